What follows belongs to an exercise in optimizing a design on an open flow for small area, a short achievable clock period and few clock cycles per item; a production flow would make more cautious choices.
RTL that was checked went through simulation tests only; none was proved equivalent to the original.
The runs stand in the order in which they began. Some may have run side by side, so a run need not build on the results above it, and the first need not be the original design.
The series may have gaps, and a smaller design here may also do less where the tests do not look.
No functional check of the RTL was part of runs 3, 5 to 7, 11 and 12.

### run.sh
#!/bin/bash
# synth_recipe.tcl (not shown) runs the flow's synth.tcl, then flattens the netlist and writes it again
# the make line also repeats each setting of config.mk as NAME=value (left out here)
make -C /OpenROAD-flow-scripts/flow DESIGN_CONFIG=/design/flow/config.mk WORK_HOME=/design/flow/orfs CLKGATE_MAP_FILE= SYNTH_SCRIPT=/design/flow/synth_recipe.tcl finish
### config.mk
export PLATFORM = sky130hd
export DESIGN_NAME = selectable_string_hash
export DESIGN_NICKNAME = selectable_string_hash
export VERILOG_FILES = /design/flow/design.v
export SDC_FILE = /design/flow/constraint.sdc
export NUM_CORES = 4
export LEC_CHECK = 0
export CAP_MARGIN = 20
export CORE_MARGIN = 2
export CORE_UTILIZATION = 40
export SLEW_MARGIN = 20
### constraint.sdc
create_clock -name core_clock -period 11.0 [get_ports {clk_i}]
set_input_delay 2.2000 -clock core_clock [delete_from_list [all_inputs] [get_ports {clk_i}]]
set_output_delay 2.2000 -clock core_clock [all_outputs]
set_load 0.01 [all_outputs]
### design.v
`timescale 1ns / 1ps
package ssh_pkg;
  localparam int unsigned HashW = 32;
  localparam int unsigned ByteW = 8;
  localparam int unsigned ModeW = 3;
  localparam int unsigned CfgIdxW = 2;
  localparam logic [HashW-1:0] RsInitA   = 32'd63689;
  localparam logic [HashW-1:0] RsStepB   = 32'd378551;
  localparam logic [HashW-1:0] JsInit    = 32'd1315423911;
  localparam logic [HashW-1:0] ElfHigh   = 32'hF000_0000;
  localparam logic [HashW-1:0] MultReset = 32'd65599;
  localparam logic [HashW-1:0] SeedReset = 32'd0;
  typedef enum logic [ModeW-1:0] {
    MODE_MULADD = 3'd0,
    MODE_RS     = 3'd1,
    MODE_JS     = 3'd2,
    MODE_ELF    = 3'd3,
    MODE_AP     = 3'd4,
    MODE_OAAT   = 3'd5
  } hash_mode_e;
  typedef enum logic [CfgIdxW-1:0] {
    CFG_HASH_MODE   = 2'd0,
    CFG_MULT_FACTOR = 2'd1,
    CFG_SEED_VALUE  = 2'd2,
    CFG_CHAR_SIGNED = 2'd3
  } cfg_index_e;
  typedef struct packed {
    logic [ModeW-1:0] hash_mode;
    logic [HashW-1:0] mult_factor;
    logic [HashW-1:0] seed_value;
    logic             char_signed;
  } cfg_t;
  typedef struct packed {
    logic [ByteW-1:0] data_byte;
    logic             last;
    logic             no_byte;
  } item_t;
  function automatic logic [HashW-1:0] finish_hash(input logic [HashW-1:0] h,
                                                   input logic oaat);
    logic [HashW-1:0] t;
    t = h;
    if (oaat) begin
      t = t + (t << 3);
      t = t ^ (t >> 11);
      t = t + (t << 15);
    end
    finish_hash = t;
  endfunction
endpackage
`timescale 1ns / 1ps
module ssh_cfg_regs (
  input  logic                        clk_i,
  input  logic                        rst_ni,
  input  logic                        cfg_valid_i,
  output logic                        cfg_ready_o,
  input  logic [ssh_pkg::CfgIdxW-1:0] cfg_index_i,
  input  logic [ssh_pkg::HashW-1:0]   cfg_data_i,
  output ssh_pkg::cfg_t               cfg_o
);
  ssh_pkg::cfg_t cfg_q, cfg_d;
  assign cfg_ready_o = 1'b1;
  always_comb begin
    cfg_d = cfg_q;
    if (cfg_valid_i) begin
      case (cfg_index_i)
        ssh_pkg::CFG_HASH_MODE:   cfg_d.hash_mode   = cfg_data_i[ssh_pkg::ModeW-1:0];
        ssh_pkg::CFG_MULT_FACTOR: cfg_d.mult_factor = cfg_data_i;
        ssh_pkg::CFG_SEED_VALUE:  cfg_d.seed_value  = cfg_data_i;
        ssh_pkg::CFG_CHAR_SIGNED: cfg_d.char_signed = cfg_data_i[0];
        default:                  cfg_d = cfg_q;
      endcase
    end
  end
  always_ff @(posedge clk_i or negedge rst_ni) begin
    if (!rst_ni) begin
      cfg_q.hash_mode   <= ssh_pkg::MODE_MULADD;
      cfg_q.mult_factor <= ssh_pkg::MultReset;
      cfg_q.seed_value  <= ssh_pkg::SeedReset;
      cfg_q.char_signed <= 1'b1;
    end else begin
      cfg_q <= cfg_d;
    end
  end
  assign cfg_o = cfg_q;
endmodule
`timescale 1ns / 1ps
module ssh_core (
  input  logic                      clk_i,
  input  logic                      rst_ni,
  input  ssh_pkg::cfg_t             cfg_i,
  input  ssh_pkg::item_t            item_i,
  input  logic                      step_i,
  output logic [ssh_pkg::HashW-1:0] hash_o
);
  logic [ssh_pkg::HashW-1:0] hash_acc_q, hash_acc_d;
  logic [ssh_pkg::HashW-1:0] rs_factor_q, rs_factor_d;
  logic                      odd_q, odd_d;
  logic                      in_string_q, in_string_d;
  logic [ssh_pkg::HashW-1:0] h0, rs0, ch, mul_b, prod, rs_next, mixed, elf_t, elf_x;
  logic                      odd0;
  always_comb begin
    if (in_string_q) begin
      h0   = hash_acc_q;
      rs0  = rs_factor_q;
      odd0 = odd_q;
    end else begin
      rs0  = ssh_pkg::RsInitA;
      odd0 = 1'b0;
      case (cfg_i.hash_mode)
        ssh_pkg::MODE_JS:   h0 = ssh_pkg::JsInit;
        ssh_pkg::MODE_RS,
        ssh_pkg::MODE_ELF,
        ssh_pkg::MODE_AP,
        ssh_pkg::MODE_OAAT: h0 = '0;
        default:            h0 = cfg_i.seed_value;
      endcase
    end
  end
  assign ch = {{(ssh_pkg::HashW-ssh_pkg::ByteW){cfg_i.char_signed & item_i.data_byte[7]}},
               item_i.data_byte};
  assign mul_b   = (cfg_i.hash_mode == ssh_pkg::MODE_RS) ? rs0 : cfg_i.mult_factor;
  assign prod    = h0 * mul_b;
  assign rs_next = rs0 * ssh_pkg::RsStepB;
  assign elf_t = (h0 << 4) + ch;
  assign elf_x = elf_t & ssh_pkg::ElfHigh;
  always_comb begin
    logic [ssh_pkg::HashW-1:0] oa;
    oa = h0 + ch;
    oa = oa + (oa << 10);
    oa = oa ^ (oa >> 6);
    case (cfg_i.hash_mode)
      ssh_pkg::MODE_RS:   mixed = prod + ch;
      ssh_pkg::MODE_JS:   mixed = h0 ^ ((h0 << 5) + ch + (h0 >> 2));
      ssh_pkg::MODE_ELF:  mixed = (elf_t ^ (elf_x >> 24)) & ~elf_x;
      ssh_pkg::MODE_AP:   mixed = odd0 ? (h0 ^ ~((h0 << 11) ^ ch ^ (h0 >> 5)))
                                       : (h0 ^ ((h0 << 7) ^ ch ^ (h0 >> 3)));
      ssh_pkg::MODE_OAAT: mixed = oa;
      default:            mixed = prod + ch;
    endcase
  end
  always_comb begin
    hash_acc_d  = h0;
    rs_factor_d = rs0;
    odd_d       = odd0;
    if (!item_i.no_byte) begin
      hash_acc_d = mixed;
      if (cfg_i.hash_mode == ssh_pkg::MODE_RS) begin
        rs_factor_d = rs_next;
      end
      if (cfg_i.hash_mode == ssh_pkg::MODE_AP) begin
        odd_d = ~odd0;
      end
    end
    in_string_d = ~item_i.last;
  end
  always_ff @(posedge clk_i or negedge rst_ni) begin
    if (!rst_ni) begin
      hash_acc_q  <= '0;
      rs_factor_q <= ssh_pkg::RsInitA;
      odd_q       <= 1'b0;
      in_string_q <= 1'b0;
    end else if (step_i) begin
      hash_acc_q  <= hash_acc_d;
      rs_factor_q <= rs_factor_d;
      odd_q       <= odd_d;
      in_string_q <= in_string_d;
    end
  end
  assign hash_o = hash_acc_d;
endmodule
`timescale 1ns / 1ps
module selectable_string_hash (
  input  logic                        clk_i,
  input  logic                        rst_ni,
  input  logic                        cfg_valid_i,
  output logic                        cfg_ready_o,
  input  logic [ssh_pkg::CfgIdxW-1:0] cfg_index_i,
  input  logic [ssh_pkg::HashW-1:0]   cfg_data_i,
  input  logic                        in_valid_i,
  output logic                        in_stall_o,
  input  logic [ssh_pkg::ByteW-1:0]   data_byte_i,
  input  logic                        last_i,
  input  logic                        no_byte_i,
  output logic                        out_valid_o,
  input  logic                        out_stall_i,
  output logic [ssh_pkg::HashW-1:0]   hash_value_o
);
  ssh_pkg::cfg_t             cfg;
  ssh_pkg::item_t            item_q;
  logic                      item_valid_q, item_valid_d;
  logic [ssh_pkg::HashW-1:0] mixed_hash;
  logic [ssh_pkg::HashW-1:0] out_hash_q;
  logic                      out_oaat_q;
  logic                      out_valid_q, out_valid_d;
  logic                      in_accept, out_free, step, out_load;
  ssh_cfg_regs u_cfg (
    .clk_i       (clk_i),
    .rst_ni      (rst_ni),
    .cfg_valid_i (cfg_valid_i),
    .cfg_ready_o (cfg_ready_o),
    .cfg_index_i (cfg_index_i),
    .cfg_data_i  (cfg_data_i),
    .cfg_o       (cfg)
  );
  assign out_free = ~out_valid_q | ~out_stall_i;
  assign step     = item_valid_q & (~item_q.last | out_free);
  assign out_load = step & item_q.last;
  assign in_stall_o = item_valid_q & ~step;
  assign in_accept  = in_valid_i & ~in_stall_o;
  ssh_core u_core (
    .clk_i  (clk_i),
    .rst_ni (rst_ni),
    .cfg_i  (cfg),
    .item_i (item_q),
    .step_i (step),
    .hash_o (mixed_hash)
  );
  always_comb begin
    item_valid_d = item_valid_q;
    if (in_accept) begin
      item_valid_d = 1'b1;
    end else if (step) begin
      item_valid_d = 1'b0;
    end
  end
  always_comb begin
    out_valid_d = out_valid_q;
    if (out_load) begin
      out_valid_d = 1'b1;
    end else if (~out_stall_i) begin
      out_valid_d = 1'b0;
    end
  end
  always_ff @(posedge clk_i or negedge rst_ni) begin
    if (!rst_ni) begin
      item_valid_q <= 1'b0;
      out_valid_q  <= 1'b0;
    end else begin
      item_valid_q <= item_valid_d;
      out_valid_q  <= out_valid_d;
    end
  end
  always_ff @(posedge clk_i) begin
    if (in_accept) begin
      item_q.data_byte <= data_byte_i;
      item_q.last      <= last_i;
      item_q.no_byte   <= no_byte_i;
    end
    if (out_load) begin
      out_hash_q <= mixed_hash;
      out_oaat_q <= (cfg.hash_mode == ssh_pkg::MODE_OAAT);
    end
  end
  assign out_valid_o  = out_valid_q;
  assign hash_value_o = ssh_pkg::finish_hash(out_hash_q, out_oaat_q);
endmodule
==> metrics.csv, run 1 <==
stage;metric;value;unit
clock_network;cts_tree;done;
timing;setup_viol;0;
global_routing;grt_pass1_wl;231700;um
detailed_routing;vias;34932;
clock_network;ctsResizeCount;0;
clock_network;cts.clk_slew.worst_paths;0.10;ns
floorplan;io_pins;84;
clock_network;cts_sinks;179;
synthesis;synth_edf_count;43;
clock_network;htreeDepth;4;
floorplan;std_cell_rows;119;
detailed_routing;dr.pass1.iters;5;
worst_setup_path;worstPathArrival;10.35;ns
place;gp_congestion;1.004;
detailed_routing;route.final.wire_length;153200;um
synthesis;avgSynthCellArea;8.879;sq um
synthesis;syn-num-nets;5917;
place;dp_hpwl;126700;um
timing;fmax;100.3;MHz
synthesis;ys.flop_type;dfrtp_1;
place;pre_cts_ws;1.087;ns
floorplan;dieArea;0.1091;sq mm
detailed_routing;drc;0;
global_routing;grt_pass1_vias;35551;
worst_setup_path;worst_r2r_path_depth;31;
global_routing;grt_max_degree;75;
timing;maxSlewViolCount;0;
worst_setup_path;crit_slowest_cell;dfrtp_2;
timing;fin_crit_sh;90.64;%
timing;tns;0;ns
floorplan;core;0.1054;sq mm
floorplan;initial_utilization;40.41;%
floorplan;die_x;330.3;um
min_path;min_path_type;flip-flop to flip-flop;
cells_and_area;n_fill_cell;10396;
clock_network;clock_path_buffers;2;
cells_and_area;fin_nets;5953;
place;io_buffer_count;82;
timing;setup_slack;1.030;ns
synthesis;synthCells;4798;
worst_setup_path;r2r_slack;1.03;ns
global_routing;grtUsageTotal;28.71;%
synthesis;yosysUniqueCellTypes;101;
job;max-cap-violations;0;
detailed_routing;via_per_inst;5.594;
run_status;status;complete, no violations;
synthesis;yosysSeqAreaShare;11.07;%
detailed_routing;ant_nets;0;
timing;slew_headroom;12.69;%
cells_and_area;final_layout_size_suffix_gt1_share;8.005;%
clock_network;clock-root-buffer;clkbuf_16;
cells_and_area;syn2layout_area_growth;7.948;%
cells_and_area;most-common-layout-cells;inv_1 (848), fa_1 (668), nor2_1 (491);
worst_setup_path;critPathMaxStageDelay;0.83;ns
worst_setup_path;r2r-start;u_core.in_string_q;
timing;clock_skew;0.02974;ns
worst_setup_path;startpoint;u_core.in_string_q;
timing;worst_pin_slew;1.310;ns
synthesis;synth.ff_latch_count;179;
synthesis;yosysTopAreaCell;fa_1;
timing;rsz0062_at_grt;false;
floorplan;die-height;330.3;um
synthesis;yosys-top-cells-area;fa_1 (31%), ha_1 (12%), inv_1 (7.5%);
global_routing;grt_antenna_before_repair;7;
worst_setup_path;crit_path_end_kind;flip-flop;
worst_setup_path;crit_fanout;31;
global_routing;overflow;0;
timing;hold_viol;0;
worst_setup_path;worst_ep_required_time;11.38;ns
synthesis;yosysTopAreaCellShare;31.39;%
synthesis;synthArstFlopShare;75.98;%
cells_and_area;final_common_cell;inv_1;
min_path;holdPathEnd;u_core.rs_factor_q[27];
detailed_routing;drt-initial-drc-count;3481;
worst_setup_path;crit_top_cell;fa_1;
worst_setup_path;cp-start-kind;flip-flop;
synthesis;synth_area;0.04260;sq mm
detailed_routing;post_drt_wl_per_cell;24.53;um
clock_network;cts_buffers;17;
min_path;hold_depth;2;
timing;finalCriticalPeriod;9.970;ns
worst_setup_path;reg2reg_to;u_core.hash_acc_q[31];
worst_setup_path;crit_type;flip-flop to flip-flop;
clock_network;clk_latency;0.48;ns
min_path;min-delay-start;u_core.rs_factor_q[27];
clock_network;postCtsSetupBuffers;0;
synthesis;synth_warnings;3;
clock_network;hold_buffers;0;
[sequential cells by signal, summed over array words and instances (netlist names)]
register,cells
u_cfg.cfg_q,68
u_core.rs_factor_q,32
out_valid_q,1
u_core.odd_q,1
out_hash_q,32
out_oaat_q,1
item_q,10
item_valid_q,1
u_core.in_string_q,1
u_core.hash_acc_q,32
[cell families after synthesis]
kind of cell               count (synthesis)  synth area share [%]
and+or+nand+nor                         1188                 12.36
adders and majority gates               1070                 43.20
buffers and inverters                   1048                 9.460
AOI/OAI and AO/OA                        799                 12.36
xor gates and xnor gates                 367                 7.742
DFF                                      179                 11.07
muxes                                    146                 3.806
other                                      1              0.008803
[worst max path at each step]
stage	end	slack [ns]	depth (start not counted)
after floorplan	u_core.hash_acc_q[29]	1.36	28
after global placement	u_core.hash_acc_q[27]	1.24	28
after detailed placement	u_core.hash_acc_q[27]	1.09	28
after CTS	u_core.hash_acc_q[31]	1.05	30
after global routing	u_core.hash_acc_q[31]	0.58	31
final	u_core.hash_acc_q[31]	1.03	31
[through the flow]
step	util (%)	cell area [sq um]	hold WS, ns	cells
floorplan	-	42600	0.4398	4798
global placement	43.02	45350	0.4642	6206
detailed placement	43.04	45370	0.4676	6206
CTS	43.60	45960	0.4868	6238
global route	43.61	45980	0.5167	6240
finish	43.62	45990	0.4832	6244
[cell usage after synthesis (8+ instances only)]
cell / number
inv_1: 849
fa_1: 668
nor2_1: 492
ha_1: 402
nand2_1: 371
xnor2_1: 247
a21oi_1: 213
o21ai_0: 162
clkbuf_1: 138
mux2_2: 121
dfrtp_1: 119
xor2_1: 113
a21o_1: 73
nand2b_1: 48
and2_1: 46
edfxtp_1: 43
nor3_1: 42
a211oi_1: 39
a31oi_1: 37
and3_1: 36
nand3_1: 33
o21a_1: 32
or2_2: 27
o211ai_1: 24
mux2i_1: 23
nor2b_1: 21
o22ai_1: 20
o21bai_1: 19
nand4_1: 18
buf_2: 17
dfstp_2: 17
buf_1: 15
a221oi_1: 13
o31ai_1: 12
a22oi_1: 11
or3_1: 11
a21boi_0: 10
a22o_1: 10
o31a_1: 10
clkinv_1: 9
o221ai_1: 8
[metal layers]
layer | routed length [um] | global-route usage [%]
met1 | 64330 | 39.29
met3 | 11540 | 4.312
met5 | 28 | 0
met4 | 6971 | 10.92
met2 | 70310 | 45.96
[area by class of cell]
cell class | count | area, sq um | share of cell area [%]
sequential | 179 | 4717 | 10.26
clock inverter | 14 | 165.2 | 0.3591
multi-input combinational | 3571 | 33970 | 73.86
tap | 1391 | 1740 | 3.785
clock buffer | 18 | 429.2 | 0.9332
inverter | 865 | 3247 | 7.060
antenna | 6 | 15.01 | 0.03265
timing repair buffer | 200 | 1708 | 3.714
[critical path, delay by kind of cell (launching register included)]
family,cells,cell delay [ns]
DFF,1,0.83
and+or+nand+nor,3,0.54
adders and majority gates,9,4.41
buffers and inverters,8,1.21
AOI/OAI and AO/OA,10,2.43
xor gates and xnor gates,1,0.41
Testbench counts, summed over its fixed seeds: cycles 13,854, bytes 13,438.
Power of run 1 is not shown: default switching activity piles up to over one toggle a cycle in this logic, so the estimate is an artifact.
--- run 2: outline of the changes from run 1 ---
design.v: 256 -> 2034 lines; modules unchanged: 0
  ssh_cfg_regs: edited, 35 -> 29 lines
  ssh_core: edited, 84 -> 143 lines
  ssh_tree: new, 1781 lines, shown in part
  selectable_string_hash: edited, 85 -> 51 lines
  code outside the modules changed too, not shown
==> module ssh_cfg_regs as of run 2 <==
module ssh_cfg_regs (
  input  logic                        clk_i,
  input  logic                        rst_ni,
  input  logic                        cfg_valid_i,
  output logic                        cfg_ready_o,
  input  logic [ssh_pkg::CfgIdxW-1:0] cfg_index_i,
  input  logic [ssh_pkg::HashW-1:0]   cfg_data_i,
  output logic [ssh_pkg::ModeW-1:0]   mode_o,
  output logic [ssh_pkg::HashW-1:0]   mult_o,
  output logic [ssh_pkg::HashW-1:0]   seed_o,
  output logic                        sgn_o
);
  assign cfg_ready_o = 1'b1;
  always_ff @(posedge clk_i or negedge rst_ni) begin
    if (!rst_ni) begin
      mode_o <= ssh_pkg::MODE_MULADD;
      mult_o <= ssh_pkg::MultReset;
      seed_o <= ssh_pkg::SeedReset;
      sgn_o  <= 1'b1;
    end else if (cfg_valid_i) begin
      case (cfg_index_i)
        ssh_pkg::CFG_HASH_MODE:   mode_o <= cfg_data_i[ssh_pkg::ModeW-1:0];
        ssh_pkg::CFG_MULT_FACTOR: mult_o <= cfg_data_i;
        ssh_pkg::CFG_SEED_VALUE:  seed_o <= cfg_data_i;
        default:                  sgn_o  <= cfg_data_i[0];
      endcase
    end
  end
endmodule
==> module ssh_core as of run 2 <==
module ssh_core (
  input  logic                        clk_i,
  input  logic                        rst_ni,
  input  logic [ssh_pkg::ModeW-1:0]   mode_i,
  input  logic [ssh_pkg::HashW-1:0]   mult_i,
  input  logic [ssh_pkg::HashW-1:0]   seed_i,
  input  logic                        sgn_i,
  input  logic                        cfg_valid_i,
  input  logic [ssh_pkg::CfgIdxW-1:0] cfg_index_i,
  input  logic [ssh_pkg::HashW-1:0]   cfg_data_i,
  input  logic                        in_valid_i,
  output logic                        in_stall_o,
  input  logic [ssh_pkg::ByteW-1:0]   data_byte_i,
  input  logic                        last_i,
  input  logic                        no_byte_i,
  output logic                        out_valid_o,
  input  logic                        out_stall_i,
  output logic [ssh_pkg::HashW-1:0]   hash_value_o
);
  logic [31:0] acc_q, acc_d, m_q, m_d;
  logic        in_str_q, in_str_d, hsel_d, sel_acc_q, sel_seed_q, sel_js_q, odd_q, odd_d, ovalid_q, ovalid_d, fin1_q, fin2_q;
  logic        is_rs, is_js, is_elf, is_ap, is_oaat, is_mm;
  logic [ssh_pkg::ModeW-1:0] mode_n;
  logic        fin, accept, take, cen, ksig;
  logic [31:0] h0, xe, sa, sb, s, cext, ap, mixed, m_rs, m_mode;
  logic [7:0]  cl, xl;
  assign is_rs   = (mode_i == ssh_pkg::MODE_RS);
  assign is_js   = (mode_i == ssh_pkg::MODE_JS);
  assign is_elf  = (mode_i == ssh_pkg::MODE_ELF);
  assign is_ap   = (mode_i == ssh_pkg::MODE_AP);
  assign is_oaat = (mode_i == ssh_pkg::MODE_OAAT);
  assign is_mm   = ~(is_rs | is_js | is_elf | is_ap | is_oaat);
  assign fin        = fin1_q | fin2_q;
  assign in_stall_o = fin | (ovalid_q & out_stall_i);
  assign accept     = in_valid_i & ~in_stall_o;
  assign take       = ovalid_q & ~out_stall_i;
  assign h0 = ({32{sel_acc_q}} & acc_q) | ({32{sel_seed_q}} & seed_i)
            | ({32{sel_js_q}} & ssh_pkg::JsInit);
  assign mode_n = (cfg_valid_i && cfg_index_i == ssh_pkg::CFG_HASH_MODE) ?
                  cfg_data_i[ssh_pkg::ModeW-1:0] : mode_i;
  assign hsel_d = in_str_d | (accept & last_i & is_oaat) | fin1_q;
  assign cen  = ~fin;
  assign cl   = {(data_byte_i[7] ^ sgn_i), data_byte_i[6:0]} & {8{cen}};
  assign ksig = sgn_i & cen;
  assign cext = {{24{sgn_i & data_byte_i[7]}}, data_byte_i};
  assign xe   = ({32{is_js}} & (h0 >> 2)) | ({32{is_oaat & ksig}} & 32'hFFFE_0000);
  assign xl   = cl & {8{is_oaat}};
  ssh_tree u_tree (
    .h0   (h0),
    .m    (m_q),
    .ksig (ksig),
    .cl   (cl),
    .xe   (xe),
    .xl   (xl),
    .sa   (sa),
    .sb   (sb)
  );
  assign s = sa + sb;
  assign ap = odd_q ? (h0 ^ ~((h0 << 11) ^ cext ^ (h0 >> 5)))
                    : (h0 ^ ((h0 << 7) ^ cext ^ (h0 >> 3)));
  always_comb begin
    mixed = s;
    if (fin1_q) begin
      mixed = s ^ (s >> 11);
    end else if (!fin2_q) begin
      if (is_js)   mixed = s ^ h0;
      if (is_elf)  mixed = {4'h0, s[27:8], s[7:4] ^ s[31:28], s[3:0]};
      if (is_ap)   mixed = ap;
      if (is_oaat) mixed = s ^ (s >> 6);
    end
  end
  assign acc_d = (no_byte_i & ~fin) ? h0 : mixed;
  assign m_rs = (m_q << 19) - (m_q << 17) - (m_q << 14) + (m_q << 11)
              - (m_q << 8) - (m_q << 6) - (m_q << 3) - m_q;
  always_comb begin
    case (cfg_data_i[ssh_pkg::ModeW-1:0])
      ssh_pkg::MODE_RS:   m_mode = ssh_pkg::RsInitA;
      ssh_pkg::MODE_JS:   m_mode = ssh_pkg::MulJs;
      ssh_pkg::MODE_ELF:  m_mode = ssh_pkg::MulElf;
      ssh_pkg::MODE_OAAT: m_mode = ssh_pkg::MulOaat;
      default:            m_mode = mult_i;
    endcase
  end
  always_comb begin
    m_d = m_q;
    if (cfg_valid_i && cfg_index_i == ssh_pkg::CFG_HASH_MODE) begin
      m_d = m_mode;
    end else if (cfg_valid_i && cfg_index_i == ssh_pkg::CFG_MULT_FACTOR) begin
      if (is_mm) m_d = cfg_data_i;
    end else if (accept && is_rs) begin
      if (last_i)          m_d = ssh_pkg::RsInitA;
      else if (!no_byte_i) m_d = m_rs;
    end else if (accept && is_oaat && last_i) begin
      m_d = ssh_pkg::MulFin1;
    end else if (fin1_q) begin
      m_d = ssh_pkg::MulFin2;
    end else if (fin2_q) begin
      m_d = ssh_pkg::MulOaat;
    end
  end
  always_comb begin
    in_str_d = in_str_q;
    odd_d    = odd_q;
    ovalid_d = ovalid_q & ~take;
    if (accept) begin
      in_str_d = ~last_i;
      if (last_i)                  odd_d = 1'b0;
      else if (is_ap & ~no_byte_i) odd_d = ~odd_q;
      if (last_i & ~is_oaat)       ovalid_d = 1'b1;
    end
    if (fin2_q) ovalid_d = 1'b1;
  end
  always_ff @(posedge clk_i or negedge rst_ni) begin
    if (!rst_ni) begin
      m_q      <= ssh_pkg::MultReset;
      in_str_q <= 1'b0;
      sel_acc_q  <= 1'b0;
      sel_seed_q <= 1'b1;
      sel_js_q   <= 1'b0;
      odd_q    <= 1'b0;
      ovalid_q <= 1'b0;
      fin1_q   <= 1'b0;
      fin2_q   <= 1'b0;
    end else begin
      m_q      <= m_d;
      in_str_q <= in_str_d;
      sel_acc_q  <= hsel_d;
      sel_seed_q <= ~hsel_d & (mode_n == 3'd0 || mode_n == 3'd6 || mode_n == 3'd7);
      sel_js_q   <= ~hsel_d & (mode_n == ssh_pkg::MODE_JS);
      odd_q    <= odd_d;
      ovalid_q <= ovalid_d;
      fin1_q   <= accept & last_i & is_oaat;
      fin2_q   <= fin1_q;
    end
  end
  always_ff @(posedge clk_i) begin
    if (accept | fin) begin
      acc_q <= acc_d;
    end
  end
  assign out_valid_o  = ovalid_q;
  assign hash_value_o = acc_q;
endmodule
==> module ssh_tree as of run 2, first 99 of 1781 lines <==
module ssh_tree (
  input  logic [31:0] h0,
  input  logic [31:0] m,
  input  logic        ksig,
  input  logic [7:0]  cl,
  input  logic [31:0] xe,
  input  logic [7:0]  xl,
  output logic [31:0] sa,
  output logic [31:0] sb
);
  logic [15:0] one, two, neg;
  logic [32:0] me;
  assign me = {m, 1'b0};
  for (genvar i = 0; i < 16; i++) begin : g_rec
    assign one[i] = me[2*i+1] ^ me[2*i];
    assign two[i] = (me[2*i+2] & ~me[2*i+1] & ~me[2*i]) | (~me[2*i+2] & me[2*i+1] & me[2*i]);
    assign neg[i] = me[2*i+2];
  end
  logic pp0_0;
  logic pp0_1;
  logic pp0_2;
  logic pp0_3;
  logic pp0_4;
  logic pp0_5;
  logic pp0_6;
  logic pp0_7;
  logic pp0_8;
  logic pp0_9;
  logic pp0_10;
  logic pp0_11;
  logic pp0_12;
  logic pp0_13;
  logic pp0_14;
  logic pp0_15;
  logic pp0_16;
  logic pp0_17;
  logic pp0_18;
  logic pp0_19;
  logic pp0_20;
  logic pp0_21;
  logic pp0_22;
  logic pp0_23;
  logic pp0_24;
  logic pp0_25;
  logic pp0_26;
  logic pp0_27;
  logic pp0_28;
  logic pp0_29;
  logic pp0_30;
  logic pp0_31;
  logic pp1_2;
  logic pp1_3;
  logic pp1_4;
  logic pp1_5;
  logic pp1_6;
  logic pp1_7;
  logic pp1_8;
  logic pp1_9;
  logic pp1_10;
  logic pp1_11;
  logic pp1_12;
  logic pp1_13;
  logic pp1_14;
  logic pp1_15;
  logic pp1_16;
  logic pp1_17;
  logic pp1_18;
  logic pp1_19;
  logic pp1_20;
  logic pp1_21;
  logic pp1_22;
  logic pp1_23;
  logic pp1_24;
  logic pp1_25;
  logic pp1_26;
  logic pp1_27;
  logic pp1_28;
  logic pp1_29;
  logic pp1_30;
  logic pp1_31;
  logic pp2_4;
  logic pp2_5;
  logic pp2_6;
  logic pp2_7;
  logic pp2_8;
  logic pp2_9;
  logic pp2_10;
  logic pp2_11;
  logic pp2_12;
  logic pp2_13;
  logic pp2_14;
  logic pp2_15;
  logic pp2_16;
  logic pp2_17;
  logic pp2_18;
  logic pp2_19;
  logic pp2_20;
  logic pp2_21;
  logic pp2_22;
==> module selectable_string_hash as of run 2 <==
module selectable_string_hash (
  input  logic                        clk_i,
  input  logic                        rst_ni,
  input  logic                        cfg_valid_i,
  output logic                        cfg_ready_o,
  input  logic [ssh_pkg::CfgIdxW-1:0] cfg_index_i,
  input  logic [ssh_pkg::HashW-1:0]   cfg_data_i,
  input  logic                        in_valid_i,
  output logic                        in_stall_o,
  input  logic [ssh_pkg::ByteW-1:0]   data_byte_i,
  input  logic                        last_i,
  input  logic                        no_byte_i,
  output logic                        out_valid_o,
  input  logic                        out_stall_i,
  output logic [ssh_pkg::HashW-1:0]   hash_value_o
);
  logic [ssh_pkg::ModeW-1:0] mode;
  logic [ssh_pkg::HashW-1:0] mult, seed;
  logic                      sgn;
  ssh_cfg_regs u_cfg (
    .clk_i       (clk_i),
    .rst_ni      (rst_ni),
    .cfg_valid_i (cfg_valid_i),
    .cfg_ready_o (cfg_ready_o),
    .cfg_index_i (cfg_index_i),
    .cfg_data_i  (cfg_data_i),
    .mode_o      (mode),
    .mult_o      (mult),
    .seed_o      (seed),
    .sgn_o       (sgn)
  );
  ssh_core u_core (
    .clk_i        (clk_i),
    .rst_ni       (rst_ni),
    .mode_i       (mode),
    .mult_i       (mult),
    .seed_i       (seed),
    .sgn_i        (sgn),
    .cfg_valid_i  (cfg_valid_i),
    .cfg_index_i  (cfg_index_i),
    .cfg_data_i   (cfg_data_i),
    .in_valid_i   (in_valid_i),
    .in_stall_o   (in_stall_o),
    .data_byte_i  (data_byte_i),
    .last_i       (last_i),
    .no_byte_i    (no_byte_i),
    .out_valid_o  (out_valid_o),
    .out_stall_i  (out_stall_i),
    .hash_value_o (hash_value_o)
  );
endmodule
==> run 2 against run 1 <==
  * Flip-flop and latch count down 39
  * Cell count is 17% lower
  * Cell area down 23%
  * Non-clock buffer count rose by 53
  * Via count up 0.58%
  * Critical path type unchanged
==> metrics.csv, run 2 <==
stage;metric;value;unit
worst_setup_path;crit_slowest_cell;a221o_1;
detailed_routing;route.final.wire_length;152300;um
timing;tns;0;ns
cells_and_area;fin_nets;4639;
synthesis;synthArstFlopShare;77.14;%
clock_network;hold_buffers;0;
place;postPlaceCellArea;0.03486;sq mm
synthesis;synthMuxAreaShare;1.638;%
timing;worst_pin_slew;1.210;ns
detailed_routing;vias;35136;
clock_network;clock-root-buffer;clkbuf_16;
timing;hold_viol;0;
global_routing;grt_pass1_wl;223700;um
synthesis;synth-compound-area-share;31.06;%
floorplan;die-height;291.6;um
cells_and_area;fin_cells;5186;
cells_and_area;most-common-layout-cells;a21oi_1 (523), inv_1 (378), fa_1 (373);
worst_setup_path;critPathMaxStageDelay;1.02;ns
place;dp_hpwl;107400;um
clock_network;cts_buffers;17;
synthesis;yosysSeqAreaShare;11.14;%
synthesis;yosysTopAreaCell;fa_1;
timing;slew_headroom;19.36;%
detailed_routing;drc;0;
synthesis;synth_area;0.03308;sq mm
synthesis;yosysUniqueCellTypes;82;
cells_and_area;syn2layout_area_growth;7.399;%
timing;fmax;106.4;MHz
detailed_routing;ant_nets;0;
global_routing;grt_max_degree;74;
clock_network;clock_path_buffers;2;
clock_network;cts.clk_slew.worst_paths;0.07;ns
detailed_routing;post_drt_wl_per_cell;29.37;um
synthesis;yosys-top-cells-area;fa_1 (23%), a21oi_1 (7.9%), dfrtp_1 (7.0%);
worst_setup_path;cp_top_family;compound AO/OA/AOI/OAI gates;
place;gp_congestion;1.012;
synthesis;avgSynthCellArea;7.685;sq um
global_routing;grt_pass1_vias;32499;
min_path;min_path_type;flip-flop to flip-flop;
timing;clock_skew;0.01672;ns
job;max-cap-violations;0;
timing;setup_slack;1.600;ns
floorplan;io_pins;84;
synthesis;yosys-top-cells-count;a21oi_1 (523), inv_1 (383), clkbuf_1 (378);
place;dp_cells;5149;
cells_and_area;final_layout_size_suffix_gt1_share;8.753;%
detailed_routing;dr.pass1.iters;14;
synthesis;synth_warnings;2;
timing;maxSlewViolCount;0;
clock_network;postCtsSetupBuffers;0;
synthesis;synthCells;4304;
synthesis;ys.flop_type;dfrtp_1;
global_routing;grtUsageTotal;35.08;%
worst_setup_path;cp-start-kind;flip-flop;
floorplan;dieArea;0.08501;sq mm
synthesis;synth_comb_area_leader;compound AO/OA/AOI/OAI gates;
synthesis;yosysTopAreaCellShare;22.58;%
cells_and_area;final_area;0.03552;sq mm
clock_network;htreeDepth;4;
timing;finalCriticalPeriod;9.400;ns
place;io_buffer_count;82;
synthesis;syn-num-nets;4843;
timing;setup_viol;0;
cells_and_area;final_common_cell;a21oi_1;
synthesis;synth.ff_latch_count;140;
synthesis;yosysMostFrequentCell;a21oi_1;
detailed_routing;drt-initial-drc-count;5636;
floorplan;initial_utilization;40.35;%
place;pre_cts_ws;1.880;ns
run_status;status;complete, no violations;
worst_setup_path;crit_fanout;35;
global_routing;overflow;0;
cells_and_area;n_fill_cell;8394;
synthesis;synth_edf_count;32;
worst_setup_path;crit_type;flip-flop to flip-flop;
floorplan;die_x;291.6;um
synthesis;synthXorXnorAreaFrac;7.838;%
clock_network;ctsResizeCount;0;
clock_network;cts_sinks;140;
clock_network;cts_tree;done;
detailed_routing;via_per_inst;6.775;
worst_setup_path;worstPathArrival;9.64;ns
global_routing;grt_antenna_before_repair;5;
floorplan;core;0.08198;sq mm
synthesis;synth-adder-area-share;27.00;%
worst_setup_path;crit_path_end_kind;flip-flop;
synthesis;synth_simple_gate_area_share;11.31;%
timing;rsz0062_at_grt;false;
timing;fin_crit_sh;85.46;%
clock_network;clk_latency;0.45;ns
worst_setup_path;worst_ep_required_time;11.24;ns
worst_setup_path;crit_buf_inv;7;
floorplan;std_cell_rows;105;
-- run 2: final cells by class --
class / count / area [sq um] / area share, %
well taps: 1070 / 1339 / 3.769
inverters: 390 / 1464 / 4.121
multi-input cells: 3298 / 26270 / 73.94
flip-flops and latches: 140 / 3709 / 10.44
repair buffers: 253 / 2121 / 5.970
clock buffers: 18 / 450.4 / 1.268
clock inverters: 14 / 167.7 / 0.4720
diodes: 3 / 7.507 / 0.02113
-- run 2: kinds of logic after synthesis --
kind of cell               Yosys count
other                                1
DFF                                140
xor gates and xnor gates           292
and+or+nand+nor                    861
AOI/OAI and AO/OA                 1605
buffers and inverters              866
muxes                               49
adders and majority gates          490
-- run 2: worst paths after layout --
| check | start | to | slack [ns] | cells past startpoint |
|---|---|---|---|---|
| max in group asynchronous | rst_ni | u_core.m_q[17] | 7.90 | 2 |
| min reg2reg | u_cfg.mult_o[4] | u_cfg.mult_o[4] | 0.46 | 2 |
| min | u_cfg.mult_o[4] | u_cfg.mult_o[4] | 0.46 | 2 |
| min in group asynchronous | rst_ni | u_cfg.seed_o[7] | 1.74 | 1 |
| max reg2reg | u_core.sel_acc_q | u_core.acc_q[6] | 1.60 | 29 |
| max | u_core.sel_acc_q | u_core.acc_q[6] | 1.60 | 29 |
-- run 2: routing by layer --
metal	vias to the layer above	wire length [um]	global-route usage, %
li1	14825	-	-
met1	16919	56530	45.90
met2	2797	64310	51.35
met3	593	20600	10.28
met4	2	10750	20.54
met5	-	120	0
-- run 2: worst register-to-register path, delay by kind of cell (launching register included) --
family,cells,cell delay [ns]
XOR/XNOR,1,0.40
AO/OA/AOI/OAI,14,4.13
flip-flops,1,0.82
buffers and inverters,7,1.20
adder cells (fa/ha/maj),7,2.64
-- run 2: stage by stage --
| stage | util (%) | hold WS, ns |
|---|---|---|
| floorplan | - | 0.3730 |
| global placement | 42.50 | 0.4455 |
| detailed placement | 42.53 | 0.4498 |
| CTS | 43.28 | 0.4616 |
| global route | 43.32 | 0.4817 |
| finish | 43.33 | 0.4578 |
Testbench counts for the RTL of run 2, summed over its fixed seeds: cycles 13,980, bytes 13,438.
Power of run 2 is left out for the same reason.
## Run 3: large edit since run 2, in outline
design.v: 2034 -> 2951 lines; modules unchanged: 0
  ssh_cfg_regs: edited, 29 -> 31 lines
  ssh_core: edited, 143 -> 155 lines
  ssh_tree: edited, 1781 -> 1443 lines, shown in part
  ssh_rstep: new, 445 lines, not shown
  ssh_add_main: new, 537 lines
  ssh_add_rs: new, 249 lines
  selectable_string_hash: edited, 51 -> 51 lines
  code outside the modules changed too, not shown
==> module ssh_cfg_regs as of run 3 <==
module ssh_cfg_regs (
  input  logic                        clk_i,
  input  logic                        rst_ni,
  input  logic                        cfg_valid_i,
  output logic                        cfg_ready_o,
  input  logic [ssh_pkg::CfgIdxW-1:0] cfg_index_i,
  input  logic [ssh_pkg::HashW-1:0]   cfg_data_i,
  output logic [5:0]                  flags_o,   
  output logic [ssh_pkg::HashW-1:0]   mult_o,
  output logic [ssh_pkg::HashW-1:0]   seed_o,
  output logic                        sgn_o
);
  assign cfg_ready_o = 1'b1;
  always_ff @(posedge clk_i or negedge rst_ni) begin
    if (!rst_ni) begin
      flags_o <= 6'b000001;
      mult_o <= ssh_pkg::MultReset;
      seed_o <= ssh_pkg::SeedReset;
      sgn_o  <= 1'b1;
    end else if (cfg_valid_i) begin
      case (cfg_index_i)
        ssh_pkg::CFG_HASH_MODE: begin
          flags_o <= ssh_pkg::decode_mode(cfg_data_i[ssh_pkg::ModeW-1:0]);
        end
        ssh_pkg::CFG_MULT_FACTOR: mult_o <= cfg_data_i;
        ssh_pkg::CFG_SEED_VALUE:  seed_o <= cfg_data_i;
        default:                  sgn_o  <= cfg_data_i[0];
      endcase
    end
  end
endmodule
==> module ssh_core as of run 3 <==
module ssh_core (
  input  logic                        clk_i,
  input  logic                        rst_ni,
  input  logic [5:0]                  flags_i,
  input  logic [ssh_pkg::HashW-1:0]   mult_i,
  input  logic [ssh_pkg::HashW-1:0]   seed_i,
  input  logic                        sgn_i,
  input  logic                        cfg_valid_i,
  input  logic [ssh_pkg::CfgIdxW-1:0] cfg_index_i,
  input  logic [ssh_pkg::HashW-1:0]   cfg_data_i,
  input  logic                        in_valid_i,
  output logic                        in_stall_o,
  input  logic [ssh_pkg::ByteW-1:0]   data_byte_i,
  input  logic                        last_i,
  input  logic                        no_byte_i,
  output logic                        out_valid_o,
  input  logic                        out_stall_i,
  output logic [ssh_pkg::HashW-1:0]   hash_value_o
);
  logic [31:0] acc_q, acc_d, out_q, m_q, m_d;
  logic        odd_q, odd_d, ovalid_q, ovalid_d, fin1_q, fin2_q, fin2_go;
  logic        is_rs, is_js, is_elf, is_ap, is_oaat, is_mm, cfg_w;
  logic        fin, accept, out_busy, out_load, cen, ksig;
  logic [5:0]  flags_n;
  logic [31:0] seed_n, start, start_n, kk, sa, sb, s, cext, apx, hx, mixed, m_rs, rs_a, rs_b, m_mode;
  logic [7:0]  cl, xl;
  assign {is_oaat, is_ap, is_elf, is_js, is_rs, is_mm} = flags_i;
  assign out_busy   = ovalid_q & out_stall_i;
  assign fin        = fin1_q | fin2_q;
  assign in_stall_o = fin | (last_i & out_busy);
  assign accept     = in_valid_i & ~in_stall_o;
  assign fin2_go    = fin2_q & ~out_busy;
  assign out_load   = (accept & last_i & ~is_oaat) | fin2_go;
  assign start   = is_mm ? seed_i : (is_js ? ssh_pkg::JsInit : 32'd0);
  assign cfg_w   = cfg_valid_i;
  assign flags_n = (cfg_index_i == ssh_pkg::CFG_HASH_MODE) ?
                   ssh_pkg::decode_mode(cfg_data_i[ssh_pkg::ModeW-1:0]) : flags_i;
  assign seed_n  = (cfg_index_i == ssh_pkg::CFG_SEED_VALUE) ? cfg_data_i : seed_i;
  assign start_n = flags_n[0] ? seed_n : (flags_n[2] ? ssh_pkg::JsInit : 32'd0);
  assign cen  = ~fin;
  assign cl   = {(data_byte_i[7] ^ sgn_i), data_byte_i[6:0]} & {8{cen}};
  assign ksig = sgn_i & cen;
  assign cext = {{24{sgn_i & data_byte_i[7]}}, data_byte_i};
  assign kk   = {32{ksig}} & (is_oaat ? 32'hFFFD_FF80 : 32'hFFFF_FF80);
  assign xl   = cl & {8{is_oaat}};
  ssh_tree u_tree (
    .h0   (acc_q),
    .m    (m_q),
    .kk   (kk),
    .js   (is_js),
    .cl   (cl),
    .xl   (xl),
    .sa   (sa),
    .sb   (sb)
  );
  ssh_add_main u_add (
    .a (sa),
    .b (sb),
    .y (s)
  );
  assign apx = odd_q ? ~((acc_q << 11) ^ (acc_q >> 5)) : ((acc_q << 7) ^ (acc_q >> 3));
  assign hx  = acc_q ^ ({32{is_ap}} & apx);
  always_comb begin
    mixed = s;
    if (fin1_q) begin
      mixed = s ^ (s >> 11);
    end else if (!fin2_q) begin
      if (is_js | is_ap) mixed = s ^ hx;
      if (is_elf)  mixed = {4'h0, s[27:8], s[7:4] ^ s[31:28], s[3:0]};
      if (is_oaat) mixed = s ^ (s >> 6);
    end
  end
  always_comb begin
    acc_d = acc_q;
    if (cfg_w) begin
      acc_d = start_n;
    end else if (fin1_q) begin
      acc_d = mixed;
    end else if (fin2_go) begin
      acc_d = start;
    end else if (accept) begin
      if (last_i & ~is_oaat) acc_d = start;
      else if (!no_byte_i)   acc_d = mixed;
    end
  end
  ssh_rstep u_rstep (
    .a  (m_q),
    .ra (rs_a),
    .rb (rs_b)
  );
  ssh_add_rs u_add_rs (
    .a (rs_a),
    .b (rs_b),
    .y (m_rs)
  );
  always_comb begin
    case (cfg_data_i[ssh_pkg::ModeW-1:0])
      ssh_pkg::MODE_RS:   m_mode = ssh_pkg::RsInitA;
      ssh_pkg::MODE_JS:   m_mode = ssh_pkg::MulJs;
      ssh_pkg::MODE_ELF:  m_mode = ssh_pkg::MulElf;
      ssh_pkg::MODE_OAAT: m_mode = ssh_pkg::MulOaat;
      ssh_pkg::MODE_AP:   m_mode = 32'd0;
      default:            m_mode = mult_i;
    endcase
  end
  always_comb begin
    m_d = m_q;
    if (cfg_valid_i && cfg_index_i == ssh_pkg::CFG_HASH_MODE) begin
      m_d = m_mode;
    end else if (cfg_valid_i && cfg_index_i == ssh_pkg::CFG_MULT_FACTOR) begin
      if (is_mm) m_d = cfg_data_i;
    end else if (accept && is_rs) begin
      if (last_i)          m_d = ssh_pkg::RsInitA;
      else if (!no_byte_i) m_d = m_rs;
    end else if (accept && is_oaat && last_i) begin
      m_d = ssh_pkg::MulFin1;
    end else if (fin1_q) begin
      m_d = ssh_pkg::MulFin2;
    end else if (fin2_go) begin
      m_d = ssh_pkg::MulOaat;
    end
  end
  always_comb begin
    odd_d    = odd_q;
    ovalid_d = out_busy | out_load;
    if (accept) begin
      if (last_i)                  odd_d = 1'b0;
      else if (is_ap & ~no_byte_i) odd_d = ~odd_q;
    end
  end
  always_ff @(posedge clk_i or negedge rst_ni) begin
    if (!rst_ni) begin
      acc_q    <= ssh_pkg::SeedReset;
      m_q      <= ssh_pkg::MultReset;
      odd_q    <= 1'b0;
      ovalid_q <= 1'b0;
      fin1_q   <= 1'b0;
      fin2_q   <= 1'b0;
    end else begin
      acc_q    <= acc_d;
      m_q      <= m_d;
      odd_q    <= odd_d;
      ovalid_q <= ovalid_d;
      fin1_q   <= accept & last_i & is_oaat;
      fin2_q   <= fin1_q | (fin2_q & out_busy);
    end
  end
  always_ff @(posedge clk_i) begin
    if (out_load) begin
      out_q <= (no_byte_i & ~fin2_q) ? acc_q : mixed;
    end
  end
  assign out_valid_o  = ovalid_q;
  assign hash_value_o = out_q;
endmodule
==> module ssh_tree as of run 3, first 98 of 1443 lines <==
module ssh_tree (
  input  logic [31:0] h0,
  input  logic [31:0] m,
  input  logic [31:0] kk,
  input  logic        js,
  input  logic [7:0]  cl,
  input  logic [7:0]  xl,
  output logic [31:0] sa,
  output logic [31:0] sb
);
  logic [15:0] one, two, neg;
  logic [32:0] me;
  assign me = {m, 1'b0};
  for (genvar i = 0; i < 16; i++) begin : g_rec
    assign one[i] = me[2*i+1] ^ me[2*i];
    assign two[i] = (me[2*i+2] & ~me[2*i+1] & ~me[2*i]) | (~me[2*i+2] & me[2*i+1] & me[2*i]);
    assign neg[i] = me[2*i+2];
  end
  logic pp0_1;
  logic pp0_2;
  logic pp0_3;
  logic pp0_4;
  logic pp0_5;
  logic pp0_6;
  logic pp0_7;
  logic pp0_8;
  logic pp0_9;
  logic pp0_10;
  logic pp0_11;
  logic pp0_12;
  logic pp0_13;
  logic pp0_14;
  logic pp0_15;
  logic pp0_16;
  logic pp0_17;
  logic pp0_18;
  logic pp0_19;
  logic pp0_20;
  logic pp0_21;
  logic pp0_22;
  logic pp0_23;
  logic pp0_24;
  logic pp0_25;
  logic pp0_26;
  logic pp0_27;
  logic pp0_28;
  logic pp0_29;
  logic pp0_30;
  logic pp0_31;
  logic pp0_32;
  logic pp1_33;
  logic pp1_34;
  logic pp1_35;
  logic pp1_36;
  logic pp1_37;
  logic pp1_38;
  logic pp1_39;
  logic pp1_40;
  logic pp1_41;
  logic pp1_42;
  logic pp1_43;
  logic pp1_44;
  logic pp1_45;
  logic pp1_46;
  logic pp1_47;
  logic pp1_48;
  logic pp1_49;
  logic pp1_50;
  logic pp1_51;
  logic pp1_52;
  logic pp1_53;
  logic pp1_54;
  logic pp1_55;
  logic pp1_56;
  logic pp1_57;
  logic pp1_58;
  logic pp1_59;
  logic pp1_60;
  logic pp1_61;
  logic pp1_62;
  logic pp2_63;
  logic pp2_64;
  logic pp2_65;
  logic pp2_66;
  logic pp2_67;
  logic pp2_68;
  logic pp2_69;
  logic pp2_70;
  logic pp2_71;
  logic pp2_72;
  logic pp2_73;
  logic pp2_74;
  logic pp2_75;
  logic pp2_76;
  logic pp2_77;
  logic pp2_78;
  logic pp2_79;
  logic pp2_80;
==> module ssh_add_main as of run 3 <==
module ssh_add_main (
  input  logic [31:0] a,
  input  logic [31:0] b,
  output logic [31:0] y
);
  logic [31:0] p, g;
  assign p = a ^ b;
  assign g = a & b;
  logic G1;
  logic P2;
  logic G3;
  logic P4;
  logic G5;
  logic P6;
  logic G7;
  logic P8;
  logic G9;
  logic P10;
  logic G11;
  logic P12;
  logic G13;
  logic P14;
  logic G15;
  logic P16;
  logic G17;
  logic P18;
  logic G19;
  logic P20;
  logic G21;
  logic P22;
  logic G23;
  logic P24;
  logic G25;
  logic P26;
  logic G27;
  logic P28;
  logic G29;
  logic P30;
  logic G31;
  logic P32;
  logic G33;
  logic P34;
  logic G35;
  logic P36;
  logic G37;
  logic P38;
  logic G39;
  logic P40;
  logic G41;
  logic P42;
  logic G43;
  logic P44;
  logic G45;
  logic P46;
  logic G47;
  logic P48;
  logic G49;
  logic P50;
  logic G51;
  logic P52;
  logic G53;
  logic P54;
  logic G55;
  logic P56;
  logic G57;
  logic P58;
  logic G59;
  logic P60;
  logic G61;
  logic P62;
  logic G63;
  logic P64;
  logic G65;
  logic P66;
  logic G67;
  logic P68;
  logic G69;
  logic P70;
  logic G71;
  logic P72;
  logic G73;
  logic P74;
  logic G75;
  logic P76;
  logic G77;
  logic P78;
  logic G79;
  logic P80;
  logic G81;
  logic P82;
  logic G83;
  logic P84;
  logic G85;
  logic P86;
  logic G87;
  logic P88;
  logic G89;
  logic P90;
  logic G91;
  logic P92;
  logic G93;
  logic P94;
  logic G95;
  logic P96;
  logic G97;
  logic P98;
  logic G99;
  logic P100;
  logic G101;
  logic P102;
  logic G103;
  logic P104;
  logic G105;
  logic P106;
  logic G107;
  logic P108;
  logic G109;
  logic P110;
  logic G111;
  logic P112;
  logic G113;
  logic P114;
  logic G115;
  logic P116;
  logic G117;
  logic P118;
  logic G119;
  logic P120;
  logic G121;
  logic P122;
  logic G123;
  logic P124;
  logic G125;
  logic P126;
  logic G127;
  logic P128;
  logic G129;
  logic P130;
  logic G131;
  logic P132;
  logic G133;
  logic P134;
  logic G135;
  logic P136;
  logic G137;
  logic P138;
  logic G139;
  logic P140;
  logic G141;
  logic P142;
  logic G143;
  logic P144;
  logic G145;
  logic P146;
  logic G147;
  logic P148;
  logic G149;
  logic P150;
  logic G151;
  logic P152;
  logic G153;
  logic P154;
  logic G155;
  logic P156;
  logic G157;
  logic P158;
  logic G159;
  logic P160;
  logic G161;
  logic P162;
  logic G163;
  logic P164;
  logic G165;
  logic P166;
  logic G167;
  logic P168;
  logic G169;
  logic P170;
  logic G171;
  logic P172;
  logic G173;
  logic P174;
  logic G175;
  logic P176;
  logic G177;
  logic P178;
  logic G179;
  logic P180;
  logic G181;
  logic P182;
  logic G183;
  logic P184;
  logic G185;
  logic P186;
  logic G187;
  logic P188;
  logic G189;
  logic P190;
  logic G191;
  logic P192;
  logic G193;
  logic P194;
  logic G195;
  logic P196;
  logic G197;
  logic P198;
  logic G199;
  logic P200;
  logic G201;
  logic P202;
  logic G203;
  logic P204;
  logic G205;
  logic P206;
  logic G207;
  logic P208;
  logic G209;
  logic P210;
  logic G211;
  logic P212;
  logic G213;
  logic P214;
  logic G215;
  logic P216;
  logic G217;
  logic P218;
  logic G219;
  logic P220;
  logic G221;
  logic P222;
  logic G223;
  logic P224;
  logic G225;
  logic P226;
  logic G227;
  logic P228;
  logic G229;
  logic P230;
  logic G231;
  logic P232;
  logic G233;
  logic P234;
  logic G235;
  logic P236;
  logic G237;
  logic P238;
  logic G239;
  logic P240;
  logic G241;
  logic P242;
  logic G243;
  logic P244;
  logic G245;
  logic P246;
  logic G247;
  logic P248;
  assign G1 = g[1] | (p[1] & g[0]);
  assign P2 = p[1] & p[0];
  assign G3 = g[2] | (p[2] & g[1]);
  assign P4 = p[2] & p[1];
  assign G5 = g[3] | (p[3] & g[2]);
  assign P6 = p[3] & p[2];
  assign G7 = g[4] | (p[4] & g[3]);
  assign P8 = p[4] & p[3];
  assign G9 = g[5] | (p[5] & g[4]);
  assign P10 = p[5] & p[4];
  assign G11 = g[6] | (p[6] & g[5]);
  assign P12 = p[6] & p[5];
  assign G13 = g[7] | (p[7] & g[6]);
  assign P14 = p[7] & p[6];
  assign G15 = g[8] | (p[8] & g[7]);
  assign P16 = p[8] & p[7];
  assign G17 = g[9] | (p[9] & g[8]);
  assign P18 = p[9] & p[8];
  assign G19 = g[10] | (p[10] & g[9]);
  assign P20 = p[10] & p[9];
  assign G21 = g[11] | (p[11] & g[10]);
  assign P22 = p[11] & p[10];
  assign G23 = g[12] | (p[12] & g[11]);
  assign P24 = p[12] & p[11];
  assign G25 = g[13] | (p[13] & g[12]);
  assign P26 = p[13] & p[12];
  assign G27 = g[14] | (p[14] & g[13]);
  assign P28 = p[14] & p[13];
  assign G29 = g[15] | (p[15] & g[14]);
  assign P30 = p[15] & p[14];
  assign G31 = g[16] | (p[16] & g[15]);
  assign P32 = p[16] & p[15];
  assign G33 = g[17] | (p[17] & g[16]);
  assign P34 = p[17] & p[16];
  assign G35 = g[18] | (p[18] & g[17]);
  assign P36 = p[18] & p[17];
  assign G37 = g[19] | (p[19] & g[18]);
  assign P38 = p[19] & p[18];
  assign G39 = g[20] | (p[20] & g[19]);
  assign P40 = p[20] & p[19];
  assign G41 = g[21] | (p[21] & g[20]);
  assign P42 = p[21] & p[20];
  assign G43 = g[22] | (p[22] & g[21]);
  assign P44 = p[22] & p[21];
  assign G45 = g[23] | (p[23] & g[22]);
  assign P46 = p[23] & p[22];
  assign G47 = g[24] | (p[24] & g[23]);
  assign P48 = p[24] & p[23];
  assign G49 = g[25] | (p[25] & g[24]);
  assign P50 = p[25] & p[24];
  assign G51 = g[26] | (p[26] & g[25]);
  assign P52 = p[26] & p[25];
  assign G53 = g[27] | (p[27] & g[26]);
  assign P54 = p[27] & p[26];
  assign G55 = g[28] | (p[28] & g[27]);
  assign P56 = p[28] & p[27];
  assign G57 = g[29] | (p[29] & g[28]);
  assign P58 = p[29] & p[28];
  assign G59 = g[30] | (p[30] & g[29]);
  assign P60 = p[30] & p[29];
  assign G61 = G3 | (P4 & g[0]);
  assign P62 = P4 & p[0];
  assign G63 = G5 | (P6 & G1);
  assign P64 = P6 & P2;
  assign G65 = G7 | (P8 & G3);
  assign P66 = P8 & P4;
  assign G67 = G9 | (P10 & G5);
  assign P68 = P10 & P6;
  assign G69 = G11 | (P12 & G7);
  assign P70 = P12 & P8;
  assign G71 = G13 | (P14 & G9);
  assign P72 = P14 & P10;
  assign G73 = G15 | (P16 & G11);
  assign P74 = P16 & P12;
  assign G75 = G17 | (P18 & G13);
  assign P76 = P18 & P14;
  assign G77 = G19 | (P20 & G15);
  assign P78 = P20 & P16;
  assign G79 = G21 | (P22 & G17);
  assign P80 = P22 & P18;
  assign G81 = G23 | (P24 & G19);
  assign P82 = P24 & P20;
  assign G83 = G25 | (P26 & G21);
  assign P84 = P26 & P22;
  assign G85 = G27 | (P28 & G23);
  assign P86 = P28 & P24;
  assign G87 = G29 | (P30 & G25);
  assign P88 = P30 & P26;
  assign G89 = G31 | (P32 & G27);
  assign P90 = P32 & P28;
  assign G91 = G33 | (P34 & G29);
  assign P92 = P34 & P30;
  assign G93 = G35 | (P36 & G31);
  assign P94 = P36 & P32;
  assign G95 = G37 | (P38 & G33);
  assign P96 = P38 & P34;
  assign G97 = G39 | (P40 & G35);
  assign P98 = P40 & P36;
  assign G99 = G41 | (P42 & G37);
  assign P100 = P42 & P38;
  assign G101 = G43 | (P44 & G39);
  assign P102 = P44 & P40;
  assign G103 = G45 | (P46 & G41);
  assign P104 = P46 & P42;
  assign G105 = G47 | (P48 & G43);
  assign P106 = P48 & P44;
  assign G107 = G49 | (P50 & G45);
  assign P108 = P50 & P46;
  assign G109 = G51 | (P52 & G47);
  assign P110 = P52 & P48;
  assign G111 = G53 | (P54 & G49);
  assign P112 = P54 & P50;
  assign G113 = G55 | (P56 & G51);
  assign P114 = P56 & P52;
  assign G115 = G57 | (P58 & G53);
  assign P116 = P58 & P54;
  assign G117 = G59 | (P60 & G55);
  assign P118 = P60 & P56;
  assign G119 = G65 | (P66 & g[0]);
  assign P120 = P66 & p[0];
  assign G121 = G67 | (P68 & G1);
  assign P122 = P68 & P2;
  assign G123 = G69 | (P70 & G61);
  assign P124 = P70 & P62;
  assign G125 = G71 | (P72 & G63);
  assign P126 = P72 & P64;
  assign G127 = G73 | (P74 & G65);
  assign P128 = P74 & P66;
  assign G129 = G75 | (P76 & G67);
  assign P130 = P76 & P68;
  assign G131 = G77 | (P78 & G69);
  assign P132 = P78 & P70;
  assign G133 = G79 | (P80 & G71);
  assign P134 = P80 & P72;
  assign G135 = G81 | (P82 & G73);
  assign P136 = P82 & P74;
  assign G137 = G83 | (P84 & G75);
  assign P138 = P84 & P76;
  assign G139 = G85 | (P86 & G77);
  assign P140 = P86 & P78;
  assign G141 = G87 | (P88 & G79);
  assign P142 = P88 & P80;
  assign G143 = G89 | (P90 & G81);
  assign P144 = P90 & P82;
  assign G145 = G91 | (P92 & G83);
  assign P146 = P92 & P84;
  assign G147 = G93 | (P94 & G85);
  assign P148 = P94 & P86;
  assign G149 = G95 | (P96 & G87);
  assign P150 = P96 & P88;
  assign G151 = G97 | (P98 & G89);
  assign P152 = P98 & P90;
  assign G153 = G99 | (P100 & G91);
  assign P154 = P100 & P92;
  assign G155 = G101 | (P102 & G93);
  assign P156 = P102 & P94;
  assign G157 = G103 | (P104 & G95);
  assign P158 = P104 & P96;
  assign G159 = G105 | (P106 & G97);
  assign P160 = P106 & P98;
  assign G161 = G107 | (P108 & G99);
  assign P162 = P108 & P100;
  assign G163 = G109 | (P110 & G101);
  assign P164 = P110 & P102;
  assign G165 = G111 | (P112 & G103);
  assign P166 = P112 & P104;
  assign G167 = G113 | (P114 & G105);
  assign P168 = P114 & P106;
  assign G169 = G115 | (P116 & G107);
  assign P170 = P116 & P108;
  assign G171 = G117 | (P118 & G109);
  assign P172 = P118 & P110;
  assign G173 = G127 | (P128 & g[0]);
  assign P174 = P128 & p[0];
  assign G175 = G129 | (P130 & G1);
  assign P176 = P130 & P2;
  assign G177 = G131 | (P132 & G61);
  assign P178 = P132 & P62;
  assign G179 = G133 | (P134 & G63);
  assign P180 = P134 & P64;
  assign G181 = G135 | (P136 & G119);
  assign P182 = P136 & P120;
  assign G183 = G137 | (P138 & G121);
  assign P184 = P138 & P122;
  assign G185 = G139 | (P140 & G123);
  assign P186 = P140 & P124;
  assign G187 = G141 | (P142 & G125);
  assign P188 = P142 & P126;
  assign G189 = G143 | (P144 & G127);
  assign P190 = P144 & P128;
  assign G191 = G145 | (P146 & G129);
  assign P192 = P146 & P130;
  assign G193 = G147 | (P148 & G131);
  assign P194 = P148 & P132;
  assign G195 = G149 | (P150 & G133);
  assign P196 = P150 & P134;
  assign G197 = G151 | (P152 & G135);
  assign P198 = P152 & P136;
  assign G199 = G153 | (P154 & G137);
  assign P200 = P154 & P138;
  assign G201 = G155 | (P156 & G139);
  assign P202 = P156 & P140;
  assign G203 = G157 | (P158 & G141);
  assign P204 = P158 & P142;
  assign G205 = G159 | (P160 & G143);
  assign P206 = P160 & P144;
  assign G207 = G161 | (P162 & G145);
  assign P208 = P162 & P146;
  assign G209 = G163 | (P164 & G147);
  assign P210 = P164 & P148;
  assign G211 = G165 | (P166 & G149);
  assign P212 = P166 & P150;
  assign G213 = G167 | (P168 & G151);
  assign P214 = P168 & P152;
  assign G215 = G169 | (P170 & G153);
  assign P216 = P170 & P154;
  assign G217 = G171 | (P172 & G155);
  assign P218 = P172 & P156;
  assign G219 = G189 | (P190 & g[0]);
  assign P220 = P190 & p[0];
  assign G221 = G191 | (P192 & G1);
  assign P222 = P192 & P2;
  assign G223 = G193 | (P194 & G61);
  assign P224 = P194 & P62;
  assign G225 = G195 | (P196 & G63);
  assign P226 = P196 & P64;
  assign G227 = G197 | (P198 & G119);
  assign P228 = P198 & P120;
  assign G229 = G199 | (P200 & G121);
  assign P230 = P200 & P122;
  assign G231 = G201 | (P202 & G123);
  assign P232 = P202 & P124;
  assign G233 = G203 | (P204 & G125);
  assign P234 = P204 & P126;
  assign G235 = G205 | (P206 & G173);
  assign P236 = P206 & P174;
  assign G237 = G207 | (P208 & G175);
  assign P238 = P208 & P176;
  assign G239 = G209 | (P210 & G177);
  assign P240 = P210 & P178;
  assign G241 = G211 | (P212 & G179);
  assign P242 = P212 & P180;
  assign G243 = G213 | (P214 & G181);
  assign P244 = P214 & P182;
  assign G245 = G215 | (P216 & G183);
  assign P246 = P216 & P184;
  assign G247 = G217 | (P218 & G185);
  assign P248 = P218 & P186;
  assign y[0] = p[0];
  assign y[1] = p[1] ^ g[0];
  assign y[2] = p[2] ^ G1;
  assign y[3] = p[3] ^ G61;
  assign y[4] = p[4] ^ G63;
  assign y[5] = p[5] ^ G119;
  assign y[6] = p[6] ^ G121;
  assign y[7] = p[7] ^ G123;
  assign y[8] = p[8] ^ G125;
  assign y[9] = p[9] ^ G173;
  assign y[10] = p[10] ^ G175;
  assign y[11] = p[11] ^ G177;
  assign y[12] = p[12] ^ G179;
  assign y[13] = p[13] ^ G181;
  assign y[14] = p[14] ^ G183;
  assign y[15] = p[15] ^ G185;
  assign y[16] = p[16] ^ G187;
  assign y[17] = p[17] ^ G219;
  assign y[18] = p[18] ^ G221;
  assign y[19] = p[19] ^ G223;
  assign y[20] = p[20] ^ G225;
  assign y[21] = p[21] ^ G227;
  assign y[22] = p[22] ^ G229;
  assign y[23] = p[23] ^ G231;
  assign y[24] = p[24] ^ G233;
  assign y[25] = p[25] ^ G235;
  assign y[26] = p[26] ^ G237;
  assign y[27] = p[27] ^ G239;
  assign y[28] = p[28] ^ G241;
  assign y[29] = p[29] ^ G243;
  assign y[30] = p[30] ^ G245;
  assign y[31] = p[31] ^ G247;
endmodule
==> module ssh_add_rs as of run 3 <==
module ssh_add_rs (
  input  logic [31:0] a,
  input  logic [31:0] b,
  output logic [31:0] y
);
  logic [31:0] p, g;
  assign p = a ^ b;
  assign g = a & b;
  logic G1;
  logic P2;
  logic G3;
  logic P4;
  logic G5;
  logic P6;
  logic G7;
  logic P8;
  logic G9;
  logic P10;
  logic G11;
  logic P12;
  logic G13;
  logic P14;
  logic G15;
  logic P16;
  logic G17;
  logic P18;
  logic G19;
  logic P20;
  logic G21;
  logic P22;
  logic G23;
  logic P24;
  logic G25;
  logic P26;
  logic G27;
  logic P28;
  logic G29;
  logic P30;
  logic G31;
  logic P32;
  logic G33;
  logic P34;
  logic G35;
  logic P36;
  logic G37;
  logic P38;
  logic G39;
  logic P40;
  logic G41;
  logic P42;
  logic G43;
  logic P44;
  logic G45;
  logic P46;
  logic G47;
  logic P48;
  logic G49;
  logic P50;
  logic G51;
  logic P52;
  logic G53;
  logic P54;
  logic G55;
  logic P56;
  logic G57;
  logic P58;
  logic G59;
  logic P60;
  logic G61;
  logic P62;
  logic G63;
  logic P64;
  logic G65;
  logic P66;
  logic G67;
  logic P68;
  logic G69;
  logic P70;
  logic G71;
  logic P72;
  logic G73;
  logic P74;
  logic G75;
  logic P76;
  logic G77;
  logic P78;
  logic G79;
  logic P80;
  logic G81;
  logic P82;
  logic G83;
  logic P84;
  logic G85;
  logic P86;
  logic G87;
  logic P88;
  logic G89;
  logic P90;
  logic G91;
  logic P92;
  logic G93;
  logic P94;
  logic G95;
  logic P96;
  logic G97;
  logic P98;
  logic G99;
  logic P100;
  logic G101;
  logic P102;
  logic G103;
  logic P104;
  assign G1 = g[1] | (p[1] & g[0]);
  assign P2 = p[1] & p[0];
  assign G3 = g[3] | (p[3] & g[2]);
  assign P4 = p[3] & p[2];
  assign G5 = g[5] | (p[5] & g[4]);
  assign P6 = p[5] & p[4];
  assign G7 = g[7] | (p[7] & g[6]);
  assign P8 = p[7] & p[6];
  assign G9 = g[9] | (p[9] & g[8]);
  assign P10 = p[9] & p[8];
  assign G11 = g[11] | (p[11] & g[10]);
  assign P12 = p[11] & p[10];
  assign G13 = g[13] | (p[13] & g[12]);
  assign P14 = p[13] & p[12];
  assign G15 = g[15] | (p[15] & g[14]);
  assign P16 = p[15] & p[14];
  assign G17 = g[17] | (p[17] & g[16]);
  assign P18 = p[17] & p[16];
  assign G19 = g[19] | (p[19] & g[18]);
  assign P20 = p[19] & p[18];
  assign G21 = g[21] | (p[21] & g[20]);
  assign P22 = p[21] & p[20];
  assign G23 = g[23] | (p[23] & g[22]);
  assign P24 = p[23] & p[22];
  assign G25 = g[25] | (p[25] & g[24]);
  assign P26 = p[25] & p[24];
  assign G27 = g[27] | (p[27] & g[26]);
  assign P28 = p[27] & p[26];
  assign G29 = g[29] | (p[29] & g[28]);
  assign P30 = p[29] & p[28];
  assign G31 = G3 | (P4 & G1);
  assign P32 = P4 & P2;
  assign G33 = G7 | (P8 & G5);
  assign P34 = P8 & P6;
  assign G35 = G11 | (P12 & G9);
  assign P36 = P12 & P10;
  assign G37 = G15 | (P16 & G13);
  assign P38 = P16 & P14;
  assign G39 = G19 | (P20 & G17);
  assign P40 = P20 & P18;
  assign G41 = G23 | (P24 & G21);
  assign P42 = P24 & P22;
  assign G43 = G27 | (P28 & G25);
  assign P44 = P28 & P26;
  assign G45 = G33 | (P34 & G31);
  assign P46 = P34 & P32;
  assign G47 = G37 | (P38 & G35);
  assign P48 = P38 & P36;
  assign G49 = G41 | (P42 & G39);
  assign P50 = P42 & P40;
  assign G51 = G47 | (P48 & G45);
  assign P52 = P48 & P46;
  assign G53 = G49 | (P50 & G51);
  assign P54 = P50 & P52;
  assign G55 = G35 | (P36 & G45);
  assign P56 = P36 & P46;
  assign G57 = G39 | (P40 & G51);
  assign P58 = P40 & P52;
  assign G59 = G43 | (P44 & G53);
  assign P60 = P44 & P54;
  assign G61 = G5 | (P6 & G31);
  assign P62 = P6 & P32;
  assign G63 = G9 | (P10 & G45);
  assign P64 = P10 & P46;
  assign G65 = G13 | (P14 & G55);
  assign P66 = P14 & P56;
  assign G67 = G17 | (P18 & G51);
  assign P68 = P18 & P52;
  assign G69 = G21 | (P22 & G57);
  assign P70 = P22 & P58;
  assign G71 = G25 | (P26 & G53);
  assign P72 = P26 & P54;
  assign G73 = G29 | (P30 & G59);
  assign P74 = P30 & P60;
  assign G75 = g[2] | (p[2] & G1);
  assign P76 = p[2] & P2;
  assign G77 = g[4] | (p[4] & G31);
  assign P78 = p[4] & P32;
  assign G79 = g[6] | (p[6] & G61);
  assign P80 = p[6] & P62;
  assign G81 = g[8] | (p[8] & G45);
  assign P82 = p[8] & P46;
  assign G83 = g[10] | (p[10] & G63);
  assign P84 = p[10] & P64;
  assign G85 = g[12] | (p[12] & G55);
  assign P86 = p[12] & P56;
  assign G87 = g[14] | (p[14] & G65);
  assign P88 = p[14] & P66;
  assign G89 = g[16] | (p[16] & G51);
  assign P90 = p[16] & P52;
  assign G91 = g[18] | (p[18] & G67);
  assign P92 = p[18] & P68;
  assign G93 = g[20] | (p[20] & G57);
  assign P94 = p[20] & P58;
  assign G95 = g[22] | (p[22] & G69);
  assign P96 = p[22] & P70;
  assign G97 = g[24] | (p[24] & G53);
  assign P98 = p[24] & P54;
  assign G99 = g[26] | (p[26] & G71);
  assign P100 = p[26] & P72;
  assign G101 = g[28] | (p[28] & G59);
  assign P102 = p[28] & P60;
  assign G103 = g[30] | (p[30] & G73);
  assign P104 = p[30] & P74;
  assign y[0] = p[0];
  assign y[1] = p[1] ^ g[0];
  assign y[2] = p[2] ^ G1;
  assign y[3] = p[3] ^ G75;
  assign y[4] = p[4] ^ G31;
  assign y[5] = p[5] ^ G77;
  assign y[6] = p[6] ^ G61;
  assign y[7] = p[7] ^ G79;
  assign y[8] = p[8] ^ G45;
  assign y[9] = p[9] ^ G81;
  assign y[10] = p[10] ^ G63;
  assign y[11] = p[11] ^ G83;
  assign y[12] = p[12] ^ G55;
  assign y[13] = p[13] ^ G85;
  assign y[14] = p[14] ^ G65;
  assign y[15] = p[15] ^ G87;
  assign y[16] = p[16] ^ G51;
  assign y[17] = p[17] ^ G89;
  assign y[18] = p[18] ^ G67;
  assign y[19] = p[19] ^ G91;
  assign y[20] = p[20] ^ G57;
  assign y[21] = p[21] ^ G93;
  assign y[22] = p[22] ^ G69;
  assign y[23] = p[23] ^ G95;
  assign y[24] = p[24] ^ G53;
  assign y[25] = p[25] ^ G97;
  assign y[26] = p[26] ^ G71;
  assign y[27] = p[27] ^ G99;
  assign y[28] = p[28] ^ G59;
  assign y[29] = p[29] ^ G101;
  assign y[30] = p[30] ^ G73;
  assign y[31] = p[31] ^ G103;
endmodule
==> module selectable_string_hash, changes in run 3 <==
@@ -14,7 +14,7 @@
   input  logic                        out_stall_i,
   output logic [ssh_pkg::HashW-1:0]   hash_value_o
 );
-  logic [ssh_pkg::ModeW-1:0] mode;
+  logic [5:0]                flags;
   logic [ssh_pkg::HashW-1:0] mult, seed;
   logic                      sgn;
   ssh_cfg_regs u_cfg (
@@ -24,7 +24,7 @@
     .cfg_ready_o (cfg_ready_o),
     .cfg_index_i (cfg_index_i),
     .cfg_data_i  (cfg_data_i),
-    .mode_o      (mode),
+    .flags_o     (flags),
     .mult_o      (mult),
     .seed_o      (seed),
     .sgn_o       (sgn)
@@ -32,7 +32,7 @@
   ssh_core u_core (
     .clk_i        (clk_i),
     .rst_ni       (rst_ni),
-    .mode_i       (mode),
+    .flags_i      (flags),
     .mult_i       (mult),
     .seed_i       (seed),
     .sgn_i        (sgn),
--- a/config.mk
+++ b/config.mk
@@ -5,7 +5,10 @@
 export SDC_FILE = /design/flow/constraint.sdc
 export NUM_CORES = 4
 export LEC_CHECK = 0
+export ABC_AREA = 1
 export CAP_MARGIN = 20
 export CORE_MARGIN = 2
-export CORE_UTILIZATION = 40
+export CORE_UTILIZATION = 45
+export SETUP_SLACK_MARGIN = 3.5
 export SLEW_MARGIN = 20
+export TNS_END_PERCENT = 100
==> run 3 against run 2 <==
  * Still clean on timing, DRC and antenna
  * Worst setup slack better by 2.0 ns
  * First-iteration DRC count down 41%
  * Hold slack better by 0.011 ns
  * Cell count down 16%
  * Sequential share of layout area up 4.1 points
  * Routed wire length down 24%
  * Maximum frequency up 27%
  * Utilization up 7.8 points
  * Area after synthesis down 16%
  * Flip-flop and latch count up 31
==> metrics.csv, run 3 <==
stage;metric;value;unit
run_status;status;complete, no violations;
clock_network;clock-root-buffer;clkbuf_16;
synthesis;ys.flop_type;dfrtp_1;
clock_network;hold_buffers;0;
floorplan;die-height;252.0;um
worst_setup_path;crit_path_end_kind;flip-flop;
timing;hold_viol;0;
timing;slew_headroom;20.77;%
floorplan;initial_utilization;45.69;%
synthesis;yosysMostFrequentCell;nand2_1;
place;io_buffer_count;82;
global_routing;grt_pass1_vias;25541;
place;dp_hpwl;85320;um
clock_network;cts.clk_slew.worst_paths;0.08;ns
floorplan;die_x;252.0;um
cells_and_area;syn2layout_area_growth;11.91;%
synthesis;avgSynthCellArea;7.773;sq um
detailed_routing;route.final.wire_length;115900;um
clock_network;clk_latency;0.48;ns
synthesis;yosys-top-cells-count;nand2_1 (667), inv_1 (450), fa_1 (354);
floorplan;dieArea;0.06351;sq mm
timing;fin_crit_sh;67.43;%
detailed_routing;ant_nets;0;
min_path;min_path_type;flip-flop to flip-flop;
timing;setup_viol;0;
clock_network;cts_buffers;17;
synthesis;synth.ff_latch_count;171;
clock_network;cts_tree;done;
cells_and_area;final_area;0.03098;sq mm
timing;fmax;134.8;MHz
clock_network;clock_path_buffers;2;
synthesis;yosysSeqAreaShare;16.11;%
global_routing;grt_util_met3;8.790;%
synthesis;yosysTopAreaCellShare;25.60;%
cells_and_area;fin_util;51.13;%
cells_and_area;regArea;0.004498;sq mm
detailed_routing;dr.pass1.iters;7;
global_routing;use_met1;48.03;%
place;postPlaceCellArea;0.02905;sq mm
synthesis;synthArstFlopShare;81.29;%
cells_and_area;most-common-layout-cells;nand2_1 (651), inv_1 (435), fa_1 (353);
synthesis;yosysUniqueCellTypes;61;
timing;clock_skew;0.02493;ns
cells_and_area;n_fill_cell;5837;
floorplan;io_pins;84;
worst_setup_path;cp-start-kind;flip-flop;
global_routing;overflow;0;
job;max-cap-violations;0;
place;gp_congestion;1.006;
worst_setup_path;worst_ep_required_time;11.35;ns
detailed_routing;drc;0;
timing;hold_slack;0.4690;ns
worst_setup_path;crit_type;flip-flop to flip-flop;
cells_and_area;final_layout_size_suffix_gt1_share;9.913;%
detailed_routing;post_drt_wl_per_cell;26.55;um
synthesis;synth_area;0.02768;sq mm
global_routing;grtUsageTotal;36.27;%
cells_and_area;multi_input_area;0.02087;sq mm
timing;finalCriticalPeriod;7.418;ns
synthesis;synthCells;3561;
global_routing;grt_antenna_before_repair;1;
synthesis;yosysTopAreaCell;fa_1;
floorplan;core;0.06058;sq mm
timing;tns;0;ns
worst_setup_path;worstPathArrival;7.76;ns
synthesis;synth_edf_count;32;
floorplan;std_cell_rows;90;
timing;maxSlewViolCount;0;
synthesis;syn-num-nets;4058;
synthesis;yosys-top-cells-area;fa_1 (26%), dfrtp_1 (11%), xor2_1 (9.2%);
detailed_routing;vias;26742;
cells_and_area;final_common_cell;nand2_1;
worst_setup_path;crit_fanout;11;
clock_network;cts_sinks;171;
cells_and_area;fin_nets;4065;
global_routing;grt_pass1_wl;168700;um
global_routing;top_usage_layer;met2;
synthesis;synth_warnings;2;
global_routing;grtUsageMet2;55.15;%
timing;worst_pin_slew;1.181;ns
timing;rsz0062_at_grt;true;
detailed_routing;drt-initial-drc-count;3313;
clock_network;htreeDepth;4;
global_routing;grt_max_degree;78;
detailed_routing;via_per_inst;6.128;
==> run 3: per-stage QoR <==
| stage | setup slack [ns] | std cells |
|---|---|---|
| after CTS | 3.502 | 4327 |
| final | 3.582 | 4364 |
| after global placement | 2.511 | 4265 |
| after global routing | 3.436 | 4363 |
| after floorplan | 3.779 | 3561 |
| after detailed placement | 2.506 | 4265 |
==> run 3: final timing paths <==
| check | start | endpoint | slack (ns) | depth (start not counted) |
|---|---|---|---|---|
| max | u_core.acc_q[18] | u_core.acc_q[20] | 3.58 | 26 |
| max reg2reg | u_core.acc_q[18] | u_core.acc_q[20] | 3.58 | 26 |
| min reg2reg | u_cfg.mult_o[5] | u_cfg.mult_o[5] | 0.47 | 2 |
| min | u_cfg.mult_o[5] | u_cfg.mult_o[5] | 0.47 | 2 |
| min in group asynchronous | rst_ni | u_cfg.seed_o[13] | 1.77 | 1 |
| max in group asynchronous | rst_ni | u_core.m_q[21] | 7.80 | 2 |
==> run 3: worst max-delay path: stages (launching register included) <==
cell and delay, ns:
dfrtp_1 0.75, clkinvlp_4 0.49, o22ai_1 0.30, o21ai_0 0.22
fa_1 0.63, inv_1 0.08, fa_1 0.44, fa_1 0.40
fa_1 0.55, inv_1 0.07, fa_1 0.41, ha_1 0.31
ha_1 0.39, a21oi_2 0.20, o21ai_0 0.09, a21oi_1 0.12
nand3_1 0.16, a21o_1 0.24, a21oi_2 0.28, inv_1 0.09
nand3_2 0.12, nand2_2 0.12, xor2_1 0.16, nand2_1 0.14
nand3_2 0.16, a21oi_2 0.28, nor2_1 0.08
==> run 3: final cells by class <==
type | instances | share of cell area (%)
diodes | 1 | 0.008079
clock buffers | 17 | 1.373
clock inverters | 15 | 0.6180
inverters | 491 | 6.342
multi-input cells | 2673 | 67.38
flip-flops and latches | 171 | 14.52
well taps | 782 | 3.159
repair buffers | 211 | 6.531
repair inverters | 3 | 0.06867
==> run 3: cells by family (layout without fill, tap and decap cells) <==
group,count (synthesis),in the layout,share of synthesized area [%]
simple gates,1045,1045,15.59
xor+xnor,318,318,10.12
mux,3,3,0.1085
other cells,1,2,0.01355
buf+inv,717,737,10.06
compound gates,858,858,18.15
flops,171,171,16.11
fa+ha+maj,448,448,29.85
==> run 3: what timing repair did <==
item / CTS / global route
setup endpoints to repair: 58 / 52
setup buffers: 26 / 34
cloned: 4 / 2
pin swaps: 3 / 14
gates resized for setup: 75 / 97
==> run 3: metal layers <==
layer,wire (um),up-vias
met5,0,-
met4,7254,0
met3,13480,383
met2,50500,1814
met1,44640,12886
li1,-,11659
Power of run 3 is left out for the same reason.
==> run 4, diff against run 3 <==
--- a/design.v
+++ b/design.v
@@ -77,7 +77,6 @@
   input  logic                        sgn_i,
   input  logic                        cfg_valid_i,
   input  logic [ssh_pkg::CfgIdxW-1:0] cfg_index_i,
-  input  logic [ssh_pkg::HashW-1:0]   cfg_data_i,
   input  logic                        in_valid_i,
   output logic                        in_stall_o,
   input  logic [ssh_pkg::ByteW-1:0]   data_byte_i,
@@ -89,28 +88,24 @@
 );
   logic [31:0] acc_q, acc_d, out_q, m_q, m_d;
   logic        odd_q, odd_d, ovalid_q, ovalid_d, fin1_q, fin2_q, fin2_go;
-  logic        is_rs, is_js, is_elf, is_ap, is_oaat, is_mm, cfg_w;
-  logic        fin, accept, out_busy, out_load, cen, ksig;
-  logic [5:0]  flags_n;
-  logic [31:0] seed_n, start, start_n, kk, sa, sb, s, cext, apx, hx, mixed, m_rs, rs_a, rs_b, m_mode;
+  logic        is_rs, is_js, is_elf, is_ap, is_oaat, is_mm;
+  logic        fin, accept, out_busy, out_load, cen, ksig, dirty_q;
+  logic [31:0] start, m_init, kk, sa, sb, s, apx, hx, mixed, m_rs, rs_a, rs_b;
   logic [7:0]  cl, xl;
   assign {is_oaat, is_ap, is_elf, is_js, is_rs, is_mm} = flags_i;
   assign out_busy   = ovalid_q & out_stall_i;
   assign fin        = fin1_q | fin2_q;
-  assign in_stall_o = fin | (last_i & out_busy);
+  assign in_stall_o = fin | dirty_q | (last_i & out_busy);
   assign accept     = in_valid_i & ~in_stall_o;
   assign fin2_go    = fin2_q & ~out_busy;
   assign out_load   = (accept & last_i & ~is_oaat) | fin2_go;
-  assign start   = is_mm ? seed_i : (is_js ? ssh_pkg::JsInit : 32'd0);
-  assign cfg_w   = cfg_valid_i;
-  assign flags_n = (cfg_index_i == ssh_pkg::CFG_HASH_MODE) ?
-                   ssh_pkg::decode_mode(cfg_data_i[ssh_pkg::ModeW-1:0]) : flags_i;
-  assign seed_n  = (cfg_index_i == ssh_pkg::CFG_SEED_VALUE) ? cfg_data_i : seed_i;
-  assign start_n = flags_n[0] ? seed_n : (flags_n[2] ? ssh_pkg::JsInit : 32'd0);
+  assign start  = is_mm ? seed_i : (is_js ? ssh_pkg::JsInit : 32'd0);
+  assign m_init = ({32{is_mm}}   & mult_i)           | ({32{is_rs}}  & ssh_pkg::RsInitA)
+                | ({32{is_js}}   & ssh_pkg::MulJs)   | ({32{is_elf}} & ssh_pkg::MulElf)
+                | ({32{is_oaat}} & ssh_pkg::MulOaat);
   assign cen  = ~fin;
   assign cl   = {(data_byte_i[7] ^ sgn_i), data_byte_i[6:0]} & {8{cen}};
   assign ksig = sgn_i & cen;
-  assign cext = {{24{sgn_i & data_byte_i[7]}}, data_byte_i};
   assign kk   = {32{ksig}} & (is_oaat ? 32'hFFFD_FF80 : 32'hFFFF_FF80);
   assign xl   = cl & {8{is_oaat}};
   ssh_tree u_tree (
@@ -142,8 +137,8 @@
   end
   always_comb begin
     acc_d = acc_q;
-    if (cfg_w) begin
-      acc_d = start_n;
+    if (dirty_q) begin
+      acc_d = start;
     end else if (fin1_q) begin
       acc_d = mixed;
     end else if (fin2_go) begin
@@ -164,30 +159,18 @@
     .y (m_rs)
   );
   always_comb begin
-    case (cfg_data_i[ssh_pkg::ModeW-1:0])
-      ssh_pkg::MODE_RS:   m_mode = ssh_pkg::RsInitA;
-      ssh_pkg::MODE_JS:   m_mode = ssh_pkg::MulJs;
-      ssh_pkg::MODE_ELF:  m_mode = ssh_pkg::MulElf;
-      ssh_pkg::MODE_OAAT: m_mode = ssh_pkg::MulOaat;
-      ssh_pkg::MODE_AP:   m_mode = 32'd0;
-      default:            m_mode = mult_i;
-    endcase
-  end
-  always_comb begin
     m_d = m_q;
-    if (cfg_valid_i && cfg_index_i == ssh_pkg::CFG_HASH_MODE) begin
-      m_d = m_mode;
-    end else if (cfg_valid_i && cfg_index_i == ssh_pkg::CFG_MULT_FACTOR) begin
-      if (is_mm) m_d = cfg_data_i;
+    if (dirty_q) begin
+      m_d = m_init;
     end else if (accept && is_rs) begin
-      if (last_i)          m_d = ssh_pkg::RsInitA;
+      if (last_i)          m_d = m_init;
       else if (!no_byte_i) m_d = m_rs;
     end else if (accept && is_oaat && last_i) begin
       m_d = ssh_pkg::MulFin1;
     end else if (fin1_q) begin
       m_d = ssh_pkg::MulFin2;
     end else if (fin2_go) begin
-      m_d = ssh_pkg::MulOaat;
+      m_d = m_init;
     end
   end
   always_comb begin
@@ -206,6 +189,7 @@
       ovalid_q <= 1'b0;
       fin1_q   <= 1'b0;
       fin2_q   <= 1'b0;
+      dirty_q  <= 1'b0;
     end else begin
       acc_q    <= acc_d;
       m_q      <= m_d;
@@ -213,6 +197,7 @@
       ovalid_q <= ovalid_d;
       fin1_q   <= accept & last_i & is_oaat;
       fin2_q   <= fin1_q | (fin2_q & out_busy);
+      dirty_q  <= cfg_valid_i & (cfg_index_i != ssh_pkg::CFG_CHAR_SIGNED);
     end
   end
   always_ff @(posedge clk_i) begin
@@ -2938,7 +2923,6 @@
     .sgn_i        (sgn),
     .cfg_valid_i  (cfg_valid_i),
     .cfg_index_i  (cfg_index_i),
-    .cfg_data_i   (cfg_data_i),
     .in_valid_i   (in_valid_i),
     .in_stall_o   (in_stall_o),
     .data_byte_i  (data_byte_i),
==> run 4 against run 3 <==
  * Global-route usage rose by 0.74 points
  * Critical path depth rose by 2
  * Register-to-register slack better by 0.13 ns
  * Cell count down 3.0%
  * Worst setup slack better by 0.13 ns
  * Non-clock buffer count grew 32
  * Still clean
==> metrics.csv, run 4 <==
stage;metric;value;unit
worst_setup_path;crit_top_cell;nand2_1;
timing;hold_slack;0.4901;ns
synthesis;yosysSeqAreaShare;16.64;%
place;gp_congestion;0.9963;
floorplan;initial_utilization;45.56;%
worst_setup_path;worst_r2r_path_depth;28;
timing;finalCriticalPeriod;7.291;ns
timing;slew_headroom;25.43;%
place;io_buffer_count;82;
timing;worst_pin_slew;1.114;ns
min_path;min-delay-start;u_cfg.seed_o[31];
detailed_routing;drt-initial-drc-count;3316;
cells_and_area;syn2layout_area_growth;13.88;%
synthesis;yosys-top-cells-area;fa_1 (26%), dfrtp_1 (12%), xor2_1 (9.6%);
clock_network;clock_path_buffers;2;
synthesis;synth_area;0.02694;sq mm
worst_setup_path;cp-start-kind;flip-flop;
run_status;status;complete, no violations;
place;pre_cts_ws;2.573;ns
floorplan;std_cell_rows;89;
place;dp_hpwl;86750;um
detailed_routing;post_drt_wl_per_cell;27.74;um
place;postPlaceCellArea;0.02832;sq mm
synthesis;synthCells;3395;
worst_setup_path;crit_slowest_cell;dfstp_4;
clock_network;clock-root-buffer;clkbuf_16;
global_routing;grtUsageTotal;37.01;%
synthesis;yosysUniqueCellTypes;59;
cells_and_area;final_area;0.03068;sq mm
synthesis;yosys-top-cells-count;nand2_1 (604), inv_1 (448), fa_1 (354);
worst_setup_path;crit_fanout;14;
timing;setup_slack;3.709;ns
cells_and_area;most-common-layout-cells;nand2_1 (584), inv_1 (421), fa_1 (346);
worst_setup_path;r2r_slack;3.71;ns
clock_network;hold_buffers;0;
synthesis;synth_edf_count;32;
detailed_routing;dr.pass1.iters;7;
timing;maxSlewViolCount;0;
clock_network;cts_buffers;17;
timing;hold_viol;0;
floorplan;core;0.05913;sq mm
synthesis;ys.flop_type;dfrtp_1;
cells_and_area;final_layout_size_suffix_gt1_share;11.25;%
timing;fin_crit_sh;66.28;%
worst_setup_path;worstPathArrival;7.64;ns
detailed_routing;via_per_inst;6.200;
clock_network;cts.clk_slew.worst_paths;0.07;ns
synthesis;avgSynthCellArea;7.935;sq um
floorplan;io_pins;84;
cells_and_area;fin_nets;3942;
worst_setup_path;crit_path_end_kind;flip-flop;
clock_network;cts_tree;done;
synthesis;synthArstFlopShare;81.40;%
global_routing;overflow;0;
clock_network;clk_latency;0.47;ns
global_routing;grtUsageMet2;57.29;%
timing;clock_skew;0.01879;ns
worst_setup_path;crit_type;flip-flop to flip-flop;
cells_and_area;final_common_cell;nand2_1;
synthesis;syn-num-nets;3892;
floorplan;die-height;248.7;um
timing;tns;0;ns
global_routing;grt_pass1_vias;25732;
detailed_routing;drc;0;
clock_network;htreeDepth;4;
clock_network;cts_sinks;172;
min_path;min_path_type;flip-flop to flip-flop;
worst_setup_path;critPathMaxStageDelay;0.65;ns
global_routing;use_met1;48.21;%
timing;rsz0062_at_grt;false;
min_path;holdPathEnd;u_cfg.seed_o[31];
detailed_routing;ant_nets;0;
worst_setup_path;r2r-start;u_core.m_q[3];
synthesis;synth.ff_latch_count;172;
detailed_routing;route.final.wire_length;117400;um
timing;fmax;137.2;MHz
job;max-cap-violations;0;
synthesis;yosysMostFrequentCell;nand2_1;
synthesis;synth_warnings;2;
synthesis;yosysTopAreaCell;fa_1;
worst_setup_path;reg2reg_to;u_core.acc_q[15];
floorplan;dieArea;0.06184;sq mm
global_routing;top_usage_layer;met2;
worst_setup_path;worst_ep_required_time;11.35;ns
min_path;hold_depth;2;
worst_setup_path;cp_top_family;adder cells;
synthesis;yosysTopAreaCellShare;26.31;%
detailed_routing;vias;26231;
cells_and_area;antenna_cells;0;
timing;setup_viol;0;
global_routing;grt_util_met3;7.380;%
global_routing;grt_max_degree;74;
floorplan;die_x;248.7;um
global_routing;grt_pass1_wl;170100;um
global_routing;grt_antenna_before_repair;2;
worst_setup_path;crit_buf_inv;4;
-- run 4: changes by cell type after synthesis, sizes merged, moves of 10 or more --
cell / previous run / this run
a31oi: 25 / 9
inv: 473 / 463
o21ai: 300 / 243
buf: 74 / 64
nand3: 152 / 193
nand2: 682 / 610
nor2: 158 / 109
o32ai: 0 / 10
-- run 4: worst max path at each step --
stage                              start  slack [ns]  depth (start not counted)          endpoint
after global placement     u_core.m_q[7]        2.33                         30  u_core.out_q[20]
final                      u_core.m_q[3]        3.71                         28  u_core.acc_q[15]
after detailed placement   u_core.m_q[3]        2.57                         32  u_core.out_q[20]
after global routing      u_core.m_q[19]        3.48                         35   u_core.out_q[7]
after CTS                 u_core.m_q[11]        3.50                         34  u_core.out_q[20]
after floorplan            u_core.m_q[0]        3.92                         36   u_core.out_q[7]
-- run 4: through the flow --
stage          util, %  std cells
2_1_floorplan        -       3395
3_3_place_gp     47.84       4088
3_5_place_dp     47.89       4089
4_1_cts          49.98       4156
5_1_grt          51.89       4231
6_report         51.89       4231
-- run 4: logic make-up after synthesis --
family                     Yosys count  share of synthesized area (%)
and+or+nand+nor                    984                          15.45
AOI/OAI and AO/OA                  773                          16.82
buffers and inverters              694                          9.906
adders and majority gates          448                          30.67
xor gates and xnor gates           323                          10.50
DFF                                172                          16.64
other                                1                        0.01392
-- run 4: final cells by class --
class / instances / area, sq um
Fill cell: 5642 / 28450
Multi-Input combinational cell: 2531 / 20220
Sequential cell: 172 / 4527
Timing Repair Buffer: 243 / 2290
Inverter: 475 / 1962
Tap cell: 773 / 967.2
Clock buffer: 19 / 464.2
Clock inverter: 13 / 217.7
Timing Repair inverter: 5 / 36.28
-- run 4: timing repair --
item,4_1_cts,5_1_grt
setup endpoints to repair,60,49
gates cloned,3,8
setup buffers,32,67
resized for setup,84,136
endpoints found under the hold margin,0,0
pin swaps,2,14
-- run 4: layer usage --
layer | vias to the layer above | wire length [um]
li1 | 11253 | -
met1 | 12868 | 45190
met2 | 1679 | 52220
met3 | 429 | 11650
met4 | 2 | 8252
met5 | - | 66
-- run 4: worst register-to-register path: cells and delay by family (launching register included) --
| family | cells | cell delay [ns] |
|---|---|---|
| XOR/XNOR | 3 | 0.81 |
| flip-flops | 1 | 0.65 |
| AO/OA/AOI/OAI | 6 | 1.23 |
| AND/OR/NAND/NOR | 9 | 1.05 |
| buffers and inverters | 4 | 0.60 |
| adder cells (fa/ha/maj) | 6 | 2.87 |
Testbench counts for the RTL of run 4, summed over its fixed seeds: cycles 13,980, bytes 13,438.
Power of run 4 is left out for the same reason.
==> run 5, diff against run 4 <==
--- a/design.v
+++ b/design.v
@@ -90,7 +90,7 @@
   logic        odd_q, odd_d, ovalid_q, ovalid_d, fin1_q, fin2_q, fin2_go;
   logic        is_rs, is_js, is_elf, is_ap, is_oaat, is_mm;
   logic        fin, accept, out_busy, out_load, cen, ksig, dirty_q;
-  logic [31:0] start, m_init, kk, sa, sb, s, apx, hx, mixed, m_rs, rs_a, rs_b;
+  logic [31:0] start, m_init, post_x, kk, sa, sb, s, apx, hx, mixed, m_rs, rs_a, rs_b;
   logic [7:0]  cl, xl;
   assign {is_oaat, is_ap, is_elf, is_js, is_rs, is_mm} = flags_i;
   assign out_busy   = ovalid_q & out_stall_i;
@@ -125,16 +125,11 @@
   );
   assign apx = odd_q ? ~((acc_q << 11) ^ (acc_q >> 5)) : ((acc_q << 7) ^ (acc_q >> 3));
   assign hx  = acc_q ^ ({32{is_ap}} & apx);
-  always_comb begin
-    mixed = s;
-    if (fin1_q) begin
-      mixed = s ^ (s >> 11);
-    end else if (!fin2_q) begin
-      if (is_js | is_ap) mixed = s ^ hx;
-      if (is_elf)  mixed = {4'h0, s[27:8], s[7:4] ^ s[31:28], s[3:0]};
-      if (is_oaat) mixed = s ^ (s >> 6);
-    end
-  end
+  assign post_x = ({32{is_js | is_ap}} & hx)
+                | ({32{is_oaat & ~fin}} & (s >> 6))
+                | ({32{fin1_q}} & (s >> 11))
+                | ({32{is_elf}} & {s[31:28], 20'd0, s[31:28], 4'd0});
+  assign mixed  = s ^ post_x;
   always_comb begin
     acc_d = acc_q;
     if (dirty_q) begin
@@ -183,16 +178,12 @@
   end
   always_ff @(posedge clk_i or negedge rst_ni) begin
     if (!rst_ni) begin
-      acc_q    <= ssh_pkg::SeedReset;
-      m_q      <= ssh_pkg::MultReset;
       odd_q    <= 1'b0;
       ovalid_q <= 1'b0;
       fin1_q   <= 1'b0;
       fin2_q   <= 1'b0;
-      dirty_q  <= 1'b0;
+      dirty_q  <= 1'b1;
     end else begin
-      acc_q    <= acc_d;
-      m_q      <= m_d;
       odd_q    <= odd_d;
       ovalid_q <= ovalid_d;
       fin1_q   <= accept & last_i & is_oaat;
@@ -201,6 +192,8 @@
     end
   end
   always_ff @(posedge clk_i) begin
+    acc_q <= acc_d;
+    m_q   <= m_d;
     if (out_load) begin
       out_q <= (no_byte_i & ~fin2_q) ? acc_q : mixed;
     end
==> run 5 against run 4 <==
  * Largest cell class unchanged
  * Sequential share of layout area up 1.5 points
  * Global-route usage is 1.2 points lower
  * Flip-flop and latch count did not move
  * Still clean
  * Critical path depth shrank 2
  * Area after synthesis shrank 2.9%
  * Synthesized cell count fell by 6.6%
  * Non-clock buffer count fell by 21
  * Clock skew fell by 0.0054 ns
  * Worst setup slack got worse by 0.20 ns
  * Clock-buffer cell count is 1 higher
==> metrics.csv, run 5 <==
stage;metric;value;unit
run_status;status;complete, no violations;
timing;hold_slack;0.4910;ns
cells_and_area;n_fill_cell;5450;
worst_setup_path;crit_type;flip-flop to flip-flop;
global_routing;grt_max_degree;77;
cells_and_area;most-common-layout-cells;nand2_1 (555), inv_1 (422), fa_1 (354);
worst_setup_path;worstPathArrival;7.70;ns
cells_and_area;final_layout_size_suffix_gt1_share;9.985;%
clock_network;clk_latency;0.46;ns
global_routing;grt_antenna_before_repair;2;
synthesis;yosysSeqAreaShare;18.33;%
clock_network;cts_tree;done;
place;gp_congestion;1.002;
synthesis;yosysTopAreaCellShare;27.16;%
clock_network;clock_path_buffers;2;
synthesis;syn-num-nets;3670;
synthesis;synth_edf_count;96;
synthesis;synth-compound-area-share;15.75;%
global_routing;grt_pass1_wl;158600;um
cells_and_area;fin_nets;3731;
detailed_routing;topRoutingLayerUsed;met5;
timing;fmax;133.5;MHz
detailed_routing;wl_met1;40670;um
detailed_routing;drc;0;
detailed_routing;post_drt_wl_per_cell;26.88;um
clock_network;hold_buffers;0;
synthesis;yosys-top-cells-count;nand2_1 (570), inv_1 (443), fa_1 (355);
timing;fin_crit_sh;68.12;%
detailed_routing;ant_nets;0;
synthesis;synth.ff_latch_count;172;
global_routing;overflow;0;
timing;slew_headroom;32.96;%
timing;maxSlewViolCount;0;
clock_network;clock-root-buffer;clkbuf_16;
synthesis;synthArstFlopShare;44.19;%
cells_and_area;fin_util;51.22;%
detailed_routing;dr_wl_met3;11420;um
detailed_routing;dr.pass1.iters;8;
global_routing;grt_pass1_vias;24570;
synthesis;synth_comb_area_leader;adder cells;
floorplan;die_x;245.2;um
global_routing;grtUsageTotal;35.85;%
detailed_routing;drt-initial-drc-count;2860;
synthesis;synth_warnings;2;
timing;setup_viol;0;
timing;rsz0062_at_grt;true;
worst_setup_path;crit_fanout;14;
worst_setup_path;cp-start-kind;flip-flop;
cells_and_area;syn2layout_area_growth;12.71;%
synthesis;synth_area;0.02617;sq mm
detailed_routing;route.final.wire_length;107800;um
cells_and_area;antenna_cells;0;
clock_network;cts_sinks;172;
detailed_routing;dr_wl_met2;47960;um
floorplan;core;0.05759;sq mm
floorplan;std_cell_rows;88;
synthesis;synth_simple_gate_area_share;14.05;%
synthesis;yosysMostFrequentCell;nand2_1;
floorplan;die-height;245.2;um
clock_network;cts_buffers;17;
synthesis;synthXorXnorAreaFrac;10.44;%
synthesis;yosysUniqueCellTypes;59;
clock_network;cts.clk_slew.worst_paths;0.07;ns
timing;hold_viol;0;
synthesis;yosys-top-cells-area;fa_1 (27%), edfxtp_1 (11%), xor2_1 (9.2%);
place;io_buffer_count;82;
cells_and_area;fin_cells;4010;
synthesis;avgSynthCellArea;8.253;sq um
detailed_routing;via_per_inst;6.114;
worst_setup_path;crit_path_end_kind;flip-flop;
worst_setup_path;worst_ep_required_time;11.20;ns
job;max-cap-violations;0;
min_path;min_path_type;flip-flop to flip-flop;
clock_network;htreeDepth;4;
timing;finalCriticalPeriod;7.493;ns
synthesis;synthCells;3171;
timing;clock_skew;0.01335;ns
synthesis;synthMuxAreaShare;0;%
place;dp_hpwl;77960;um
synthesis;yosysTopAreaCell;fa_1;
floorplan;initial_utilization;45.44;%
place;dp_cells;3879;
synthesis;ys.flop_type;edfxtp_1;
timing;tns;0;ns
timing;worst_pin_slew;1.002;ns
cells_and_area;final_common_cell;nand2_1;
floorplan;dieArea;0.06010;sq mm
detailed_routing;vias;24516;
floorplan;io_pins;84;
synthesis;synth-adder-area-share;31.70;%
## run 5: repair_timing
action	in CTS	in global routing
gates resized for setup	93	57
pin swaps	2	8
setup endpoints to repair	63	41
gates cloned	4	2
setup buffers	55	38
## run 5: metal layers
metal	track usage (%)	up-vias
li1	-	10521
met1	46.26	12000
met2	54.89	1572
met3	7.708	419
met4	22.42	4
met5	0	-
## run 5: layout make-up
cell class              instances  area (sq um)  share of cell area (%)
multi-input cells            2340         19190                   65.05
flip-flops and latches        172          4801                   16.28
inverters                     474          2003                   6.791
repair buffers                222          1936                   6.562
well taps                     765         957.2                   3.245
clock buffers                  20         456.7                   1.548
clock inverters                12         118.9                  0.4030
repair inverters                5         37.54                  0.1273
## run 5: kinds of logic (layout without fill, tap and decap cells)
kind of cell,count (synthesis),count (layout)
adder cells (fa/ha/maj),450,450
buffers and inverters,660,733
AO/OA/AOI/OAI,699,699
flip-flops,172,172
other,1,1
AND/OR/NAND/NOR,877,878
XOR/XNOR,312,312
## run 5: worst paths after layout
kind                             startpoint          endpoint  slack [ns]  cells after the start
setup / recovery            u_core.acc_q[5]  u_core.out_q[20]        3.51                     26
min in group asynchronous            rst_ni  u_cfg.mult_o[19]        1.89                      1
hold / removal             u_cfg.seed_o[22]  u_cfg.seed_o[22]        0.49                      2
max in group asynchronous            rst_ni     u_core.fin1_q        8.43                      1
hold reg to reg            u_cfg.seed_o[22]  u_cfg.seed_o[22]        0.49                      2
setup reg to reg            u_core.acc_q[5]  u_core.out_q[20]        3.51                     26
## run 5: critical path, cell delays in order (launching register included)
cell	delay [ns]
edfxtp_1	0.77
clkinvlp_4	0.27
buf_4	0.27
o22ai_1	0.18
xor2_1	0.23
fa_1	0.46
fa_1	0.47
fa_1	0.47
fa_1	0.47
fa_1	0.55
inv_1	0.06
fa_1	0.58
ha_1	0.27
ha_1	0.34
inv_2	0.13
o21bai_1	0.10
a21oi_2	0.21
o221ai_2	0.14
a31oi_4	0.28
buf_4	0.18
nand3_4	0.13
nand3_1	0.17
nand2_1	0.08
nand2_1	0.06
nand2_1	0.16
nand2_1	0.11
nand2_1	0.06
## run 5: metrics by stage
step           cell area [sq um]  setup WS, ns
2_1_floorplan              26170         3.903
3_3_place_gp               27550         1.589
6_report                   29500         3.507
5_1_grt                    29500         3.429
4_1_cts                    28920         3.512
3_5_place_dp               27560         1.775
Power of run 5 is left out for the same reason.
==> run 6, diff against run 5 <==
--- a/config.mk
+++ b/config.mk
@@ -9,6 +9,6 @@
 export CAP_MARGIN = 20
 export CORE_MARGIN = 2
 export CORE_UTILIZATION = 45
-export SETUP_SLACK_MARGIN = 3.5
+export SETUP_SLACK_MARGIN = 4.2
 export SLEW_MARGIN = 20
 export TNS_END_PERCENT = 100
==> run 6 against run 5 <==
  * First-iteration DRC count grew 5.3%
  * Utilization up 4.1 points
  * Hold slack better by 0.0018 ns
  * Critical path depth is the same
  * Critical path type unchanged
==> metrics.csv, run 6 <==
stage;metric;value;unit
floorplan;die-height;245.2;um
synthesis;yosysSeqAreaShare;18.33;%
detailed_routing;via_per_inst;6.254;
global_routing;grt_util_met3;11.14;%
detailed_routing;drt-initial-drc-count;3013;
synthesis;ys.flop_type;edfxtp_1;
run_status;status;complete, no violations;
synthesis;synth_edf_count;96;
worst_setup_path;crit_fanout;10;
synthesis;synth-adder-area-share;31.70;%
timing;fmax;143.9;MHz
timing;worst_pin_slew;1.019;ns
floorplan;die_x;245.2;um
timing;tns;0;ns
min_path;min-delay-start;u_cfg.seed_o[16];
clock_network;cts_sinks;172;
cells_and_area;fin_cells;4098;
timing;finalCriticalPeriod;6.949;ns
synthesis;synth_warnings;2;
floorplan;std_cell_rows;88;
cells_and_area;final_layout_size_suffix_gt1_share;19.24;%
global_routing;overflow;0;
detailed_routing;route.final.wire_length;115200;um
worst_setup_path;worstPathArrival;7.16;ns
global_routing;use_met1;48.37;%
detailed_routing;drc;0;
floorplan;initial_utilization;45.44;%
synthesis;synth-compound-area-share;15.75;%
synthesis;yosys-top-cells-count;nand2_1 (570), inv_1 (443), fa_1 (355);
synthesis;avgSynthCellArea;8.253;sq um
cells_and_area;fin_nets;3818;
floorplan;dieArea;0.06010;sq mm
global_routing;grt_max_degree;77;
place;io_buffer_count;82;
timing;rsz0062_at_grt;true;
clock_network;cts_buffers;17;
global_routing;grtUsageMet2;58.03;%
synthesis;synth_comb_area_leader;adder cells;
min_path;holdPathEnd;u_cfg.seed_o[16];
detailed_routing;dr.pass1.iters;7;
worst_setup_path;reg2reg_to;u_core.acc_q[20];
worst_setup_path;cp-start-kind;flip-flop;
synthesis;synth_area;0.02617;sq mm
min_path;hold_depth;2;
worst_setup_path;r2r-start;u_core.acc_q[25];
clock_network;cts_tree;done;
worst_setup_path;worst_ep_required_time;11.21;ns
synthesis;synth_simple_gate_area_share;14.05;%
place;gp_congestion;1.008;
clock_network;clock_path_buffers;2;
clock_network;htreeDepth;4;
timing;clock_skew;0.01917;ns
clock_network;hold_buffers;0;
synthesis;synthMuxAreaShare;0;%
timing;maxSlewViolCount;0;
synthesis;yosysTopAreaCellShare;27.16;%
synthesis;yosysTopAreaCell;fa_1;
cells_and_area;syn2layout_area_growth;21.69;%
timing;setup_viol;0;
min_path;min_path_type;flip-flop to flip-flop;
global_routing;grt_antenna_before_repair;0;
timing;hold_viol;0;
clock_network;cts.clk_slew.worst_paths;0.08;ns
synthesis;synth.ff_latch_count;172;
global_routing;grt_pass1_wl;168800;um
place;dp_hpwl;78610;um
detailed_routing;post_drt_wl_per_cell;28.11;um
place;dp_cells;3882;
detailed_routing;ant_nets;0;
synthesis;synthCells;3171;
clock_network;clock-root-buffer;clkbuf_16;
worst_setup_path;crit_type;flip-flop to flip-flop;
timing;slew_headroom;31.82;%
synthesis;synthArstFlopShare;44.19;%
global_routing;grt_pass1_vias;25823;
floorplan;core;0.05759;sq mm
floorplan;io_pins;84;
detailed_routing;vias;25628;
synthesis;synthXorXnorAreaFrac;10.44;%
worst_setup_path;worst_r2r_path_depth;26;
synthesis;syn-num-nets;3670;
global_routing;top_usage_layer;met2;
job;max-cap-violations;0;
clock_network;clk_latency;0.47;ns
worst_setup_path;r2r_slack;4.05;ns
cells_and_area;final_common_cell;nand2_1;
synthesis;yosys-top-cells-area;fa_1 (27%), edfxtp_1 (11%), xor2_1 (9.2%);
cells_and_area;most-common-layout-cells;nand2_1 (507), inv_1 (406), fa_1 (304);
timing;fin_crit_sh;63.17;%
synthesis;yosysMostFrequentCell;nand2_1;
synthesis;yosysUniqueCellTypes;59;
worst_setup_path;crit_path_end_kind;flip-flop;
global_routing;grtUsageTotal;38.53;%
[run 6: what timing repair did]
action,4_1_cts,5_1_grt
pin swaps,47,104
gates cloned,15,0
gates resized for setup,290,206
setup buffers,130,38
endpoints found under the setup margin,64,62
[run 6: per-layer routing]
| layer | part of all wire, % | vias to the layer above |
|---|---|---|
| li1 | - | 10692 |
| met2 | 43 | 1856 |
| met3 | 12 | 564 |
| met4 | 8.2 | 2 |
| met1 | 37 | 12514 |
| met5 | 0.079 | - |
[run 6: cell type report]
| cell class | count | area (sq um) |
|---|---|---|
| Fill cell | 5235 | 25740 |
| Multi-Input combinational cell | 2342 | 20590 |
| Sequential cell | 172 | 4800 |
| Timing Repair Buffer | 305 | 2849 |
| Inverter | 474 | 1974 |
| Tap cell | 765 | 957.2 |
| Clock buffer | 19 | 454.2 |
| Clock inverter | 13 | 162.7 |
| Timing Repair inverter | 7 | 53.80 |
| Antenna cell | 1 | 2.502 |
[run 6: metrics by stage]
| stage | instance area [sq um] | utilization, % | setup WS (ns) | hold WS, ns |
|---|---|---|---|---|
| after global placement | 27570 | 47.88 | 2.000 | 0.4677 |
| after CTS | 30740 | 53.38 | 4.211 | 0.4953 |
| after floorplan | 26170 | - | 4.209 | 0.4529 |
| after detailed placement | 27580 | 47.89 | 2.014 | 0.4765 |
| after global routing | 31840 | 55.30 | 3.913 | 0.5069 |
| final | 31840 | 55.30 | 4.051 | 0.4928 |
[run 6: how the worst max path moves through the flow]
| stage | startpoint | to | depth (start not counted) |
|---|---|---|---|
| final | u_core.acc_q[25] | u_core.acc_q[20] | 26 |
| after global routing | u_core.m_q[1] | u_core.acc_q[7] | 30 |
| after CTS | u_core.m_q[6] | u_core.acc_q[5] | 29 |
| after detailed placement | u_core.fin1_q | u_core.out_q[20] | 25 |
| after floorplan | u_core.m_q[0] | u_core.acc_q[5] | 31 |
| after global placement | u_core.fin1_q | u_core.acc_q[20] | 25 |
[run 6: cell families (layout without fill, tap and decap cells)]
family          Yosys count  count (layout)
flops                   172             172
compound gates          699             699
other cells               1               2
buf+inv                 660             818
xor+xnor                312             312
simple gates            877             880
fa+ha+maj               450             450
[run 6: critical path, cell delays in order, from the launching register on]
cell and delay (ns):
edfxtp_1 0.63, clkinv_2 0.37, o22ai_2 0.27, o22ai_1 0.14, a21oi_2 0.21, fa_1 0.47, fa_1 0.51, fa_2 0.43
fa_2 0.37, fa_1 0.51, inv_2 0.05, fa_2 0.59, ha_4 0.23, ha_4 0.27, a21oi_4 0.13, o21bai_1 0.10
a21oi_2 0.17, o221ai_2 0.14, a31oi_4 0.31, buf_6 0.15, nand3_4 0.13, nand3_4 0.13, nand2_2 0.06, nand2_2 0.08
nand2_4 0.08, nand2_1 0.07, nand2_1 0.05
Power of run 6 is left out for the same reason.
==> run 7, diff against run 6 <==
--- a/config.mk
+++ b/config.mk
@@ -8,7 +8,7 @@
 export ABC_AREA = 1
 export CAP_MARGIN = 20
 export CORE_MARGIN = 2
-export CORE_UTILIZATION = 45
-export SETUP_SLACK_MARGIN = 4.2
+export CORE_UTILIZATION = 58
+export SETUP_SLACK_MARGIN = 3.5
 export SLEW_MARGIN = 20
 export TNS_END_PERCENT = 100
==> run 7 against run 6 <==
  * Still clean
  * Global-route usage increased by 5.9 points
  * Hold slack about the same
  * Clock skew increased by 0.0033 ns
  * Area after synthesis unchanged
  * Critical path type unchanged
  * Largest cell class unchanged
==> metrics.csv, run 7 <==
stage;metric;value;unit
run_status;status;complete, no violations;
clock_network;cts_buffers;17;
worst_setup_path;worstPathArrival;7.53;ns
floorplan;dieArea;0.04683;sq mm
synthesis;yosys-top-cells-count;nand2_1 (570), inv_1 (443), fa_1 (355);
timing;worst_pin_slew;1.014;ns
cells_and_area;n_fill_cell;3787;
synthesis;synthArstFlopShare;44.19;%
cells_and_area;most-common-layout-cells;nand2_1 (556), inv_1 (428), fa_1 (355);
detailed_routing;dr.pass1.iters;7;
min_path;min_path_type;flip-flop to flip-flop;
synthesis;synthCells;3171;
worst_setup_path;crit_type;flip-flop to flip-flop;
cells_and_area;final_layout_size_suffix_gt1_share;9.492;%
timing;maxSlewViolCount;0;
worst_setup_path;crit_fanout;11;
timing;setup_viol;0;
worst_setup_path;crit_path_end_kind;flip-flop;
synthesis;synth_edf_count;96;
job;max-cap-violations;0;
synthesis;ys.flop_type;edfxtp_1;
clock_network;hold_buffers;0;
place;dp_hpwl;76210;um
worst_setup_path;crit_top_cell;fa_1;
floorplan;die_x;216.4;um
worst_setup_path;r2r-start;u_core.m_q[19];
timing;finalCriticalPeriod;7.352;ns
synthesis;synth.ff_latch_count;172;
synthesis;syn-num-nets;3670;
clock_network;cts_sinks;172;
synthesis;synth_area;0.02617;sq mm
floorplan;initial_utilization;58.92;%
detailed_routing;ant_nets;0;
detailed_routing;vias;24958;
worst_setup_path;critPathMaxStageDelay;0.60;ns
cells_and_area;final_common_cell;nand2_1;
global_routing;overflow;0;
synthesis;yosysTopAreaCell;fa_1;
synthesis;yosysTopAreaCellShare;27.16;%
synthesis;yosysMostFrequentCell;nand2_1;
min_path;min-delay-start;u_cfg.seed_o[0];
detailed_routing;drc;0;
detailed_routing;drt-initial-drc-count;3835;
global_routing;grt_antenna_before_repair;2;
synthesis;yosysUniqueCellTypes;59;
detailed_routing;route.final.wire_length;104300;um
synthesis;synth_warnings;2;
timing;slew_headroom;32.16;%
global_routing;grt_max_degree;77;
floorplan;std_cell_rows;77;
worst_setup_path;startpoint;u_core.m_q[19];
synthesis;avgSynthCellArea;8.253;sq um
detailed_routing;post_drt_wl_per_cell;27.16;um
clock_network;clock_path_buffers;2;
global_routing;grt_pass1_vias;25098;
timing;fmax;136.0;MHz
global_routing;grt_pass1_wl;154200;um
cells_and_area;syn2layout_area_growth;11.72;%
floorplan;core;0.04441;sq mm
clock_network;clk_latency;0.47;ns
timing;clock_skew;0.02243;ns
synthesis;yosysSeqAreaShare;18.33;%
timing;fin_crit_sh;66.84;%
clock_network;clock-root-buffer;clkbuf_16;
place;gp_congestion;1.023;
timing;rsz0062_at_grt;false;
clock_network;htreeDepth;4;
detailed_routing;via_per_inst;6.503;
worst_setup_path;worst_ep_required_time;11.18;ns
worst_setup_path;cp-start-kind;flip-flop;
place;io_buffer_count;82;
cells_and_area;fin_nets;3731;
timing;tns;0;ns
clock_network;cts_tree;done;
global_routing;grtUsageTotal;44.45;%
worst_setup_path;crit_slowest_cell;fa_1;
floorplan;die-height;216.4;um
synthesis;yosys-top-cells-area;fa_1 (27%), edfxtp_1 (11%), xor2_1 (9.2%);
floorplan;io_pins;84;
timing;hold_viol;0;
clock_network;cts.clk_slew.worst_paths;0.08;ns
## run 7: metal layers
metal,routed length [um],global-route usage [%],part of all wire (%),vias up
met4,8465,29.38,8.1,2
met5,13,0,0.012,-
met2,45480,67.13,44,1945
li1,-,-,-,10504
met3,13390,12.24,13,521
met1,36910,56.18,35,11986
## run 7: cell families after synthesis
family          after synthesis  share of synthesized area (%)
buf+inv                     660                          9.706
other cells                   1                        0.01433
simple gates                877                          14.05
flops                       172                          18.33
compound gates              699                          15.75
fa+ha+maj                   450                          31.70
xor+xnor                    312                          10.44
## run 7: repair_timing
| action | 4_1_cts | 5_1_grt |
|---|---|---|
| hold endpoints to repair | 0 | 0 |
| gates resized for setup | 42 | 89 |
| pin swaps | 0 | 5 |
| setup buffers | 18 | 61 |
| gates cloned | 1 | 5 |
| setup endpoints to repair | 38 | 51 |
## run 7: path summary, 6_finish.rpt
check	cells after the start	to	slack, ns
max	30	u_core.out_q[7]	3.65
min reg2reg	2	u_cfg.seed_o[0]	0.49
min	2	u_cfg.seed_o[0]	0.49
min in group asynchronous	1	u_cfg.seed_o[21]	1.86
max reg2reg	30	u_core.out_q[7]	3.65
max in group asynchronous	1	u_core.fin1_q	8.42
## run 7: final cells by class
class | count | area, sq um | area share, %
antenna | 1 | 2.502 | 0.008559
clock buffer | 17 | 425.4 | 1.455
clock inverter | 15 | 152.6 | 0.5221
inverter | 474 | 1889 | 6.462
multi-input combinational | 2339 | 19120 | 65.39
sequential | 172 | 4802 | 16.42
tap | 592 | 740.7 | 2.533
timing repair buffer | 226 | 2093 | 7.160
timing repair inverter | 2 | 12.51 | 0.04280
## run 7: per-stage QoR
stage	util [%]	std cells	area [sq um]	setup WS [ns]	hold slack (ns)
final	65.83	3838	29240	3.648	0.4932
after global routing	65.82	3837	29230	3.431	0.5176
after CTS	63.72	3771	28300	3.510	0.4915
after detailed placement	61.78	3720	27440	2.962	0.4737
after global placement	61.78	3720	27440	2.953	0.4679
after floorplan	-	3171	26170	3.903	0.4529
## run 7: critical path, delay by kind of cell (launching register included)
kind                       cells  cell delay [ns]
and+or+nand+nor                8             0.92
AOI/OAI and AO/OA              6             0.92
xor gates and xnor gates       1             0.23
buffers and inverters          7             0.92
adders and majority gates      8             3.54
DFF                            1             0.49
Power of run 7 is left out for the same reason.
==> run 8, diff against run 7 <==
--- a/design.v
+++ b/design.v
@@ -2247,384 +2247,188 @@
   logic P148;
   logic G149;
   logic P150;
-  logic G151;
-  logic P152;
-  logic G153;
-  logic P154;
-  logic G155;
-  logic P156;
-  logic G157;
-  logic P158;
-  logic G159;
-  logic P160;
-  logic G161;
-  logic P162;
-  logic G163;
-  logic P164;
-  logic G165;
-  logic P166;
-  logic G167;
-  logic P168;
-  logic G169;
-  logic P170;
-  logic G171;
-  logic P172;
-  logic G173;
-  logic P174;
-  logic G175;
-  logic P176;
-  logic G177;
-  logic P178;
-  logic G179;
-  logic P180;
-  logic G181;
-  logic P182;
-  logic G183;
-  logic P184;
-  logic G185;
-  logic P186;
-  logic G187;
-  logic P188;
-  logic G189;
-  logic P190;
-  logic G191;
-  logic P192;
-  logic G193;
-  logic P194;
-  logic G195;
-  logic P196;
-  logic G197;
-  logic P198;
-  logic G199;
-  logic P200;
-  logic G201;
-  logic P202;
-  logic G203;
-  logic P204;
-  logic G205;
-  logic P206;
-  logic G207;
-  logic P208;
-  logic G209;
-  logic P210;
-  logic G211;
-  logic P212;
-  logic G213;
-  logic P214;
-  logic G215;
-  logic P216;
-  logic G217;
-  logic P218;
-  logic G219;
-  logic P220;
-  logic G221;
-  logic P222;
-  logic G223;
-  logic P224;
-  logic G225;
-  logic P226;
-  logic G227;
-  logic P228;
-  logic G229;
-  logic P230;
-  logic G231;
-  logic P232;
-  logic G233;
-  logic P234;
-  logic G235;
-  logic P236;
-  logic G237;
-  logic P238;
-  logic G239;
-  logic P240;
-  logic G241;
-  logic P242;
-  logic G243;
-  logic P244;
-  logic G245;
-  logic P246;
-  logic G247;
-  logic P248;
   assign G1 = g[1] | (p[1] & g[0]);
   assign P2 = p[1] & p[0];
-  assign G3 = g[2] | (p[2] & g[1]);
-  assign P4 = p[2] & p[1];
-  assign G5 = g[3] | (p[3] & g[2]);
-  assign P6 = p[3] & p[2];
-  assign G7 = g[4] | (p[4] & g[3]);
-  assign P8 = p[4] & p[3];
-  assign G9 = g[5] | (p[5] & g[4]);
-  assign P10 = p[5] & p[4];
-  assign G11 = g[6] | (p[6] & g[5]);
-  assign P12 = p[6] & p[5];
-  assign G13 = g[7] | (p[7] & g[6]);
-  assign P14 = p[7] & p[6];
-  assign G15 = g[8] | (p[8] & g[7]);
-  assign P16 = p[8] & p[7];
-  assign G17 = g[9] | (p[9] & g[8]);
-  assign P18 = p[9] & p[8];
-  assign G19 = g[10] | (p[10] & g[9]);
-  assign P20 = p[10] & p[9];
-  assign G21 = g[11] | (p[11] & g[10]);
-  assign P22 = p[11] & p[10];
-  assign G23 = g[12] | (p[12] & g[11]);
-  assign P24 = p[12] & p[11];
-  assign G25 = g[13] | (p[13] & g[12]);
-  assign P26 = p[13] & p[12];
-  assign G27 = g[14] | (p[14] & g[13]);
-  assign P28 = p[14] & p[13];
-  assign G29 = g[15] | (p[15] & g[14]);
-  assign P30 = p[15] & p[14];
-  assign G31 = g[16] | (p[16] & g[15]);
-  assign P32 = p[16] & p[15];
-  assign G33 = g[17] | (p[17] & g[16]);
-  assign P34 = p[17] & p[16];
-  assign G35 = g[18] | (p[18] & g[17]);
-  assign P36 = p[18] & p[17];
-  assign G37 = g[19] | (p[19] & g[18]);
-  assign P38 = p[19] & p[18];
-  assign G39 = g[20] | (p[20] & g[19]);
-  assign P40 = p[20] & p[19];
-  assign G41 = g[21] | (p[21] & g[20]);
-  assign P42 = p[21] & p[20];
-  assign G43 = g[22] | (p[22] & g[21]);
-  assign P44 = p[22] & p[21];
-  assign G45 = g[23] | (p[23] & g[22]);
-  assign P46 = p[23] & p[22];
-  assign G47 = g[24] | (p[24] & g[23]);
-  assign P48 = p[24] & p[23];
-  assign G49 = g[25] | (p[25] & g[24]);
-  assign P50 = p[25] & p[24];
-  assign G51 = g[26] | (p[26] & g[25]);
-  assign P52 = p[26] & p[25];
-  assign G53 = g[27] | (p[27] & g[26]);
-  assign P54 = p[27] & p[26];
-  assign G55 = g[28] | (p[28] & g[27]);
-  assign P56 = p[28] & p[27];
-  assign G57 = g[29] | (p[29] & g[28]);
-  assign P58 = p[29] & p[28];
-  assign G59 = g[30] | (p[30] & g[29]);
-  assign P60 = p[30] & p[29];
-  assign G61 = G3 | (P4 & g[0]);
-  assign P62 = P4 & p[0];
-  assign G63 = G5 | (P6 & G1);
-  assign P64 = P6 & P2;
-  assign G65 = G7 | (P8 & G3);
-  assign P66 = P8 & P4;
-  assign G67 = G9 | (P10 & G5);
-  assign P68 = P10 & P6;
-  assign G69 = G11 | (P12 & G7);
-  assign P70 = P12 & P8;
-  assign G71 = G13 | (P14 & G9);
-  assign P72 = P14 & P10;
-  assign G73 = G15 | (P16 & G11);
-  assign P74 = P16 & P12;
-  assign G75 = G17 | (P18 & G13);
-  assign P76 = P18 & P14;
-  assign G77 = G19 | (P20 & G15);
-  assign P78 = P20 & P16;
-  assign G79 = G21 | (P22 & G17);
-  assign P80 = P22 & P18;
-  assign G81 = G23 | (P24 & G19);
-  assign P82 = P24 & P20;
-  assign G83 = G25 | (P26 & G21);
-  assign P84 = P26 & P22;
-  assign G85 = G27 | (P28 & G23);
-  assign P86 = P28 & P24;
-  assign G87 = G29 | (P30 & G25);
-  assign P88 = P30 & P26;
-  assign G89 = G31 | (P32 & G27);
-  assign P90 = P32 & P28;
-  assign G91 = G33 | (P34 & G29);
-  assign P92 = P34 & P30;
-  assign G93 = G35 | (P36 & G31);
-  assign P94 = P36 & P32;
-  assign G95 = G37 | (P38 & G33);
-  assign P96 = P38 & P34;
-  assign G97 = G39 | (P40 & G35);
-  assign P98 = P40 & P36;
-  assign G99 = G41 | (P42 & G37);
-  assign P100 = P42 & P38;
-  assign G101 = G43 | (P44 & G39);
-  assign P102 = P44 & P40;
-  assign G103 = G45 | (P46 & G41);
-  assign P104 = P46 & P42;
-  assign G105 = G47 | (P48 & G43);
-  assign P106 = P48 & P44;
-  assign G107 = G49 | (P50 & G45);
-  assign P108 = P50 & P46;
-  assign G109 = G51 | (P52 & G47);
-  assign P110 = P52 & P48;
-  assign G111 = G53 | (P54 & G49);
-  assign P112 = P54 & P50;
-  assign G113 = G55 | (P56 & G51);
-  assign P114 = P56 & P52;
-  assign G115 = G57 | (P58 & G53);
-  assign P116 = P58 & P54;
-  assign G117 = G59 | (P60 & G55);
-  assign P118 = P60 & P56;
-  assign G119 = G65 | (P66 & g[0]);
-  assign P120 = P66 & p[0];
-  assign G121 = G67 | (P68 & G1);
-  assign P122 = P68 & P2;
-  assign G123 = G69 | (P70 & G61);
-  assign P124 = P70 & P62;
-  assign G125 = G71 | (P72 & G63);
-  assign P126 = P72 & P64;
-  assign G127 = G73 | (P74 & G65);
-  assign P128 = P74 & P66;
-  assign G129 = G75 | (P76 & G67);
-  assign P130 = P76 & P68;
-  assign G131 = G77 | (P78 & G69);
-  assign P132 = P78 & P70;
-  assign G133 = G79 | (P80 & G71);
-  assign P134 = P80 & P72;
-  assign G135 = G81 | (P82 & G73);
-  assign P136 = P82 & P74;
-  assign G137 = G83 | (P84 & G75);
-  assign P138 = P84 & P76;
-  assign G139 = G85 | (P86 & G77);
-  assign P140 = P86 & P78;
-  assign G141 = G87 | (P88 & G79);
-  assign P142 = P88 & P80;
-  assign G143 = G89 | (P90 & G81);
-  assign P144 = P90 & P82;
-  assign G145 = G91 | (P92 & G83);
-  assign P146 = P92 & P84;
-  assign G147 = G93 | (P94 & G85);
-  assign P148 = P94 & P86;
-  assign G149 = G95 | (P96 & G87);
-  assign P150 = P96 & P88;
-  assign G151 = G97 | (P98 & G89);
-  assign P152 = P98 & P90;
-  assign G153 = G99 | (P100 & G91);
-  assign P154 = P100 & P92;
-  assign G155 = G101 | (P102 & G93);
-  assign P156 = P102 & P94;
-  assign G157 = G103 | (P104 & G95);
-  assign P158 = P104 & P96;
-  assign G159 = G105 | (P106 & G97);
-  assign P160 = P106 & P98;
-  assign G161 = G107 | (P108 & G99);
-  assign P162 = P108 & P100;
-  assign G163 = G109 | (P110 & G101);
-  assign P164 = P110 & P102;
-  assign G165 = G111 | (P112 & G103);
-  assign P166 = P112 & P104;
-  assign G167 = G113 | (P114 & G105);
-  assign P168 = P114 & P106;
-  assign G169 = G115 | (P116 & G107);
-  assign P170 = P116 & P108;
-  assign G171 = G117 | (P118 & G109);
-  assign P172 = P118 & P110;
-  assign G173 = G127 | (P128 & g[0]);
-  assign P174 = P128 & p[0];
-  assign G175 = G129 | (P130 & G1);
-  assign P176 = P130 & P2;
-  assign G177 = G131 | (P132 & G61);
-  assign P178 = P132 & P62;
-  assign G179 = G133 | (P134 & G63);
-  assign P180 = P134 & P64;
-  assign G181 = G135 | (P136 & G119);
-  assign P182 = P136 & P120;
-  assign G183 = G137 | (P138 & G121);
-  assign P184 = P138 & P122;
-  assign G185 = G139 | (P140 & G123);
-  assign P186 = P140 & P124;
-  assign G187 = G141 | (P142 & G125);
-  assign P188 = P142 & P126;
-  assign G189 = G143 | (P144 & G127);
-  assign P190 = P144 & P128;
-  assign G191 = G145 | (P146 & G129);
-  assign P192 = P146 & P130;
-  assign G193 = G147 | (P148 & G131);
-  assign P194 = P148 & P132;
-  assign G195 = G149 | (P150 & G133);
-  assign P196 = P150 & P134;
-  assign G197 = G151 | (P152 & G135);
-  assign P198 = P152 & P136;
-  assign G199 = G153 | (P154 & G137);
-  assign P200 = P154 & P138;
-  assign G201 = G155 | (P156 & G139);
-  assign P202 = P156 & P140;
-  assign G203 = G157 | (P158 & G141);
-  assign P204 = P158 & P142;
-  assign G205 = G159 | (P160 & G143);
-  assign P206 = P160 & P144;
-  assign G207 = G161 | (P162 & G145);
-  assign P208 = P162 & P146;
-  assign G209 = G163 | (P164 & G147);
-  assign P210 = P164 & P148;
-  assign G211 = G165 | (P166 & G149);
-  assign P212 = P166 & P150;
-  assign G213 = G167 | (P168 & G151);
-  assign P214 = P168 & P152;
-  assign G215 = G169 | (P170 & G153);
-  assign P216 = P170 & P154;
-  assign G217 = G171 | (P172 & G155);
-  assign P218 = P172 & P156;
-  assign G219 = G189 | (P190 & g[0]);
-  assign P220 = P190 & p[0];
-  assign G221 = G191 | (P192 & G1);
-  assign P222 = P192 & P2;
-  assign G223 = G193 | (P194 & G61);
-  assign P224 = P194 & P62;
-  assign G225 = G195 | (P196 & G63);
-  assign P226 = P196 & P64;
-  assign G227 = G197 | (P198 & G119);
-  assign P228 = P198 & P120;
-  assign G229 = G199 | (P200 & G121);
-  assign P230 = P200 & P122;
-  assign G231 = G201 | (P202 & G123);
-  assign P232 = P202 & P124;
-  assign G233 = G203 | (P204 & G125);
-  assign P234 = P204 & P126;
-  assign G235 = G205 | (P206 & G173);
-  assign P236 = P206 & P174;
-  assign G237 = G207 | (P208 & G175);
-  assign P238 = P208 & P176;
-  assign G239 = G209 | (P210 & G177);
-  assign P240 = P210 & P178;
-  assign G241 = G211 | (P212 & G179);
-  assign P242 = P212 & P180;
-  assign G243 = G213 | (P214 & G181);
-  assign P244 = P214 & P182;
-  assign G245 = G215 | (P216 & G183);
-  assign P246 = P216 & P184;
-  assign G247 = G217 | (P218 & G185);
-  assign P248 = P218 & P186;
+  assign G3 = g[3] | (p[3] & g[2]);
+  assign P4 = p[3] & p[2];
+  assign G5 = g[5] | (p[5] & g[4]);
+  assign P6 = p[5] & p[4];
+  assign G7 = g[7] | (p[7] & g[6]);
+  assign P8 = p[7] & p[6];
+  assign G9 = g[9] | (p[9] & g[8]);
+  assign P10 = p[9] & p[8];
+  assign G11 = g[11] | (p[11] & g[10]);
+  assign P12 = p[11] & p[10];
+  assign G13 = g[13] | (p[13] & g[12]);
+  assign P14 = p[13] & p[12];
+  assign G15 = g[15] | (p[15] & g[14]);
+  assign P16 = p[15] & p[14];
+  assign G17 = g[17] | (p[17] & g[16]);
+  assign P18 = p[17] & p[16];
+  assign G19 = g[19] | (p[19] & g[18]);
+  assign P20 = p[19] & p[18];
+  assign G21 = g[21] | (p[21] & g[20]);
+  assign P22 = p[21] & p[20];
+  assign G23 = g[23] | (p[23] & g[22]);
+  assign P24 = p[23] & p[22];
+  assign G25 = g[25] | (p[25] & g[24]);
+  assign P26 = p[25] & p[24];
+  assign G27 = g[27] | (p[27] & g[26]);
+  assign P28 = p[27] & p[26];
+  assign G29 = g[29] | (p[29] & g[28]);
+  assign P30 = p[29] & p[28];
+  assign G31 = g[2] | (p[2] & G1);
+  assign P32 = p[2] & P2;
+  assign G33 = G3 | (P4 & G1);
+  assign P34 = P4 & P2;
+  assign G35 = g[6] | (p[6] & G5);
+  assign P36 = p[6] & P6;
+  assign G37 = G7 | (P8 & G5);
+  assign P38 = P8 & P6;
+  assign G39 = g[10] | (p[10] & G9);
+  assign P40 = p[10] & P10;
+  assign G41 = G11 | (P12 & G9);
+  assign P42 = P12 & P10;
+  assign G43 = g[14] | (p[14] & G13);
+  assign P44 = p[14] & P14;
+  assign G45 = G15 | (P16 & G13);
+  assign P46 = P16 & P14;
+  assign G47 = g[18] | (p[18] & G17);
+  assign P48 = p[18] & P18;
+  assign G49 = G19 | (P20 & G17);
+  assign P50 = P20 & P18;
+  assign G51 = g[22] | (p[22] & G21);
+  assign P52 = p[22] & P22;
+  assign G53 = G23 | (P24 & G21);
+  assign P54 = P24 & P22;
+  assign G55 = g[26] | (p[26] & G25);
+  assign P56 = p[26] & P26;
+  assign G57 = G27 | (P28 & G25);
+  assign P58 = P28 & P26;
+  assign G59 = g[30] | (p[30] & G29);
+  assign P60 = p[30] & P30;
+  assign G61 = g[4] | (p[4] & G33);
+  assign P62 = p[4] & P34;
+  assign G63 = G5 | (P6 & G33);
+  assign P64 = P6 & P34;
+  assign G65 = G35 | (P36 & G33);
+  assign P66 = P36 & P34;
+  assign G67 = G37 | (P38 & G33);
+  assign P68 = P38 & P34;
+  assign G69 = g[12] | (p[12] & G41);
+  assign P70 = p[12] & P42;
+  assign G71 = G13 | (P14 & G41);
+  assign P72 = P14 & P42;
+  assign G73 = G43 | (P44 & G41);
+  assign P74 = P44 & P42;
+  assign G75 = G45 | (P46 & G41);
+  assign P76 = P46 & P42;
+  assign G77 = g[20] | (p[20] & G49);
+  assign P78 = p[20] & P50;
+  assign G79 = G21 | (P22 & G49);
+  assign P80 = P22 & P50;
+  assign G81 = G51 | (P52 & G49);
+  assign P82 = P52 & P50;
+  assign G83 = G53 | (P54 & G49);
+  assign P84 = P54 & P50;
+  assign G85 = g[28] | (p[28] & G57);
+  assign P86 = p[28] & P58;
+  assign G87 = G29 | (P30 & G57);
+  assign P88 = P30 & P58;
+  assign G89 = G59 | (P60 & G57);
+  assign P90 = P60 & P58;
+  assign G91 = g[8] | (p[8] & G67);
+  assign P92 = p[8] & P68;
+  assign G93 = G9 | (P10 & G67);
+  assign P94 = P10 & P68;
+  assign G95 = G39 | (P40 & G67);
+  assign P96 = P40 & P68;
+  assign G97 = G41 | (P42 & G67);
+  assign P98 = P42 & P68;
+  assign G99 = G69 | (P70 & G67);
+  assign P100 = P70 & P68;
+  assign G101 = G71 | (P72 & G67);
+  assign P102 = P72 & P68;
+  assign G103 = G73 | (P74 & G67);
+  assign P104 = P74 & P68;
+  assign G105 = G75 | (P76 & G67);
+  assign P106 = P76 & P68;
+  assign G107 = g[24] | (p[24] & G83);
+  assign P108 = p[24] & P84;
+  assign G109 = G25 | (P26 & G83);
+  assign P110 = P26 & P84;
+  assign G111 = G55 | (P56 & G83);
+  assign P112 = P56 & P84;
+  assign G113 = G57 | (P58 & G83);
+  assign P114 = P58 & P84;
+  assign G115 = G85 | (P86 & G83);
+  assign P116 = P86 & P84;
+  assign G117 = G87 | (P88 & G83);
+  assign P118 = P88 & P84;
+  assign G119 = G89 | (P90 & G83);
+  assign P120 = P90 & P84;
+  assign G121 = g[16] | (p[16] & G105);
+  assign P122 = p[16] & P106;
+  assign G123 = G17 | (P18 & G105);
+  assign P124 = P18 & P106;
+  assign G125 = G47 | (P48 & G105);
+  assign P126 = P48 & P106;
+  assign G127 = G49 | (P50 & G105);
+  assign P128 = P50 & P106;
+  assign G129 = G77 | (P78 & G105);
+  assign P130 = P78 & P106;
+  assign G131 = G79 | (P80 & G105);
+  assign P132 = P80 & P106;
+  assign G133 = G81 | (P82 & G105);
+  assign P134 = P82 & P106;
+  assign G135 = G83 | (P84 & G105);
+  assign P136 = P84 & P106;
+  assign G137 = G107 | (P108 & G105);
+  assign P138 = P108 & P106;
+  assign G139 = G109 | (P110 & G105);
+  assign P140 = P110 & P106;
+  assign G141 = G111 | (P112 & G105);
+  assign P142 = P112 & P106;
+  assign G143 = G113 | (P114 & G105);
+  assign P144 = P114 & P106;
+  assign G145 = G115 | (P116 & G105);
+  assign P146 = P116 & P106;
+  assign G147 = G117 | (P118 & G105);
+  assign P148 = P118 & P106;
+  assign G149 = G119 | (P120 & G105);
+  assign P150 = P120 & P106;
   assign y[0] = p[0];
   assign y[1] = p[1] ^ g[0];
   assign y[2] = p[2] ^ G1;
-  assign y[3] = p[3] ^ G61;
-  assign y[4] = p[4] ^ G63;
-  assign y[5] = p[5] ^ G119;
-  assign y[6] = p[6] ^ G121;
-  assign y[7] = p[7] ^ G123;
-  assign y[8] = p[8] ^ G125;
-  assign y[9] = p[9] ^ G173;
-  assign y[10] = p[10] ^ G175;
-  assign y[11] = p[11] ^ G177;
-  assign y[12] = p[12] ^ G179;
-  assign y[13] = p[13] ^ G181;
-  assign y[14] = p[14] ^ G183;
-  assign y[15] = p[15] ^ G185;
-  assign y[16] = p[16] ^ G187;
-  assign y[17] = p[17] ^ G219;
-  assign y[18] = p[18] ^ G221;
-  assign y[19] = p[19] ^ G223;
-  assign y[20] = p[20] ^ G225;
-  assign y[21] = p[21] ^ G227;
-  assign y[22] = p[22] ^ G229;
-  assign y[23] = p[23] ^ G231;
-  assign y[24] = p[24] ^ G233;
-  assign y[25] = p[25] ^ G235;
-  assign y[26] = p[26] ^ G237;
-  assign y[27] = p[27] ^ G239;
-  assign y[28] = p[28] ^ G241;
-  assign y[29] = p[29] ^ G243;
-  assign y[30] = p[30] ^ G245;
-  assign y[31] = p[31] ^ G247;
+  assign y[3] = p[3] ^ G31;
+  assign y[4] = p[4] ^ G33;
+  assign y[5] = p[5] ^ G61;
+  assign y[6] = p[6] ^ G63;
+  assign y[7] = p[7] ^ G65;
+  assign y[8] = p[8] ^ G67;
+  assign y[9] = p[9] ^ G91;
+  assign y[10] = p[10] ^ G93;
+  assign y[11] = p[11] ^ G95;
+  assign y[12] = p[12] ^ G97;
+  assign y[13] = p[13] ^ G99;
+  assign y[14] = p[14] ^ G101;
+  assign y[15] = p[15] ^ G103;
+  assign y[16] = p[16] ^ G105;
+  assign y[17] = p[17] ^ G121;
+  assign y[18] = p[18] ^ G123;
+  assign y[19] = p[19] ^ G125;
+  assign y[20] = p[20] ^ G127;
+  assign y[21] = p[21] ^ G129;
+  assign y[22] = p[22] ^ G131;
+  assign y[23] = p[23] ^ G133;
+  assign y[24] = p[24] ^ G135;
+  assign y[25] = p[25] ^ G137;
+  assign y[26] = p[26] ^ G139;
+  assign y[27] = p[27] ^ G141;
+  assign y[28] = p[28] ^ G143;
+  assign y[29] = p[29] ^ G145;
+  assign y[30] = p[30] ^ G147;
+  assign y[31] = p[31] ^ G149;
 endmodule
 module ssh_add_rs (
   input  logic [31:0] a,
--- a/config.mk
+++ b/config.mk
@@ -8,7 +8,7 @@
 export ABC_AREA = 1
 export CAP_MARGIN = 20
 export CORE_MARGIN = 2
-export CORE_UTILIZATION = 58
-export SETUP_SLACK_MARGIN = 3.5
+export CORE_UTILIZATION = 45
+export SETUP_SLACK_MARGIN = 3.8
 export SLEW_MARGIN = 20
 export TNS_END_PERCENT = 100
==> run 8 against run 7 <==
  * Still clean on timing, DRC and antenna
  * Clock-buffer cell count unchanged
  * Non-clock buffer count up 32
  * Critical path type unchanged
  * Via count down 1.6%
  * First-iteration DRC count down 20%
==> metrics.csv, run 8 <==
stage;metric;value;unit
run_status;status;complete, no violations;
timing;setup_viol;0;
detailed_routing;dr.pass1.iters;6;
timing;maxSlewViolCount;0;
clock_network;cts.clk_slew.worst_paths;0.09;ns
detailed_routing;via_per_inst;6.119;
worst_setup_path;critPathMaxStageDelay;0.57;ns
global_routing;grtUsageTotal;35.84;%
timing;hold_viol;0;
synthesis;yosysMostFrequentCell;nand2_1;
detailed_routing;drt-initial-drc-count;3073;
worst_setup_path;crit_path_end_kind;flip-flop;
timing;tns;0;ns
min_path;min_path_type;flip-flop to flip-flop;
cells_and_area;n_fill_cell;5512;
floorplan;io_pins;84;
job;max-cap-violations;0;
place;gp_congestion;1.018;
floorplan;initial_utilization;45.39;%
clock_network;clk_latency;0.48;ns
detailed_routing;ant_nets;0;
synthesis;yosys-top-cells-count;nand2_1 (567), inv_1 (451), fa_1 (359);
worst_setup_path;crit_top_cell;nand2_1;
timing;worst_pin_slew;0.9616;ns
clock_network;cts_tree;done;
cells_and_area;syn2layout_area_growth;13.59;%
global_routing;grt_pass1_vias;24561;
place;io_buffer_count;82;
floorplan;core;0.05748;sq mm
worst_setup_path;crit_type;flip-flop to flip-flop;
global_routing;overflow;0;
synthesis;synthArstFlopShare;44.19;%
place;dp_hpwl;78960;um
worst_setup_path;worstPathArrival;7.20;ns
synthesis;avgSynthCellArea;8.298;sq um
clock_network;clock_path_buffers;2;
timing;rsz0062_at_grt;true;
worst_setup_path;crit_fanout;15;
clock_network;clock-root-buffer;clkbuf_16;
synthesis;synth_warnings;2;
synthesis;yosysTopAreaCellShare;27.55;%
cells_and_area;antenna_cells;0;
worst_setup_path;startpoint;u_core.acc_q[17];
cells_and_area;fin_nets;3739;
synthesis;synthCells;3144;
worst_setup_path;cp-start-kind;flip-flop;
synthesis;synth_edf_count;96;
floorplan;die_x;244.8;um
clock_network;htreeDepth;4;
timing;finalCriticalPeriod;6.991;ns
floorplan;dieArea;0.05992;sq mm
cells_and_area;final_layout_size_suffix_gt1_share;11.14;%
worst_setup_path;worst_ep_required_time;11.21;ns
global_routing;grt_pass1_wl;157300;um
detailed_routing;post_drt_wl_per_cell;26.72;um
timing;hold_slack;0.4916;ns
synthesis;syn-num-nets;3646;
detailed_routing;vias;24568;
global_routing;grt_antenna_before_repair;0;
floorplan;die-height;244.8;um
synthesis;yosysUniqueCellTypes;58;
timing;slew_headroom;35.89;%
synthesis;yosysTopAreaCell;fa_1;
min_path;min-delay-start;u_cfg.mult_o[6];
timing;clock_skew;0.01850;ns
detailed_routing;route.final.wire_length;107300;um
global_routing;grt_max_degree;77;
synthesis;ys.flop_type;edfxtp_1;
floorplan;std_cell_rows;88;
timing;fin_crit_sh;63.55;%
cells_and_area;final_common_cell;nand2_1;
detailed_routing;drc;0;
synthesis;yosys-top-cells-area;fa_1 (28%), edfxtp_1 (11%), xor2_1 (9.0%);
synthesis;yosysSeqAreaShare;18.39;%
synthesis;synth_area;0.02609;sq mm
clock_network;hold_buffers;0;
worst_setup_path;crit_slowest_cell;fa_1;
synthesis;synth.ff_latch_count;172;
cells_and_area;most-common-layout-cells;nand2_1 (556), inv_1 (429), fa_1 (354);
worst_setup_path;r2r-start;u_core.acc_q[17];
clock_network;cts_sinks;172;
clock_network;cts_buffers;17;
timing;fmax;143.0;MHz
[run 8: cell types whose count changed in the layout (fill, tap and decap cells not counted), sizes merged, moves of 5 or more]
cell    before  now
buf        141  174
nand3      152  177
nor2        93   71
a21oi      114  102
inv        453  463
o21ai      215  205
nand3b       5   13
nor3        14    6
a31oi       16   10
xor2       274  268
a32o         2    7
[run 8: routing by layer]
| layer | up-vias | GRT usage [%] | wire, um |
|---|---|---|---|
| met1 | 12147 | 47.02 | 41880 |
| li1 | 10462 | - | - |
| met3 | 398 | 8.386 | 11210 |
| met5 | - | 0 | 0 |
| met2 | 1561 | 53.40 | 46320 |
| met4 | 0 | 22.70 | 7875 |
[run 8: metrics by stage]
stage	instances	setup slack [ns]	instance area (sq um)	util (%)
floorplan	3144	4.073	26090	-
detailed placement	3870	2.930	27600	48.03
finish	4015	4.009	29640	51.56
CTS	3943	3.801	28690	49.92
global route	4015	3.766	29640	51.56
global placement	3869	2.963	27580	47.99
[run 8: repair_timing]
item,CTS,global route
gates resized for setup,48,94
endpoints found under the hold margin,0,0
gates cloned,0,3
pin swaps,0,13
setup buffers,41,69
endpoints found under the setup margin,56,52
[run 8: area by class of cell]
class | count | area, sq um | area share (%)
clock buffer | 17 | 425.4 | 1.435
clock inverter | 15 | 190.2 | 0.6417
inverter | 489 | 1962 | 6.620
multi-input combinational | 2299 | 18980 | 64.06
sequential | 172 | 4802 | 16.20
tap | 765 | 957.2 | 3.230
timing repair buffer | 258 | 2315 | 7.811
[run 8: critical path, delay by kind of cell, from the launching register on]
kind	cells	cell delay, ns
fa+ha+maj	7	3.01
compound gates	2	0.30
buf+inv	5	0.85
xor+xnor	1	0.21
simple gates	19	1.80
flops	1	0.55
[run 8: logic make-up (layout without fill, tap and decap cells)]
group                      after synthesis  after routing  synth area share (%)
and+or+nand+nor                        879            879                 14.36
buffers and inverters                  673            779                 9.980
xor gates and xnor gates               302            302                 10.17
DFF                                    172            172                 18.39
AOI/OAI and AO/OA                      664            664                 15.03
adders and majority gates              453            453                 32.05
other                                    1              1               0.01437
[run 8: worst paths after layout]
| kind | end | slack [ns] | cells past startpoint |
|---|---|---|---|
| max | u_core.out_q[7] | 4.01 | 34 |
| min | u_cfg.mult_o[6] | 0.49 | 2 |
| max reg2reg | u_core.out_q[7] | 4.01 | 34 |
| min reg2reg | u_cfg.mult_o[6] | 0.49 | 2 |
| max in group asynchronous | u_core.fin1_q | 8.40 | 1 |
| min in group asynchronous | u_cfg.seed_o[7] | 1.89 | 1 |
Testbench counts for the RTL of run 8, summed over its fixed seeds: cycles 13,980, bytes 13,438.
Power of run 8 is left out for the same reason.
==> run 9, diff against run 8 <==
==> flow/run.sh (new file) <==
#!/bin/bash
# The standard layout, with one change to synthesis: Yosys's synth runs
# without its early ABC pass (-noabc), so the adder trees reach extract_fa
# as written and map to full-adder cells with fewer polarity inverters.
# Registers, their names and the rest of the flow are the standard ones.
set -euo pipefail
sed 's/synth -nofsm -noshare /synth -nofsm -noshare -noabc /' synth_recipe.tcl > flow_synth.tcl
grep -q -- '-noabc' flow_synth.tcl
bash standard.sh SYNTH_SCRIPT="$PWD/flow_synth.tcl" finish > standard.log 2>&1
==> standard.sh (new file) <==
#!/bin/bash
# synth_recipe.tcl (not shown) runs the flow's synth.tcl, then flattens the netlist and writes it again
# the make line also repeats each setting of config.mk as NAME=value (left out here)
make -C /OpenROAD-flow-scripts/flow DESIGN_CONFIG=/design/flow/config.mk WORK_HOME=/design/flow/orfs CLKGATE_MAP_FILE= SYNTH_SCRIPT=/design/flow/synth_recipe.tcl "${@:-finish}"
removed: run.sh
==> run 9 against run 8 <==
  * Still clean on timing, DRC and antenna
  * Synthesized cell count is 3.9% lower
  * Cell area is 3.1% lower
  * Routed wire length is 3.3% lower
  * Sequential share of layout area is 0.50 points higher
  * Flip-flop and latch count stayed put
  * First-iteration DRC count is 10% lower
  * Die area is 1.2% lower
  * Worst setup slack worse by 0.15 ns
  * Global-route usage is 1.3 points lower
  * Clock skew is 0.0036 ns lower
  * Non-clock buffer count is 72 lower
  * Via count is 3.0% lower
  * Highest routed layer unchanged
==> metrics.csv, run 9 <==
stage;metric;value;unit
place;dp_hpwl;72750;um
global_routing;overflow;0;
clock_network;cts_tree;done;
detailed_routing;post_drt_wl_per_cell;27.23;um
timing;setup_viol;0;
synthesis;synth_edf_count;96;
cells_and_area;regArea;0.004798;sq mm
detailed_routing;vias;23822;
worst_setup_path;critPathMaxStageDelay;0.88;ns
synthesis;synthXorXnorAreaFrac;10.56;%
timing;fin_crit_sh;64.92;%
cells_and_area;final_layout_size_suffix_gt1_share;10.88;%
floorplan;dieArea;0.05923;sq mm
worst_setup_path;r2r_slack;3.86;ns
clock_network;clk_latency;0.46;ns
timing;maxSlewViolCount;0;
synthesis;yosys-top-cells-count;nand2_1 (566), fa_1 (362), inv_1 (317);
detailed_routing;dr.pass1.iters;6;
synthesis;avgSynthCellArea;8.532;sq um
worst_setup_path;crit_type;flip-flop to flip-flop;
synthesis;synthMuxAreaShare;0;%
detailed_routing;via_per_inst;6.254;
worst_setup_path;worstPathArrival;7.36;ns
synthesis;synthCells;3022;
clock_network;cts.clk_slew.worst_paths;0.07;ns
cells_and_area;fin_util;50.83;%
clock_network;hold_buffers;0;
synthesis;yosysMostFrequentCell;nand2_1;
min_path;min-delay-start;u_cfg.seed_o[4];
synthesis;synth_simple_gate_area_share;15.34;%
cells_and_area;n_fill_cell;5331;
synthesis;synthArstFlopShare;44.19;%
cells_and_area;fin_nets;3550;
place;pre_cts_ws;2.315;ns
floorplan;die-height;243.4;um
place;dp_cells;3724;
synthesis;syn-num-nets;3533;
clock_network;clock-root-buffer;clkbuf_16;
synthesis;synth.ff_latch_count;172;
detailed_routing;drc;0;
worst_setup_path;crit_fanout;10;
worst_setup_path;path_cells;clkinvlp_2 -> o22ai_1 -> xor2_1 -> fa_1 -> fa_1 -> fa_2 -> fa_1 -> fa_2 -> fa_1 -> ha_1 -> ha_1 -> nand2_1 -> o21ai_0 -> a21oi_1 -> nand3_1 -> inv_1 -> nand3_2 -> nand2_4 -> nand2_4 -> nand2_1 -> nand2_1 -> nand3_2 -> nand2_1 -> inv_1;
synthesis;synth-compound-area-share;14.32;%
cells_and_area;syn2layout_area_growth;11.38;%
worst_setup_path;worst_ep_required_time;11.22;ns
timing;worst_pin_slew;1.060;ns
worst_setup_path;crit_path_end_kind;flip-flop;
worst_setup_path;crit_slowest_cell;clkinvlp_2;
detailed_routing;ant_nets;0;
detailed_routing;drt-initial-drc-count;2757;
global_routing;grt_antenna_before_repair;0;
worst_setup_path;reg2reg_to;u_core.acc_q[25];
clock_network;cts_sinks;172;
synthesis;ys.flop_type;edfxtp_1;
worst_setup_path;cp-start-kind;flip-flop;
floorplan;io_pins;84;
clock_network;htreeDepth;4;
synthesis;synth_warnings;2;
timing;hold_viol;0;
floorplan;die_x;243.4;um
cells_and_area;fin_cells;3809;
synthesis;synth-adder-area-share;32.96;%
timing;setup_slack;3.858;ns
worst_setup_path;worst_r2r_path_depth;24;
timing;slew_headroom;28.91;%
min_path;min_path_type;flip-flop to flip-flop;
floorplan;core;0.05650;sq mm
synthesis;yosysUniqueCellTypes;55;
cells_and_area;multi_input_area;0.01919;sq mm
timing;finalCriticalPeriod;7.142;ns
clock_network;clock_path_buffers;2;
synthesis;yosysSeqAreaShare;18.61;%
worst_setup_path;r2r-start;u_core.acc_q[18];
synthesis;synth_area;0.02578;sq mm
detailed_routing;route.final.wire_length;103700;um
floorplan;initial_utilization;45.64;%
timing;rsz0062_at_grt;true;
min_path;holdPathEnd;u_cfg.seed_o[4];
global_routing;grt_pass1_wl;152300;um
min_path;hold_depth;2;
place;io_buffer_count;82;
place;gp_congestion;0.9873;
timing;tns;0;ns
synthesis;synth_comb_area_leader;adder cells;
synthesis;yosysTopAreaCellShare;28.11;%
cells_and_area;most-common-layout-cells;nand2_1 (544), fa_1 (353), inv_1 (305);
global_routing;grt_pass1_vias;23968;
synthesis;yosysTopAreaCell;fa_1;
cells_and_area;final_common_cell;nand2_1;
run_status;status;complete, no violations;
timing;fmax;140.0;MHz
job;max-cap-violations;0;
floorplan;std_cell_rows;87;
timing;clock_skew;0.01490;ns
synthesis;yosys-top-cells-area;fa_1 (28%), edfxtp_1 (11%), xor2_1 (9.4%);
global_routing;grt_max_degree;77;
clock_network;cts_buffers;17;
global_routing;grtUsageTotal;34.53;%
==> run 9: cell count changes after synthesis, sizes merged, moves of 17 or more <==
cell | previous run | this run
a21oi | 102 | 63
nor2 | 71 | 105
inv | 474 | 343
o211ai | 6 | 31
or2 | 7 | 36
nand3 | 177 | 157
a22oi | 18 | 1
==> run 9: cells by family after synthesis <==
kind of cell	count (synthesis)
compound gates	604
xor+xnor	311
fa+ha+maj	462
buf+inv	544
flops	172
other cells	1
simple gates	928
==> run 9: worst max-delay path by stage <==
stage,start,slack [ns],cells past startpoint,endpoint
2_1_floorplan,u_core.m_q[0],4.11,28,u_core.out_q[11]
3_3_place_gp,u_core.m_q[1],2.50,26,u_core.out_q[11]
3_5_place_dp,u_core.m_q[1],2.31,26,u_core.out_q[11]
4_1_cts,u_core.m_q[0],3.80,28,u_core.out_q[23]
5_1_grt,u_core.m_q[0],3.73,28,u_core.out_q[11]
6_report,u_core.acc_q[18],3.86,24,u_core.acc_q[25]
==> run 9: worst max-delay path, delay by kind of cell, from the launching register on <==
| family | cells | cell delay (ns) |
|---|---|---|
| AO/OA/AOI/OAI | 3 | 0.73 |
| buffers and inverters | 3 | 0.98 |
| flip-flops | 1 | 0.73 |
| XOR/XNOR | 1 | 0.13 |
| AND/OR/NAND/NOR | 9 | 0.91 |
| adder cells (fa/ha/maj) | 8 | 3.40 |
==> run 9: cell type report <==
cell class                      count  share of cell area (%)
Timing Repair inverter              2                 0.04792
Inverter                          354                   4.840
Clock buffer                       17                   1.481
Antenna cell                        1                0.008713
Multi-Input combinational cell   2306                   66.84
Timing Repair Buffer              186                   6.165
Tap cell                          756                   3.294
Sequential cell                   172                   16.71
Clock inverter                     15                  0.6187
==> run 9: layer usage <==
metal  wire, um  track usage, %  vias to the layer above  share of wire (%)
met5          0               0                        -                  0
met4       6686           19.70                        0                6.4
met3      10620           6.488                      410                 10
met2      46750           54.19                     1688                 45
met1      39660           44.86                    11718                 38
li1           -               -                    10006                  -
==> run 9: through the flow <==
stage / hold WS (ns) / area, sq um
6_report: 0.4883 / 28720
3_5_place_dp: 0.4739 / 27170
3_3_place_gp: 0.4673 / 27170
2_1_floorplan: 0.4529 / 25780
5_1_grt: 0.5100 / 28720
4_1_cts: 0.4906 / 28170
==> run 9: repair_timing <==
action | CTS | global route
cloned | 2 | 4
setup endpoints to repair | 64 | 55
setup buffers | 26 | 20
pin swaps | 1 | 31
gates resized for setup | 47 | 81
Power of run 9 is left out for the same reason.
==> run 10, diff against run 9 <==
==> run.sh (new file) <==
#!/bin/bash
# synth_recipe.tcl (not shown) runs the flow's synth.tcl, then flattens the netlist and writes it again
# the make line also repeats each setting of config.mk as NAME=value (left out here)
make -C /OpenROAD-flow-scripts/flow DESIGN_CONFIG=/design/flow/config.mk WORK_HOME=/design/flow/orfs CLKGATE_MAP_FILE= SYNTH_SCRIPT=/design/flow/synth_recipe.tcl finish
--- a/config.mk
+++ b/config.mk
@@ -8,7 +8,7 @@
 export ABC_AREA = 1
 export CAP_MARGIN = 20
 export CORE_MARGIN = 2
-export CORE_UTILIZATION = 45
+export CORE_UTILIZATION = 58
 export SETUP_SLACK_MARGIN = 3.8
 export SLEW_MARGIN = 20
 export TNS_END_PERCENT = 100
removed: flow/run.sh
removed: standard.sh
==> run 10 against run 9 <==
  * Still clean
  * First-iteration DRC count up 42%
  * Cell area up 3.8%
  * Sequential share of layout area down 0.59 points
  * Register-to-register slack better by 0.02 ns
==> metrics.csv, run 10 <==
stage;metric;value;unit
floorplan;dieArea;0.04669;sq mm
worst_setup_path;crit_buf_inv;4;
run_status;status;complete, no violations;
synthesis;yosysUniqueCellTypes;58;
place;io_buffer_count;82;
synthesis;synthArstFlopShare;44.19;%
timing;clock_skew;0.01406;ns
global_routing;grt_pass1_wl;154300;um
synthesis;yosys-top-cells-area;fa_1 (28%), edfxtp_1 (11%), xor2_1 (9.0%);
clock_network;htreeDepth;4;
timing;tns;0;ns
clock_network;cts_sinks;172;
worst_setup_path;crit_path_end_kind;flip-flop;
detailed_routing;vias;24977;
global_routing;grtUsageTotal;44.96;%
worst_setup_path;worstPathArrival;7.28;ns
synthesis;yosysTopAreaCell;fa_1;
timing;finalCriticalPeriod;7.118;ns
clock_network;clock-root-buffer;clkbuf_16;
worst_setup_path;crit_type;flip-flop to flip-flop;
cells_and_area;fin_nets;3741;
clock_network;hold_buffers;0;
timing;maxSlewViolCount;0;
timing;worst_pin_slew;1.209;ns
worst_setup_path;crit_fanout;13;
clock_network;cts_tree;done;
timing;setup_viol;0;
floorplan;std_cell_rows;77;
worst_setup_path;cp_top_family;adder cells;
worst_setup_path;r2r_slack;3.88;ns
worst_setup_path;critPathMaxStageDelay;0.61;ns
floorplan;die_x;216.1;um
worst_setup_path;r2r-start;u_core.acc_q[18];
timing;hold_viol;0;
worst_setup_path;cp-endpoint;u_core.out_q[28];
timing;slew_headroom;18.90;%
synthesis;synthCells;3144;
synthesis;yosysSeqAreaShare;18.39;%
synthesis;yosysTopAreaCellShare;27.55;%
synthesis;syn-num-nets;3646;
place;dp_cells;3681;
worst_setup_path;worst-path-stages;25;
timing;rsz0062_at_grt;true;
place;gp_congestion;1.052;
place;dp_hpwl;76020;um
detailed_routing;post_drt_wl_per_cell;27.45;um
synthesis;synth.ff_latch_count;172;
cells_and_area;final_layout_size_suffix_gt1_share;12.21;%
detailed_routing;route.final.wire_length;105600;um
worst_setup_path;startpoint;u_core.acc_q[18];
detailed_routing;via_per_inst;6.496;
detailed_routing;drt-initial-drc-count;3903;
synthesis;synth_warnings;2;
min_path;min_path_type;flip-flop to flip-flop;
clock_network;cts_buffers;17;
floorplan;io_pins;84;
synthesis;avgSynthCellArea;8.298;sq um
worst_setup_path;cp-start-kind;flip-flop;
synthesis;synth_edf_count;96;
synthesis;ys.flop_type;edfxtp_1;
worst_setup_path;reg2reg_to;u_core.out_q[28];
clock_network;cts.clk_slew.worst_paths;0.07;ns
worst_setup_path;worst_r2r_path_depth;25;
worst_setup_path;worst_ep_required_time;11.17;ns
clock_network;clock_path_buffers;2;
global_routing;grt_pass1_vias;24383;
cells_and_area;final_common_cell;nand2_1;
timing;fin_crit_sh;64.71;%
cells_and_area;syn2layout_area_growth;14.23;%
floorplan;core;0.04432;sq mm
synthesis;synth_area;0.02609;sq mm
detailed_routing;dr.pass1.iters;9;
floorplan;initial_utilization;58.87;%
global_routing;grt_antenna_before_repair;4;
cells_and_area;most-common-layout-cells;nand2_1 (546), inv_1 (429), fa_1 (348);
floorplan;die-height;216.1;um
job;max-cap-violations;0;
cells_and_area;n_fill_cell;3636;
synthesis;yosysMostFrequentCell;nand2_1;
cells_and_area;fin_cells;3845;
detailed_routing;drc;0;
timing;fmax;140.5;MHz
timing;hold_slack;0.4922;ns
global_routing;overflow;0;
clock_network;clk_latency;0.47;ns
global_routing;grt_max_degree;77;
synthesis;yosys-top-cells-count;nand2_1 (567), inv_1 (451), fa_1 (359);
detailed_routing;ant_nets;0;
worst_setup_path;crit_slowest_cell;fa_1;
[run 10: layout make-up]
type                       count  area (sq um)  share of cell area (%)
timing repair buffer         257          2362                   7.926
timing repair inverter         3         22.52                 0.07557
clock inverter                14         171.4                  0.5751
inverter                     489          2048                   6.872
antenna                        1         2.502                0.008396
tap                          592         740.7                   2.485
multi-input combinational   2299         19220                   64.50
sequential                   172          4803                   16.12
clock buffer                  18         429.2                   1.440
[run 10: what timing repair did]
item                                    4_1_cts  5_1_grt
setup buffers                                34       91
gates cloned                                  3        2
endpoints found under the setup margin       62       54
gates resized for setup                      77      147
endpoints found under the hold margin         0        0
pin swaps                                     0       26
[run 10: per-layer routing]
layer / wire, um / global-route usage (%) / up-vias
met2: 44880 / 65.96 / 2082
met3: 14700 / 14.75 / 545
li1: - / - / 10460
met1: 37800 / 58.08 / 11886
met4: 8145 / 27.01 / 4
met5: 28 / 0 / -
[run 10: cell families (layout without fill, tap and decap cells)]
family	count (synthesis)	after routing	synth area share (%)
and+or+nand+nor	879	879	14.36
buffers and inverters	673	781	9.980
AOI/OAI and AO/OA	664	664	15.03
adders and majority gates	453	453	32.05
xor gates and xnor gates	302	302	10.17
DFF	172	172	18.39
other	1	2	0.01437
[run 10: worst min-delay path by stage]
| stage | startpoint | end | slack, ns | cells past startpoint |
|---|---|---|---|---|
| after floorplan | u_cfg.mult_o[10] | u_cfg.mult_o[10] | 0.45 | 2 |
| after global placement | u_cfg.seed_o[7] | u_cfg.seed_o[7] | 0.47 | 2 |
| after detailed placement | u_cfg.seed_o[8] | u_cfg.seed_o[8] | 0.47 | 2 |
| after CTS | u_cfg.seed_o[8] | u_cfg.seed_o[8] | 0.49 | 2 |
| final | u_cfg.seed_o[8] | u_cfg.seed_o[8] | 0.49 | 2 |
| after global routing | u_cfg.seed_o[16] | u_cfg.seed_o[16] | 0.51 | 2 |
[run 10: worst reg2reg max path, stage by stage, from the launching register on]
cell and delay, ns:
edfxtp_1 0.57, clkinvlp_4 0.35, buf_4 0.30, o22ai_1 0.25, a21oi_1 0.14, fa_1 0.50
fa_1 0.46, fa_1 0.61, fa_1 0.55, inv_1 0.06, fa_1 0.49, ha_1 0.34
ha_4 0.31, nand2_1 0.08, nor2_2 0.14, nand2_2 0.10, nor4_4 0.46, buf_4 0.19
nand3_1 0.09, nand2_1 0.07, nand2_1 0.08, nand2_1 0.18, nor3_1 0.07, a21o_1 0.22
nand2_1 0.06, o21ai_0 0.15
[run 10: through the flow]
stage	setup slack (ns)	area, sq um	utilization (%)
final	3.882	29800	67.25
after global routing	3.671	29800	67.24
after CTS	3.777	28420	64.12
after detailed placement	2.456	27250	61.50
after global placement	2.571	27250	61.50
after floorplan	4.073	26090	-
Power of run 10 is left out for the same reason.
==> run 11, diff against run 10 <==
--- a/design.v
+++ b/design.v
@@ -86,20 +86,21 @@
   input  logic                        out_stall_i,
   output logic [ssh_pkg::HashW-1:0]   hash_value_o
 );
-  logic [31:0] acc_q, acc_d, out_q, m_q, m_d;
-  logic        odd_q, odd_d, ovalid_q, ovalid_d, fin1_q, fin2_q, fin2_go;
+  logic [31:0] acc_q, acc_d, m_q, m_d, h0;
+  logic        odd_q, odd_d, ovalid_q, ovalid_d, fin1_q, fin2_q, in_str_q, in_str_d;
+  logic        sel_acc_q, sel_seed_q, sel_js_q, sel_acc_d;
   logic        is_rs, is_js, is_elf, is_ap, is_oaat, is_mm;
-  logic        fin, accept, out_busy, out_load, cen, ksig, dirty_q;
-  logic [31:0] start, m_init, post_x, kk, sa, sb, s, apx, hx, mixed, m_rs, rs_a, rs_b;
+  logic        fin, accept, out_busy, cen, ksig, dirty_q;
+  logic [31:0] m_init, post_x, kk, sa, sb, s, apx, hx, mixed, m_rs, rs_a, rs_b;
   logic [7:0]  cl, xl;
   assign {is_oaat, is_ap, is_elf, is_js, is_rs, is_mm} = flags_i;
   assign out_busy   = ovalid_q & out_stall_i;
   assign fin        = fin1_q | fin2_q;
-  assign in_stall_o = fin | dirty_q | (last_i & out_busy);
+  assign in_stall_o = fin | dirty_q | out_busy;
   assign accept     = in_valid_i & ~in_stall_o;
-  assign fin2_go    = fin2_q & ~out_busy;
-  assign out_load   = (accept & last_i & ~is_oaat) | fin2_go;
-  assign start  = is_mm ? seed_i : (is_js ? ssh_pkg::JsInit : 32'd0);
+  assign h0 = ({32{sel_acc_q}} & acc_q) | ({32{sel_seed_q}} & seed_i)
+            | ({32{sel_js_q}} & ssh_pkg::JsInit);
+  assign sel_acc_d = in_str_d | fin1_q | (accept & last_i & is_oaat);
   assign m_init = ({32{is_mm}}   & mult_i)           | ({32{is_rs}}  & ssh_pkg::RsInitA)
                 | ({32{is_js}}   & ssh_pkg::MulJs)   | ({32{is_elf}} & ssh_pkg::MulElf)
                 | ({32{is_oaat}} & ssh_pkg::MulOaat);
@@ -109,7 +110,7 @@
   assign kk   = {32{ksig}} & (is_oaat ? 32'hFFFD_FF80 : 32'hFFFF_FF80);
   assign xl   = cl & {8{is_oaat}};
   ssh_tree u_tree (
-    .h0   (acc_q),
+    .h0   (h0),
     .m    (m_q),
     .kk   (kk),
     .js   (is_js),
@@ -123,8 +124,8 @@
     .b (sb),
     .y (s)
   );
-  assign apx = odd_q ? ~((acc_q << 11) ^ (acc_q >> 5)) : ((acc_q << 7) ^ (acc_q >> 3));
-  assign hx  = acc_q ^ ({32{is_ap}} & apx);
+  assign apx = odd_q ? ~((h0 << 11) ^ (h0 >> 5)) : ((h0 << 7) ^ (h0 >> 3));
+  assign hx  = h0 ^ ({32{is_ap}} & apx);
   assign post_x = ({32{is_js | is_ap}} & hx)
                 | ({32{is_oaat & ~fin}} & (s >> 6))
                 | ({32{fin1_q}} & (s >> 11))
@@ -132,15 +133,10 @@
   assign mixed  = s ^ post_x;
   always_comb begin
     acc_d = acc_q;
-    if (dirty_q) begin
-      acc_d = start;
-    end else if (fin1_q) begin
+    if (fin) begin
       acc_d = mixed;
-    end else if (fin2_go) begin
-      acc_d = start;
     end else if (accept) begin
-      if (last_i & ~is_oaat) acc_d = start;
-      else if (!no_byte_i)   acc_d = mixed;
+      acc_d = no_byte_i ? h0 : mixed;
     end
   end
   ssh_rstep u_rstep (
@@ -164,14 +160,16 @@
       m_d = ssh_pkg::MulFin1;
     end else if (fin1_q) begin
       m_d = ssh_pkg::MulFin2;
-    end else if (fin2_go) begin
+    end else if (fin2_q) begin
       m_d = m_init;
     end
   end
   always_comb begin
     odd_d    = odd_q;
-    ovalid_d = out_busy | out_load;
+    ovalid_d = out_busy | (accept & last_i & ~is_oaat) | fin2_q;
+    in_str_d = in_str_q;
     if (accept) begin
+      in_str_d = ~last_i;
       if (last_i)                  odd_d = 1'b0;
       else if (is_ap & ~no_byte_i) odd_d = ~odd_q;
     end
@@ -180,26 +178,31 @@
     if (!rst_ni) begin
       odd_q    <= 1'b0;
       ovalid_q <= 1'b0;
+      in_str_q <= 1'b0;
+      sel_acc_q  <= 1'b0;
+      sel_seed_q <= 1'b1;
+      sel_js_q   <= 1'b0;
       fin1_q   <= 1'b0;
       fin2_q   <= 1'b0;
       dirty_q  <= 1'b1;
     end else begin
       odd_q    <= odd_d;
       ovalid_q <= ovalid_d;
+      in_str_q <= in_str_d;
+      sel_acc_q  <= sel_acc_d;
+      sel_seed_q <= ~sel_acc_d & is_mm;
+      sel_js_q   <= ~sel_acc_d & is_js;
       fin1_q   <= accept & last_i & is_oaat;
-      fin2_q   <= fin1_q | (fin2_q & out_busy);
+      fin2_q   <= fin1_q;
       dirty_q  <= cfg_valid_i & (cfg_index_i != ssh_pkg::CFG_CHAR_SIGNED);
     end
   end
   always_ff @(posedge clk_i) begin
     acc_q <= acc_d;
     m_q   <= m_d;
-    if (out_load) begin
-      out_q <= (no_byte_i & ~fin2_q) ? acc_q : mixed;
-    end
   end
   assign out_valid_o  = ovalid_q;
-  assign hash_value_o = out_q;
+  assign hash_value_o = acc_q;
 endmodule
 module ssh_tree (
   input  logic [31:0] h0,
--- a/config.mk
+++ b/config.mk
@@ -8,7 +8,7 @@
 export ABC_AREA = 1
 export CAP_MARGIN = 20
 export CORE_MARGIN = 2
-export CORE_UTILIZATION = 58
+export CORE_UTILIZATION = 45
 export SETUP_SLACK_MARGIN = 3.8
 export SLEW_MARGIN = 20
 export TNS_END_PERCENT = 100
==> run 11 against run 10 <==
  * Utilization is 14 points lower
  * Maximum frequency up 1.2%
  * Sequential share of layout area fell by 2.8 points
  * Global-route usage decreased by 9.0 points
  * Area after synthesis decreased by 2.4%
  * Via count shrank 1.7%
  * Critical endpoint is now u_core.acc_q[26]
  * Worst setup slack better by 0.082 ns
  * First-iteration DRC count down 22%
  * Cell area down 0.47%
  * Non-clock buffer count increased by 21
==> metrics.csv, run 11 <==
stage;metric;value;unit
synthesis;yosysTopAreaCell;fa_1;
synthesis;yosysSeqAreaShare;15.46;%
synthesis;synthCells;3182;
worst_setup_path;crit_path_end_kind;flip-flop;
detailed_routing;ant_nets;0;
worst_setup_path;crit_fanout;15;
timing;tns;0;ns
synthesis;yosys-top-cells-count;nand2_1 (622), inv_1 (478), fa_1 (358);
synthesis;syn-num-nets;3683;
place;dp_hpwl;76520;um
min_path;hold_depth;2;
synthesis;yosysUniqueCellTypes;54;
place;io_buffer_count;82;
cells_and_area;final_common_cell;nand2_1;
synthesis;yosysTopAreaCellShare;28.13;%
timing;clock_skew;0.01587;ns
floorplan;io_pins;84;
clock_network;cts_buffers;17;
synthesis;avgSynthCellArea;8.006;sq um
synthesis;synth_warnings;2;
global_routing;grt_pass1_vias;24301;
run_status;status;complete, no violations;
global_routing;grt_pass1_wl;156100;um
worst_setup_path;crit_slowest_cell;dfstp_4;
floorplan;core;0.05617;sq mm
timing;hold_viol;0;
clock_network;clk_latency;0.45;ns
synthesis;synth_edf_count;64;
place;dp_cells;3896;
cells_and_area;fin_cells;4075;
detailed_routing;post_drt_wl_per_cell;26.31;um
timing;maxSlewViolCount;0;
detailed_routing;vias;24557;
worst_setup_path;worst_ep_required_time;11.14;ns
timing;fmax;142.1;MHz
timing;finalCriticalPeriod;7.036;ns
global_routing;grt_max_degree;81;
detailed_routing;route.final.wire_length;107200;um
clock_network;clock-root-buffer;clkbuf_16;
synthesis;synth.ff_latch_count;144;
cells_and_area;antenna_cells;0;
synthesis;yosys-top-cells-area;fa_1 (28%), xor2_1 (9.8%), nand2_1 (9.2%);
worst_setup_path;crit_type;flip-flop to flip-flop;
timing;slew_headroom;24.64;%
clock_network;cts.clk_slew.worst_paths;0.07;ns
clock_network;cts_tree;done;
worst_setup_path;worstPathArrival;7.18;ns
global_routing;grtUsageTotal;35.93;%
worst_setup_path;worst_r2r_path_depth;26;
place;gp_congestion;1.012;
detailed_routing;via_per_inst;6.026;
synthesis;synthArstFlopShare;55.56;%
worst_setup_path;cp-start-kind;flip-flop;
cells_and_area;fin_nets;3807;
floorplan;initial_utilization;45.35;%
timing;setup_viol;0;
job;max-cap-violations;0;
clock_network;cts_sinks;144;
min_path;min_path_type;flip-flop to flip-flop;
detailed_routing;dr.pass1.iters;8;
worst_setup_path;critPathMaxStageDelay;0.67;ns
place;postPlaceCellArea;0.02696;sq mm
clock_network;htreeDepth;4;
synthesis;synth_area;0.02547;sq mm
timing;rsz0062_at_grt;true;
synthesis;yosysMostFrequentCell;nand2_1;
clock_network;clock_path_buffers;2;
cells_and_area;final_area;0.02966;sq mm
detailed_routing;drt-initial-drc-count;3045;
cells_and_area;most-common-layout-cells;nand2_1 (615), inv_1 (450), fa_1 (350);
floorplan;die-height;241.9;um
floorplan;dieArea;0.05853;sq mm
global_routing;grt_antenna_before_repair;2;
synthesis;ys.flop_type;dfrtp_1;
global_routing;overflow;0;
cells_and_area;syn2layout_area_growth;16.44;%
floorplan;die_x;241.9;um
cells_and_area;final_layout_size_suffix_gt1_share;12.47;%
worst_setup_path;crit_top_cell;fa_1;
floorplan;std_cell_rows;87;
timing;worst_pin_slew;1.130;ns
detailed_routing;drc;0;
timing;fin_crit_sh;63.97;%
## run 11: changes by cell type after synthesis, sizes merged, moves of 16 or more
cell | previous run | this run
xor2 | 268 | 286
edfxtp | 96 | 64
nand2 | 580 | 640
nor2 | 71 | 93
inv | 474 | 490
a22oi | 18 | 1
o22ai | 267 | 249
## run 11: area by class of cell
cell class,count,area [sq um]
Inverter,509,2073
Fill cell,5366,26510
Sequential cell,144,3945
Clock buffer,17,425.4
Timing Repair inverter,3,22.52
Multi-Input combinational cell,2353,19480
Tap cell,756,945.9
Clock inverter,15,187.7
Timing Repair Buffer,278,2581
## run 11: metal layers
layer	global-route usage [%]	vias up	share of wire, %
met5	0	-	0.021
met4	21.53	4	7.2
met3	7.300	428	11
met2	55.89	1584	44
met1	46.37	12012	37
li1	-	10529	-
## run 11: logic make-up after synthesis
kind of cell	synth area share [%]
buf+inv	10.36
fa+ha+maj	32.75
simple gates	16.32
flops	15.46
other cells	0.01472
xor+xnor	10.90
compound gates	14.20
## run 11: repair_timing
action,4_1_cts,5_1_grt
pin swaps,2,26
resized for setup,63,145
cloned,3,1
setup buffers,58,84
endpoints found under the setup margin,30,30
hold buffers,0,0
## run 11: final timing paths
| kind | from | to | slack (ns) |
|---|---|---|---|
| hold reg to reg | u_cfg.seed_o[0] | u_cfg.seed_o[0] | 0.49 |
| hold / removal | u_cfg.seed_o[0] | u_cfg.seed_o[0] | 0.49 |
| max in group asynchronous | rst_ni | u_cfg.flags_o[0] | 8.71 |
| setup reg to reg | u_core.sel_seed_q | u_core.acc_q[26] | 3.96 |
| setup / recovery | u_core.sel_seed_q | u_core.acc_q[26] | 3.96 |
| min in group asynchronous | rst_ni | u_cfg.seed_o[16] | 1.65 |
## run 11: worst max-delay path: cells and delay by family (launching register included)
family	cells	cell delay, ns
and+or+nand+nor	5	0.67
xor gates and xnor gates	2	0.35
adders and majority gates	7	3.07
DFF	1	0.67
AOI/OAI and AO/OA	7	1.22
buffers and inverters	5	0.75
## run 11: per-stage QoR
step           hold WS [ns]  util [%]  setup WS, ns
2_1_floorplan        0.4440         -         4.016
3_3_place_gp         0.4700     47.90         2.729
3_5_place_dp         0.4735     48.00         2.628
4_1_cts              0.4908     50.39         3.772
5_1_grt              0.5185     52.81         3.693
6_report             0.4883     52.81         3.964
Power of run 11 is left out for the same reason.
==> run 12, diff against run 11 <==
--- a/config.mk
+++ b/config.mk
@@ -9,6 +9,6 @@
 export CAP_MARGIN = 20
 export CORE_MARGIN = 2
 export CORE_UTILIZATION = 45
-export SETUP_SLACK_MARGIN = 3.8
+export SETUP_SLACK_MARGIN = 4.3
 export SLEW_MARGIN = 20
 export TNS_END_PERCENT = 100
==> run 12 against run 11 <==
  * Critical path type unchanged
  * Utilization up 2.7 points
  * Via count up 2.1%
  * Hold slack hardly changed
  * First-iteration DRC count decreased by 2.6%
  * Cell count up 1.2%
  * Critical path depth is 3 higher
==> metrics.csv, run 12 <==
stage;metric;value;unit
clock_network;htreeDepth;4;
synthesis;yosys-top-cells-area;fa_1 (28%), xor2_1 (9.8%), nand2_1 (9.2%);
synthesis;yosys-top-cells-count;nand2_1 (622), inv_1 (478), fa_1 (358);
clock_network;clock-root-buffer;clkbuf_16;
worst_setup_path;crit_top_cell;nand2_1;
timing;fmax;144.4;MHz
timing;finalCriticalPeriod;6.927;ns
synthesis;yosysUniqueCellTypes;54;
job;max-cap-violations;0;
clock_network;cts_sinks;144;
synthesis;synthArstFlopShare;55.56;%
synthesis;synth.ff_latch_count;144;
cells_and_area;regArea;0.003941;sq mm
global_routing;grt_max_degree;81;
synthesis;yosysTopAreaCell;fa_1;
cells_and_area;fin_nets;3857;
timing;fin_crit_sh;62.98;%
run_status;status;complete, no violations;
worst_setup_path;crit_fanout;13;
timing;tns;0;ns
worst_setup_path;crit_type;flip-flop to flip-flop;
worst_setup_path;worstPathArrival;7.09;ns
cells_and_area;final_layout_size_suffix_gt1_share;18.37;%
detailed_routing;post_drt_wl_per_cell;27.05;um
cells_and_area;fin_util;55.51;%
cells_and_area;antenna_cells;0;
synthesis;synth_edf_count;64;
place;io_buffer_count;82;
floorplan;die-height;241.9;um
cells_and_area;syn2layout_area_growth;22.39;%
synthesis;yosysMostFrequentCell;nand2_1;
detailed_routing;drt-initial-drc-count;2965;
floorplan;std_cell_rows;87;
synthesis;yosysTopAreaCellShare;28.13;%
detailed_routing;via_per_inst;6.077;
worst_setup_path;worst_ep_required_time;11.16;ns
cells_and_area;final_common_cell;nand2_1;
floorplan;dieArea;0.05853;sq mm
global_routing;grtUsageTotal;37.61;%
cells_and_area;multi_input_area;0.02030;sq mm
synthesis;synth_warnings;2;
timing;setup_viol;0;
detailed_routing;drc;0;
detailed_routing;vias;25069;
synthesis;synthCells;3182;
detailed_routing;route.final.wire_length;111600;um
clock_network;cts_tree;done;
clock_network;clk_latency;0.45;ns
worst_setup_path;cp-start-kind;flip-flop;
synthesis;avgSynthCellArea;8.006;sq um
place;gp_congestion;1.007;
synthesis;ys.flop_type;dfrtp_1;
clock_network;clock_path_buffers;2;
synthesis;yosysSeqAreaShare;15.46;%
timing;worst_pin_slew;1.105;ns
global_routing;grt_antenna_before_repair;1;
worst_setup_path;crit_slowest_cell;dfstp_4;
worst_setup_path;crit_path_end_kind;flip-flop;
clock_network;cts_buffers;17;
global_routing;grt_pass1_vias;25129;
worst_setup_path;critPathMaxStageDelay;0.66;ns
floorplan;initial_utilization;45.35;%
timing;clock_skew;0.01386;ns
floorplan;die_x;241.9;um
min_path;min_path_type;flip-flop to flip-flop;
place;dp_hpwl;76450;um
detailed_routing;ant_nets;0;
timing;slew_headroom;26.37;%
clock_network;hold_buffers;0;
detailed_routing;dr.pass1.iters;6;
synthesis;synth_area;0.02547;sq mm
cells_and_area;most-common-layout-cells;nand2_1 (594), inv_1 (439), fa_1 (305);
timing;maxSlewViolCount;0;
floorplan;io_pins;84;
global_routing;grt_pass1_wl;163000;um
timing;rsz0062_at_grt;true;
clock_network;cts.clk_slew.worst_paths;0.07;ns
timing;hold_viol;0;
synthesis;syn-num-nets;3683;
global_routing;overflow;0;
cells_and_area;n_fill_cell;5177;
floorplan;core;0.05617;sq mm
-- run 12: through the flow --
| stage | hold WS, ns | cells | instance area [sq um] | setup slack, ns |
|---|---|---|---|---|
| after global routing | 0.5170 | 4125 | 31180 | 3.873 |
| final | 0.4884 | 4125 | 31180 | 4.073 |
| after global placement | 0.4722 | 3894 | 26910 | 2.773 |
| after floorplan | 0.4440 | 3182 | 25490 | 4.325 |
| after detailed placement | 0.4761 | 3895 | 26940 | 2.732 |
| after CTS | 0.4923 | 4066 | 30020 | 4.299 |
-- run 12: worst max-delay path, delay by kind of cell, from the launching register on --
| kind | cells | cell delay, ns |
|---|---|---|
| compound gates | 5 | 0.90 |
| xor+xnor | 1 | 0.36 |
| flops | 1 | 0.66 |
| simple gates | 9 | 0.90 |
| fa+ha+maj | 7 | 2.93 |
| buf+inv | 7 | 0.87 |
-- run 12: what timing repair did --
action	in CTS	in global routing
gates cloned	11	1
pin swaps	84	83
setup buffers	128	57
setup endpoints to repair	32	29
gates resized for setup	297	145
-- run 12: cell families after synthesis --
logic type                 count (synthesis)  share of synthesized area, %
AOI/OAI and AO/OA                        614                         14.20
xor gates and xnor gates                 317                         10.90
adders and majority gates                452                         32.75
buffers and inverters                    685                         10.36
DFF                                      144                         15.46
other                                      1                       0.01472
and+or+nand+nor                          969                         16.32
-- run 12: layout make-up --
cell class,count,area share [%]
multi-input combinational,2354,65.12
sequential,144,12.64
timing repair buffer,323,10.04
inverter,509,7.091
tap,756,3.034
clock buffer,17,1.364
clock inverter,15,0.5338
timing repair inverter,7,0.1726
-- run 12: path summary, 6_finish.rpt --
path	start	end	slack, ns	cells past startpoint
worst max-delay path	u_core.sel_seed_q	u_core.acc_q[4]	4.07	29
worst min-delay path	u_cfg.seed_o[4]	u_cfg.seed_o[4]	0.49	2
worst max register to register	u_core.sel_seed_q	u_core.acc_q[4]	4.07	29
worst min register to register	u_cfg.seed_o[4]	u_cfg.seed_o[4]	0.49	2
max in group asynchronous	rst_ni	u_cfg.mult_o[29]	8.45	1
min in group asynchronous	rst_ni	u_cfg.seed_o[24]	1.91	1
-- run 12: metal layers --
metal  part of all wire [%]  global-route usage [%]  vias to the layer above
li1                       -                       -                    10646
met1                     37                   47.39                    12332
met2                     44                   58.51                     1616
met3                     11                   8.508                      473
met4                    7.7                   23.98                        2
met5                  0.013                       0                        -
Power of run 12 is left out for the same reason.
==> run 13, diff against run 12 <==
==> design.v: back to that of run 8 <==
--- a/config.mk
+++ b/config.mk
@@ -8,7 +8,7 @@
 export ABC_AREA = 1
 export CAP_MARGIN = 20
 export CORE_MARGIN = 2
-export CORE_UTILIZATION = 45
-export SETUP_SLACK_MARGIN = 4.3
+export CORE_UTILIZATION = 40
+export SETUP_SLACK_MARGIN = 4.0
 export SLEW_MARGIN = 20
 export TNS_END_PERCENT = 100
==> run 13 against run 12 <==
  * Die area grew 15%
  * Routed wire length shrank 3.5%
  * Sequential share of layout area grew 3.1 points
  * Critical path type unchanged
  * Via count shrank 3.1%
  * Clock-buffer cell count is the same
  * Clock skew shrank 0.0021 ns
  * First-iteration DRC count grew 23%
  * Worst setup slack gained 0.11 ns
==> metrics.csv, run 13 <==
stage;metric;value;unit
floorplan;std_cell_rows;93;
clock_network;htreeDepth;4;
worst_setup_path;cp-start-kind;flip-flop;
run_status;status;complete, no violations;
place;gp_congestion;0.9974;
detailed_routing;drc;0;
worst_setup_path;crit_buf_inv;7;
synthesis;yosys-top-cells-count;nand2_1 (567), inv_1 (451), fa_1 (359);
synthesis;yosys-top-cells-area;fa_1 (28%), edfxtp_1 (11%), xor2_1 (9.0%);
detailed_routing;route.final.wire_length;107700;um
timing;fin_crit_sh;61.96;%
cells_and_area;fin_nets;3746;
job;max-cap-violations;0;
synthesis;yosysUniqueCellTypes;58;
clock_network;cts_sinks;172;
floorplan;core;0.06446;sq mm
worst_setup_path;critPathMaxStageDelay;0.68;ns
floorplan;io_pins;84;
synthesis;yosysTopAreaCell;fa_1;
global_routing;grtUsageTotal;31.45;%
timing;slew_headroom;36.34;%
cells_and_area;n_fill_cell;6257;
clock_network;clock_path_buffers;2;
timing;fmax;146.7;MHz
clock_network;cts.clk_slew.worst_paths;0.08;ns
detailed_routing;drt-initial-drc-count;3645;
cells_and_area;most-common-layout-cells;nand2_1 (543), inv_1 (428), fa_1 (334);
detailed_routing;ant_nets;0;
global_routing;grt_max_degree;77;
timing;worst_pin_slew;0.9549;ns
synthesis;yosysTopAreaCellShare;27.55;%
cells_and_area;regArea;0.004800;sq mm
timing;tns;0;ns
timing;clock_skew;0.01179;ns
synthesis;synthCells;3144;
clock_network;cts_buffers;17;
floorplan;dieArea;0.06728;sq mm
worst_setup_path;crit_top_cell;fa_1;
timing;maxSlewViolCount;0;
synthesis;synthArstFlopShare;44.19;%
synthesis;avgSynthCellArea;8.298;sq um
cells_and_area;syn2layout_area_growth;16.88;%
place;dp_hpwl;75950;um
cells_and_area;final_layout_size_suffix_gt1_share;13.72;%
clock_network;clk_latency;0.47;ns
worst_setup_path;worst_ep_required_time;11.23;ns
worst_setup_path;crit_fanout;8;
floorplan;die-height;259.4;um
worst_setup_path;crit_type;flip-flop to flip-flop;
cells_and_area;multi_input_area;0.01947;sq mm
timing;setup_viol;0;
synthesis;ys.flop_type;edfxtp_1;
global_routing;grt_pass1_wl;155000;um
global_routing;grt_antenna_before_repair;2;
synthesis;synth.ff_latch_count;172;
clock_network;cts_tree;done;
worst_setup_path;worstPathArrival;7.04;ns
detailed_routing;vias;24299;
clock_network;clock-root-buffer;clkbuf_16;
synthesis;yosysSeqAreaShare;18.39;%
worst_setup_path;crit_slowest_cell;fa_1;
detailed_routing;via_per_inst;5.908;
synthesis;synth_area;0.02609;sq mm
timing;finalCriticalPeriod;6.816;ns
cells_and_area;final_common_cell;nand2_1;
place;io_buffer_count;82;
worst_setup_path;cp_top_family;adder cells;
synthesis;syn-num-nets;3646;
worst_setup_path;crit_path_end_kind;flip-flop;
timing;hold_viol;0;
floorplan;initial_utilization;40.47;%
timing;rsz0062_at_grt;false;
synthesis;synth_warnings;2;
synthesis;synth_edf_count;96;
min_path;min_path_type;flip-flop to flip-flop;
floorplan;die_x;259.4;um
global_routing;overflow;0;
clock_network;hold_buffers;0;
synthesis;yosysMostFrequentCell;nand2_1;
detailed_routing;dr.pass1.iters;7;
global_routing;grt_pass1_vias;23416;
detailed_routing;post_drt_wl_per_cell;26.17;um
[run 13: final timing paths]
path                                 startpoint               end  slack, ns  cells past startpoint
worst max-delay path              u_core.m_q[1]  u_core.acc_q[15]       4.18                     28
worst min-delay path            u_cfg.seed_o[3]   u_cfg.seed_o[3]       0.49                      2
worst max register to register    u_core.m_q[1]  u_core.acc_q[15]       4.18                     28
worst min register to register  u_cfg.seed_o[3]   u_cfg.seed_o[3]       0.49                      2
max in group asynchronous                rst_ni      u_core.odd_q       8.47                      1
min in group asynchronous                rst_ni   u_cfg.seed_o[3]       1.87                      1
[run 13: through the flow]
stage | std cells | hold WS, ns | cell area [sq um] | utilization [%] | worst slack (ns)
floorplan | 3144 | 0.4533 | 26090 | - | 4.073
global placement | 3956 | 0.4665 | 27670 | 42.93 | 3.023
detailed placement | 3956 | 0.4744 | 27670 | 42.93 | 3.065
CTS | 4044 | 0.4923 | 29090 | 45.12 | 4.001
global route | 4112 | 0.5185 | 30490 | 47.30 | 3.944
finish | 4113 | 0.4897 | 30490 | 47.30 | 4.184
[run 13: cell families (layout without fill, tap and decap cells)]
logic type	Yosys count	in the layout	share of synthesized area [%]
adder cells (fa/ha/maj)	453	453	32.05
XOR/XNOR	302	302	10.17
other	1	2	0.01437
flip-flops	172	172	18.39
AO/OA/AOI/OAI	664	664	15.03
AND/OR/NAND/NOR	879	880	14.36
buffers and inverters	673	785	9.980
[run 13: layer usage]
metal	up-vias	global-route usage (%)	share of wire, %
met5	-	0	0.012
met4	2	15.05	6.0
met3	389	7.791	12
met2	1606	47.10	43
met1	11823	42.57	39
li1	10479	-	-
[run 13: what timing repair did]
| action | in CTS | in global routing |
|---|---|---|
| gates cloned | 5 | 6 |
| resized for setup | 89 | 190 |
| endpoints found under the setup margin | 61 | 57 |
| setup buffers | 51 | 62 |
| pin swaps | 5 | 51 |
[run 13: tightest hold or removal path, stage by stage, from the launching register on]
cell and delay, ns:
dfrtp_1 0.35, nand2_1 0.05, o21ai_0 0.06
[run 13: final cells by class]
type | count | area share (%)
timing repair buffer | 261 | 8.243
tap | 855 | 3.508
multi-input combinational | 2300 | 63.85
inverter | 489 | 6.536
clock buffer | 17 | 1.395
clock inverter | 15 | 0.6401
antenna | 1 | 0.008206
timing repair inverter | 3 | 0.07796
sequential | 172 | 15.74
Testbench counts for the RTL of run 13, summed over its fixed seeds: cycles 13,980, bytes 13,438.
Power of run 13 is left out for the same reason.
==> run 14, diff against run 13 <==
--- a/config.mk
+++ b/config.mk
@@ -8,7 +8,7 @@
 export ABC_AREA = 1
 export CAP_MARGIN = 20
 export CORE_MARGIN = 2
-export CORE_UTILIZATION = 40
-export SETUP_SLACK_MARGIN = 4.0
+export CORE_UTILIZATION = 50
+export SETUP_SLACK_MARGIN = 3.3
 export SLEW_MARGIN = 20
 export TNS_END_PERCENT = 100
==> run 14 against run 13 <==
  * Clock-buffer cell count unchanged
  * Clock skew up 0.0087 ns
  * Register-to-register slack worse by 0.71 ns
  * Highest routed layer unchanged
  * Die area down 20%
  * Hold slack better by 0.0034 ns
  * First-iteration DRC count down 18%
  * Cell count down 5.6%
  * Critical path depth up 2
  * Maximum frequency down 9.5%
  * Utilization up 8.8 points
  * Cell area down 5.4%
==> metrics.csv, run 14 <==
stage;metric;value;unit
run_status;status;complete, no violations;
cells_and_area;final_layout_size_suffix_gt1_share;8.055;%
detailed_routing;dr.pass1.iters;6;
worst_setup_path;cp_top_family;adder cells;
timing;rsz0062_at_grt;true;
synthesis;yosysUniqueCellTypes;58;
floorplan;die-height;232.4;um
cells_and_area;most-common-layout-cells;nand2_1 (563), inv_1 (438), fa_1 (359);
worst_setup_path;r2r_slack;3.47;ns
timing;clock_skew;0.02051;ns
synthesis;synthCells;3144;
worst_setup_path;crit_fanout;22;
worst_setup_path;crit_path_end_kind;flip-flop;
floorplan;dieArea;0.05402;sq mm
synthesis;avgSynthCellArea;8.298;sq um
synthesis;syn-num-nets;3646;
synthesis;synth_warnings;2;
cells_and_area;antenna_cells;0;
detailed_routing;drc;0;
worst_setup_path;worst_ep_required_time;11.21;ns
synthesis;ys.flop_type;edfxtp_1;
cells_and_area;fin_nets;3692;
floorplan;io_pins;84;
floorplan;core;0.05141;sq mm
worst_setup_path;worstPathArrival;7.74;ns
worst_setup_path;crit_slowest_cell;fa_1;
timing;tns;0;ns
timing;fmax;132.8;MHz
synthesis;synthArstFlopShare;44.19;%
timing;maxSlewViolCount;0;
timing;setup_viol;0;
clock_network;clock-root-buffer;clkbuf_16;
clock_network;cts.clk_slew.worst_paths;0.08;ns
timing;worst_pin_slew;0.9558;ns
worst_setup_path;reg2reg_to;u_core.acc_q[6];
cells_and_area;syn2layout_area_growth;10.59;%
global_routing;grtUsageTotal;40.26;%
place;io_buffer_count;82;
worst_setup_path;r2r-start;u_core.m_q[9];
detailed_routing;via_per_inst;6.191;
clock_network;hold_buffers;0;
synthesis;yosys-top-cells-area;fa_1 (28%), edfxtp_1 (11%), xor2_1 (9.0%);
clock_network;cts_tree;done;
synthesis;synth_area;0.02609;sq mm
timing;finalCriticalPeriod;7.528;ns
worst_setup_path;crit_top_cell;nand2_1;
synthesis;yosysMostFrequentCell;nand2_1;
place;postPlaceCellArea;0.02750;sq mm
worst_setup_path;startpoint;u_core.m_q[9];
worst_setup_path;crit_buf_inv;6;
min_path;min-delay-start;u_cfg.seed_o[28];
timing;fin_crit_sh;68.44;%
floorplan;std_cell_rows;83;
clock_network;clk_latency;0.47;ns
min_path;min_path_type;flip-flop to flip-flop;
clock_network;clock_path_buffers;2;
clock_network;htreeDepth;4;
cells_and_area;final_common_cell;nand2_1;
synthesis;yosys-top-cells-count;nand2_1 (567), inv_1 (451), fa_1 (359);
cells_and_area;final_area;0.02885;sq mm
detailed_routing;vias;24039;
clock_network;cts_sinks;172;
detailed_routing;ant_nets;0;
min_path;holdPathEnd;u_cfg.seed_o[28];
worst_setup_path;worst_r2r_path_depth;30;
worst_setup_path;cp-start-kind;flip-flop;
place;dp_hpwl;79490;um
global_routing;grt_antenna_before_repair;2;
synthesis;yosysTopAreaCell;fa_1;
floorplan;initial_utilization;50.75;%
global_routing;grt_max_degree;77;
detailed_routing;route.final.wire_length;107300;um
cells_and_area;n_fill_cell;4816;
synthesis;yosysSeqAreaShare;18.39;%
synthesis;yosysTopAreaCellShare;27.55;%
synthesis;synth_edf_count;96;
global_routing;grt_pass1_vias;23866;
clock_network;cts_buffers;17;
detailed_routing;post_drt_wl_per_cell;27.63;um
timing;hold_viol;0;
place;gp_congestion;1.016;
detailed_routing;drt-initial-drc-count;2978;
global_routing;overflow;0;
worst_setup_path;crit_type;flip-flop to flip-flop;
floorplan;die_x;232.4;um
global_routing;grt_pass1_wl;157200;um
job;max-cap-violations;0;
min_path;hold_depth;2;
worst_setup_path;critPathMaxStageDelay;0.55;ns
timing;slew_headroom;36.28;%
synthesis;synth.ff_latch_count;172;
==> run 14: worst reg2reg max path, delay by kind of cell, from the launching register on <==
| family | cells | cell delay, ns |
|---|---|---|
| adders and majority gates | 8 | 3.56 |
| AOI/OAI and AO/OA | 4 | 0.72 |
| xor gates and xnor gates | 1 | 0.24 |
| DFF | 1 | 0.50 |
| buffers and inverters | 6 | 1.09 |
| and+or+nand+nor | 11 | 1.18 |
==> run 14: metrics by stage <==
stage,worst slack (ns),instances,hold slack [ns],utilization (%)
5_1_grt,3.251,3883,0.5202,56.13
3_5_place_dp,2.953,3787,0.4753,53.50
6_report,3.472,3883,0.4931,56.13
3_3_place_gp,3.004,3787,0.4696,53.50
2_1_floorplan,4.073,3144,0.4533,-
4_1_cts,3.282,3827,0.4949,54.93
==> run 14: metal layers <==
metal	share of wire (%)	up-vias	wire [um]	GRT usage, %
met1	39	11785	41990	54.09
met3	11	355	11350	8.689
met2	44	1522	47160	61.03
li1	-	10375	-	-
met4	6.3	2	6765	21.33
met5	0.012	-	13	0
==> run 14: kinds of logic (layout without fill, tap and decap cells) <==
kind of cell,Yosys count,count (layout),share of synthesized area (%)
and+or+nand+nor,879,879,14.36
buffers and inverters,673,732,9.980
AOI/OAI and AO/OA,664,664,15.03
adders and majority gates,453,453,32.05
xor gates and xnor gates,302,302,10.17
DFF,172,172,18.39
other,1,1,0.01437
==> run 14: worst max-delay path by stage <==
stage                     depth (start not counted)  slack (ns)               end
after global placement                           30        3.00   u_core.out_q[5]
after global routing                             37        3.25  u_core.acc_q[20]
after floorplan                                  32        4.07  u_core.acc_q[19]
final                                            30        3.47   u_core.acc_q[6]
after detailed placement                         28        2.95  u_core.acc_q[20]
after CTS                                        27        3.28  u_core.acc_q[20]
==> run 14: area by class of cell <==
cell class	count	area, sq um	share of cell area [%]
multi-input cells	2299	18780	65.09
flip-flops and latches	172	4798	16.63
clock inverters	15	214.0	0.7415
well taps	680	850.8	2.949
inverters	489	1911	6.622
repair buffers	211	1873	6.492
clock buffers	17	425.4	1.474
==> run 14: what timing repair did <==
item / 4_1_cts / 5_1_grt
gates cloned: 0 / 2
gates resized for setup: 11 / 47
setup endpoints to repair: 47 / 51
setup buffers: 8 / 54
Power of run 14 is left out for the same reason.

[static timing again, ports no longer ideal]
In the flow no input, the clock included, has a driving cell. The finished layouts below were timed again as built, in two steps. Step 1 sets driving cells, clkbuf_16 on the clock port and buf_2 on the other inputs (assumed; they add their load-dependent delay and slew). Step 2 times the ports against the registers' clock, not the clock port: input delays grow and output delays shrink by t, the midpoint of the rising clock arrivals with the driver on. Three values: no drivers, after step 1, after step 2; two values: the first two.
run	t, ns	setup WS [ns]	worst setup path at the end	cell pins on the clock port's net
run 1	0.522	1.030 / 1.030 / 1.030	register to register	1
run 2	0.497	1.600 / 1.600 / 1.600	register to register	1
run 3	0.517	3.582 / 3.582 / 3.582	register to register	1
run 4	0.508	3.709 / 3.709 / 3.709	register to register	1
run 5	0.504	3.507 / 3.507 / 3.487	input to register	1
run 6	0.511	4.051 / 4.051 / 3.906	input to register	1
run 7	0.516	3.648 / 3.648 / 3.648	register to register	1
run 8	0.517	4.009 / 4.009 / 3.723	input to register	1
run 9	0.513	3.858 / 3.858 / 3.858	register to register	1
run 10	0.518	3.882 / 3.882 / 3.597	input to register	1
run 11	0.488	3.964 / 3.964 / 3.964	register to register	1
run 12	0.488	4.073 / 4.073 / 4.073	register to register	1
run 13	0.521	4.184 / 4.184 / 4.150	input to register	1
run 14	0.520	3.472 / 3.472 / 3.472	register to register	1
After both steps every run listed still meets setup and hold. For run 8, which loses most, drivers alone change the setup slack by 0.000 ns; drivers and shift together by -0.286 ns.
